From an optimization exercise on the open Yosys and OpenROAD flow, aimed at small area, a short achievable clock period and few clock cycles per item; shortcuts taken in it are not production practice.
Where RTL was checked, it was by simulation tests only, not by an equivalence proof against the original.
Order is by start time. A run may have started before the one above it ended, and the first run may already hold edits.
Some runs may be left out. An edit can pass the tests and still lose a function that they never use.
For runs 7 and 13, only the layout was checked, not whether the RTL still works.
Power and IR drop assume default switching activity.

===== design/flow/config.mk =====
export PLATFORM = sky130hd
export DESIGN_NAME = cpu_top
export DESIGN_NICKNAME = cpu_top
export VERILOG_FILES = /design/flow/design.v
export SDC_FILE = /design/flow/constraint.sdc
export NUM_CORES = 4
export LEC_CHECK = 0
export CAP_MARGIN = 20
export CORE_MARGIN = 2
export CORE_UTILIZATION = 40
export SLEW_MARGIN = 20

===== design/flow/constraint.sdc =====
create_clock -name core_clock -period 7.0 [get_ports {clk}]
set_input_delay 1.4000 -clock core_clock [delete_from_list [all_inputs] [get_ports {clk}]]
set_output_delay 1.4000 -clock core_clock [all_outputs]
set_load 0.01 [all_outputs]

===== design/flow/design.v =====
`timescale 1ns/1ps
package cpu_isa_pkg;
    typedef logic [16-1:0]          data_t;
    typedef logic [$clog2(16)-1:0]  reg_id_t;
    typedef logic [8-1:0]          imm_t;
    typedef logic [8-1:0]           pc_t;
    typedef logic [8-1:0]           inst_id_t;
    typedef logic [3-1:0]           op_t;
    localparam op_t OP_ST      = 3'd0;
    localparam op_t OP_CMP_GT  = 3'd1;
    localparam op_t OP_ADD_IMM = 3'd2;
    localparam op_t OP_ADD     = 3'd3;
    localparam op_t OP_SHL     = 3'd4;
    localparam op_t OP_SHR     = 3'd5;
    localparam op_t OP_MUL     = 3'd6;
endpackage
`timescale 1ns/1ps
package cpu_uarch_pkg;
    typedef logic [16-1:0] reg_mask_t;
    typedef enum logic {
        FETCH_RUN,
        FETCH_DONE
    } fetch_state_t;
endpackage
`timescale 1ns/1ps
module reg_file (
    input  logic                  clk,
    input  logic                  rst_n,
    input  cpu_isa_pkg::reg_id_t  rd_addr0,
    input  cpu_isa_pkg::reg_id_t  rd_addr1,
    output cpu_isa_pkg::data_t    rd_data0,
    output cpu_isa_pkg::data_t    rd_data1,
    input  logic                  alu_wb_vld,
    input  cpu_isa_pkg::reg_id_t  alu_wb_reg,
    input  cpu_isa_pkg::data_t    alu_wb_data,
    input  logic                  mul_wb_vld,
    input  cpu_isa_pkg::reg_id_t  mul_wb_reg,
    input  cpu_isa_pkg::data_t    mul_wb_data
);
    cpu_isa_pkg::data_t regs [0:16-1];
    assign rd_data0 = regs[rd_addr0];
    assign rd_data1 = regs[rd_addr1];
    always_ff @(posedge clk or negedge rst_n) begin
        if (!rst_n) begin
            for (int i = 0; i < 16; i++) begin
                regs[i] <= '0;
            end
        end else begin
            if (alu_wb_vld) begin
                regs[alu_wb_reg] <= alu_wb_data;
            end
            if (mul_wb_vld) begin
                regs[mul_wb_reg] <= mul_wb_data;
            end
        end
    end
endmodule
`timescale 1ns/1ps
module int_unit (
    input  logic                   clk,
    input  logic                   rst_n,
    input  logic                   iss_int_vld,
    input  logic                   iss_mul_vld,
    input  cpu_isa_pkg::op_t       iss_op,
    input  cpu_isa_pkg::inst_id_t  iss_id,
    input  cpu_isa_pkg::reg_id_t   iss_dst,
    input  cpu_isa_pkg::imm_t      iss_imm,
    input  cpu_isa_pkg::data_t     iss_a,
    input  cpu_isa_pkg::data_t     iss_b,
    output logic                   alu_wb_vld,
    output cpu_isa_pkg::reg_id_t   alu_wb_reg,
    output cpu_isa_pkg::data_t     alu_wb_data,
    output logic                   write_mem_vld,
    output cpu_isa_pkg::inst_id_t  write_mem_id,
    output cpu_isa_pkg::data_t     write_mem_addr,
    output cpu_isa_pkg::data_t     write_mem_data
);
    localparam int SHAMT_BIT = $clog2(16);
    logic [SHAMT_BIT-1:0] shamt;
    cpu_isa_pkg::data_t                result;
    assign shamt = iss_b[SHAMT_BIT-1:0];
    always_comb begin
        case (iss_op)
            cpu_isa_pkg::OP_CMP_GT:  result = (iss_a > iss_b) ? cpu_isa_pkg::data_t'(1) : '0;
            cpu_isa_pkg::OP_ADD_IMM: result = iss_a + cpu_isa_pkg::data_t'(iss_imm);
            cpu_isa_pkg::OP_ADD:     result = iss_a + iss_b;
            cpu_isa_pkg::OP_SHL:     result = iss_a << shamt;
            cpu_isa_pkg::OP_SHR:     result = iss_a >> shamt;
            default:    result = '0;
        endcase
    end
    always_ff @(posedge clk or negedge rst_n) begin
        if (!rst_n) begin
            alu_wb_vld    <= 1'b0;
            write_mem_vld <= 1'b0;
        end else begin
            alu_wb_vld    <= iss_int_vld && (iss_op != cpu_isa_pkg::OP_ST);
            write_mem_vld <= iss_int_vld && (iss_op == cpu_isa_pkg::OP_ST);
        end
    end
    always_ff @(posedge clk) begin
        if (iss_int_vld) begin
            alu_wb_reg     <= iss_dst;
            alu_wb_data    <= result;
            write_mem_id   <= iss_id;
            write_mem_addr <= iss_a;
            write_mem_data <= iss_b;
        end
    end
endmodule
`timescale 1ns/1ps
module mul_unit (
    input  logic                  clk,
    input  logic                  rst_n,
    input  logic                   iss_int_vld,
    input  logic                   iss_mul_vld,
    input  cpu_isa_pkg::op_t       iss_op,
    input  cpu_isa_pkg::inst_id_t  iss_id,
    input  cpu_isa_pkg::reg_id_t   iss_dst,
    input  cpu_isa_pkg::imm_t      iss_imm,
    input  cpu_isa_pkg::data_t     iss_a,
    input  cpu_isa_pkg::data_t     iss_b,
    output logic                  mul_wb_vld,
    output cpu_isa_pkg::reg_id_t  mul_wb_reg,
    output cpu_isa_pkg::data_t    mul_wb_data
);
    localparam int STAGES = 2;
    logic              s1_vld;
    cpu_isa_pkg::reg_id_t           s1_dst;
    cpu_isa_pkg::data_t             s1_a;
    cpu_isa_pkg::data_t             s1_b;
    cpu_isa_pkg::data_t             product;
    logic [STAGES-2:0] vld_q;
    cpu_isa_pkg::reg_id_t           dst_q  [0:STAGES-2];
    cpu_isa_pkg::data_t             prod_q [0:STAGES-2];
    assign product = s1_a * s1_b;
    always_ff @(posedge clk or negedge rst_n) begin
        if (!rst_n) begin
            s1_vld <= 1'b0;
            vld_q  <= '0;
        end else begin
            s1_vld   <= iss_mul_vld;
            vld_q[0] <= s1_vld;
            for (int i = 1; i < STAGES - 1; i++) begin
                vld_q[i] <= vld_q[i-1];
            end
        end
    end
    always_ff @(posedge clk) begin
        if (iss_mul_vld) begin
            s1_dst <= iss_dst;
            s1_a   <= iss_a;
            s1_b   <= iss_b;
        end
        dst_q[0]  <= s1_dst;
        prod_q[0] <= product;
        for (int i = 1; i < STAGES - 1; i++) begin
            dst_q[i]  <= dst_q[i-1];
            prod_q[i] <= prod_q[i-1];
        end
    end
    assign mul_wb_vld  = vld_q[STAGES-2];
    assign mul_wb_reg  = dst_q[STAGES-2];
    assign mul_wb_data = prod_q[STAGES-2];
endmodule
`timescale 1ns/1ps
module issue_ctrl (
    input  logic                   clk,
    input  logic                   rst_n,
    input  logic                   inst_vld,
    input  logic                   inst_last,
    input  cpu_isa_pkg::op_t       inst_op,
    input  cpu_isa_pkg::inst_id_t  inst_id,
    input  cpu_isa_pkg::reg_id_t   inst_dst_reg,
    input  cpu_isa_pkg::reg_id_t   inst_src_reg0,
    input  cpu_isa_pkg::reg_id_t   inst_src_reg1,
    input  cpu_isa_pkg::imm_t      inst_imm,
    output logic                   inst_rdy,
    output logic                   fetch_vld,
    output cpu_isa_pkg::pc_t       fetch_pc,
    output cpu_isa_pkg::inst_id_t  fetch_id,
    output cpu_isa_pkg::reg_id_t   rd_addr0,
    output cpu_isa_pkg::reg_id_t   rd_addr1,
    input  cpu_isa_pkg::data_t     rd_data0,
    input  cpu_isa_pkg::data_t     rd_data1,
    input  logic                   alu_wb_vld,
    input  cpu_isa_pkg::reg_id_t   alu_wb_reg,
    input  logic                   mul_wb_vld,
    input  cpu_isa_pkg::reg_id_t   mul_wb_reg,
    output logic                   exec_finish,
    output logic                   iss_int_vld,
    output logic                   iss_mul_vld,
    output cpu_isa_pkg::op_t       iss_op,
    output cpu_isa_pkg::inst_id_t  iss_id,
    output cpu_isa_pkg::reg_id_t   iss_dst,
    output cpu_isa_pkg::imm_t      iss_imm,
    output cpu_isa_pkg::data_t     iss_a,
    output cpu_isa_pkg::data_t     iss_b
);
    cpu_uarch_pkg::fetch_state_t state;
    cpu_isa_pkg::pc_t          pc_q;
    cpu_isa_pkg::inst_id_t     id_q;
    cpu_uarch_pkg::reg_mask_t    pending;
    cpu_uarch_pkg::reg_mask_t    set_mask;
    cpu_uarch_pkg::reg_mask_t    clr_mask;
    logic         is_store;
    logic         hazard;
    logic         accept;
    assign is_store = (inst_op == cpu_isa_pkg::OP_ST);
    assign hazard   = pending[inst_src_reg0] || pending[inst_src_reg1] ||
                      (!is_store && pending[inst_dst_reg]);
    assign inst_rdy = inst_vld && !hazard;
    assign accept   = inst_vld && inst_rdy;
    assign fetch_vld = (state == cpu_uarch_pkg::FETCH_RUN) && (!inst_vld || (accept && !inst_last));
    assign fetch_pc  = pc_q;
    assign fetch_id  = id_q;
    assign rd_addr0 = inst_src_reg0;
    assign rd_addr1 = inst_src_reg1;
    assign iss_int_vld = accept && (inst_op != cpu_isa_pkg::OP_MUL);
    assign iss_mul_vld = accept && (inst_op == cpu_isa_pkg::OP_MUL);
    assign iss_op  = inst_op;
    assign iss_id  = inst_id;
    assign iss_dst = inst_dst_reg;
    assign iss_imm = inst_imm;
    assign iss_a   = rd_data0;
    assign iss_b   = rd_data1;
    always_comb begin
        set_mask = '0;
        clr_mask = '0;
        if (accept && !is_store) begin
            set_mask[inst_dst_reg] = 1'b1;
        end
        if (alu_wb_vld) begin
            clr_mask[alu_wb_reg] = 1'b1;
        end
        if (mul_wb_vld) begin
            clr_mask[mul_wb_reg] = 1'b1;
        end
    end
    always_ff @(posedge clk or negedge rst_n) begin
        if (!rst_n) begin
            pc_q <= '0;
            id_q <= '0;
        end else if (fetch_vld) begin
            pc_q <= pc_q + 1'b1;
            id_q <= id_q + 1'b1;
        end
    end
    always_ff @(posedge clk or negedge rst_n) begin
        if (!rst_n) begin
            state       <= cpu_uarch_pkg::FETCH_RUN;
            pending     <= '0;
            exec_finish <= 1'b0;
        end else begin
            if (state == cpu_uarch_pkg::FETCH_RUN && accept && inst_last) begin
                state <= cpu_uarch_pkg::FETCH_DONE;
            end
            pending <= (pending & ~clr_mask) | set_mask;
            if (state == cpu_uarch_pkg::FETCH_DONE && pending == '0) begin
                exec_finish <= 1'b1;
            end
        end
    end
endmodule
`timescale 1ns/1ps
module cpu_top (
    input  logic                   clk,
    input  logic                   rst_n,
    input  logic                   inst_vld,
    input  logic                   inst_last,
    input  cpu_isa_pkg::op_t       inst_op,
    input  cpu_isa_pkg::inst_id_t  inst_id,
    input  cpu_isa_pkg::reg_id_t   inst_dst_reg,
    input  cpu_isa_pkg::reg_id_t   inst_src_reg0,
    input  cpu_isa_pkg::reg_id_t   inst_src_reg1,
    input  cpu_isa_pkg::imm_t      inst_imm,
    output logic                   fetch_vld,
    output cpu_isa_pkg::pc_t       fetch_pc,
    output cpu_isa_pkg::inst_id_t  fetch_id,
    output logic                   inst_rdy,
    output logic                   write_mem_vld,
    output cpu_isa_pkg::inst_id_t  write_mem_id,
    output cpu_isa_pkg::data_t     write_mem_addr,
    output cpu_isa_pkg::data_t     write_mem_data,
    output logic                   exec_finish
);
    cpu_isa_pkg::reg_id_t rd_addr0;
    cpu_isa_pkg::reg_id_t rd_addr1;
    cpu_isa_pkg::data_t   rd_data0;
    cpu_isa_pkg::data_t   rd_data1;
    logic    alu_wb_vld;
    cpu_isa_pkg::reg_id_t alu_wb_reg;
    cpu_isa_pkg::data_t   alu_wb_data;
    logic    mul_wb_vld;
    cpu_isa_pkg::reg_id_t mul_wb_reg;
    cpu_isa_pkg::data_t   mul_wb_data;
    logic                   iss_int_vld;
    logic                   iss_mul_vld;
    cpu_isa_pkg::op_t                    iss_op;
    cpu_isa_pkg::inst_id_t               iss_id;
    cpu_isa_pkg::reg_id_t                iss_dst;
    cpu_isa_pkg::imm_t                   iss_imm;
    cpu_isa_pkg::data_t                  iss_a;
    cpu_isa_pkg::data_t                  iss_b;
    issue_ctrl u_issue_ctrl (
        .clk           (clk),
        .rst_n         (rst_n),
        .inst_vld      (inst_vld),
        .inst_last     (inst_last),
        .inst_op       (inst_op),
        .inst_id       (inst_id),
        .inst_dst_reg  (inst_dst_reg),
        .inst_src_reg0 (inst_src_reg0),
        .inst_src_reg1 (inst_src_reg1),
        .inst_imm      (inst_imm),
        .inst_rdy      (inst_rdy),
        .fetch_vld     (fetch_vld),
        .fetch_pc      (fetch_pc),
        .fetch_id      (fetch_id),
        .rd_addr0      (rd_addr0),
        .rd_addr1      (rd_addr1),
        .rd_data0      (rd_data0),
        .rd_data1      (rd_data1),
        .alu_wb_vld    (alu_wb_vld),
        .alu_wb_reg    (alu_wb_reg),
        .mul_wb_vld    (mul_wb_vld),
        .mul_wb_reg    (mul_wb_reg),
        .exec_finish   (exec_finish),
        .iss_int_vld   (iss_int_vld),
        .iss_mul_vld   (iss_mul_vld),
        .iss_op        (iss_op),
        .iss_id        (iss_id),
        .iss_dst       (iss_dst),
        .iss_imm       (iss_imm),
        .iss_a         (iss_a),
        .iss_b         (iss_b)
    );
    reg_file u_reg_file (
        .clk         (clk),
        .rst_n       (rst_n),
        .rd_addr0    (rd_addr0),
        .rd_addr1    (rd_addr1),
        .rd_data0    (rd_data0),
        .rd_data1    (rd_data1),
        .alu_wb_vld  (alu_wb_vld),
        .alu_wb_reg  (alu_wb_reg),
        .alu_wb_data (alu_wb_data),
        .mul_wb_vld  (mul_wb_vld),
        .mul_wb_reg  (mul_wb_reg),
        .mul_wb_data (mul_wb_data)
    );
    int_unit u_int_unit (
        .clk            (clk),
        .rst_n          (rst_n),
        .iss_int_vld   (iss_int_vld),
        .iss_mul_vld   (iss_mul_vld),
        .iss_op        (iss_op),
        .iss_id        (iss_id),
        .iss_dst       (iss_dst),
        .iss_imm       (iss_imm),
        .iss_a         (iss_a),
        .iss_b         (iss_b),
        .alu_wb_vld     (alu_wb_vld),
        .alu_wb_reg     (alu_wb_reg),
        .alu_wb_data    (alu_wb_data),
        .write_mem_vld  (write_mem_vld),
        .write_mem_id   (write_mem_id),
        .write_mem_addr (write_mem_addr),
        .write_mem_data (write_mem_data)
    );
    mul_unit u_mul_unit (
        .clk         (clk),
        .rst_n       (rst_n),
        .iss_int_vld   (iss_int_vld),
        .iss_mul_vld   (iss_mul_vld),
        .iss_op        (iss_op),
        .iss_id        (iss_id),
        .iss_dst       (iss_dst),
        .iss_imm       (iss_imm),
        .iss_a         (iss_a),
        .iss_b         (iss_b),
        .mul_wb_vld  (mul_wb_vld),
        .mul_wb_reg  (mul_wb_reg),
        .mul_wb_data (mul_wb_data)
    );
endmodule

===== design/flow/run.sh =====
#!/bin/bash
# synth_recipe.tcl (not shown) runs the flow's synth.tcl, then flattens the netlist and writes it again
# the make line also repeats each setting of config.mk as NAME=value (left out here)
make -C /OpenROAD-flow-scripts/flow DESIGN_CONFIG=/design/flow/config.mk WORK_HOME=/design/flow/orfs CLKGATE_MAP_FILE= SYNTH_SCRIPT=/design/flow/synth_recipe.tcl finish

==> results of run 1 <==
-- metal layers --
metal,track usage,share of wire,wire length (um)
met5,0,0,0
met4,0.159,0.057,6550
met3,0.0607,0.099,11300
met2,0.466,0.44,49900
met1,0.412,0.41,46300
-- final cells by class --
class	instances	area, um^2
well taps	940	1180
repair buffers	187	1630
fillers	6677	38300
clock buffers	62	1340
flip-flops and latches	410	10600
inverters	158	598
diodes	1	2.50
multi-input cells	2193	16400
clock inverters	29	314
-- cell families (layout without fill, tap and decap cells) --
family | count (synthesis) | count (layout) | share of synthesized area
multiplexers | 376 | 376 | 0.142
adder cells (fa/ha/maj) | 178 | 178 | 0.0993
flip-flops | 410 | 410 | 0.373
XOR/XNOR | 72 | 72 | 0.0221
buffers and inverters | 402 | 436 | 0.0560
AND/OR/NAND/NOR | 859 | 859 | 0.144
other | 0 | 1 | 0
AO/OA/AOI/OAI | 708 | 708 | 0.164
-- worst register-to-register path, cell delays in order, from the launching register on --
cell and delay, ps:
edfxtp_1 650, and2_1 300, fa_1 480, inv_1 50
fa_1 410, fa_1 520, fa_1 560, inv_1 60
fa_1 490, inv_1 50, fa_1 470, inv_1 50
ha_1 340, and2_1 200, o21ai_0 140, nand2_1 90
o41ai_1 670, xnor2_1 160
-- report_power, final --
part	total (mW)	switching [mW]	internal, mW
registers	4.58	1.24	3.34
logic	3.98	2.22	1.76
clock network	2.67	1.09	1.58
total	11.2	4.55	6.68
-- worst max-delay path by stage --
stage / from / to / slack, ps / cells past startpoint
finish: inst_dst_reg[0] / fetch_vld / 740 / 8
global route: inst_dst_reg[0] / fetch_vld / 570 / 8
CTS: inst_dst_reg[0] / fetch_vld / 730 / 8
detailed placement: inst_dst_reg[0] / fetch_vld / 750 / 8
global placement: inst_dst_reg[0] / fetch_vld / 840 / 8
floorplan: inst_src_reg0[0] / u_mul_unit.s1_a[0] / 800 / 5
-- cell usage in the layout, fill, tap and decap left out, drive strengths merged, types with 81 or more instances in the layout --
master         instances
mux2i                326
dfrtp                294
nor2                 279
a21oi                251
nand2                239
inv                  157
o21ai                106
buf                  102
ha                    97
edfxtp                96
a22oi                 95
and2                  88
clkdlybuf4s50         85
fa                    81
==> flow_summary.ini, run 1 <==
[grt]
first_global_vias = 24800
grt_max_degree = 139
track_usage = 0.306
overflow = 0
grt_pass1_wl_um = 167000
antenna_found_initial = 2

[synthesis]
yosys.area.top_type = dfrtp_1
synthTopCellsByCount = 326 x mux2i_1, 294 x dfrtp_1, 279 x nor2_1
yosysMostFrequentCell = mux2i_1
ys_async_sr_fraction = 0.717
ys_warn_count = 7
synthCells = 3005
synth_flop_cell = dfrtp_1
synth.avg_cell_area_um2 = 9.50
synth.top_cell.area_share = 0.258
synth-seq-cells = 410
syn_area_mm2 = 0.0285
ys_seq_area_frac = 0.373
synth_fp_nets = 3218
ys_types = 89
synth_area_leaders = dfrtp_1 26%, mux2i_1 11%, edfxtp_1 10%
synth_edf_count = 96

[power_and_ir_drop]
ir_drop_v = 0.000209
cellLeakagePower_nw = 14.5
total_power_mw = 11.2
powerDensity_mw_per_mm2 = 349

[route]
firstDrtPassIters = 12
antenna_left = 0
drt-total-wl_um = 114000
vias = 25000
drtIter0Drc = 3674
wl_per_cell_um = 28.7
drc_errors = 0
vias_per_cell = 6.29

[sta]
finalSetupViolCount = 0
slew_headroom = 0.228
max_freq_mhz = 160
worst_slack_ps = 743
timing.final.crit_share = 0.894
slew_viol_final = 0
period_minus_slack_ps = 6260
holdWs_ps = 342
finClkSkew_ps = 28.5
hold_viol = 0
rsz0062_at_grt = no
tightest_slew_ps = 1160
fin_setup_tns_ps = 0

[setup_path]
reg2reg_from = u_mul_unit.s1_a[4]
path_cells = clkdlybuf4s50_1 > mux4_1 > mux4_2 > a2111oi_4 > nand2b_2 > a21o_4 > inv_6 > clkdlybuf4s50_1
rrSetupSlack_ps = 1160
path_buf_inv = 3
crit_slowest_cell = clkdlybuf4s50_1
crit_type = input port to primary output
critPathMostFrequentCell = clkdlybuf4s50_1
cp-end-kind = primary output
ff2ff_path_depth = 17
slowest_delay_ps = 740
timing.rr.end = u_mul_unit.prod_q[0][15]
critPathLaunchType = input port
worstPathArrival_ps = 4860
cp_max_fo = 11
critPathTopFamily = buffers and inverters
required_ps = 5600

[finish]
largest_register_ffs = 256
regMostFlops = u_reg_file.regs
postLayoutCoreUtil = 0.457
nNetsFinal = 3212
area_growth_pct = 12.6
drive_above_1_share = 0.0921
final_cells = 3980
stdcell_area_mm2 = 0.0321

[placed_design]
dp_cells = 3888
gp_congestion = 0.999
pre_cts_ws_ps = 751
dpl.hpwl_um = 78100
io_buffers = 94
placed_area_mm2 = 0.0305

[floorplanning]
core_area_mm2 = 0.0704
die_w_um = 271
die_y_um = 271
start_util = 0.405
die-area_mm2 = 0.0735
fp-row-count = 97
pin_count = 95

[clocking]
post_cts_resized = 0
clk_path_buf_depth = 3
cts-root-buf = clkbuf_16
cts_htree_levels = 2
cts_setup_buffers = 0
hold_buffers = 0
numCtsBuffers = 49
clk_pin_slew_ps = 60
clock_latency_ps = 610
cts_num_sinks = 410
cts_tree = built

[min_path]
hold-path-cell-count = 0
worstHoldStart = u_mul_unit.s1_dst[3]
hold_end = u_mul_unit.dst_q[0][3]
min_path_type = flip-flop to flip-flop

[status]
status = timing/DRC/antenna clean

[flow_run]
drv_cap = 0
Testbench counts, summed over its fixed seeds: cycles 30,707, insts 22,445.
==> run 2: changes to the inputs <==
==> design/flow/design.v (replaced) <==
`timescale 1ns/1ps
package cpu_isa_pkg;
    typedef logic [16-1:0]          data_t;
    typedef logic [$clog2(16)-1:0]  reg_id_t;
    typedef logic [8-1:0]          imm_t;
    typedef logic [8-1:0]           pc_t;
    typedef logic [8-1:0]           inst_id_t;
    typedef logic [3-1:0]           op_t;
    localparam op_t OP_ST      = 3'd0;
    localparam op_t OP_CMP_GT  = 3'd1;
    localparam op_t OP_ADD_IMM = 3'd2;
    localparam op_t OP_ADD     = 3'd3;
    localparam op_t OP_SHL     = 3'd4;
    localparam op_t OP_SHR     = 3'd5;
    localparam op_t OP_MUL     = 3'd6;
endpackage
`timescale 1ns/1ps
package cpu_uarch_pkg;
    typedef logic [16-1:0] reg_mask_t;
endpackage
`timescale 1ns/1ps
module reg_file (
    input  logic                  clk,
    input  logic                  rst_n,
    input  cpu_isa_pkg::reg_id_t  rd_addr0,
    input  cpu_isa_pkg::reg_id_t  rd_addr1,
    output cpu_isa_pkg::data_t    rd_data0,
    output cpu_isa_pkg::data_t    rd_data1,
    input  logic                  wr_en,
    input  cpu_isa_pkg::reg_id_t  wr_reg,
    input  cpu_isa_pkg::data_t    wr_data
);
    cpu_isa_pkg::data_t        regs [0:16-1];
    logic [16-1:0]   valid;
    always_comb begin
        rd_data0 = '0;
        rd_data1 = '0;
        for (int i = 0; i < 16; i++) begin
            if (rd_addr0 == i && valid[i]) rd_data0 = rd_data0 | regs[i];
            if (rd_addr1 == i && valid[i]) rd_data1 = rd_data1 | regs[i];
        end
    end
    always_ff @(posedge clk or negedge rst_n) begin
        if (!rst_n) begin
            valid <= '0;
        end else if (wr_en) begin
            valid[wr_reg] <= 1'b1;
        end
    end
    always_ff @(posedge clk) begin
        for (int i = 0; i < 16; i++) begin
            if (wr_en && wr_reg == i) regs[i] <= wr_data;
        end
    end
endmodule
`timescale 1ns/1ps
module int_unit (
    input  cpu_isa_pkg::op_t    op,
    input  cpu_isa_pkg::imm_t   imm,
    input  cpu_isa_pkg::data_t  a,
    input  cpu_isa_pkg::data_t  b,
    output cpu_isa_pkg::data_t  result
);
    localparam int W = 16;
    cpu_isa_pkg::data_t add_b;
    cpu_isa_pkg::data_t sum;
    cpu_isa_pkg::data_t sh_in;
    cpu_isa_pkg::data_t sh_out;
    cpu_isa_pkg::data_t shr;
    logic               gt;
    assign add_b = (op == cpu_isa_pkg::OP_ADD_IMM) ? cpu_isa_pkg::data_t'(imm) : b;
    assign sum   = a + add_b;
    assign gt    = a > b;
    always_comb begin
        for (int i = 0; i < W; i++) sh_in[i] = (op == cpu_isa_pkg::OP_SHR) ? a[W-1-i] : a[i];
    end
    assign sh_out = sh_in << b[$clog2(W)-1:0];
    always_comb begin
        for (int i = 0; i < W; i++) shr[i] = sh_out[W-1-i];
    end
    always_comb begin
        case (op)
            cpu_isa_pkg::OP_CMP_GT:  result = cpu_isa_pkg::data_t'(gt);
            cpu_isa_pkg::OP_ADD_IMM,
            cpu_isa_pkg::OP_ADD:     result = sum;
            cpu_isa_pkg::OP_SHL:     result = sh_out;
            cpu_isa_pkg::OP_SHR:     result = shr;
            default:                 result = '0;
        endcase
    end
endmodule
`timescale 1ns/1ps
module mul_unit (
    input  logic                  clk,
    input  cpu_isa_pkg::data_t    a,
    input  cpu_isa_pkg::data_t    b,
    output cpu_isa_pkg::data_t    product
);
    cpu_isa_pkg::data_t a_q;
    cpu_isa_pkg::data_t b_q;
    always_ff @(posedge clk) begin
        a_q <= a;
        b_q <= b;
    end
    assign product = a_q * b_q;
endmodule
`timescale 1ns/1ps
`timescale 1ns/1ps
module cpu_top (
    input  logic                   clk,
    input  logic                   rst_n,
    input  logic                   inst_vld,
    input  logic                   inst_last,
    input  cpu_isa_pkg::op_t       inst_op,
    input  cpu_isa_pkg::inst_id_t  inst_id,
    input  cpu_isa_pkg::reg_id_t   inst_dst_reg,
    input  cpu_isa_pkg::reg_id_t   inst_src_reg0,
    input  cpu_isa_pkg::reg_id_t   inst_src_reg1,
    input  cpu_isa_pkg::imm_t      inst_imm,
    output logic                   fetch_vld,
    output cpu_isa_pkg::pc_t       fetch_pc,
    output cpu_isa_pkg::inst_id_t  fetch_id,
    output logic                   inst_rdy,
    output logic                   write_mem_vld,
    output cpu_isa_pkg::inst_id_t  write_mem_id,
    output cpu_isa_pkg::data_t     write_mem_addr,
    output cpu_isa_pkg::data_t     write_mem_data,
    output logic                   exec_finish
);
    cpu_isa_pkg::pc_t      pc_q;
    logic                  last_acc_q;    
    logic                  fin_q;
    logic                  ib_vld;
    logic                  ib_last;
    cpu_isa_pkg::op_t      ib_op;
    cpu_isa_pkg::inst_id_t ib_id;
    cpu_isa_pkg::reg_id_t  ib_dst;
    cpu_isa_pkg::reg_id_t  ib_s0;
    cpu_isa_pkg::reg_id_t  ib_s1;
    cpu_isa_pkg::imm_t     ib_imm;
    logic                  s1_vld;        
    cpu_isa_pkg::reg_id_t  s1_dst;
    cpu_isa_pkg::data_t    product;
    logic                  m_vld;         
    cpu_isa_pkg::reg_id_t  m_dst;
    cpu_isa_pkg::data_t    m_data;
    logic                  is_st, is_mul, is_alu, uses_s1;
    logic                  raw, conflict, stall, issue;
    logic                  alu_we;
    cpu_isa_pkg::data_t    rf_a, rf_b, op_a, op_b, alu_res;
    logic                  rf_we;
    cpu_isa_pkg::reg_id_t  rf_wreg;
    cpu_isa_pkg::data_t    rf_wdata;
    logic                  s1_to_m, m_keep;
    assign is_st   = (ib_op == cpu_isa_pkg::OP_ST);
    assign is_mul  = (ib_op == cpu_isa_pkg::OP_MUL);
    assign is_alu  = !is_st && !is_mul;
    assign uses_s1 = (ib_op != cpu_isa_pkg::OP_ADD_IMM);
    assign raw      = s1_vld && ((ib_s0 == s1_dst) || (uses_s1 && ib_s1 == s1_dst));
    assign conflict = is_alu && m_vld && s1_vld;
    assign stall    = raw || conflict;
    assign issue    = ib_vld && !stall;
    assign alu_we   = issue && is_alu;
    assign inst_rdy  = !ib_vld || !stall;
    assign fetch_vld = !last_acc_q && (!inst_vld || (inst_rdy && !inst_last));
    assign fetch_pc  = pc_q;
    assign fetch_id  = pc_q;
    always_ff @(posedge clk or negedge rst_n) begin
        if (!rst_n) begin
            pc_q       <= '0;
            last_acc_q <= 1'b0;
            fin_q      <= 1'b0;
            ib_vld     <= 1'b0;
        end else begin
            if (fetch_vld) pc_q <= pc_q + 1'b1;
            if (inst_vld && inst_rdy && inst_last) last_acc_q <= 1'b1;
            if (issue && ib_last) fin_q <= 1'b1;
            if (inst_rdy) ib_vld <= inst_vld;
        end
    end
    always_ff @(posedge clk) begin
        if (inst_rdy) begin
            ib_last <= inst_last;
            ib_op   <= inst_op;
            ib_id   <= inst_id;
            ib_dst  <= inst_dst_reg;
            ib_s0   <= inst_src_reg0;
            ib_s1   <= inst_src_reg1;
            ib_imm  <= inst_imm;
        end
    end
    reg_file u_reg_file (
        .clk      (clk),
        .rst_n    (rst_n),
        .rd_addr0 (ib_s0),
        .rd_addr1 (ib_s1),
        .rd_data0 (rf_a),
        .rd_data1 (rf_b),
        .wr_en    (rf_we),
        .wr_reg   (rf_wreg),
        .wr_data  (rf_wdata)
    );
    assign op_a = (m_vld && m_dst == ib_s0) ? m_data : rf_a;
    assign op_b = (m_vld && m_dst == ib_s1) ? m_data : rf_b;
    int_unit u_int_unit (
        .op     (ib_op),
        .imm    (ib_imm),
        .a      (op_a),
        .b      (op_b),
        .result (alu_res)
    );
    mul_unit u_mul_unit (
        .clk     (clk),
        .a       (op_a),
        .b       (op_b),
        .product (product)
    );
    assign rf_we    = alu_we || m_vld;
    assign rf_wreg  = alu_we ? ib_dst : m_dst;
    assign rf_wdata = alu_we ? alu_res : m_data;
    assign s1_to_m = s1_vld && !(alu_we && ib_dst == s1_dst);
    assign m_keep  = m_vld && alu_we && (ib_dst != m_dst);
    always_ff @(posedge clk or negedge rst_n) begin
        if (!rst_n) begin
            s1_vld <= 1'b0;
            m_vld  <= 1'b0;
        end else begin
            s1_vld <= issue && is_mul;
            m_vld  <= s1_to_m || m_keep;
        end
    end
    always_ff @(posedge clk) begin
        s1_dst <= ib_dst;
        if (s1_vld) begin
            m_dst  <= s1_dst;
            m_data <= product;
        end
    end
    assign write_mem_vld  = issue && is_st;
    assign write_mem_id   = ib_id;
    assign write_mem_addr = op_a;
    assign write_mem_data = op_b;
    assign exec_finish    = fin_q || (issue && ib_last);
endmodule
==> flow_summary.ini, run 2 <==
[setup_path]
critPathTopFamily = simple AND/OR/NAND/NOR gates
worstPathArrival_ps = 6570
required_ps = 7260
critPathMostFrequentCell = a21oi_1
crit_type = flip-flop to flip-flop
reg2reg_from = ib_s0[2]
cp_max_fo = 17
rrSetupSlack_ps = 690
worst-path-stages = 19
crit_slowest_cell = nor3b_1
slowest_delay_ps = 920
cp-end-kind = flip-flop
path_buf_inv = 2
critPathLaunchType = flip-flop
startpoint = ib_s0[2]
path_cells = nor3b_1 > and2_1 > a222oi_1 > and3_1 > a21oi_1 > buf_4 > ha_1 > inv_1 > fa_1 > nand2b_1 > a21oi_1 > o211ai_1 > a21oi_1 > o31ai_1 > o21ai_0 > xnor2_1 > nor2_1 > a211o_1 > o221a_2
ff2ff_path_depth = 19

[route]
firstDrtPassIters = 10
drt-total-wl_um = 82800
drtIter0Drc = 2902
vias_per_cell = 6.26
vias = 17700
drc_errors = 0
antenna_left = 0
wl_per_cell_um = 29.3

[sta]
rsz0062_at_grt = no
max_freq_mhz = 159
timing.final.crit_share = 0.901
slew_viol_final = 0
period_minus_slack_ps = 6310
tightest_slew_ps = 1140
slew_headroom = 0.239
hold_viol = 0
fin_setup_tns_ps = 0
finClkSkew_ps = 25.3
finalSetupViolCount = 0

[clocking]
cts_htree_levels = 2
clock_latency_ps = 580
clk_path_buf_depth = 3
cts_setup_buffers = 0
clk_pin_slew_ps = 60
cts-root-buf = clkbuf_16
post_cts_resized = 0
cts_num_sinks = 373
numCtsBuffers = 40
hold_buffers = 0
cts_tree = built

[finish]
regMostFlops = u_reg_file.regs
largest_register_ffs = 256
area_growth_pct = 14.3
drive_above_1_share = 0.101
diodes = 0
final_common_cell = edfxtp_1
fillerInstances = 5013
nNetsFinal = 2253
area.sequential_mm2 = 0.0107
postLayoutCoreUtil = 0.463
layout.cells.most_common_list = 308 x edfxtp_1, 154 x nand2_1, 151 x inv_1
multiInputGateArea_mm2 = 0.0105

[synthesis]
synth_flop_cell = edfxtp_1
ys_warn_count = 5
synth-seq-cells = 373
synth.top_cell.area_share = 0.415
synthTopCellsByCount = 308 x edfxtp_1, 154 x nand2_1, 151 x inv_1
ys_async_sr_fraction = 0.0777
synth_fp_nets = 2165
synth_edf_count = 308
syn_area_mm2 = 0.0223
yosysMostFrequentCell = edfxtp_1
synthCells = 1964
synth.avg_cell_area_um2 = 11.4
ys_types = 84
synth_area_leaders = edfxtp_1 41%, fa_1 7.3%, ha_1 4.8%
yosys.area.top_type = edfxtp_1
ys_seq_area_frac = 0.480

[power_and_ir_drop]
ir_drop_v = 0.000168
combPwrFrac = 0.352
total_power_mw = 7.83
cellLeakagePower_nw = 10.0
p_switching_mw = 2.86
seqPwrFrac = 0.380
powerDensity_mw_per_mm2 = 307
sw_frac_of_total = 0.365
p_int_mw = 4.98
p_clk_frac = 0.268

[grt]
first_global_vias = 17500
grt_max_degree = 37
overflow = 0
track_usage = 0.286
grt_pass1_wl_um = 119000
antenna_found_initial = 1

[placed_design]
dpl.hpwl_um = 58100
gp_congestion = 0.967
io_buffers = 94

[floorplanning]
die_y_um = 240
core_area_mm2 = 0.0551
start_util = 0.405
fp-row-count = 86
die_w_um = 240
die-area_mm2 = 0.0576
pin_count = 95

[min_path]
min_path_type = flip-flop to flip-flop
hold-path-cell-count = 1
worstHoldStart = fin_q

[flow_run]
drv_cap = 0

[status]
status = timing/DRC/antenna clean
-- run 2: stage by stage --
stage                     instance area (um^2)  cells  setup WS, ps  hold WS [ps]
final                                    25500   2828           695           460
after global routing                     25500   2828           524           494
after floorplan                          22300   1964          1920           428
after CTS                                25500   2828           985           468
after global placement                   24200   2758          1290           440
after detailed placement                 24200   2758          1060           454
-- run 2: final cells by class --
| class | count | share of cell area |
|---|---|---|
| Clock inverter | 22 | 0.00731 |
| Multi-Input combinational cell | 1319 | 0.413 |
| Inverter | 153 | 0.0225 |
| Clock buffer | 48 | 0.0425 |
| Timing Repair Buffer | 165 | 0.0578 |
| Tap cell | 748 | 0.0367 |
| Sequential cell | 373 | 0.420 |
-- run 2: worst reg2reg max path, cell delays in order (launching register included) --
cell      delay (ps)
edfxtp_1         610
nor3b_1          930
and2_1           740
a222oi_1         180
and3_1           330
a21oi_1          200
buf_4            170
ha_1             200
inv_1             70
fa_1             400
nand2b_1         200
a21oi_1          270
o211ai_1         160
a21oi_1          280
o31ai_1          160
o21ai_0          250
xnor2_1          160
nor2_1            90
a211o_1          240
o221a_2          350
-- run 2: routing by layer --
layer	global-route usage	up-vias	share of wire
met5	0	-	0.00014
met4	0.129	2	0.047
met3	0.0843	283	0.12
met2	0.429	1209	0.44
met1	0.383	8717	0.40
li1	-	7494	-
-- run 2: logic make-up (layout without fill, tap and decap cells) --
group | Yosys count | count (layout) | synth area share
adder cells (fa/ha/maj) | 166 | 166 | 0.120
buffers and inverters | 272 | 388 | 0.0514
XOR/XNOR | 87 | 87 | 0.0342
flip-flops | 373 | 373 | 0.480
AO/OA/AOI/OAI | 421 | 421 | 0.147
AND/OR/NAND/NOR | 611 | 611 | 0.148
multiplexers | 34 | 34 | 0.0197
-- run 2: worst paths after layout --
path,to
worst max-delay path,u_reg_file.regs[14][14]
worst min-delay path,fin_q
worst max register to register,u_reg_file.regs[14][14]
worst min register to register,fin_q
max in group asynchronous,u_reg_file.valid[2]
min in group asynchronous,pc_q[0]
-- run 2: power by group through the flow --
stage	Clock, mW	Combinational, mW	Sequential [mW]
floorplan	0	1.84	2.82
global placement	0	2.70	3.01
detailed placement	0	2.70	3.01
CTS	2.11	2.74	2.96
global route	2.19	3.04	2.99
finish	2.10	2.76	2.98
Testbench counts for the RTL of run 2, summed over its fixed seeds: cycles 23,795, insts 22,445.
==> run 3: changes to the inputs <==
==> design/flow/design.v (replaced) <==
`timescale 1ns/1ps
package cpu_isa_pkg;
    typedef logic [16-1:0]          data_t;
    typedef logic [$clog2(16)-1:0]  reg_id_t;
    typedef logic [8-1:0]          imm_t;
    typedef logic [8-1:0]           pc_t;
    typedef logic [8-1:0]           inst_id_t;
    typedef logic [3-1:0]           op_t;
    localparam op_t OP_ST      = 3'd0;
    localparam op_t OP_CMP_GT  = 3'd1;
    localparam op_t OP_ADD_IMM = 3'd2;
    localparam op_t OP_ADD     = 3'd3;
    localparam op_t OP_SHL     = 3'd4;
    localparam op_t OP_SHR     = 3'd5;
    localparam op_t OP_MUL     = 3'd6;
endpackage
`timescale 1ns/1ps
package cpu_uarch_pkg;
    typedef logic [16-1:0] reg_mask_t;
endpackage
`timescale 1ns/1ps
module reg_file (
    input  logic                  clk,
    input  logic                  rst_n,
    input  cpu_isa_pkg::reg_id_t  rd_addr0,
    input  cpu_isa_pkg::reg_id_t  rd_addr1,
    output cpu_isa_pkg::data_t    rd_data0,
    output cpu_isa_pkg::data_t    rd_data1,
    input  logic                  wr_en,
    input  cpu_isa_pkg::reg_id_t  wr_reg,
    input  cpu_isa_pkg::data_t    wr_data
);
    cpu_isa_pkg::data_t        regs [0:16-1];
    logic [16-1:0]   valid;
    always_comb begin
        rd_data0 = '0;
        rd_data1 = '0;
        for (int i = 0; i < 16; i++) begin
            if (rd_addr0 == i && valid[i]) rd_data0 = rd_data0 | regs[i];
            if (rd_addr1 == i && valid[i]) rd_data1 = rd_data1 | regs[i];
        end
    end
    always_ff @(posedge clk or negedge rst_n) begin
        if (!rst_n) begin
            valid <= '0;
        end else if (wr_en) begin
            valid[wr_reg] <= 1'b1;
        end
    end
    always_ff @(posedge clk) begin
        for (int i = 0; i < 16; i++) begin
            if (wr_en && wr_reg == i) regs[i] <= wr_data;
        end
    end
endmodule
`timescale 1ns/1ps
module int_unit (
    input  logic                is_add,
    input  logic                is_cmp,
    input  logic                is_shl,
    input  logic                is_shr,
    input  cpu_isa_pkg::data_t  a,
    input  cpu_isa_pkg::data_t  b,
    output cpu_isa_pkg::data_t  result
);
    localparam int W = 16;
    logic [W:0]         sum;
    cpu_isa_pkg::data_t sh;
    cpu_isa_pkg::data_t shr;
    assign sum = {1'b0, a} + {1'b0, b};
    assign sh  = a << b[$clog2(W)-1:0];
    always_comb begin
        for (int i = 0; i < W; i++) shr[i] = sh[W-1-i];
    end
    assign result = ({W{is_add}} & sum[W-1:0])
                  | ({W{is_cmp}} & cpu_isa_pkg::data_t'(sum[W]))
                  | ({W{is_shl}} & sh)
                  | ({W{is_shr}} & shr);
endmodule
`timescale 1ns/1ps
module mul_unit (
    input  cpu_isa_pkg::data_t  a,
    input  logic [7:0]         one,
    input  logic [7:0]         two,
    input  logic [7:0]         neg,
    output cpu_isa_pkg::data_t  sum_s,
    output cpu_isa_pkg::data_t  sum_c
);
    logic pp0_0;
    logic pn0;
    logic pp0_1;
    logic pp0_2;
    logic pp0_3;
    logic pp0_4;
    logic pp0_5;
    logic pp0_6;
    logic pp0_7;
    logic pp0_8;
    logic pp0_9;
    logic pp0_10;
    logic pp0_11;
    logic pp0_12;
    logic pp0_13;
    logic pp0_14;
    logic pp0_15;
    logic pp1_2;
    logic pn1;
    logic pp1_3;
    logic pp1_4;
    logic pp1_5;
    logic pp1_6;
    logic pp1_7;
    logic pp1_8;
    logic pp1_9;
    logic pp1_10;
    logic pp1_11;
    logic pp1_12;
    logic pp1_13;
    logic pp1_14;
    logic pp1_15;
    logic pp2_4;
    logic pn2;
    logic pp2_5;
    logic pp2_6;
    logic pp2_7;
    logic pp2_8;
    logic pp2_9;
    logic pp2_10;
    logic pp2_11;
    logic pp2_12;
    logic pp2_13;
    logic pp2_14;
    logic pp2_15;
    logic pp3_6;
    logic pn3;
    logic pp3_7;
    logic pp3_8;
    logic pp3_9;
    logic pp3_10;
    logic pp3_11;
    logic pp3_12;
    logic pp3_13;
    logic pp3_14;
    logic pp3_15;
    logic pp4_8;
    logic pn4;
    logic pp4_9;
    logic pp4_10;
    logic pp4_11;
    logic pp4_12;
    logic pp4_13;
    logic pp4_14;
    logic pp4_15;
    logic pp5_10;
    logic pn5;
    logic pp5_11;
    logic pp5_12;
    logic pp5_13;
    logic pp5_14;
    logic pp5_15;
    logic pp6_12;
    logic pn6;
    logic pp6_13;
    logic pp6_14;
    logic pp6_15;
    logic pp7_14;
    logic pn7;
    logic pp7_15;
    logic s0;
    logic c0;
    logic s1;
    logic c1;
    logic s2;
    logic c2;
    logic s3;
    logic c3;
    logic s4;
    logic c4;
    logic s5;
    logic c5;
    logic s6;
    logic s7;
    logic s8;
    logic s9;
    logic c9;
    logic s10;
    logic c10;
    logic s11;
    logic c11;
    logic s12;
    logic c12;
    logic s13;
    logic c13;
    logic s14;
    logic c14;
    logic s15;
    logic c15;
    logic s16;
    logic c16;
    logic s17;
    logic c17;
    logic s18;
    logic c18;
    logic s19;
    logic c19;
    logic s20;
    logic c20;
    logic s21;
    logic c21;
    logic s22;
    logic c22;
    logic s23;
    logic s24;
    logic s25;
    logic c25;
    logic s26;
    logic c26;
    logic s27;
    logic c27;
    logic s28;
    logic c28;
    logic s29;
    logic c29;
    logic s30;
    logic c30;
    logic s31;
    logic c31;
    logic s32;
    logic c32;
    logic s33;
    logic c33;
    logic s34;
    logic c34;
    logic s35;
    logic s36;
    logic c36;
    logic s37;
    logic c37;
    logic s38;
    logic c38;
    logic s39;
    logic c39;
    logic s40;
    logic c40;
    logic s41;
    logic c41;
    logic s42;
    logic c42;
    logic s43;
    logic c43;
    logic s44;
    logic c44;
    logic s45;
    logic c45;
    logic s46;
    logic c46;
    logic s47;
    logic c47;
    logic s48;
    assign pp0_0 = (one[0] & a[0]);
    assign pn0 = neg[0] & ~(one[0] & a[0]);
    assign pp0_1 = ((one[0] & a[1]) | (two[0] & a[0])) ^ neg[0];
    assign pp0_2 = ((one[0] & a[2]) | (two[0] & a[1])) ^ neg[0];
    assign pp0_3 = ((one[0] & a[3]) | (two[0] & a[2])) ^ neg[0];
    assign pp0_4 = ((one[0] & a[4]) | (two[0] & a[3])) ^ neg[0];
    assign pp0_5 = ((one[0] & a[5]) | (two[0] & a[4])) ^ neg[0];
    assign pp0_6 = ((one[0] & a[6]) | (two[0] & a[5])) ^ neg[0];
    assign pp0_7 = ((one[0] & a[7]) | (two[0] & a[6])) ^ neg[0];
    assign pp0_8 = ((one[0] & a[8]) | (two[0] & a[7])) ^ neg[0];
    assign pp0_9 = ((one[0] & a[9]) | (two[0] & a[8])) ^ neg[0];
    assign pp0_10 = ((one[0] & a[10]) | (two[0] & a[9])) ^ neg[0];
    assign pp0_11 = ((one[0] & a[11]) | (two[0] & a[10])) ^ neg[0];
    assign pp0_12 = ((one[0] & a[12]) | (two[0] & a[11])) ^ neg[0];
    assign pp0_13 = ((one[0] & a[13]) | (two[0] & a[12])) ^ neg[0];
    assign pp0_14 = ((one[0] & a[14]) | (two[0] & a[13])) ^ neg[0];
    assign pp0_15 = ((one[0] & a[15]) | (two[0] & a[14])) ^ neg[0];
    assign pp1_2 = (one[1] & a[0]);
    assign pn1 = neg[1] & ~(one[1] & a[0]);
    assign pp1_3 = ((one[1] & a[1]) | (two[1] & a[0])) ^ neg[1];
    assign pp1_4 = ((one[1] & a[2]) | (two[1] & a[1])) ^ neg[1];
    assign pp1_5 = ((one[1] & a[3]) | (two[1] & a[2])) ^ neg[1];
    assign pp1_6 = ((one[1] & a[4]) | (two[1] & a[3])) ^ neg[1];
    assign pp1_7 = ((one[1] & a[5]) | (two[1] & a[4])) ^ neg[1];
    assign pp1_8 = ((one[1] & a[6]) | (two[1] & a[5])) ^ neg[1];
    assign pp1_9 = ((one[1] & a[7]) | (two[1] & a[6])) ^ neg[1];
    assign pp1_10 = ((one[1] & a[8]) | (two[1] & a[7])) ^ neg[1];
    assign pp1_11 = ((one[1] & a[9]) | (two[1] & a[8])) ^ neg[1];
    assign pp1_12 = ((one[1] & a[10]) | (two[1] & a[9])) ^ neg[1];
    assign pp1_13 = ((one[1] & a[11]) | (two[1] & a[10])) ^ neg[1];
    assign pp1_14 = ((one[1] & a[12]) | (two[1] & a[11])) ^ neg[1];
    assign pp1_15 = ((one[1] & a[13]) | (two[1] & a[12])) ^ neg[1];
    assign pp2_4 = (one[2] & a[0]);
    assign pn2 = neg[2] & ~(one[2] & a[0]);
    assign pp2_5 = ((one[2] & a[1]) | (two[2] & a[0])) ^ neg[2];
    assign pp2_6 = ((one[2] & a[2]) | (two[2] & a[1])) ^ neg[2];
    assign pp2_7 = ((one[2] & a[3]) | (two[2] & a[2])) ^ neg[2];
    assign pp2_8 = ((one[2] & a[4]) | (two[2] & a[3])) ^ neg[2];
    assign pp2_9 = ((one[2] & a[5]) | (two[2] & a[4])) ^ neg[2];
    assign pp2_10 = ((one[2] & a[6]) | (two[2] & a[5])) ^ neg[2];
    assign pp2_11 = ((one[2] & a[7]) | (two[2] & a[6])) ^ neg[2];
    assign pp2_12 = ((one[2] & a[8]) | (two[2] & a[7])) ^ neg[2];
    assign pp2_13 = ((one[2] & a[9]) | (two[2] & a[8])) ^ neg[2];
    assign pp2_14 = ((one[2] & a[10]) | (two[2] & a[9])) ^ neg[2];
    assign pp2_15 = ((one[2] & a[11]) | (two[2] & a[10])) ^ neg[2];
    assign pp3_6 = (one[3] & a[0]);
    assign pn3 = neg[3] & ~(one[3] & a[0]);
    assign pp3_7 = ((one[3] & a[1]) | (two[3] & a[0])) ^ neg[3];
    assign pp3_8 = ((one[3] & a[2]) | (two[3] & a[1])) ^ neg[3];
    assign pp3_9 = ((one[3] & a[3]) | (two[3] & a[2])) ^ neg[3];
    assign pp3_10 = ((one[3] & a[4]) | (two[3] & a[3])) ^ neg[3];
    assign pp3_11 = ((one[3] & a[5]) | (two[3] & a[4])) ^ neg[3];
    assign pp3_12 = ((one[3] & a[6]) | (two[3] & a[5])) ^ neg[3];
    assign pp3_13 = ((one[3] & a[7]) | (two[3] & a[6])) ^ neg[3];
    assign pp3_14 = ((one[3] & a[8]) | (two[3] & a[7])) ^ neg[3];
    assign pp3_15 = ((one[3] & a[9]) | (two[3] & a[8])) ^ neg[3];
    assign pp4_8 = (one[4] & a[0]);
    assign pn4 = neg[4] & ~(one[4] & a[0]);
    assign pp4_9 = ((one[4] & a[1]) | (two[4] & a[0])) ^ neg[4];
    assign pp4_10 = ((one[4] & a[2]) | (two[4] & a[1])) ^ neg[4];
    assign pp4_11 = ((one[4] & a[3]) | (two[4] & a[2])) ^ neg[4];
    assign pp4_12 = ((one[4] & a[4]) | (two[4] & a[3])) ^ neg[4];
    assign pp4_13 = ((one[4] & a[5]) | (two[4] & a[4])) ^ neg[4];
    assign pp4_14 = ((one[4] & a[6]) | (two[4] & a[5])) ^ neg[4];
    assign pp4_15 = ((one[4] & a[7]) | (two[4] & a[6])) ^ neg[4];
    assign pp5_10 = (one[5] & a[0]);
    assign pn5 = neg[5] & ~(one[5] & a[0]);
    assign pp5_11 = ((one[5] & a[1]) | (two[5] & a[0])) ^ neg[5];
    assign pp5_12 = ((one[5] & a[2]) | (two[5] & a[1])) ^ neg[5];
    assign pp5_13 = ((one[5] & a[3]) | (two[5] & a[2])) ^ neg[5];
    assign pp5_14 = ((one[5] & a[4]) | (two[5] & a[3])) ^ neg[5];
    assign pp5_15 = ((one[5] & a[5]) | (two[5] & a[4])) ^ neg[5];
    assign pp6_12 = (one[6] & a[0]);
    assign pn6 = neg[6] & ~(one[6] & a[0]);
    assign pp6_13 = ((one[6] & a[1]) | (two[6] & a[0])) ^ neg[6];
    assign pp6_14 = ((one[6] & a[2]) | (two[6] & a[1])) ^ neg[6];
    assign pp6_15 = ((one[6] & a[3]) | (two[6] & a[2])) ^ neg[6];
    assign pp7_14 = (one[7] & a[0]);
    assign pn7 = neg[7] & ~(one[7] & a[0]);
    assign pp7_15 = ((one[7] & a[1]) | (two[7] & a[0])) ^ neg[7];
    assign s0 = pp0_11 ^ pp1_11;
    assign c0 = pp0_11 & pp1_11;
    assign s1 = pp0_12 ^ pp1_12 ^ pp2_12;
    assign c1 = (pp0_12 & pp1_12) | (pp0_12 & pp2_12) | (pp1_12 & pp2_12);
    assign s2 = pp0_13 ^ pp1_13 ^ pp2_13;
    assign c2 = (pp0_13 & pp1_13) | (pp0_13 & pp2_13) | (pp1_13 & pp2_13);
    assign s3 = pp3_13 ^ pp4_13;
    assign c3 = pp3_13 & pp4_13;
    assign s4 = pp0_14 ^ pp1_14 ^ pp2_14;
    assign c4 = (pp0_14 & pp1_14) | (pp0_14 & pp2_14) | (pp1_14 & pp2_14);
    assign s5 = pp3_14 ^ pp4_14 ^ pp5_14;
    assign c5 = (pp3_14 & pp4_14) | (pp3_14 & pp5_14) | (pp4_14 & pp5_14);
    assign s6 = pp0_15 ^ pp1_15 ^ pp2_15;
    assign s7 = pp3_15 ^ pp4_15 ^ pp5_15;
    assign s8 = pp6_15 ^ pn7;
    assign s9 = pp0_7 ^ pp1_7;
    assign c9 = pp0_7 & pp1_7;
    assign s10 = pp0_8 ^ pp1_8 ^ pp2_8;
    assign c10 = (pp0_8 & pp1_8) | (pp0_8 & pp2_8) | (pp1_8 & pp2_8);
    assign s11 = pp0_9 ^ pp1_9 ^ pp2_9;
    assign c11 = (pp0_9 & pp1_9) | (pp0_9 & pp2_9) | (pp1_9 & pp2_9);
    assign s12 = pp3_9 ^ pn4;
    assign c12 = pp3_9 & pn4;
    assign s13 = pp0_10 ^ pp1_10 ^ pp2_10;
    assign c13 = (pp0_10 & pp1_10) | (pp0_10 & pp2_10) | (pp1_10 & pp2_10);
    assign s14 = pp3_10 ^ pp4_10 ^ pp5_10;
    assign c14 = (pp3_10 & pp4_10) | (pp3_10 & pp5_10) | (pp4_10 & pp5_10);
    assign s15 = s0 ^ pp2_11 ^ pp3_11;
    assign c15 = (s0 & pp2_11) | (s0 & pp3_11) | (pp2_11 & pp3_11);
    assign s16 = pp4_11 ^ pn5 ^ pp5_11;
    assign c16 = (pp4_11 & pn5) | (pp4_11 & pp5_11) | (pn5 & pp5_11);
    assign s17 = s1 ^ pp3_12 ^ pp4_12;
    assign c17 = (s1 & pp3_12) | (s1 & pp4_12) | (pp3_12 & pp4_12);
    assign s18 = pp5_12 ^ pp6_12 ^ c0;
    assign c18 = (pp5_12 & pp6_12) | (pp5_12 & c0) | (pp6_12 & c0);
    assign s19 = s2 ^ s3 ^ pp5_13;
    assign c19 = (s2 & s3) | (s2 & pp5_13) | (s3 & pp5_13);
    assign s20 = pn6 ^ pp6_13 ^ c1;
    assign c20 = (pn6 & pp6_13) | (pn6 & c1) | (pp6_13 & c1);
    assign s21 = s4 ^ s5 ^ pp6_14;
    assign c21 = (s4 & s5) | (s4 & pp6_14) | (s5 & pp6_14);
    assign s22 = pp7_14 ^ c2 ^ c3;
    assign c22 = (pp7_14 & c2) | (pp7_14 & c3) | (c2 & c3);
    assign s23 = s6 ^ s7 ^ s8;
    assign s24 = pp7_15 ^ c4 ^ c5;
    assign s25 = pp0_5 ^ pp1_5;
    assign c25 = pp0_5 & pp1_5;
    assign s26 = pp0_6 ^ pp1_6 ^ pp2_6;
    assign c26 = (pp0_6 & pp1_6) | (pp0_6 & pp2_6) | (pp1_6 & pp2_6);
    assign s27 = s9 ^ pp2_7 ^ pn3;
    assign c27 = (s9 & pp2_7) | (s9 & pn3) | (pp2_7 & pn3);
    assign s28 = s10 ^ pp3_8 ^ pp4_8;
    assign c28 = (s10 & pp3_8) | (s10 & pp4_8) | (pp3_8 & pp4_8);
    assign s29 = s11 ^ s12 ^ pp4_9;
    assign c29 = (s11 & s12) | (s11 & pp4_9) | (s12 & pp4_9);
    assign s30 = s13 ^ s14 ^ c11;
    assign c30 = (s13 & s14) | (s13 & c11) | (s14 & c11);
    assign s31 = s15 ^ s16 ^ c13;
    assign c31 = (s15 & s16) | (s15 & c13) | (s16 & c13);
    assign s32 = s17 ^ s18 ^ c15;
    assign c32 = (s17 & s18) | (s17 & c15) | (s18 & c15);
    assign s33 = s19 ^ s20 ^ c17;
    assign c33 = (s19 & s20) | (s19 & c17) | (s20 & c17);
    assign s34 = s21 ^ s22 ^ c19;
    assign c34 = (s21 & s22) | (s21 & c19) | (s22 & c19);
    assign s35 = s23 ^ s24 ^ c21;
    assign s36 = pp0_3 ^ pn1;
    assign c36 = pp0_3 & pn1;
    assign s37 = pp0_4 ^ pp1_4 ^ pp2_4;
    assign c37 = (pp0_4 & pp1_4) | (pp0_4 & pp2_4) | (pp1_4 & pp2_4);
    assign s38 = s25 ^ pn2 ^ pp2_5;
    assign c38 = (s25 & pn2) | (s25 & pp2_5) | (pn2 & pp2_5);
    assign s39 = s26 ^ pp3_6 ^ c25;
    assign c39 = (s26 & pp3_6) | (s26 & c25) | (pp3_6 & c25);
    assign s40 = s27 ^ pp3_7 ^ c26;
    assign c40 = (s27 & pp3_7) | (s27 & c26) | (pp3_7 & c26);
    assign s41 = s28 ^ c9 ^ c27;
    assign c41 = (s28 & c9) | (s28 & c27) | (c9 & c27);
    assign s42 = s29 ^ c10 ^ c28;
    assign c42 = (s29 & c10) | (s29 & c28) | (c10 & c28);
    assign s43 = s30 ^ c12 ^ c29;
    assign c43 = (s30 & c12) | (s30 & c29) | (c12 & c29);
    assign s44 = s31 ^ c14 ^ c30;
    assign c44 = (s31 & c14) | (s31 & c30) | (c14 & c30);
    assign s45 = s32 ^ c16 ^ c31;
    assign c45 = (s32 & c16) | (s32 & c31) | (c16 & c31);
    assign s46 = s33 ^ c18 ^ c32;
    assign c46 = (s33 & c18) | (s33 & c32) | (c18 & c32);
    assign s47 = s34 ^ c20 ^ c33;
    assign c47 = (s34 & c20) | (s34 & c33) | (c20 & c33);
    assign s48 = s35 ^ c22 ^ c34;
    assign sum_s[0] = pp0_0;
    assign sum_c[0] = '0;
    assign sum_s[1] = pn0;
    assign sum_c[1] = pp0_1;
    assign sum_s[2] = pp0_2;
    assign sum_c[2] = pp1_2;
    assign sum_s[3] = s36;
    assign sum_c[3] = pp1_3;
    assign sum_s[4] = s37;
    assign sum_c[4] = c36;
    assign sum_s[5] = s38;
    assign sum_c[5] = c37;
    assign sum_s[6] = s39;
    assign sum_c[6] = c38;
    assign sum_s[7] = s40;
    assign sum_c[7] = c39;
    assign sum_s[8] = s41;
    assign sum_c[8] = c40;
    assign sum_s[9] = s42;
    assign sum_c[9] = c41;
    assign sum_s[10] = s43;
    assign sum_c[10] = c42;
    assign sum_s[11] = s44;
    assign sum_c[11] = c43;
    assign sum_s[12] = s45;
    assign sum_c[12] = c44;
    assign sum_s[13] = s46;
    assign sum_c[13] = c45;
    assign sum_s[14] = s47;
    assign sum_c[14] = c46;
    assign sum_s[15] = s48;
    assign sum_c[15] = c47;
endmodule
`timescale 1ns/1ps
`timescale 1ns/1ps
module cpu_top (
    input  logic                   clk,
    input  logic                   rst_n,
    input  logic                   inst_vld,
    input  logic                   inst_last,
    input  cpu_isa_pkg::op_t       inst_op,
    input  cpu_isa_pkg::inst_id_t  inst_id,
    input  cpu_isa_pkg::reg_id_t   inst_dst_reg,
    input  cpu_isa_pkg::reg_id_t   inst_src_reg0,
    input  cpu_isa_pkg::reg_id_t   inst_src_reg1,
    input  cpu_isa_pkg::imm_t      inst_imm,
    output logic                   fetch_vld,
    output cpu_isa_pkg::pc_t       fetch_pc,
    output cpu_isa_pkg::inst_id_t  fetch_id,
    output logic                   inst_rdy,
    output logic                   write_mem_vld,
    output cpu_isa_pkg::inst_id_t  write_mem_id,
    output cpu_isa_pkg::data_t     write_mem_addr,
    output cpu_isa_pkg::data_t     write_mem_data,
    output logic                   exec_finish
);
    localparam int W = 16;
    cpu_isa_pkg::pc_t      pc_q;
    logic                  last_acc_q;    
    logic                  fin_q;
    logic                  ib_vld;
    logic                  ib_last;
    cpu_isa_pkg::op_t      ib_op;
    cpu_isa_pkg::reg_id_t  ib_dst;
    cpu_isa_pkg::reg_id_t  ib_s0;
    cpu_isa_pkg::reg_id_t  ib_s1;
    cpu_isa_pkg::imm_t     ib_imm;
    logic                  x_we;          
    logic                  x_mul;         
    logic                  x_st;          
    logic                  x_last;        
    logic                  x_add, x_cmp, x_shl, x_shr;
    cpu_isa_pkg::reg_id_t  x_dst;
    cpu_isa_pkg::inst_id_t x_id;          
    cpu_isa_pkg::data_t    x_a, x_b;
    logic [W/2-1:0]        x_one, x_two;   
    cpu_isa_pkg::data_t    alu_res;
    logic                  m_vld;
    cpu_isa_pkg::reg_id_t  m_dst;
    cpu_isa_pkg::data_t    m_s, m_c;
    cpu_isa_pkg::data_t    mul_s, mul_c;
    cpu_isa_pkg::data_t    m_val;
    logic                  d_st, d_mul, d_add, d_cmp, d_shl, d_shr, d_addi, d_we;
    logic                  stall, go;
    cpu_isa_pkg::data_t    rf_a, rf_b, val_a, val_b;
    logic                  rf_we;
    cpu_isa_pkg::reg_id_t  rf_wreg;
    cpu_isa_pkg::data_t    rf_wdata;
    assign d_st   = (ib_op == cpu_isa_pkg::OP_ST);
    assign d_mul  = (ib_op == cpu_isa_pkg::OP_MUL);
    assign d_addi = (ib_op == cpu_isa_pkg::OP_ADD_IMM);
    assign d_add  = (ib_op == cpu_isa_pkg::OP_ADD) || d_addi;
    assign d_cmp  = (ib_op == cpu_isa_pkg::OP_CMP_GT);
    assign d_shl  = (ib_op == cpu_isa_pkg::OP_SHL);
    assign d_shr  = (ib_op == cpu_isa_pkg::OP_SHR);
    assign d_we   = d_add || d_cmp || d_shl || d_shr;
    assign stall = x_mul && ((ib_s0 == x_dst) || (!d_addi && ib_s1 == x_dst));
    assign go    = ib_vld && !stall;
    assign inst_rdy  = !ib_vld || !stall;
    assign fetch_vld = !last_acc_q && (!inst_vld || (inst_rdy && !inst_last));
    assign fetch_pc  = pc_q;
    assign fetch_id  = pc_q;
    always_ff @(posedge clk or negedge rst_n) begin
        if (!rst_n) begin
            pc_q       <= '0;
            last_acc_q <= 1'b0;
            fin_q      <= 1'b0;
            ib_vld     <= 1'b0;
        end else begin
            if (fetch_vld) pc_q <= pc_q + 1'b1;
            if (inst_vld && inst_rdy && inst_last) last_acc_q <= 1'b1;
            if (x_last) fin_q <= 1'b1;
            if (inst_rdy) ib_vld <= inst_vld;
        end
    end
    always_ff @(posedge clk) begin
        if (inst_rdy) begin
            ib_last <= inst_last;
            ib_op   <= inst_op;
            ib_dst  <= inst_dst_reg;
            ib_s0   <= inst_src_reg0;
            ib_s1   <= inst_src_reg1;
            ib_imm  <= inst_imm;
        end
    end
    reg_file u_reg_file (
        .clk      (clk),
        .rst_n    (rst_n),
        .rd_addr0 (ib_s0),
        .rd_addr1 (ib_s1),
        .rd_data0 (rf_a),
        .rd_data1 (rf_b),
        .wr_en    (rf_we),
        .wr_reg   (rf_wreg),
        .wr_data  (rf_wdata)
    );
    assign m_val = m_s + m_c;
    always_comb begin
        if (x_we && x_dst == ib_s0)      val_a = alu_res;
        else if (m_vld && m_dst == ib_s0) val_a = m_val;
        else                              val_a = rf_a;
        if (x_we && x_dst == ib_s1)      val_b = alu_res;
        else if (m_vld && m_dst == ib_s1) val_b = m_val;
        else                              val_b = rf_b;
    end
    always_ff @(posedge clk or negedge rst_n) begin
        if (!rst_n) begin
            x_we   <= 1'b0;
            x_mul  <= 1'b0;
            x_st   <= 1'b0;
            x_last <= 1'b0;
            x_id   <= '1;
        end else begin
            x_we   <= go && d_we;
            x_mul  <= go && d_mul;
            x_st   <= go && d_st;
            x_last <= go && ib_last;
            if (go) x_id <= x_id + 1'b1;
        end
    end
    always_ff @(posedge clk) begin
        x_add <= d_add;
        x_cmp <= d_cmp;
        x_shl <= d_shl;
        x_shr <= d_shr;
        x_dst <= ib_dst;
        for (int i = 0; i < W; i++) x_a[i] <= d_shr ? val_a[W-1-i] : val_a[i];
        for (int i = 0; i < W / 2; i++) begin
            x_one[i] <= val_b[2*i] ^ (i == 0 ? 1'b0 : val_b[2*i-1]);
            x_two[i] <= (val_b[2*i+1] & ~val_b[2*i] & ~(i == 0 ? 1'b0 : val_b[2*i-1])) |
                        (~val_b[2*i+1] & val_b[2*i] & (i == 0 ? 1'b0 : val_b[2*i-1]));
        end
        if (d_addi)     x_b <= cpu_isa_pkg::data_t'(ib_imm);
        else if (d_cmp) x_b <= ~val_b;
        else            x_b <= val_b;
    end
    int_unit u_int_unit (
        .is_add (x_add),
        .is_cmp (x_cmp),
        .is_shl (x_shl),
        .is_shr (x_shr),
        .a      (x_a),
        .b      (x_b),
        .result (alu_res)
    );
    logic [W/2-1:0] x_neg;
    always_comb begin
        for (int i = 0; i < W / 2; i++) x_neg[i] = x_b[2*i+1];
    end
    mul_unit u_mul_unit (
        .a     (x_a),
        .one   (x_one),
        .two   (x_two),
        .neg   (x_neg),
        .sum_s (mul_s),
        .sum_c (mul_c)
    );
    assign rf_we    = x_we || m_vld;
    assign rf_wreg  = x_we ? x_dst : m_dst;
    assign rf_wdata = x_we ? alu_res : m_val;
    always_ff @(posedge clk or negedge rst_n) begin
        if (!rst_n) begin
            m_vld <= 1'b0;
        end else begin
            m_vld <= x_mul || (m_vld && x_we && x_dst != m_dst);
        end
    end
    always_ff @(posedge clk) begin
        if (x_mul) begin
            m_dst <= x_dst;
            m_s   <= mul_s;
            m_c   <= mul_c;
        end
    end
    assign write_mem_vld  = x_st;
    assign write_mem_id   = x_id;
    assign write_mem_addr = x_a;
    assign write_mem_data = x_b;
    assign exec_finish    = fin_q || x_last;
endmodule
--- a/design/flow/config.mk
+++ b/design/flow/config.mk
@@ -8,4 +8,5 @@
 export CAP_MARGIN = 20
 export CORE_MARGIN = 2
 export CORE_UTILIZATION = 40
+export SETUP_SLACK_MARGIN = 3.0
 export SLEW_MARGIN = 20
==> flow_summary.ini, run 3 <==
[route]
vias_per_cell = 6.51
wl_per_cell_um = 29.7
antenna_left = 0
drt-total-wl_um = 85900
vias = 18800
firstDrtPassIters = 6
drtIter0Drc = 2656
drc_errors = 0

[grt]
overflow = 0
track_usage = 0.283
first_global_vias = 18000
grt_pass1_wl_um = 124000
antenna_found_initial = 0
grt_max_degree = 41

[sta]
hold_viol = 0
slew_headroom = 0.213
finalSetupViolCount = 0
tightest_slew_ps = 1180
period_minus_slack_ps = 3860
timing.final.crit_share = 0.551
fin_setup_tns_ps = 0
rsz0062_at_grt = no
max_freq_mhz = 259
slew_viol_final = 0
finClkSkew_ps = 37.4

[power_and_ir_drop]
p_switching_mw = 3.87
ir_drop_v = 0.000346
combPwrFrac = 0.393
seqPwrFrac = 0.360
p_clk_frac = 0.248
cellLeakagePower_nw = 9.83
p_int_mw = 6.32
total_power_mw = 10.2
sw_frac_of_total = 0.380
powerDensity_mw_per_mm2 = 383

[floorplanning]
start_util = 0.402
die_w_um = 244
core_area_mm2 = 0.0575
fp-row-count = 88
die_y_um = 244
die-area_mm2 = 0.0597
pin_count = 95

[finish]
fillerInstances = 5243
largest_register_ffs = 256
diodes = 0
multiInputGateArea_mm2 = 0.0107
regMostFlops = u_reg_file.regs
nNetsFinal = 2205
final_common_cell = edfxtp_1
stdcell_area_mm2 = 0.0266
layout.cells.most_common_list = 315 x edfxtp_1, 196 x a22oi_1, 134 x nand3_1
drive_above_1_share = 0.132
area.sequential_mm2 = 0.0116
area_growth_pct = 15.1

[synthesis]
ys_warn_count = 4
syn_area_mm2 = 0.0231
synth_fp_nets = 2148
synth-seq-cells = 411
yosysMostFrequentCell = edfxtp_1
synth_flop_cell = edfxtp_1
ys_async_sr_fraction = 0.0973
ys_seq_area_frac = 0.501
synth.avg_cell_area_um2 = 11.4
synthCells = 2032
synthTopCellsByCount = 315 x edfxtp_1, 196 x a22oi_1, 135 x nand3_1
synth_edf_count = 315
synth.top_cell.area_share = 0.409
synth_area_leaders = edfxtp_1 41%, a22oi_1 6.4%, dfxtp_1 4.8%
ys_types = 103
yosys.area.top_type = edfxtp_1

[setup_path]
timing.rr.end = m_s[15]
cp-end-kind = flip-flop
rrSetupSlack_ps = 3140
required_ps = 7340
cp_max_fo = 14
critPathLaunchType = flip-flop
ff2ff_path_depth = 11
crit_type = flip-flop to flip-flop
reg2reg_from = x_a[8]
worstPathArrival_ps = 4200

[clocking]
cts_tree = built
clk_path_buf_depth = 3
clock_latency_ps = 630
numCtsBuffers = 47
cts_htree_levels = 2
clk_pin_slew_ps = 60
cts-root-buf = clkbuf_16
cts_num_sinks = 411

[min_path]
hold_end = x_dst[1]
hold-path-cell-count = 0
worstHoldStart = ib_dst[1]
min_path_type = flip-flop to flip-flop

[placed_design]
gp_congestion = 0.952
dpl.hpwl_um = 55200
placed_area_mm2 = 0.0248
io_buffers = 86

[status]
status = timing/DRC/antenna clean

[flow_run]
drv_cap = 0
==> run 3: critical path, cell delays in order (launching register included) <==
cell and delay, ps:
dfxtp_1 890, a22oi_1 240, xor2_1 250, fa_1 480
fa_1 520, inv_1 50, fa_1 390, xnor2_1 150
xnor2_1 210, xnor2_1 170, xnor2_1 160, xnor2_1 90
==> run 3: final cells by class <==
| class | count | area share |
|---|---|---|
| Tap cell | 765 | 0.0360 |
| Clock inverter | 19 | 0.00785 |
| Sequential cell | 411 | 0.436 |
| Timing Repair Buffer | 173 | 0.0580 |
| Clock buffer | 67 | 0.0516 |
| Inverter | 62 | 0.00874 |
| Multi-Input combinational cell | 1394 | 0.402 |
==> run 3: timing repair <==
item	CTS	global route
gates cloned	0	1
resized for setup	11	8
pin swaps	3	2
hold buffers	0	0
endpoints found under the setup margin	18	55
setup buffers	11	5
==> run 3: cell families (layout without fill, tap and decap cells) <==
| kind of cell | count (synthesis) | count (layout) | share of synthesized area |
|---|---|---|---|
| xor gates and xnor gates | 141 | 141 | 0.0534 |
| adders and majority gates | 81 | 81 | 0.0562 |
| AOI/OAI and AO/OA | 500 | 500 | 0.167 |
| and+or+nand+nor | 586 | 586 | 0.137 |
| buffers and inverters | 227 | 321 | 0.0416 |
| DFF | 411 | 411 | 0.501 |
| muxes | 86 | 86 | 0.0443 |
==> run 3: through the flow <==
step / instances / utilization / setup slack [ps] / hold WS [ps]
2_1_floorplan: 2032 / - / 3030 / 323
3_3_place_gp: 2788 / 0.431 / 2600 / 332
3_5_place_dp: 2788 / 0.431 / 2570 / 333
4_1_cts: 2885 / 0.461 / 2870 / 343
5_1_grt: 2891 / 0.463 / 3000 / 354
6_report: 2891 / 0.463 / 3140 / 342
==> run 3: how the worst max path moves through the flow <==
stage / from / to / cells past startpoint
after detailed placement: inst_last / fetch_vld / 4
after floorplan: x_mul / fetch_vld / 3
after global placement: inst_last / fetch_vld / 4
after CTS: inst_last / fetch_vld / 4
after global routing: x_b[1] / m_s[15] / 12
final: x_a[8] / m_s[15] / 11
==> run 3: metal layers <==
layer | up-vias | global-route usage | share of wire
met1 | 9207 | 0.372 | 0.38
li1 | 7908 | - | -
met4 | 0 | 0.131 | 0.053
met5 | - | 0 | 0
met3 | 308 | 0.0735 | 0.12
met2 | 1384 | 0.437 | 0.44
==> run 3: power by group through the flow <==
stage	Combinational, mW	Sequential (mW)	Clock, mW
after global placement	3.81	3.70	0
after floorplan	2.57	3.50	0
after CTS	3.96	3.64	2.55
after global routing	4.34	3.69	2.64
final	4.00	3.66	2.52
after detailed placement	3.91	3.70	0
Testbench counts for the RTL of run 3, summed over its fixed seeds: cycles 23,762, insts 22,445.
==> run 4: changes to the inputs <==
--- a/design/flow/design.v
+++ b/design/flow/design.v
@@ -84,7 +84,8 @@
     input  logic [7:0]         two,
     input  logic [7:0]         neg,
     output cpu_isa_pkg::data_t  sum_s,
-    output cpu_isa_pkg::data_t  sum_c
+    output cpu_isa_pkg::data_t  sum_c,
+    output logic [4:0]         sum_x
 );
     logic pp0_0;
     logic pn0;
@@ -179,8 +180,11 @@
     logic s5;
     logic c5;
     logic s6;
+    logic c6;
     logic s7;
+    logic c7;
     logic s8;
+    logic c8;
     logic s9;
     logic c9;
     logic s10;
@@ -210,7 +214,9 @@
     logic s22;
     logic c22;
     logic s23;
+    logic c23;
     logic s24;
+    logic c24;
     logic s25;
     logic c25;
     logic s26;
@@ -232,6 +238,7 @@
     logic s34;
     logic c34;
     logic s35;
+    logic c35;
     logic s36;
     logic c36;
     logic s37;
@@ -244,19 +251,7 @@
     logic c40;
     logic s41;
     logic c41;
-    logic s42;
-    logic c42;
-    logic s43;
-    logic c43;
-    logic s44;
-    logic c44;
-    logic s45;
-    logic c45;
-    logic s46;
-    logic c46;
-    logic s47;
-    logic c47;
-    logic s48;
+    logic top_pp;
     assign pp0_0 = (one[0] & a[0]);
     assign pn0 = neg[0] & ~(one[0] & a[0]);
     assign pp0_1 = ((one[0] & a[1]) | (two[0] & a[0])) ^ neg[0];
@@ -337,129 +332,128 @@
     assign pp7_14 = (one[7] & a[0]);
     assign pn7 = neg[7] & ~(one[7] & a[0]);
     assign pp7_15 = ((one[7] & a[1]) | (two[7] & a[0])) ^ neg[7];
-    assign s0 = pp0_11 ^ pp1_11;
-    assign c0 = pp0_11 & pp1_11;
-    assign s1 = pp0_12 ^ pp1_12 ^ pp2_12;
-    assign c1 = (pp0_12 & pp1_12) | (pp0_12 & pp2_12) | (pp1_12 & pp2_12);
-    assign s2 = pp0_13 ^ pp1_13 ^ pp2_13;
-    assign c2 = (pp0_13 & pp1_13) | (pp0_13 & pp2_13) | (pp1_13 & pp2_13);
-    assign s3 = pp3_13 ^ pp4_13;
-    assign c3 = pp3_13 & pp4_13;
-    assign s4 = pp0_14 ^ pp1_14 ^ pp2_14;
-    assign c4 = (pp0_14 & pp1_14) | (pp0_14 & pp2_14) | (pp1_14 & pp2_14);
-    assign s5 = pp3_14 ^ pp4_14 ^ pp5_14;
-    assign c5 = (pp3_14 & pp4_14) | (pp3_14 & pp5_14) | (pp4_14 & pp5_14);
-    assign s6 = pp0_15 ^ pp1_15 ^ pp2_15;
-    assign s7 = pp3_15 ^ pp4_15 ^ pp5_15;
-    assign s8 = pp6_15 ^ pn7;
-    assign s9 = pp0_7 ^ pp1_7;
-    assign c9 = pp0_7 & pp1_7;
-    assign s10 = pp0_8 ^ pp1_8 ^ pp2_8;
-    assign c10 = (pp0_8 & pp1_8) | (pp0_8 & pp2_8) | (pp1_8 & pp2_8);
-    assign s11 = pp0_9 ^ pp1_9 ^ pp2_9;
-    assign c11 = (pp0_9 & pp1_9) | (pp0_9 & pp2_9) | (pp1_9 & pp2_9);
-    assign s12 = pp3_9 ^ pn4;
-    assign c12 = pp3_9 & pn4;
-    assign s13 = pp0_10 ^ pp1_10 ^ pp2_10;
-    assign c13 = (pp0_10 & pp1_10) | (pp0_10 & pp2_10) | (pp1_10 & pp2_10);
-    assign s14 = pp3_10 ^ pp4_10 ^ pp5_10;
-    assign c14 = (pp3_10 & pp4_10) | (pp3_10 & pp5_10) | (pp4_10 & pp5_10);
-    assign s15 = s0 ^ pp2_11 ^ pp3_11;
-    assign c15 = (s0 & pp2_11) | (s0 & pp3_11) | (pp2_11 & pp3_11);
-    assign s16 = pp4_11 ^ pn5 ^ pp5_11;
-    assign c16 = (pp4_11 & pn5) | (pp4_11 & pp5_11) | (pn5 & pp5_11);
-    assign s17 = s1 ^ pp3_12 ^ pp4_12;
-    assign c17 = (s1 & pp3_12) | (s1 & pp4_12) | (pp3_12 & pp4_12);
-    assign s18 = pp5_12 ^ pp6_12 ^ c0;
-    assign c18 = (pp5_12 & pp6_12) | (pp5_12 & c0) | (pp6_12 & c0);
-    assign s19 = s2 ^ s3 ^ pp5_13;
-    assign c19 = (s2 & s3) | (s2 & pp5_13) | (s3 & pp5_13);
-    assign s20 = pn6 ^ pp6_13 ^ c1;
-    assign c20 = (pn6 & pp6_13) | (pn6 & c1) | (pp6_13 & c1);
-    assign s21 = s4 ^ s5 ^ pp6_14;
-    assign c21 = (s4 & s5) | (s4 & pp6_14) | (s5 & pp6_14);
-    assign s22 = pp7_14 ^ c2 ^ c3;
-    assign c22 = (pp7_14 & c2) | (pp7_14 & c3) | (c2 & c3);
-    assign s23 = s6 ^ s7 ^ s8;
-    assign s24 = pp7_15 ^ c4 ^ c5;
-    assign s25 = pp0_5 ^ pp1_5;
-    assign c25 = pp0_5 & pp1_5;
-    assign s26 = pp0_6 ^ pp1_6 ^ pp2_6;
-    assign c26 = (pp0_6 & pp1_6) | (pp0_6 & pp2_6) | (pp1_6 & pp2_6);
-    assign s27 = s9 ^ pp2_7 ^ pn3;
-    assign c27 = (s9 & pp2_7) | (s9 & pn3) | (pp2_7 & pn3);
-    assign s28 = s10 ^ pp3_8 ^ pp4_8;
-    assign c28 = (s10 & pp3_8) | (s10 & pp4_8) | (pp3_8 & pp4_8);
-    assign s29 = s11 ^ s12 ^ pp4_9;
-    assign c29 = (s11 & s12) | (s11 & pp4_9) | (s12 & pp4_9);
-    assign s30 = s13 ^ s14 ^ c11;
-    assign c30 = (s13 & s14) | (s13 & c11) | (s14 & c11);
-    assign s31 = s15 ^ s16 ^ c13;
-    assign c31 = (s15 & s16) | (s15 & c13) | (s16 & c13);
-    assign s32 = s17 ^ s18 ^ c15;
-    assign c32 = (s17 & s18) | (s17 & c15) | (s18 & c15);
-    assign s33 = s19 ^ s20 ^ c17;
-    assign c33 = (s19 & s20) | (s19 & c17) | (s20 & c17);
-    assign s34 = s21 ^ s22 ^ c19;
-    assign c34 = (s21 & s22) | (s21 & c19) | (s22 & c19);
-    assign s35 = s23 ^ s24 ^ c21;
-    assign s36 = pp0_3 ^ pn1;
-    assign c36 = pp0_3 & pn1;
-    assign s37 = pp0_4 ^ pp1_4 ^ pp2_4;
-    assign c37 = (pp0_4 & pp1_4) | (pp0_4 & pp2_4) | (pp1_4 & pp2_4);
-    assign s38 = s25 ^ pn2 ^ pp2_5;
-    assign c38 = (s25 & pn2) | (s25 & pp2_5) | (pn2 & pp2_5);
-    assign s39 = s26 ^ pp3_6 ^ c25;
-    assign c39 = (s26 & pp3_6) | (s26 & c25) | (pp3_6 & c25);
-    assign s40 = s27 ^ pp3_7 ^ c26;
-    assign c40 = (s27 & pp3_7) | (s27 & c26) | (pp3_7 & c26);
-    assign s41 = s28 ^ c9 ^ c27;
-    assign c41 = (s28 & c9) | (s28 & c27) | (c9 & c27);
-    assign s42 = s29 ^ c10 ^ c28;
-    assign c42 = (s29 & c10) | (s29 & c28) | (c10 & c28);
-    assign s43 = s30 ^ c12 ^ c29;
-    assign c43 = (s30 & c12) | (s30 & c29) | (c12 & c29);
-    assign s44 = s31 ^ c14 ^ c30;
-    assign c44 = (s31 & c14) | (s31 & c30) | (c14 & c30);
-    assign s45 = s32 ^ c16 ^ c31;
-    assign c45 = (s32 & c16) | (s32 & c31) | (c16 & c31);
-    assign s46 = s33 ^ c18 ^ c32;
-    assign c46 = (s33 & c18) | (s33 & c32) | (c18 & c32);
-    assign s47 = s34 ^ c20 ^ c33;
-    assign c47 = (s34 & c20) | (s34 & c33) | (c20 & c33);
-    assign s48 = s35 ^ c22 ^ c34;
+    assign s0 = pn1 ^ pp0_3 ^ pp1_3;
+    assign c0 = (pn1 & pp0_3) | (pn1 & pp1_3) | (pp0_3 & pp1_3);
+    assign s1 = pp2_4 ^ pp0_4 ^ pp1_4;
+    assign c1 = (pp2_4 & pp0_4) | (pp2_4 & pp1_4) | (pp0_4 & pp1_4);
+    assign s2 = pn2 ^ pp0_5 ^ pp1_5;
+    assign c2 = (pn2 & pp0_5) | (pn2 & pp1_5) | (pp0_5 & pp1_5);
+    assign s3 = pp2_5 ^ c1 ^ s2;
+    assign c3 = (pp2_5 & c1) | (pp2_5 & s2) | (c1 & s2);
+    assign s4 = pp3_6 ^ pp0_6 ^ pp1_6;
+    assign c4 = (pp3_6 & pp0_6) | (pp3_6 & pp1_6) | (pp0_6 & pp1_6);
+    assign s5 = pp2_6 ^ c2 ^ s4;
+    assign c5 = (pp2_6 & c2) | (pp2_6 & s4) | (c2 & s4);
+    assign s6 = pn3 ^ pp0_7 ^ pp1_7;
+    assign c6 = (pn3 & pp0_7) | (pn3 & pp1_7) | (pp0_7 & pp1_7);
+    assign s7 = pp2_7 ^ pp3_7 ^ c4;
+    assign c7 = (pp2_7 & pp3_7) | (pp2_7 & c4) | (pp3_7 & c4);
+    assign s8 = s6 ^ c5 ^ s7;
+    assign c8 = (s6 & c5) | (s6 & s7) | (c5 & s7);
+    assign s9 = pp4_8 ^ pp0_8 ^ pp1_8;
+    assign c9 = (pp4_8 & pp0_8) | (pp4_8 & pp1_8) | (pp0_8 & pp1_8);
+    assign s10 = pp2_8 ^ pp3_8 ^ c6;
+    assign c10 = (pp2_8 & pp3_8) | (pp2_8 & c6) | (pp3_8 & c6);
+    assign s11 = s9 ^ c7 ^ s10;
+    assign c11 = (s9 & c7) | (s9 & s10) | (c7 & s10);
+    assign s12 = pn4 ^ pp0_9 ^ pp1_9;
+    assign c12 = (pn4 & pp0_9) | (pn4 & pp1_9) | (pp0_9 & pp1_9);
+    assign s13 = pp2_9 ^ pp3_9 ^ pp4_9;
+    assign c13 = (pp2_9 & pp3_9) | (pp2_9 & pp4_9) | (pp3_9 & pp4_9);
+    assign s14 = c9 ^ s12 ^ s13;
+    assign c14 = (c9 & s12) | (c9 & s13) | (s12 & s13);
+    assign s15 = c10 ^ s14 ^ c11;
+    assign c15 = (c10 & s14) | (c10 & c11) | (s14 & c11);
+    assign s16 = pp5_10 ^ pp0_10 ^ pp1_10;
+    assign c16 = (pp5_10 & pp0_10) | (pp5_10 & pp1_10) | (pp0_10 & pp1_10);
+    assign s17 = pp2_10 ^ pp3_10 ^ pp4_10;
+    assign c17 = (pp2_10 & pp3_10) | (pp2_10 & pp4_10) | (pp3_10 & pp4_10);
+    assign s18 = c12 ^ c13 ^ s16;
+    assign c18 = (c12 & c13) | (c12 & s16) | (c13 & s16);
+    assign s19 = s17 ^ c14 ^ s18;
+    assign c19 = (s17 & c14) | (s17 & s18) | (c14 & s18);
+    assign s20 = pn5 ^ pp0_11 ^ pp1_11;
+    assign c20 = (pn5 & pp0_11) | (pn5 & pp1_11) | (pp0_11 & pp1_11);
+    assign s21 = pp2_11 ^ pp3_11 ^ pp4_11;
+    assign c21 = (pp2_11 & pp3_11) | (pp2_11 & pp4_11) | (pp3_11 & pp4_11);
+    assign s22 = pp5_11 ^ c16 ^ c17;
+    assign c22 = (pp5_11 & c16) | (pp5_11 & c17) | (c16 & c17);
+    assign s23 = s20 ^ s21 ^ c18;
+    assign c23 = (s20 & s21) | (s20 & c18) | (s21 & c18);
+    assign s24 = s22 ^ c19 ^ s23;
+    assign c24 = (s22 & c19) | (s22 & s23) | (c19 & s23);
+    assign s25 = pp6_12 ^ pp0_12 ^ pp1_12;
+    assign c25 = (pp6_12 & pp0_12) | (pp6_12 & pp1_12) | (pp0_12 & pp1_12);
+    assign s26 = pp2_12 ^ pp3_12 ^ pp4_12;
+    assign c26 = (pp2_12 & pp3_12) | (pp2_12 & pp4_12) | (pp3_12 & pp4_12);
+    assign s27 = pp5_12 ^ c20 ^ c21;
+    assign c27 = (pp5_12 & c20) | (pp5_12 & c21) | (c20 & c21);
+    assign s28 = s25 ^ s26 ^ c22;
+    assign c28 = (s25 & s26) | (s25 & c22) | (s26 & c22);
+    assign s29 = s27 ^ s28 ^ c23;
+    assign c29 = (s27 & s28) | (s27 & c23) | (s28 & c23);
+    assign s30 = pn6 ^ pp0_13 ^ pp1_13;
+    assign c30 = (pn6 & pp0_13) | (pn6 & pp1_13) | (pp0_13 & pp1_13);
+    assign s31 = pp2_13 ^ pp3_13 ^ pp4_13;
+    assign c31 = (pp2_13 & pp3_13) | (pp2_13 & pp4_13) | (pp3_13 & pp4_13);
+    assign s32 = pp5_13 ^ pp6_13 ^ c25;
+    assign c32 = (pp5_13 & pp6_13) | (pp5_13 & c25) | (pp6_13 & c25);
+    assign s33 = c26 ^ s30 ^ s31;
+    assign c33 = (c26 & s30) | (c26 & s31) | (s30 & s31);
+    assign s34 = c27 ^ s32 ^ s33;
+    assign c34 = (c27 & s32) | (c27 & s33) | (s32 & s33);
+    assign s35 = c28 ^ s34 ^ c29;
+    assign c35 = (c28 & s34) | (c28 & c29) | (s34 & c29);
+    assign s36 = pp7_14 ^ pp0_14 ^ pp1_14;
+    assign c36 = (pp7_14 & pp0_14) | (pp7_14 & pp1_14) | (pp0_14 & pp1_14);
+    assign s37 = pp2_14 ^ pp3_14 ^ pp4_14;
+    assign c37 = (pp2_14 & pp3_14) | (pp2_14 & pp4_14) | (pp3_14 & pp4_14);
+    assign s38 = pp5_14 ^ pp6_14 ^ c30;
+    assign c38 = (pp5_14 & pp6_14) | (pp5_14 & c30) | (pp6_14 & c30);
+    assign s39 = c31 ^ s36 ^ s37;
+    assign c39 = (c31 & s36) | (c31 & s37) | (s36 & s37);
+    assign s40 = c32 ^ c33 ^ s38;
+    assign c40 = (c32 & c33) | (c32 & s38) | (c33 & s38);
+    assign s41 = s39 ^ c34 ^ s40;
+    assign c41 = (s39 & c34) | (s39 & s40) | (c34 & s40);
+    assign top_pp = pp0_15 ^ pp1_15 ^ pp2_15 ^ pp3_15 ^ pp4_15 ^ pp5_15 ^ pp6_15 ^ pn7 ^ pp7_15;
     assign sum_s[0] = pp0_0;
     assign sum_c[0] = '0;
     assign sum_s[1] = pn0;
     assign sum_c[1] = pp0_1;
-    assign sum_s[2] = pp0_2;
-    assign sum_c[2] = pp1_2;
-    assign sum_s[3] = s36;
-    assign sum_c[3] = pp1_3;
-    assign sum_s[4] = s37;
-    assign sum_c[4] = c36;
-    assign sum_s[5] = s38;
-    assign sum_c[5] = c37;
-    assign sum_s[6] = s39;
-    assign sum_c[6] = c38;
-    assign sum_s[7] = s40;
-    assign sum_c[7] = c39;
-    assign sum_s[8] = s41;
-    assign sum_c[8] = c40;
-    assign sum_s[9] = s42;
-    assign sum_c[9] = c41;
-    assign sum_s[10] = s43;
-    assign sum_c[10] = c42;
-    assign sum_s[11] = s44;
-    assign sum_c[11] = c43;
-    assign sum_s[12] = s45;
-    assign sum_c[12] = c44;
-    assign sum_s[13] = s46;
-    assign sum_c[13] = c45;
-    assign sum_s[14] = s47;
-    assign sum_c[14] = c46;
-    assign sum_s[15] = s48;
-    assign sum_c[15] = c47;
+    assign sum_s[2] = pp1_2;
+    assign sum_c[2] = pp0_2;
+    assign sum_s[3] = s0;
+    assign sum_c[3] = '0;
+    assign sum_s[4] = c0;
+    assign sum_c[4] = s1;
+    assign sum_s[5] = s3;
+    assign sum_c[5] = '0;
+    assign sum_s[6] = c3;
+    assign sum_c[6] = s5;
+    assign sum_s[7] = s8;
+    assign sum_c[7] = '0;
+    assign sum_s[8] = c8;
+    assign sum_c[8] = s11;
+    assign sum_s[9] = s15;
+    assign sum_c[9] = '0;
+    assign sum_s[10] = s19;
+    assign sum_c[10] = c15;
+    assign sum_s[11] = s24;
+    assign sum_c[11] = '0;
+    assign sum_s[12] = c24;
+    assign sum_c[12] = s29;
+    assign sum_s[13] = s35;
+    assign sum_c[13] = '0;
+    assign sum_s[14] = s41;
+    assign sum_c[14] = c35;
+    assign sum_s[15] = top_pp;
+    assign sum_c[15] = c36;
+    assign sum_x[0] = c37;
+    assign sum_x[1] = c38;
+    assign sum_x[2] = c39;
+    assign sum_x[3] = c40;
+    assign sum_x[4] = c41;
 endmodule
 `timescale 1ns/1ps
 `timescale 1ns/1ps
@@ -509,6 +503,9 @@
     cpu_isa_pkg::reg_id_t  m_dst;
     cpu_isa_pkg::data_t    m_s, m_c;
     cpu_isa_pkg::data_t    mul_s, mul_c;
+    localparam int NX = 5;                
+    logic [NX-1:0]         m_x, mul_x;
+    cpu_isa_pkg::data_t    m_sum;
     cpu_isa_pkg::data_t    m_val;
     logic                  d_st, d_mul, d_add, d_cmp, d_shl, d_shr, d_addi, d_we;
     logic                  stall, go;
@@ -564,7 +561,8 @@
         .wr_reg   (rf_wreg),
         .wr_data  (rf_wdata)
     );
-    assign m_val = m_s + m_c;
+    assign m_sum = m_s + m_c;
+    assign m_val = {m_sum[W-1] ^ (^m_x), m_sum[W-2:0]};
     always_comb begin
         if (x_we && x_dst == ib_s0)      val_a = alu_res;
         else if (m_vld && m_dst == ib_s0) val_a = m_val;
@@ -623,7 +621,8 @@
         .two   (x_two),
         .neg   (x_neg),
         .sum_s (mul_s),
-        .sum_c (mul_c)
+        .sum_c (mul_c),
+        .sum_x (mul_x)
     );
     assign rf_we    = x_we || m_vld;
     assign rf_wreg  = x_we ? x_dst : m_dst;
@@ -640,6 +639,7 @@
             m_dst <= x_dst;
             m_s   <= mul_s;
             m_c   <= mul_c;
+            m_x   <= mul_x;
         end
     end
     assign write_mem_vld  = x_st;
--- a/design/flow/config.mk
+++ b/design/flow/config.mk
@@ -7,6 +7,6 @@
 export LEC_CHECK = 0
 export CAP_MARGIN = 20
 export CORE_MARGIN = 2
-export CORE_UTILIZATION = 40
-export SETUP_SLACK_MARGIN = 3.0
+export CORE_UTILIZATION = 50
+export SETUP_SLACK_MARGIN = 3.5
 export SLEW_MARGIN = 20
==> flow_summary.ini, run 4 <==
[finish]
diodes = 0
final_common_cell = edfxtp_1
largest_register_ffs = 256
fillerInstances = 3662
area_growth_pct = 16.5
regMostFlops = u_reg_file.regs
drive_above_1_share = 0.152
layout.cells.most_common_list = 314 x edfxtp_1, 249 x a22oi_1, 131 x nand2_1
nNetsFinal = 2143
final_cells = 2660
postLayoutCoreUtil = 0.590
stdcell_area_mm2 = 0.0261

[route]
vias = 18200
antenna_left = 0
drc_errors = 0
vias_per_cell = 6.83
drtIter0Drc = 2487
firstDrtPassIters = 6
drt-total-wl_um = 82800
wl_per_cell_um = 31.1

[setup_path]
path_cells = clkdlybuf4s50_1 > a21oi_4 > buf_2
crit_slowest_cell = clkdlybuf4s50_1
crit_type = input port to primary output
timing.rr.end = x_b[4]
path_buf_inv = 2
startpoint = inst_vld
ff2ff_path_depth = 11
reg2reg_from = ib_s1[2]
rrSetupSlack_ps = 3470
critPathLaunchType = input port
worstPathArrival_ps = 2260
slowest_delay_ps = 500
required_ps = 5600
cp_max_fo = 3
cp-end-kind = primary output
critPathTopFamily = buffers and inverters

[clocking]
cts-root-buf = clkbuf_16
clk_path_buf_depth = 3
cts_tree = built
clock_latency_ps = 590
cts_num_sinks = 410
clk_pin_slew_ps = 50
cts_htree_levels = 2
numCtsBuffers = 44

[sta]
holdWs_ps = 340
slew_headroom = 0.245
max_freq_mhz = 274
tightest_slew_ps = 1120
finalSetupViolCount = 0
finClkSkew_ps = 25.8
rsz0062_at_grt = yes
period_minus_slack_ps = 3660
timing.final.crit_share = 0.522
hold_viol = 0
slew_viol_final = 0
fin_setup_tns_ps = 0

[power_and_ir_drop]
ir_drop_v = 0.000482
p_switching_mw = 3.57
sw_frac_of_total = 0.370
combPwrFrac = 0.377
p_int_mw = 6.08
powerDensity_mw_per_mm2 = 370
p_clk_frac = 0.245
cellLeakagePower_nw = 9.80
seqPwrFrac = 0.378

[floorplanning]
fp-row-count = 77
die_y_um = 216
pin_count = 95
core_area_mm2 = 0.0442
die_w_um = 216
die-area_mm2 = 0.0465
start_util = 0.506

[synthesis]
syn_area_mm2 = 0.0224
synth.top_cell.area_share = 0.421
synth_fp_nets = 2056
synth_area_leaders = edfxtp_1 42%, a22oi_1 8.4%, dfxtp_1 5.0%
synth_edf_count = 314
synth.avg_cell_area_um2 = 11.5
synthCells = 1946
ys_async_sr_fraction = 0.0976
ys_types = 84
synth_flop_cell = edfxtp_1
synth-seq-cells = 410
yosysMostFrequentCell = edfxtp_1
synthTopCellsByCount = 314 x edfxtp_1, 250 x a22oi_1, 132 x nand2_1
yosys.area.top_type = edfxtp_1
ys_seq_area_frac = 0.516
ys_warn_count = 4

[placed_design]
placed_area_mm2 = 0.0240
io_buffers = 86
gp_congestion = 0.971
dpl.hpwl_um = 53500
dp_cells = 2549

[grt]
antenna_found_initial = 1
grt_max_degree = 41
grt_pass1_wl_um = 118000
track_usage = 0.350
overflow = 0
first_global_vias = 17400

[min_path]
hold_end = x_dst[0]
worstHoldStart = ib_dst[0]
min_path_type = flip-flop to flip-flop
hold-path-cell-count = 0

[flow_run]
drv_cap = 0

[status]
status = timing/DRC/antenna clean
run 4: how the worst max path moves through the flow:
stage	to	slack, ps	cells past startpoint
4_1_cts	fetch_vld	3320	7
5_1_grt	fetch_vld	3280	7
3_3_place_gp	fetch_vld	2370	4
6_report	fetch_vld	3340	3
3_5_place_dp	fetch_vld	2300	4
2_1_floorplan	m_s[13]	3440	11
run 4: logic make-up after synthesis:
group,Yosys count,synth area share
AOI/OAI and AO/OA,511,0.171
DFF,410,0.516
xor gates and xnor gates,145,0.0567
buffers and inverters,210,0.0377
muxes,70,0.0374
adders and majority gates,75,0.0567
and+or+nand+nor,525,0.124
run 4: layout make-up:
type	instances	area [um^2]	share of cell area
Sequential cell	410	11600	0.445
Multi-Input combinational cell	1327	10400	0.397
Timing Repair Buffer	187	1680	0.0645
Clock buffer	61	1270	0.0486
Tap cell	592	741	0.0284
Inverter	63	241	0.00926
Clock inverter	20	196	0.00753
run 4: repair_timing:
| action | in CTS | in global routing |
|---|---|---|
| hold endpoints to repair | 0 | 0 |
| pin swaps | 7 | 7 |
| setup buffers | 20 | 8 |
| endpoints found under the setup margin | 157 | 74 |
| gates cloned | 1 | 1 |
| hold buffers | 0 | 0 |
| gates resized for setup | 67 | 39 |
run 4: stage by stage:
step	power (mW)	setup slack, ps
2_1_floorplan	5.70	3440
3_3_place_gp	7.09	2370
3_5_place_dp	7.16	2300
4_1_cts	9.58	3320
5_1_grt	10.1	3280
6_report	9.65	3340
run 4: routing by layer:
metal	vias up	global-route usage	share of wire
li1	7615	-	-
met1	8961	0.449	0.38
met2	1249	0.561	0.46
met3	336	0.0686	0.10
met4	0	0.189	0.063
met5	-	0	0
run 4: power groups by stage:
stage	sequential, mW	combinational (mW)	clock, mW
CTS	3.62	3.57	2.40
global route	3.66	3.98	2.49
detailed placement	3.66	3.50	0
floorplan	3.48	2.22	0
finish	3.64	3.64	2.37
global placement	3.66	3.42	0
Testbench counts for the RTL of run 4, summed over its fixed seeds: cycles 23,762, insts 22,445.
==> run 5: changes to the inputs <==
==> design/flow/flow/run.sh (new file) <==
#!/bin/bash
# The standard layout, with the port buffers made of sky130 buf cells (which
# the timing repair may resize) instead of the delay-buffer cell that
# buffer_ports picks by default.
set -euo pipefail
export BUFFER_PORTS_ARGS="-buffer_cell sky130_fd_sc_hd__buf_2"
bash standard.sh > make_flow.log 2>&1
==> design/flow/standard.sh (new file) <==
#!/bin/bash
# synth_recipe.tcl (not shown) runs the flow's synth.tcl, then flattens the netlist and writes it again
# the make line also repeats each setting of config.mk as NAME=value (left out here)
make -C /OpenROAD-flow-scripts/flow DESIGN_CONFIG=/design/flow/config.mk WORK_HOME=/design/flow/orfs CLKGATE_MAP_FILE= SYNTH_SCRIPT=/design/flow/synth_recipe.tcl "${@:-finish}"
removed: design/flow/run.sh
==> flow_summary.ini, run 5 <==
[route]
drc_errors = 0
wl_per_cell_um = 31.0
antenna_left = 0
vias = 18200
vias_per_cell = 6.81
firstDrtPassIters = 6
drt-total-wl_um = 82700
drtIter0Drc = 2416

[floorplanning]
die-area_mm2 = 0.0465
fp-row-count = 77
die_w_um = 216
core_area_mm2 = 0.0442
die_y_um = 216
start_util = 0.506
pin_count = 95

[clocking]
cts_tree = built
numCtsBuffers = 45
cts-root-buf = clkbuf_16
clk_pin_slew_ps = 60
clk_path_buf_depth = 3
cts_num_sinks = 410
clock_latency_ps = 590
hold_buffers = 0
cts_htree_levels = 2

[setup_path]
critPathLaunchType = flip-flop
ff2ff_path_depth = 7
cp-end-kind = primary output
worstPathArrival_ps = 2180
required_ps = 5600
cp_max_fo = 2
crit_type = flip-flop to primary output

[sta]
slew_headroom = 0.260
fin_setup_tns_ps = 0
tightest_slew_ps = 1100
max_freq_mhz = 280
slew_viol_final = 0
worst_slack_ps = 3420
period_minus_slack_ps = 3580
hold_viol = 0
holdWs_ps = 339
finalSetupViolCount = 0
rsz0062_at_grt = yes
timing.final.crit_share = 0.511
finClkSkew_ps = 22.1

[synthesis]
ys_warn_count = 4
ys_seq_area_frac = 0.516
synth.top_cell.area_share = 0.421
synth_flop_cell = edfxtp_1
synth-seq-cells = 410
synth_area_leaders = edfxtp_1 42%, a22oi_1 8.4%, dfxtp_1 5.0%
yosysMostFrequentCell = edfxtp_1
synth_edf_count = 314
synthTopCellsByCount = 314 x edfxtp_1, 250 x a22oi_1, 132 x nand2_1
synthCells = 1946
synth_fp_nets = 2056
ys_async_sr_fraction = 0.0976
yosys.area.top_type = edfxtp_1
synth.avg_cell_area_um2 = 11.5
ys_types = 84
syn_area_mm2 = 0.0224

[grt]
grt_max_degree = 41
first_global_vias = 17600
antenna_found_initial = 0
overflow = 0
grt_pass1_wl_um = 118000
track_usage = 0.347

[finish]
stdcell_area_mm2 = 0.0258
final_common_cell = edfxtp_1
postLayoutCoreUtil = 0.584
layout.cells.most_common_list = 314 x edfxtp_1, 245 x a22oi_1, 130 x nand2_1
largest_register_ffs = 256
final_cells = 2671
diodes = 0
regMostFlops = u_reg_file.regs
area_growth_pct = 15.4
drive_above_1_share = 0.199
nNetsFinal = 2153

[power_and_ir_drop]
powerDensity_mw_per_mm2 = 381
cellLeakagePower_nw = 9.92
total_power_mw = 9.84
ir_drop_v = 0.000630

[placed_design]
pre_cts_ws_ps = 2790
gp_congestion = 0.952
placed_area_mm2 = 0.0236
io_buffers = 86
dp_cells = 2549
dpl.hpwl_um = 52600

[min_path]
min_path_type = flip-flop to flip-flop
hold-path-cell-count = 0

[status]
status = timing/DRC/antenna clean

[flow_run]
drv_cap = 0
[run 5: timing repair]
item	4_1_cts	5_1_grt
endpoints found under the setup margin	148	128
pin swaps	6	9
endpoints found under the hold margin	0	0
resized for setup	44	72
setup buffers	25	12
gates cloned	1	1
[run 5: cell families after synthesis]
kind of cell,synth area share
AO/OA/AOI/OAI,0.171
XOR/XNOR,0.0567
adder cells (fa/ha/maj),0.0567
buffers and inverters,0.0377
flip-flops,0.516
multiplexers,0.0374
AND/OR/NAND/NOR,0.124
[run 5: worst paths after layout]
| path | start | endpoint | slack (ps) |
|---|---|---|---|
| worst max-delay path | ib_s1[0] | fetch_vld | 3420 |
| worst min-delay path | ib_dst[2] | x_dst[2] | 340 |
| worst max register to register | x_a[12] | m_c[14] | 3560 |
| worst min register to register | ib_dst[2] | x_dst[2] | 340 |
| max in group asynchronous | rst_n | x_mul | 5400 |
| min in group asynchronous | rst_n | u_reg_file.valid[5] | 960 |
[run 5: worst max-delay path, stage by stage, from the launching register on]
cell	delay (ps)
edfxtp_1	440
xor2_1	200
nor4_2	310
a21o_1	220
nand3_4	110
nand2b_4	140
a21oi_4	60
buf_6	120
[run 5: area by class of cell]
class                   count  area (um^2)
multi-input cells        1327        10400
repair buffers            196         1390
flip-flops and latches    410        11600
clock buffers              57         1210
well taps                 592          741
fillers                  3718        18400
inverters                  63          238
clock inverters            26          258
[run 5: layer usage]
layer	global-route usage	up-vias	wire length, um
li1	-	7632	-
met1	0.440	9008	30900
met2	0.551	1256	37900
met3	0.0867	305	8840
met4	0.184	0	5020
met5	0	-	0
[run 5: report_power, final]
part / total (mW) / internal (mW) / leakage [nW] / switching, mW
combinational: 3.78 / 1.45 / 5.40 / 2.33
clock: 2.39 / 1.38 / 0.706 / 1.01
sequential: 3.67 / 3.25 / 3.82 / 0.421
total: 9.84 / 6.07 / 9.92 / 3.76
==> run 6: changes to the inputs <==
--- a/design/flow/design.v
+++ b/design/flow/design.v
@@ -521,7 +521,8 @@
     assign d_shl  = (ib_op == cpu_isa_pkg::OP_SHL);
     assign d_shr  = (ib_op == cpu_isa_pkg::OP_SHR);
     assign d_we   = d_add || d_cmp || d_shl || d_shr;
-    assign stall = x_mul && ((ib_s0 == x_dst) || (!d_addi && ib_s1 == x_dst));
+    logic stall_q;
+    assign stall = stall_q;
     assign go    = ib_vld && !stall;
     assign inst_rdy  = !ib_vld || !stall;
     assign fetch_vld = !last_acc_q && (!inst_vld || (inst_rdy && !inst_last));
@@ -540,6 +541,15 @@
             if (inst_rdy) ib_vld <= inst_vld;
         end
     end
+    always_ff @(posedge clk or negedge rst_n) begin
+        if (!rst_n) begin
+            stall_q <= 1'b0;
+        end else begin
+            stall_q <= go && d_mul &&
+                       ((inst_src_reg0 == ib_dst) ||
+                        (inst_op != cpu_isa_pkg::OP_ADD_IMM && inst_src_reg1 == ib_dst));
+        end
+    end
     always_ff @(posedge clk) begin
         if (inst_rdy) begin
             ib_last <= inst_last;
--- a/design/flow/config.mk
+++ b/design/flow/config.mk
@@ -8,5 +8,6 @@
 export CAP_MARGIN = 20
 export CORE_MARGIN = 2
 export CORE_UTILIZATION = 50
+export CTS_BUF_LIST = sky130_fd_sc_hd__clkbuf_4 sky130_fd_sc_hd__clkbuf_8
 export SETUP_SLACK_MARGIN = 3.5
 export SLEW_MARGIN = 20
==> flow_summary.ini, run 6 <==
[setup_path]
required_ps = 7540
worst-path-stages = 9
cp_max_fo = 9
path_buf_inv = 1
cp-end-kind = flip-flop
crit_slowest_cell = and3_1
path_cells = nor2b_1 > and3_1 > buf_4 > a22oi_1 > nand3_1 > or4_1 > a22oi_4 > or3_1 > mux2i_1
slowest_delay_ps = 840
rrSetupSlack_ps = 3510
critPathLaunchType = flip-flop
endpoint = x_two[6]
ff2ff_path_depth = 9
critPathTopFamily = simple AND/OR/NAND/NOR gates
startpoint = ib_s1[1]
reg2reg_from = ib_s1[1]
crit_type = flip-flop to flip-flop
timing.rr.end = x_two[6]
worstPathArrival_ps = 4030

[sta]
slew_viol_final = 0
period_minus_slack_ps = 3490
max_freq_mhz = 286
tightest_slew_ps = 1110
hold_viol = 0
finClkSkew_ps = 41.2
worst_slack_ps = 3510
timing.final.crit_share = 0.499
holdWs_ps = 429
slew_headroom = 0.253
finalSetupViolCount = 0
rsz0062_at_grt = yes
fin_setup_tns_ps = 0

[synthesis]
syn_area_mm2 = 0.0225
synth.top_cell.area_share = 0.419
synth-seq-cells = 411
synth_area_leaders = edfxtp_1 42%, a22oi_1 8.5%, dfxtp_1 5.0%
ys_async_sr_fraction = 0.0998
ys_types = 87
synthTopCellsByCount = 314 x edfxtp_1, 256 x a22oi_1, 143 x nand2_1
yosysMostFrequentCell = edfxtp_1
yosys.area.top_type = edfxtp_1
synth_flop_cell = edfxtp_1
synth_edf_count = 314
ys_warn_count = 4
ys_seq_area_frac = 0.515
synth_fp_nets = 2040
synth.avg_cell_area_um2 = 11.7
synthCells = 1930

[finish]
final_cells = 2686
postLayoutCoreUtil = 0.576
fillerInstances = 3792
regMostFlops = u_reg_file.regs
nNetsFinal = 2149
drive_above_1_share = 0.202
largest_register_ffs = 256
area_growth_pct = 13.4
stdcell_area_mm2 = 0.0255
final_common_cell = edfxtp_1
area.sequential_mm2 = 0.0116
diodes = 0
multiInputGateArea_mm2 = 0.0103
layout.cells.most_common_list = 314 x edfxtp_1, 256 x a22oi_1, 142 x nand2_1

[clocking]
clock_latency_ps = 640
numCtsBuffers = 71
cts_num_sinks = 411
hold_buffers = 0
cts_htree_levels = 3
clk_path_buf_depth = 3
cts-root-buf = clkbuf_8
clk_pin_slew_ps = 60
cts_tree = built

[route]
vias = 17900
drc_errors = 0
drtIter0Drc = 2674
vias_per_cell = 6.65
drt-total-wl_um = 78800
antenna_left = 0
firstDrtPassIters = 6
wl_per_cell_um = 29.3

[grt]
antenna_found_initial = 0
first_global_vias = 17200
track_usage = 0.332
grt_pass1_wl_um = 113000
grt_max_degree = 42
overflow = 0

[min_path]
hold-path-cell-count = 0
min_path_type = flip-flop to flip-flop

[floorplanning]
die_w_um = 216
core_area_mm2 = 0.0443
fp-row-count = 77
die_y_um = 216
pin_count = 95
die-area_mm2 = 0.0467
start_util = 0.508

[power_and_ir_drop]
p_int_mw = 5.92
seqPwrFrac = 0.390
ir_drop_v = 0.000299
total_power_mw = 9.51
powerDensity_mw_per_mm2 = 372
p_switching_mw = 3.59
combPwrFrac = 0.378
p_clk_frac = 0.233
sw_frac_of_total = 0.378
cellLeakagePower_nw = 9.81

[flow_run]
drv_cap = 0

[placed_design]
io_buffers = 86
placed_area_mm2 = 0.0237
dp_cells = 2531
gp_congestion = 0.930
dpl.hpwl_um = 50100
pre_cts_ws_ps = 2800

[status]
status = timing/DRC/antenna clean
run 6: cell types whose count changed after synthesis, sizes merged, moves of 11 or more:
cell    before  now
and3        97   71
xnor2       87  102
nand2      132  143
clkbuf     119  105
buf         28   39
mux2i       50   65
nor3         8   22
nor2        80   60
run 6: how the worst min path moves through the flow:
stage,start,endpoint,slack [ps]
floorplan,x_dst[2],m_dst[2],410
global placement,ib_dst[2],x_dst[2],420
detailed placement,ib_dst[2],x_dst[2],430
CTS,ib_dst[2],x_dst[2],440
global route,ib_dst[2],x_dst[2],440
finish,ib_dst[2],x_dst[2],430
run 6: layer usage:
layer,track usage,routed length [um],vias to the layer above
li1,-,-,7568
met1,0.464,31400,8730
met2,0.472,33300,1321
met3,0.104,10500,231
met4,0.152,3590,0
met5,0,0,-
run 6: cells by family (layout without fill, tap and decap cells):
| group | count (synthesis) | after routing | share of synthesized area |
|---|---|---|---|
| AO/OA/AOI/OAI | 496 | 496 | 0.166 |
| XOR/XNOR | 159 | 159 | 0.0619 |
| adder cells (fa/ha/maj) | 75 | 75 | 0.0564 |
| buffers and inverters | 212 | 376 | 0.0382 |
| flip-flops | 411 | 411 | 0.515 |
| multiplexers | 92 | 92 | 0.0484 |
| AND/OR/NAND/NOR | 485 | 485 | 0.114 |
run 6: power by group through the flow:
| stage | Combinational [mW] | Clock, mW | Sequential, mW |
|---|---|---|---|
| finish | 3.59 | 2.21 | 3.70 |
| global route | 3.95 | 2.34 | 3.72 |
| CTS | 3.53 | 2.24 | 3.67 |
| detailed placement | 3.47 | 0 | 3.72 |
| global placement | 3.37 | 0 | 3.71 |
| floorplan | 2.43 | 0 | 3.53 |
run 6: final cells by class:
cell class / count / area share
Clock inverter: 28 / 0.00730
Multi-Input combinational cell: 1307 / 0.403
Tap cell: 592 / 0.0290
Clock buffer: 100 / 0.0485
Sequential cell: 411 / 0.455
Inverter: 68 / 0.0103
Timing Repair Buffer: 180 / 0.0468
run 6: timing repair:
| action | in CTS | in global routing |
|---|---|---|
| gates resized for setup | 26 | 32 |
| setup endpoints to repair | 113 | 131 |
| setup buffers | 18 | 9 |
| pin swaps | 3 | 2 |
Testbench counts for the RTL of run 6, summed over its fixed seeds: cycles 23,762, insts 22,445.
==> run 7: changes to the inputs <==
--- a/design/flow/design.v
+++ b/design/flow/design.v
@@ -20,15 +20,15 @@
 endpackage
 `timescale 1ns/1ps
 module reg_file (
-    input  logic                  clk,
-    input  logic                  rst_n,
-    input  cpu_isa_pkg::reg_id_t  rd_addr0,
-    input  cpu_isa_pkg::reg_id_t  rd_addr1,
-    output cpu_isa_pkg::data_t    rd_data0,
-    output cpu_isa_pkg::data_t    rd_data1,
-    input  logic                  wr_en,
-    input  cpu_isa_pkg::reg_id_t  wr_reg,
-    input  cpu_isa_pkg::data_t    wr_data
+    input  logic                    clk,
+    input  logic                    rst_n,
+    input  logic [16-1:0] rd_sel0,
+    input  logic [16-1:0] rd_sel1,
+    output cpu_isa_pkg::data_t      rd_data0,
+    output cpu_isa_pkg::data_t      rd_data1,
+    input  logic                    wr_en,
+    input  cpu_isa_pkg::reg_id_t    wr_reg,
+    input  cpu_isa_pkg::data_t      wr_data
 );
     cpu_isa_pkg::data_t        regs [0:16-1];
     logic [16-1:0]   valid;
@@ -36,8 +36,8 @@
         rd_data0 = '0;
         rd_data1 = '0;
         for (int i = 0; i < 16; i++) begin
-            if (rd_addr0 == i && valid[i]) rd_data0 = rd_data0 | regs[i];
-            if (rd_addr1 == i && valid[i]) rd_data1 = rd_data1 | regs[i];
+            if (rd_sel0[i] && valid[i]) rd_data0 = rd_data0 | regs[i];
+            if (rd_sel1[i] && valid[i]) rd_data1 = rd_data1 | regs[i];
         end
     end
     always_ff @(posedge clk or negedge rst_n) begin
@@ -486,8 +486,8 @@
     logic                  ib_last;
     cpu_isa_pkg::op_t      ib_op;
     cpu_isa_pkg::reg_id_t  ib_dst;
-    cpu_isa_pkg::reg_id_t  ib_s0;
-    cpu_isa_pkg::reg_id_t  ib_s1;
+    cpu_uarch_pkg::reg_mask_t ib_s0;      
+    cpu_uarch_pkg::reg_mask_t ib_s1;
     cpu_isa_pkg::imm_t     ib_imm;
     logic                  x_we;          
     logic                  x_mul;         
@@ -555,16 +555,16 @@
             ib_last <= inst_last;
             ib_op   <= inst_op;
             ib_dst  <= inst_dst_reg;
-            ib_s0   <= inst_src_reg0;
-            ib_s1   <= inst_src_reg1;
+            ib_s0   <= cpu_uarch_pkg::reg_mask_t'(1) << inst_src_reg0;
+            ib_s1   <= cpu_uarch_pkg::reg_mask_t'(1) << inst_src_reg1;
             ib_imm  <= inst_imm;
         end
     end
     reg_file u_reg_file (
         .clk      (clk),
         .rst_n    (rst_n),
-        .rd_addr0 (ib_s0),
-        .rd_addr1 (ib_s1),
+        .rd_sel0  (ib_s0),
+        .rd_sel1  (ib_s1),
         .rd_data0 (rf_a),
         .rd_data1 (rf_b),
         .wr_en    (rf_we),
@@ -574,12 +574,12 @@
     assign m_sum = m_s + m_c;
     assign m_val = {m_sum[W-1] ^ (^m_x), m_sum[W-2:0]};
     always_comb begin
-        if (x_we && x_dst == ib_s0)      val_a = alu_res;
-        else if (m_vld && m_dst == ib_s0) val_a = m_val;
-        else                              val_a = rf_a;
-        if (x_we && x_dst == ib_s1)      val_b = alu_res;
-        else if (m_vld && m_dst == ib_s1) val_b = m_val;
-        else                              val_b = rf_b;
+        if (x_we && ib_s0[x_dst])      val_a = alu_res;
+        else if (m_vld && ib_s0[m_dst]) val_a = m_val;
+        else                            val_a = rf_a;
+        if (x_we && ib_s1[x_dst])      val_b = alu_res;
+        else if (m_vld && ib_s1[m_dst]) val_b = m_val;
+        else                            val_b = rf_b;
     end
     always_ff @(posedge clk or negedge rst_n) begin
         if (!rst_n) begin
==> flow_summary.ini, run 7 <==
[finish]
nNetsFinal = 2108
largest_register_ffs = 256
regMostFlops = u_reg_file.regs
fillerInstances = 3718
area_growth_pct = 13.3
drive_above_1_share = 0.221
area.sequential_mm2 = 0.0123
diodes = 0
final_common_cell = edfxtp_1
multiInputGateArea_mm2 = 0.0102
stdcell_area_mm2 = 0.0263
final_cells = 2656
layout.cells.most_common_list = 338 x edfxtp_1, 216 x a22oi_1, 89 x nand2_1, 89 x xnor2_1

[route]
antenna_left = 0
firstDrtPassIters = 6
vias_per_cell = 6.64
wl_per_cell_um = 29.3
drtIter0Drc = 2210
drt-total-wl_um = 77700
vias = 17600
drc_errors = 0

[synthesis]
ys_async_sr_fraction = 0.0943
synth-seq-cells = 435
syn_area_mm2 = 0.0232
synth_fp_nets = 2011
ys_types = 75
ys_warn_count = 4
synth_area_leaders = edfxtp_1 44%, a22oi_1 7.0%, dfxtp_1 4.8%
synthCells = 1901
synthTopCellsByCount = 338 x edfxtp_1, 217 x a22oi_1, 113 x clkbuf_1
yosysMostFrequentCell = edfxtp_1
synth_edf_count = 338
synth.avg_cell_area_um2 = 12.2
yosys.area.top_type = edfxtp_1
synth.top_cell.area_share = 0.438
synth_flop_cell = edfxtp_1
ys_seq_area_frac = 0.531

[floorplanning]
core_area_mm2 = 0.0456
pin_count = 95
die_w_um = 219
fp-row-count = 78
die_y_um = 219
start_util = 0.509
die-area_mm2 = 0.0481

[sta]
max_freq_mhz = 289
hold_viol = 0
slew_viol_final = 0
period_minus_slack_ps = 3460
rsz0062_at_grt = no
worst_slack_ps = 3540
finalSetupViolCount = 0
finClkSkew_ps = 45.5
fin_setup_tns_ps = 0
tightest_slew_ps = 972
timing.final.crit_share = 0.494
slew_headroom = 0.352
holdWs_ps = 442

[setup_path]
path_buf_inv = 2
crit_slowest_cell = a21oi_4
cp-end-kind = primary output
path_cells = buf_2 > nand2b_1 > a21oi_4 > buf_6
worstPathArrival_ps = 2060
crit_type = input port to primary output
rrSetupSlack_ps = 3610
critPathLaunchType = input port
startpoint = inst_last
slowest_delay_ps = 250
cp_max_fo = 5
timing.rr.end = m_s[13]
reg2reg_from = x_a[8]
ff2ff_path_depth = 9
required_ps = 5600
critPathTopFamily = buffers and inverters

[grt]
first_global_vias = 17300
grt_pass1_wl_um = 112000
overflow = 0
grt_max_degree = 53
track_usage = 0.323
antenna_found_initial = 0

[clocking]
cts_htree_levels = 3
cts_tree = built
cts-root-buf = clkbuf_8
numCtsBuffers = 75
clock_latency_ps = 670
clk_pin_slew_ps = 50
clk_path_buf_depth = 3
cts_num_sinks = 435

[placed_design]
placed_area_mm2 = 0.0243
dp_cells = 2509
io_buffers = 86
dpl.hpwl_um = 48600
gp_congestion = 0.928
pre_cts_ws_ps = 2790

[min_path]
worstHoldStart = ib_imm[2]
hold-path-cell-count = 2
hold_end = x_b[2]
min_path_type = flip-flop to flip-flop

[flow_run]
drv_cap = 0

[power_and_ir_drop]
cellLeakagePower_nw = 9.77
ir_drop_v = 0.000303
powerDensity_mw_per_mm2 = 378

[status]
status = timing/DRC/antenna clean
run 7: metrics by stage:
step	util	total power [mW]
after detailed placement	0.534	7.40
after CTS	0.571	9.87
final	0.576	9.94
after floorplan	-	6.23
after global routing	0.576	10.5
after global placement	0.533	7.32
run 7: kinds of logic (layout without fill, tap and decap cells):
group | count (synthesis) | count (layout) | share of synthesized area
adders and majority gates | 75 | 75 | 0.0547
AOI/OAI and AO/OA | 503 | 503 | 0.165
muxes | 120 | 120 | 0.0687
DFF | 435 | 435 | 0.531
and+or+nand+nor | 421 | 421 | 0.0915
buffers and inverters | 209 | 364 | 0.0372
xor gates and xnor gates | 138 | 138 | 0.0521
run 7: layout make-up:
type / count / share of cell area
Sequential cell: 435 / 0.470
Multi-Input combinational cell: 1257 / 0.389
Clock buffer: 110 / 0.0519
Timing Repair Buffer: 166 / 0.0431
Tap cell: 600 / 0.0286
Inverter: 63 / 0.00914
Clock inverter: 25 / 0.00876
run 7: how the worst max path moves through the flow:
stage                              endpoint  cells past startpoint  slack, ps
floorplan                           m_s[13]                     11       3480
global placement    u_reg_file.regs[13][14]                      9       2850
detailed placement   u_reg_file.regs[8][14]                      9       2790
CTS                 u_reg_file.regs[11][14]                      9       3480
global route                      fetch_vld                      4       3490
finish                            fetch_vld                      4       3540
run 7: power breakdown:
| part | leakage (nW) | internal (mW) | total, mW | switching (mW) |
|---|---|---|---|---|
| logic | 4.80 | 1.46 | 3.62 | 2.15 |
| clock network | 0.839 | 1.37 | 2.44 | 1.07 |
| registers | 4.14 | 3.47 | 3.88 | 0.412 |
| total | 9.77 | 6.30 | 9.94 | 3.64 |
run 7: what timing repair did:
item | in CTS | in global routing
cloned | 0 | 1
setup endpoints to repair | 141 | 135
setup buffers | 3 | 8
pin swaps | 2 | 7
gates resized for setup | 32 | 42
hold buffers | 0 | 0
run 7: metal layers:
| metal | wire (um) | track usage | part of all wire | up-vias |
|---|---|---|---|---|
| met2 | 34000 | 0.475 | 0.44 | 1205 |
| li1 | - | - | - | 7496 |
| met5 | 0 | 0 | 0 | - |
| met1 | 30900 | 0.445 | 0.40 | 8676 |
| met4 | 3900 | 0.170 | 0.050 | 0 |
| met3 | 8940 | 0.0780 | 0.11 | 257 |
run 7: worst reg2reg max path, stage by stage, from the launching register on:
cell,delay (ps)
dfxtp_2,590
a22oi_1,220
xnor2_2,180
fa_1,550
inv_1,60
fa_1,450
fa_1,420
inv_1,90
fa_1,200
fa_1,380
==> run 8: changes to the inputs <==
==> design/flow/design.v: back to that of run 6 <==
--- a/design/flow/config.mk
+++ b/design/flow/config.mk
@@ -8,6 +8,7 @@
 export CAP_MARGIN = 20
 export CORE_MARGIN = 2
 export CORE_UTILIZATION = 50
-export CTS_BUF_LIST = sky130_fd_sc_hd__clkbuf_4 sky130_fd_sc_hd__clkbuf_8
+export CTS_CLUSTER_DIAMETER = 120
+export CTS_CLUSTER_SIZE = 30
 export SETUP_SLACK_MARGIN = 3.5
 export SLEW_MARGIN = 20
==> flow_summary.ini, run 8 <==
[power_and_ir_drop]
seqPwrFrac = 0.429
total_power_mw = 8.63
cellLeakagePower_nw = 9.34
combPwrFrac = 0.419
sw_frac_of_total = 0.392
p_clk_frac = 0.152
p_switching_mw = 3.38
powerDensity_mw_per_mm2 = 348
p_int_mw = 5.25
ir_drop_v = 0.000393

[grt]
first_global_vias = 16600
grt_max_degree = 42
track_usage = 0.324
overflow = 0
grt_pass1_wl_um = 111000
antenna_found_initial = 0

[finish]
area.sequential_mm2 = 0.0116
drive_above_1_share = 0.167
area_growth_pct = 10.0
final_cells = 2592
layout.cells.most_common_list = 314 x edfxtp_1, 256 x a22oi_1, 142 x nand2_1
nNetsFinal = 2097
largest_register_ffs = 256
final_common_cell = edfxtp_1
multiInputGateArea_mm2 = 0.0103
fillerInstances = 3796
regMostFlops = u_reg_file.regs

[route]
vias_per_cell = 6.73
antenna_left = 0
drtIter0Drc = 2893
vias = 17400
drt-total-wl_um = 77600
wl_per_cell_um = 29.9
firstDrtPassIters = 6
drc_errors = 0

[sta]
slew_viol_final = 0
fin_setup_tns_ps = 0
tightest_slew_ps = 1170
timing.final.crit_share = 0.496
finClkSkew_ps = 45.1
hold_viol = 0
slew_headroom = 0.221
finalSetupViolCount = 0
worst_slack_ps = 3530
max_freq_mhz = 288
period_minus_slack_ps = 3470
rsz0062_at_grt = yes

[setup_path]
required_ps = 7250
timing.rr.end = u_reg_file.regs[8][9]
ff2ff_path_depth = 7
critPathLaunchType = flip-flop
crit_type = flip-flop to flip-flop
worstPathArrival_ps = 3720
crit_slowest_cell = nor2_2
path_cells = buf_4 > mux2_2 > inv_1 > ha_1 > o21ai_0 > nor2_2 > buf_4
reg2reg_from = x_we
startpoint = x_we
cp_max_fo = 35
critPathMostFrequentCell = buf_4
endpoint = u_reg_file.regs[8][9]
slowest_delay_ps = 700
rrSetupSlack_ps = 3530
cp-end-kind = flip-flop

[synthesis]
synth.top_cell.area_share = 0.419
synthCells = 1930
synth_flop_cell = edfxtp_1
yosys.area.top_type = edfxtp_1
synth.avg_cell_area_um2 = 11.7
synthTopCellsByCount = 314 x edfxtp_1, 256 x a22oi_1, 143 x nand2_1
ys_types = 87
synth_area_leaders = edfxtp_1 42%, a22oi_1 8.5%, dfxtp_1 5.0%
ys_seq_area_frac = 0.515
synth_edf_count = 314
synth_fp_nets = 2040
ys_async_sr_fraction = 0.0998
syn_area_mm2 = 0.0225
ys_warn_count = 4
yosysMostFrequentCell = edfxtp_1
synth-seq-cells = 411

[floorplanning]
core_area_mm2 = 0.0443
die_y_um = 216
fp-row-count = 77
start_util = 0.508
pin_count = 95
die_w_um = 216
die-area_mm2 = 0.0467

[clocking]
numCtsBuffers = 18
cts_num_sinks = 411
cts_htree_levels = 1
cts_tree = built
clk_pin_slew_ps = 120
cts-root-buf = clkbuf_16
clock_latency_ps = 560
clk_path_buf_depth = 3

[placed_design]
io_buffers = 86
dpl.hpwl_um = 50100
dp_cells = 2531
gp_congestion = 0.930
pre_cts_ws_ps = 2800

[min_path]
min_path_type = flip-flop to flip-flop

[flow_run]
drv_cap = 0

[status]
status = timing/DRC/antenna clean
run 8: changes by cell type after synthesis, sizes merged, moves of 16 or more:
cell	before	now
a221oi	57	7
edfxtp	338	314
a22o	56	13
nor3	39	22
nand4	44	16
nand2	90	143
mux2	35	15
nor2	96	60
a2111oi	0	18
a22oi	217	263
and3	13	71
nor4	2	18
and2	46	27
run 8: worst min path at each step:
stage	startpoint	end	slack, ps	depth (start not counted)
floorplan	x_dst[2]	m_dst[2]	410	0
global placement	ib_dst[2]	x_dst[2]	420	0
detailed placement	ib_dst[2]	x_dst[2]	430	0
CTS	ib_dst[0]	x_dst[0]	450	0
global route	ib_dst[2]	x_dst[2]	460	0
finish	ib_dst[0]	x_dst[0]	440	0
run 8: repair_timing:
item	in CTS	in global routing
hold buffers	0	0
setup buffers	20	7
resized for setup	29	49
pin swaps	1	7
setup endpoints to repair	110	137
run 8: layout make-up:
class	instances	area share
flip-flops and latches	411	0.470
multi-input cells	1307	0.416
repair buffers	181	0.0510
well taps	592	0.0299
clock buffers	29	0.0207
inverters	68	0.0106
clock inverters	3	0.00187
diodes	1	0.000101
run 8: cells by family (layout without fill, tap and decap cells):
| kind of cell | count (synthesis) | count (layout) | share of synthesized area |
|---|---|---|---|
| buf+inv | 212 | 281 | 0.0382 |
| fa+ha+maj | 75 | 75 | 0.0564 |
| mux | 92 | 92 | 0.0484 |
| other cells | 0 | 1 | 0 |
| flops | 411 | 411 | 0.515 |
| simple gates | 485 | 485 | 0.114 |
| compound gates | 496 | 496 | 0.166 |
| xor+xnor | 159 | 159 | 0.0619 |
run 8: worst max-delay path, delay by kind of cell (launching register included):
kind,cells,cell delay (ps)
and+or+nand+nor,1,700
muxes,1,480
DFF,1,340
AOI/OAI and AO/OA,1,360
buffers and inverters,3,960
adders and majority gates,1,300
run 8: layer usage:
| metal | share of wire | track usage | up-vias |
|---|---|---|---|
| li1 | - | - | 7431 |
| met1 | 0.40 | 0.470 | 8505 |
| met2 | 0.42 | 0.470 | 1301 |
| met3 | 0.13 | 0.0797 | 212 |
| met4 | 0.045 | 0.124 | 0 |
| met5 | 0 | 0 | - |
run 8: power by group through the flow:
stage | clock [mW] | combinational [mW] | sequential, mW
finish | 1.31 | 3.62 | 3.70
global route | 1.39 | 3.98 | 3.73
CTS | 1.32 | 3.52 | 3.67
detailed placement | 0 | 3.47 | 3.72
global placement | 0 | 3.37 | 3.71
floorplan | 0 | 2.43 | 3.53
run 8: through the flow:
| stage | area, um^2 | hold slack (ps) | util |
|---|---|---|---|
| 5_1_grt | 24800 | 460 | 0.559 |
| 2_1_floorplan | 22500 | 406 | - |
| 3_5_place_dp | 23700 | 426 | 0.534 |
| 3_3_place_gp | 23700 | 423 | 0.534 |
| 4_1_cts | 24500 | 449 | 0.552 |
| 6_report | 24800 | 443 | 0.559 |
Testbench counts for the RTL of run 8, summed over its fixed seeds: cycles 23,762, insts 22,445.
==> run 9: changes to the inputs <==
==> design/flow/flow/run.sh (replaced) <==
#!/bin/bash
# The standard layout, with the port buffers made of sky130 buf cells (which
# the timing repair may resize) instead of the delay-buffer cell that
# buffer_ports picks by default, and a clock tree without dummy loads.
set -euo pipefail
export BUFFER_PORTS_ARGS="-buffer_cell sky130_fd_sc_hd__buf_2"
export CTS_ARGS="-sink_clustering_enable -repair_clock_nets -dont_use_dummy_load -sink_clustering_size 30 -sink_clustering_max_diameter 120"
bash standard.sh > make_flow.log 2>&1
==> flow_summary.ini, run 9 <==
[min_path]
hold-path-cell-count = 0
min_path_type = flip-flop to flip-flop

[sta]
slew_headroom = 0.229
tightest_slew_ps = 1160
max_freq_mhz = 289
period_minus_slack_ps = 3460
timing.final.crit_share = 0.495
finalSetupViolCount = 0
finClkSkew_ps = 71.1
rsz0062_at_grt = yes
worst_slack_ps = 3540
fin_setup_tns_ps = 0
slew_viol_final = 0
hold_viol = 0

[floorplanning]
start_util = 0.508
die_w_um = 216
fp-row-count = 77
pin_count = 95
die-area_mm2 = 0.0467
die_y_um = 216
core_area_mm2 = 0.0443

[status]
status = timing/DRC/antenna clean

[synthesis]
ys_seq_area_frac = 0.515
synth.top_cell.area_share = 0.419
ys_async_sr_fraction = 0.0998
synth_fp_nets = 2040
synthCells = 1930
synth_flop_cell = edfxtp_1
synthTopCellsByCount = 314 x edfxtp_1, 256 x a22oi_1, 143 x nand2_1
ys_warn_count = 4
yosysMostFrequentCell = edfxtp_1
synth_edf_count = 314
syn_area_mm2 = 0.0225
ys_types = 87
synth-seq-cells = 411
yosys.area.top_type = edfxtp_1
synth.avg_cell_area_um2 = 11.7
synth_area_leaders = edfxtp_1 42%, a22oi_1 8.5%, dfxtp_1 5.0%

[route]
vias_per_cell = 6.78
antenna_left = 0
drc_errors = 0
drtIter0Drc = 3004
vias = 17500
drt-total-wl_um = 77300
wl_per_cell_um = 30.0
firstDrtPassIters = 6

[clocking]
clk_path_buf_depth = 3
cts_num_sinks = 411
cts_tree = built
clk_pin_slew_ps = 120
clock_latency_ps = 550
cts-root-buf = clkbuf_16
numCtsBuffers = 18
cts_htree_levels = 1

[finish]
regMostFlops = u_reg_file.regs
nNetsFinal = 2100
area_growth_pct = 9.78
area.sequential_mm2 = 0.0116
fillerInstances = 3802
largest_register_ffs = 256
stdcell_area_mm2 = 0.0247
final_common_cell = edfxtp_1
drive_above_1_share = 0.169
multiInputGateArea_mm2 = 0.0103
diodes = 0
layout.cells.most_common_list = 314 x edfxtp_1, 256 x a22oi_1, 142 x nand2_1

[power_and_ir_drop]
p_clk_frac = 0.140
sw_frac_of_total = 0.390
powerDensity_mw_per_mm2 = 346
combPwrFrac = 0.427
cellLeakagePower_nw = 9.32
ir_drop_v = 0.000386
p_switching_mw = 3.33
p_int_mw = 5.22
seqPwrFrac = 0.433

[grt]
first_global_vias = 16600
grt_pass1_wl_um = 111000
track_usage = 0.323
overflow = 0
antenna_found_initial = 0
grt_max_degree = 42

[flow_run]
drv_cap = 0

[setup_path]
critPathLaunchType = flip-flop
cp_max_fo = 9
crit_type = flip-flop to flip-flop
ff2ff_path_depth = 9
cp-end-kind = flip-flop
required_ps = 7470
worstPathArrival_ps = 3940

[placed_design]
pre_cts_ws_ps = 2800
placed_area_mm2 = 0.0237
dpl.hpwl_um = 50100
io_buffers = 86
gp_congestion = 0.930
[run 9: final cells by class]
type	count	area share
flip-flops and latches	411	0.471
multi-input cells	1307	0.418
repair buffers	184	0.0527
well taps	592	0.0300
clock buffers	18	0.0182
inverters	68	0.0106
[run 9: path summary, 6_finish.rpt]
check                          start                   to  slack [ps]
setup / recovery            ib_s1[1]             x_two[6]        3540
hold / removal             ib_dst[2]             x_dst[2]         450
setup reg to reg            ib_s1[1]             x_two[6]        3540
hold reg to reg            ib_dst[2]             x_dst[2]         450
max in group asynchronous      rst_n  u_reg_file.valid[9]        5340
min in group asynchronous      rst_n              pc_q[3]         980
[run 9: stage by stage]
step | total power [mW] | hold slack (ps) | util | instances
finish | 8.55 | 450 | 0.558 | 2580
global route | 9.03 | 460 | 0.558 | 2580
CTS | 8.40 | 452 | 0.550 | 2570
detailed placement | 7.19 | 426 | 0.534 | 2531
global placement | 7.08 | 423 | 0.534 | 2531
floorplan | 5.96 | 406 | - | 1930
[run 9: critical path, stage by stage, from the launching register on]
cell	delay (ps)
edfxtp_1	550
nor2b_1	490
and3_1	830
buf_4	360
a22oi_1	110
nand2_1	110
nor4_1	70
a22oi_1	450
mux2i_4	170
mux2i_1	240
[run 9: repair_timing]
action,CTS,global route
pin swaps,1,9
setup buffers,21,9
hold buffers,0,0
endpoints found under the setup margin,111,131
endpoints found under the hold margin,0,0
gates resized for setup,29,54
[run 9: power by group through the flow]
stage	registers, mW	clock network, mW	logic (mW)
detailed placement	3.72	0	3.47
global placement	3.71	0	3.37
global route	3.73	1.28	4.02
finish	3.70	1.20	3.65
floorplan	3.53	0	2.43
CTS	3.67	1.22	3.52
[run 9: cells by family (layout without fill, tap and decap cells)]
logic type | after synthesis | after routing | synth area share
and+or+nand+nor | 485 | 485 | 0.114
AOI/OAI and AO/OA | 496 | 496 | 0.166
DFF | 411 | 411 | 0.515
buffers and inverters | 212 | 270 | 0.0382
adders and majority gates | 75 | 75 | 0.0564
muxes | 92 | 92 | 0.0484
xor gates and xnor gates | 159 | 159 | 0.0619
[run 9: metal layers]
layer	routed length [um]	vias up	track usage
met5	0	-	0
met4	3310	0	0.123
met3	10200	218	0.0783
met2	32800	1288	0.470
met1	31000	8578	0.468
li1	-	7421	-
==> run 10: changes to the inputs <==
==> design/flow/flow/run.sh (replaced) <==
#!/bin/bash
# The standard layout (standard.sh, unchanged synthesis) with two
# changes: the port buffers are sky130 buf cells, which the timing repair
# may resize, instead of the delay-buffer cell buffer_ports picks by default;
# and the clock tree is built without dummy loads. make's output goes to
# make_flow.log; each ORFS step keeps its own log under orfs/logs.
set -euo pipefail
export BUFFER_PORTS_ARGS="-buffer_cell sky130_fd_sc_hd__buf_2"
export CTS_ARGS="-sink_clustering_enable -repair_clock_nets -dont_use_dummy_load -sink_clustering_size 24 -sink_clustering_max_diameter 100"
bash standard.sh > make_flow.log 2>&1
--- a/design/flow/config.mk
+++ b/design/flow/config.mk
@@ -8,7 +8,7 @@
 export CAP_MARGIN = 20
 export CORE_MARGIN = 2
 export CORE_UTILIZATION = 50
-export CTS_CLUSTER_DIAMETER = 120
-export CTS_CLUSTER_SIZE = 30
+export CTS_CLUSTER_DIAMETER = 100
+export CTS_CLUSTER_SIZE = 24
 export SETUP_SLACK_MARGIN = 3.5
 export SLEW_MARGIN = 20
==> flow_summary.ini, run 10 <==
[status]
status = timing/DRC/antenna clean

[finish]
fillerInstances = 3809
final_common_cell = edfxtp_1
nNetsFinal = 2102
largest_register_ffs = 256
drive_above_1_share = 0.166
regMostFlops = u_reg_file.regs
final_cells = 2582
layout.cells.most_common_list = 314 x edfxtp_1, 256 x a22oi_1, 142 x nand2_1
diodes = 0
area_growth_pct = 9.73

[min_path]
min_path_type = flip-flop to flip-flop

[floorplanning]
die_y_um = 216
die_w_um = 216
start_util = 0.508
pin_count = 95
core_area_mm2 = 0.0443
fp-row-count = 77
die-area_mm2 = 0.0467

[placed_design]
gp_congestion = 0.930
io_buffers = 86
dp_cells = 2531
dpl.hpwl_um = 50100

[route]
vias = 17500
wl_per_cell_um = 30.0
drc_errors = 0
vias_per_cell = 6.76
antenna_left = 0
firstDrtPassIters = 7
drt-total-wl_um = 77500
drtIter0Drc = 3102

[setup_path]
required_ps = 7460
rrSetupSlack_ps = 3510
critPathLaunchType = flip-flop
crit_slowest_cell = and3_1
timing.rr.end = x_two[6]
slowest_delay_ps = 840
reg2reg_from = ib_s1[1]
cp-end-kind = flip-flop
startpoint = ib_s1[1]
endpoint = x_two[6]
cp_max_fo = 9
ff2ff_path_depth = 9
critPathMostFrequentCell = a22oi_1
path_cells = nor2b_1 > and3_1 > buf_4 > a22oi_1 > nand2_1 > nor4_1 > a22oi_1 > mux2i_4 > mux2i_1
crit_type = flip-flop to flip-flop
worstPathArrival_ps = 3950

[grt]
first_global_vias = 16600
track_usage = 0.325
antenna_found_initial = 0
grt_max_degree = 42
overflow = 0
grt_pass1_wl_um = 111000

[sta]
max_freq_mhz = 286
timing.final.crit_share = 0.499
period_minus_slack_ps = 3490
fin_setup_tns_ps = 0
slew_headroom = 0.215
hold_viol = 0
tightest_slew_ps = 1170
finClkSkew_ps = 43.7
finalSetupViolCount = 0
rsz0062_at_grt = yes
slew_viol_final = 0

[synthesis]
synth_compound_area_frac = 0.166
yosysMostFrequentCell = edfxtp_1
synth.top_cell.area_share = 0.419
synthSimpleGateAreaFrac = 0.114
synth_flop_cell = edfxtp_1
synthAdderAreaFrac = 0.0564
synthCells = 1930
syn_area_mm2 = 0.0225
ys_seq_area_frac = 0.515
ys_warn_count = 4
synth-xor-area-share = 0.0619
synth-seq-cells = 411
synth_comb_area_leader = compound AO/OA/AOI/OAI gates
yosys-mux-area-fraction = 0.0484
synth.avg_cell_area_um2 = 11.7
synthTopCellsByCount = 314 x edfxtp_1, 256 x a22oi_1, 143 x nand2_1
ys_types = 87
synth_edf_count = 314
synth_fp_nets = 2040
synth_area_leaders = edfxtp_1 42%, a22oi_1 8.5%, dfxtp_1 5.0%
ys_async_sr_fraction = 0.0998
yosys.area.top_type = edfxtp_1

[clocking]
clock_latency_ps = 580
numCtsBuffers = 21
cts_num_sinks = 411
clk_path_buf_depth = 3
clk_pin_slew_ps = 90
cts_htree_levels = 1
cts-root-buf = clkbuf_16
hold_buffers = 0
cts_tree = built

[power_and_ir_drop]
p_clk_frac = 0.151
seqPwrFrac = 0.430
sw_frac_of_total = 0.389
ir_drop_v = 0.000298
p_switching_mw = 3.34
p_int_mw = 5.25
cellLeakagePower_nw = 9.34
combPwrFrac = 0.419
powerDensity_mw_per_mm2 = 348

[flow_run]
drv_cap = 0
## run 10: metrics by stage
step           utilization  hold WS [ps]  total power [mW]  setup WS [ps]  cell area [um^2]
2_1_floorplan            -           406              5.96           3510             22500
3_3_place_gp         0.534           423              7.08           2820             23700
3_5_place_dp         0.534           426              7.19           2800             23700
4_1_cts              0.552           443              8.51           3500             24500
5_1_grt              0.557           446              9.08           3470             24700
6_report             0.557           440              8.59           3510             24700
## run 10: logic make-up (layout without fill, tap and decap cells)
group           count (synthesis)  count (layout)
compound gates                496             496
mux                            92              92
fa+ha+maj                      75              75
xor+xnor                      159             159
simple gates                  485             485
buf+inv                       212             272
flops                         411             411
## run 10: power groups by stage
stage | Clock, mW | Sequential [mW] | Combinational, mW
detailed placement | 0 | 3.72 | 3.47
finish | 1.30 | 3.70 | 3.60
CTS | 1.31 | 3.67 | 3.53
global route | 1.39 | 3.72 | 3.98
floorplan | 0 | 3.53 | 2.43
global placement | 0 | 3.71 | 3.37
## run 10: how the worst min path moves through the flow
stage / start / end / slack [ps] / cells after the start
after detailed placement: ib_dst[2] / x_dst[2] / 430 / 0
after floorplan: x_dst[2] / m_dst[2] / 410 / 0
after CTS: ib_dst[2] / x_dst[2] / 440 / 0
after global routing: ib_dst[2] / x_dst[2] / 450 / 0
after global placement: ib_dst[2] / x_dst[2] / 420 / 0
final: ib_dst[2] / x_dst[2] / 440 / 0
## run 10: area by class of cell
class                           count  area, um^2  share of cell area
Clock buffer                       21         526              0.0213
Multi-Input combinational cell   1307       10300               0.417
Inverter                           68         263              0.0106
Tap cell                          592         741              0.0300
Sequential cell                   411       11600               0.471
Timing Repair Buffer              183        1250              0.0507
## run 10: critical path, delay by kind of cell (launching register included)
family	cells	cell delay [ps]
AND/OR/NAND/NOR	4	1500
AO/OA/AOI/OAI	2	560
flip-flops	1	540
multiplexers	2	430
buffers and inverters	1	360
## run 10: what timing repair did
item,CTS,global route
endpoints found under the setup margin,110,140
gates resized for setup,29,34
pin swaps,3,4
setup buffers,17,12
## run 10: metal layers
metal	wire length, um	global-route usage	share of wire
met5	0	0	0
met4	3260	0.124	0.042
met3	10200	0.0738	0.13
met2	32800	0.474	0.42
met1	31200	0.472	0.40
==> run 11: changes to the inputs <==
--- a/design/flow/config.mk
+++ b/design/flow/config.mk
@@ -10,5 +10,5 @@
 export CORE_UTILIZATION = 50
 export CTS_CLUSTER_DIAMETER = 100
 export CTS_CLUSTER_SIZE = 24
-export SETUP_SLACK_MARGIN = 3.5
+export SETUP_SLACK_MARGIN = 3.7
 export SLEW_MARGIN = 20
==> flow_summary.ini, run 11 <==
[status]
status = timing/DRC/antenna clean

[sta]
slew_headroom = 0.233
finalSetupViolCount = 0
finClkSkew_ps = 30.8
fin_setup_tns_ps = 0
period_minus_slack_ps = 3300
rsz0062_at_grt = yes
hold_viol = 0
slew_viol_final = 0
timing.final.crit_share = 0.472
max_freq_mhz = 303
tightest_slew_ps = 1150
holdWs_ps = 453

[route]
firstDrtPassIters = 7
vias_per_cell = 6.78
drtIter0Drc = 2710
antenna_left = 0
wl_per_cell_um = 30.5
vias = 17800
drc_errors = 0
drt-total-wl_um = 80100

[placed_design]
io_buffers = 86
dpl.hpwl_um = 49900
placed_area_mm2 = 0.0236
gp_congestion = 0.938

[synthesis]
synth_flop_cell = edfxtp_1
yosysMostFrequentCell = edfxtp_1
syn_area_mm2 = 0.0225
yosys-mux-area-fraction = 0.0484
synth_compound_area_frac = 0.166
synth-seq-cells = 411
synthCells = 1930
ys_warn_count = 4
synthTopCellsByCount = 314 x edfxtp_1, 256 x a22oi_1, 143 x nand2_1
synth_comb_area_leader = compound AO/OA/AOI/OAI gates
ys_async_sr_fraction = 0.0998
synth_edf_count = 314
synthAdderAreaFrac = 0.0564
synth.avg_cell_area_um2 = 11.7
synth_fp_nets = 2040
synth_area_leaders = edfxtp_1 42%, a22oi_1 8.5%, dfxtp_1 5.0%
ys_seq_area_frac = 0.515
synthSimpleGateAreaFrac = 0.114
ys_types = 87
synth.top_cell.area_share = 0.419
synth-xor-area-share = 0.0619
yosys.area.top_type = edfxtp_1

[grt]
grt_max_degree = 42
grt_util_met2 = 0.496
antenna_found_initial = 0
grt_busiest_layer = met2
track_usage = 0.330
overflow = 0
first_global_vias = 16800
grt_pass1_wl_um = 113000
grt_use_met1 = 0.470
grt_use_met3 = 0.0761

[finish]
multiInputGateArea_mm2 = 0.0105
regMostFlops = u_reg_file.regs
fillerInstances = 3709
final_common_cell = edfxtp_1
area.sequential_mm2 = 0.0117
nNetsFinal = 2142
drive_above_1_share = 0.203
layout.cells.most_common_list = 314 x edfxtp_1, 249 x a22oi_1, 143 x nand2_1
largest_register_ffs = 256
stdcell_area_mm2 = 0.0255
area_growth_pct = 13.1
postLayoutCoreUtil = 0.574

[clocking]
cts_num_sinks = 411
clk_path_buf_depth = 3
numCtsBuffers = 21
clk_pin_slew_ps = 100
cts_tree = built
cts-root-buf = clkbuf_16
cts_htree_levels = 1
clock_latency_ps = 560

[floorplanning]
start_util = 0.508
die_w_um = 216
die-area_mm2 = 0.0467
pin_count = 95
die_y_um = 216
fp-row-count = 77
core_area_mm2 = 0.0443

[setup_path]
crit_type = flip-flop to flip-flop
critPathLaunchType = flip-flop
required_ps = 7450
cp_max_fo = 9
cp-end-kind = flip-flop
worstPathArrival_ps = 3750

[power_and_ir_drop]
cellLeakagePower_nw = 9.64
ir_drop_v = 0.000372
powerDensity_mw_per_mm2 = 348

[flow_run]
drv_cap = 0

[min_path]
min_path_type = flip-flop to flip-flop
-- run 11: kinds of logic (layout without fill, tap and decap cells) --
group                      Yosys count  after routing
adders and majority gates           75             75
xor gates and xnor gates           159            159
other                                0              1
and+or+nand+nor                    485            485
DFF                                411            411
buffers and inverters              212            312
AOI/OAI and AO/OA                  496            496
muxes                               92             92
-- run 11: timing repair --
action                                  in CTS  in global routing
setup buffers                               50                 25
hold buffers                                 0                  0
endpoints found under the setup margin     230                131
pin swaps                                    7                 18
cloned                                       0                  3
gates resized for setup                     81                 44
-- run 11: final timing paths --
check,startpoint,endpoint,slack (ps),depth (start not counted)
hold reg to reg,ib_dst[2],x_dst[2],450,0
min in group asynchronous,rst_n,pc_q[6],720,1
setup reg to reg,ib_s1[0],x_b[8],3700,9
setup / recovery,ib_s1[0],x_b[8],3700,9
hold / removal,ib_dst[2],x_dst[2],450,0
max in group asynchronous,rst_n,x_id[0],5750,2
-- run 11: final cells by class --
class / instances / share of cell area
Clock buffer: 21 / 0.0206
Timing Repair Buffer: 223 / 0.0691
Inverter: 68 / 0.0103
Tap cell: 592 / 0.0291
Multi-Input combinational cell: 1307 / 0.412
Sequential cell: 411 / 0.459
Antenna cell: 1 / 0.0000983
-- run 11: worst max-delay path: stages, from the launching register on --
cell,delay (ps)
edfxtp_1,550
buf_4,230
and4b_1,350
and2_1,430
a22oi_1,220
nand2_1,80
nor4_2,450
mux2i_1,180
o21ai_2,290
mux2i_1,380
-- run 11: per-layer routing --
| metal | vias to the layer above | share of wire |
|---|---|---|
| met5 | - | 0 |
| met4 | 0 | 0.044 |
| met3 | 247 | 0.12 |
| met2 | 1237 | 0.44 |
| met1 | 8775 | 0.40 |
| li1 | 7514 | - |
-- run 11: through the flow --
stage / setup slack (ps) / total power, mW / cells
floorplan: 3680 / 6.00 / 1930
global placement: 2850 / 7.07 / 2522
detailed placement: 2740 / 7.16 / 2522
CTS: 3680 / 8.66 / 2593
global route: 3670 / 9.35 / 2622
finish: 3700 / 8.85 / 2623
-- run 11: power breakdown --
group	internal [mW]	leakage, nW	switching, mW
registers	3.30	3.84	0.428
clock network	0.538	0.259	0.755
logic	1.57	5.54	2.25
total	5.41	9.64	3.44
==> run 12: changes to the inputs <==
--- a/design/flow/config.mk
+++ b/design/flow/config.mk
@@ -10,5 +10,6 @@
 export CORE_UTILIZATION = 50
 export CTS_CLUSTER_DIAMETER = 100
 export CTS_CLUSTER_SIZE = 24
-export SETUP_SLACK_MARGIN = 3.7
+export SETUP_SLACK_MARGIN = 3.5
 export SLEW_MARGIN = 20
+export TNS_END_PERCENT = 10
==> flow_summary.ini, run 12 <==
[power_and_ir_drop]
cellLeakagePower_nw = 9.22
ir_drop_v = 0.000299
seqPwrFrac = 0.433
combPwrFrac = 0.414
p_switching_mw = 3.32
powerDensity_mw_per_mm2 = 348
p_int_mw = 5.18
p_clk_frac = 0.153
sw_frac_of_total = 0.391

[synthesis]
yosys-mux-area-fraction = 0.0484
synth-xor-area-share = 0.0619
ys_types = 87
synthSimpleGateAreaFrac = 0.114
synth_compound_area_frac = 0.166
yosysMostFrequentCell = edfxtp_1
synthCells = 1930
synthTopCellsByCount = 314 x edfxtp_1, 256 x a22oi_1, 143 x nand2_1
synth_flop_cell = edfxtp_1
yosys.area.top_type = edfxtp_1
ys_seq_area_frac = 0.515
synth-seq-cells = 411
syn_area_mm2 = 0.0225
ys_warn_count = 4
synth_area_leaders = edfxtp_1 42%, a22oi_1 8.5%, dfxtp_1 5.0%
synth.top_cell.area_share = 0.419
synth_comb_area_leader = compound AO/OA/AOI/OAI gates
synth.avg_cell_area_um2 = 11.7
synth_fp_nets = 2040
synth_edf_count = 314
ys_async_sr_fraction = 0.0998
synthAdderAreaFrac = 0.0564

[placed_design]
placed_area_mm2 = 0.0237
dpl.hpwl_um = 50100
io_buffers = 86
gp_congestion = 0.930

[setup_path]
slowest_delay_ps = 770
ff2ff_path_depth = 9
crit_type = flip-flop to flip-flop
cp_max_fo = 13
path_buf_inv = 2
critPathTopFamily = adder cells
timing.rr.end = m_s[13]
path_cells = a22oi_1 > xnor2_1 > fa_1 > inv_1 > fa_1 > fa_1 > inv_1 > fa_1 > fa_1
critPathMostFrequentCell = fa_1
cp-end-kind = flip-flop
worstPathArrival_ps = 3960
critPathLaunchType = flip-flop
crit_slowest_cell = dfxtp_1
required_ps = 7290
rrSetupSlack_ps = 3330
reg2reg_from = x_a[9]

[floorplanning]
die_y_um = 216
die_w_um = 216
core_area_mm2 = 0.0443
die-area_mm2 = 0.0467
pin_count = 95
start_util = 0.508
fp-row-count = 77

[route]
vias = 17300
firstDrtPassIters = 7
drt-total-wl_um = 77000
antenna_left = 0
drtIter0Drc = 3019
wl_per_cell_um = 30.0
drc_errors = 0
vias_per_cell = 6.75

[sta]
timing.final.crit_share = 0.525
fin_setup_tns_ps = 0
rsz0062_at_grt = yes
tightest_slew_ps = 1140
slew_headroom = 0.232
period_minus_slack_ps = 3670
slew_viol_final = 0
hold_viol = 0
max_freq_mhz = 272
finClkSkew_ps = 49.4
finalSetupViolCount = 0

[finish]
regMostFlops = u_reg_file.regs
largest_register_ffs = 256
stdcell_area_mm2 = 0.0244
nNetsFinal = 2087
area_growth_pct = 8.39
layout.cells.most_common_list = 314 x edfxtp_1, 256 x a22oi_1, 142 x nand2_1
final_common_cell = edfxtp_1
drive_above_1_share = 0.148

[grt]
antenna_found_initial = 0
first_global_vias = 16600
grt_pass1_wl_um = 111000
track_usage = 0.324
grt_max_degree = 42
overflow = 0

[clocking]
cts-root-buf = clkbuf_16
cts_tree = built
numCtsBuffers = 21
cts_htree_levels = 1
hold_buffers = 0
clock_latency_ps = 580
clk_pin_slew_ps = 100
clk_path_buf_depth = 3
cts_num_sinks = 411

[status]
status = timing/DRC/antenna clean

[min_path]
min_path_type = flip-flop to flip-flop
worstHoldStart = ib_dst[2]
hold_end = x_dst[2]
hold-path-cell-count = 0

[flow_run]
drv_cap = 0
[run 12: power by group through the flow]
stage          combinational (mW)  sequential, mW  clock, mW
2_1_floorplan                2.43            3.53          0
3_3_place_gp                 3.37            3.71          0
3_5_place_dp                 3.47            3.72          0
4_1_cts                      3.50            3.67       1.31
5_1_grt                      3.90            3.71       1.39
6_report                     3.52            3.68       1.30
[run 12: kinds of logic (layout without fill, tap and decap cells)]
logic type / Yosys count / after routing
AO/OA/AOI/OAI: 496 / 496
XOR/XNOR: 159 / 159
adder cells (fa/ha/maj): 75 / 75
buffers and inverters: 212 / 257
flip-flops: 411 / 411
multiplexers: 92 / 92
other: 0 / 2
AND/OR/NAND/NOR: 485 / 485
[run 12: how the worst max path moves through the flow]
stage | startpoint | end | slack (ps) | cells after the start
2_1_floorplan | x_a[0] | m_s[13] | 3510 | 10
5_1_grt | x_b[0] | u_reg_file.regs[0][12] | 3190 | 11
4_1_cts | ib_s1[3] | x_b[8] | 3360 | 9
3_3_place_gp | x_b[2] | u_reg_file.regs[6][12] | 2820 | 9
3_5_place_dp | x_b[2] | u_reg_file.regs[2][12] | 2800 | 9
6_report | x_a[9] | m_s[13] | 3330 | 9
[run 12: repair_timing]
action	4_1_cts	5_1_grt
pin swaps	0	0
resized for setup	13	5
endpoints found under the setup margin	110	172
endpoints found under the hold margin	0	0
setup buffers	10	5
[run 12: through the flow]
| step | power, mW | setup WS, ps | hold slack, ps | util | instances |
|---|---|---|---|---|---|
| after floorplan | 5.96 | 3510 | 406 | - | 1930 |
| after global placement | 7.08 | 2820 | 423 | 0.534 | 2531 |
| after detailed placement | 7.19 | 2800 | 426 | 0.534 | 2531 |
| after CTS | 8.48 | 3360 | 443 | 0.549 | 2562 |
| after global routing | 8.99 | 3190 | 446 | 0.550 | 2567 |
| final | 8.50 | 3330 | 439 | 0.551 | 2569 |
[run 12: per-layer routing]
layer,vias to the layer above,wire [um],track usage
met2,1278,32500,0.470
met1,8455,31200,0.472
met3,210,9840,0.0745
met4,2,3300,0.128
li1,7399,-,-
met5,-,120,0
[run 12: area by class of cell]
class / instances / area [um^2]
fill: 3832 / 19900
sequential: 411 / 11600
multi-input combinational: 1307 / 10200
timing repair buffer: 168 / 1050
tap: 592 / 741
clock buffer: 21 / 526
inverter: 68 / 259
antenna: 2 / 5.00
==> run 13: changes to the inputs <==
--- a/design/flow/design.v
+++ b/design/flow/design.v
@@ -26,8 +26,10 @@
     input  cpu_isa_pkg::reg_id_t  rd_addr1,
     output cpu_isa_pkg::data_t    rd_data0,
     output cpu_isa_pkg::data_t    rd_data1,
-    input  logic                  wr_en,
-    input  cpu_isa_pkg::reg_id_t  wr_reg,
+    input  logic                  wr_en0,     
+    input  cpu_isa_pkg::reg_id_t  wr_reg0,
+    input  logic                  wr_en1,
+    input  cpu_isa_pkg::reg_id_t  wr_reg1,
     input  cpu_isa_pkg::data_t    wr_data
 );
     cpu_isa_pkg::data_t        regs [0:16-1];
@@ -40,16 +42,21 @@
             if (rd_addr1 == i && valid[i]) rd_data1 = rd_data1 | regs[i];
         end
     end
+    logic [16-1:0]   we;
+    always_comb begin
+        for (int i = 0; i < 16; i++)
+            we[i] = (wr_en0 && wr_reg0 == i) || (wr_en1 && wr_reg1 == i);
+    end
     always_ff @(posedge clk or negedge rst_n) begin
         if (!rst_n) begin
             valid <= '0;
-        end else if (wr_en) begin
-            valid[wr_reg] <= 1'b1;
+        end else begin
+            valid <= valid | we;
         end
     end
     always_ff @(posedge clk) begin
         for (int i = 0; i < 16; i++) begin
-            if (wr_en && wr_reg == i) regs[i] <= wr_data;
+            if (we[i]) regs[i] <= wr_data;
         end
     end
 endmodule
@@ -510,8 +517,6 @@
     logic                  d_st, d_mul, d_add, d_cmp, d_shl, d_shr, d_addi, d_we;
     logic                  stall, go;
     cpu_isa_pkg::data_t    rf_a, rf_b, val_a, val_b;
-    logic                  rf_we;
-    cpu_isa_pkg::reg_id_t  rf_wreg;
     cpu_isa_pkg::data_t    rf_wdata;
     assign d_st   = (ib_op == cpu_isa_pkg::OP_ST);
     assign d_mul  = (ib_op == cpu_isa_pkg::OP_MUL);
@@ -524,8 +529,9 @@
     logic stall_q;
     assign stall = stall_q;
     assign go    = ib_vld && !stall;
+    logic no_next_q;
     assign inst_rdy  = !ib_vld || !stall;
-    assign fetch_vld = !last_acc_q && (!inst_vld || (inst_rdy && !inst_last));
+    assign fetch_vld = !((inst_vld || last_acc_q) && (inst_last || no_next_q));
     assign fetch_pc  = pc_q;
     assign fetch_id  = pc_q;
     always_ff @(posedge clk or negedge rst_n) begin
@@ -536,18 +542,24 @@
             ib_vld     <= 1'b0;
         end else begin
             if (fetch_vld) pc_q <= pc_q + 1'b1;
-            if (inst_vld && inst_rdy && inst_last) last_acc_q <= 1'b1;
+            last_acc_q <= last_acc_d;
             if (x_last) fin_q <= 1'b1;
-            if (inst_rdy) ib_vld <= inst_vld;
+            ib_vld <= ib_vld_d;
         end
     end
+    logic stall_d, ib_vld_d, last_acc_d;
+    assign stall_d    = go && d_mul &&
+                        ((inst_src_reg0 == ib_dst) ||
+                         (inst_op != cpu_isa_pkg::OP_ADD_IMM && inst_src_reg1 == ib_dst));
+    assign ib_vld_d   = inst_rdy ? inst_vld : ib_vld;
+    assign last_acc_d = last_acc_q || (inst_vld && inst_rdy && inst_last);
     always_ff @(posedge clk or negedge rst_n) begin
         if (!rst_n) begin
-            stall_q <= 1'b0;
+            stall_q   <= 1'b0;
+            no_next_q <= 1'b0;
         end else begin
-            stall_q <= go && d_mul &&
-                       ((inst_src_reg0 == ib_dst) ||
-                        (inst_op != cpu_isa_pkg::OP_ADD_IMM && inst_src_reg1 == ib_dst));
+            stall_q   <= stall_d;
+            no_next_q <= last_acc_d || (ib_vld_d && stall_d);
         end
     end
     always_ff @(posedge clk) begin
@@ -567,8 +579,10 @@
         .rd_addr1 (ib_s1),
         .rd_data0 (rf_a),
         .rd_data1 (rf_b),
-        .wr_en    (rf_we),
-        .wr_reg   (rf_wreg),
+        .wr_en0   (x_we),
+        .wr_reg0  (x_dst),
+        .wr_en1   (m_vld && !x_we),
+        .wr_reg1  (m_dst),
         .wr_data  (rf_wdata)
     );
     assign m_sum = m_s + m_c;
@@ -634,8 +648,6 @@
         .sum_c (mul_c),
         .sum_x (mul_x)
     );
-    assign rf_we    = x_we || m_vld;
-    assign rf_wreg  = x_we ? x_dst : m_dst;
     assign rf_wdata = x_we ? alu_res : m_val;
     always_ff @(posedge clk or negedge rst_n) begin
         if (!rst_n) begin
--- a/design/flow/config.mk
+++ b/design/flow/config.mk
@@ -10,6 +10,5 @@
 export CORE_UTILIZATION = 50
 export CTS_CLUSTER_DIAMETER = 100
 export CTS_CLUSTER_SIZE = 24
-export SETUP_SLACK_MARGIN = 3.5
+export SETUP_SLACK_MARGIN = 3.7
 export SLEW_MARGIN = 20
-export TNS_END_PERCENT = 10
==> flow_summary.ini, run 13 <==
[route]
vias_per_cell = 6.90
antenna_left = 0
drtIter0Drc = 2731
drc_errors = 0
wl_per_cell_um = 31.2
vias = 17900
drt-total-wl_um = 80900
firstDrtPassIters = 7

[synthesis]
synthCells = 1950
ys_types = 86
yosys.area.top_type = edfxtp_1
syn_area_mm2 = 0.0226
ys_seq_area_frac = 0.513
synthTopCellsByCount = 314 x edfxtp_1, 220 x a22oi_1, 120 x clkbuf_1
synth.top_cell.area_share = 0.417
synth.avg_cell_area_um2 = 11.6
synth_area_leaders = edfxtp_1 42%, a22oi_1 7.3%, dfxtp_1 5.0%
synth_fp_nets = 2056
synth_edf_count = 314
synth_flop_cell = edfxtp_1
yosysMostFrequentCell = edfxtp_1
ys_warn_count = 4
synth-seq-cells = 412
ys_async_sr_fraction = 0.102

[power_and_ir_drop]
ir_drop_v = 0.000234
powerDensity_mw_per_mm2 = 314
cellLeakagePower_nw = 9.33

[setup_path]
cp-end-kind = flip-flop
rrSetupSlack_ps = 3660
required_ps = 7400
crit_type = flip-flop to flip-flop
critPathLaunchType = flip-flop
ff2ff_path_depth = 9
timing.rr.end = x_b[5]
worstPathArrival_ps = 3740
cp_max_fo = 21
reg2reg_from = x_b[0]

[floorplanning]
fp-row-count = 77
die_y_um = 217
pin_count = 95
die_w_um = 217
start_util = 0.509
die-area_mm2 = 0.0469
core_area_mm2 = 0.0444

[finish]
largest_register_ffs = 256
area.sequential_mm2 = 0.0117
drive_above_1_share = 0.189
multiInputGateArea_mm2 = 0.0106
final_common_cell = edfxtp_1
nNetsFinal = 2108
area_growth_pct = 10.6
layout.cells.most_common_list = 314 x edfxtp_1, 216 x a22oi_1, 96 x nand2_1
regMostFlops = u_reg_file.regs
fillerInstances = 3755

[min_path]
worstHoldStart = ib_dst[2]
hold_end = x_dst[2]
min_path_type = flip-flop to flip-flop
hold-path-cell-count = 0

[sta]
hold_viol = 0
finalSetupViolCount = 0
tightest_slew_ps = 1210
timing.final.crit_share = 0.477
worst_slack_ps = 3660
slew_headroom = 0.192
max_freq_mhz = 300
period_minus_slack_ps = 3340
slew_viol_final = 0
finClkSkew_ps = 42.3
rsz0062_at_grt = yes
fin_setup_tns_ps = 0

[status]
status = timing/DRC/antenna clean

[clocking]
cts-root-buf = clkbuf_16
cts_num_sinks = 412
hold_buffers = 0
numCtsBuffers = 21
cts_htree_levels = 1
clock_latency_ps = 570
clk_pin_slew_ps = 90
clk_path_buf_depth = 3
cts_tree = built

[grt]
track_usage = 0.340
first_global_vias = 17200
overflow = 0
antenna_found_initial = 1
grt_max_degree = 43
grt_pass1_wl_um = 116000

[placed_design]
io_buffers = 86
gp_congestion = 0.968
pre_cts_ws_ps = 3130
dpl.hpwl_um = 50900

[flow_run]
drv_cap = 0
## run 13: changes by cell type after synthesis, moves of 18 or more
cell | previous run | this run
a22oi_1 | 256 | 220
and3_1 | 70 | 93
nand2_1 | 143 | 97
nand3_1 | 36 | 87
nand4_1 | 16 | 35
nor2_1 | 60 | 40
xnor2_1 | 102 | 84
## run 13: how the worst max path moves through the flow
stage                     startpoint  depth (start not counted)  slack, ps                     end
after global placement       x_a[11]                          9       2720                x_two[6]
after detailed placement      x_b[5]                          7       3130  u_reg_file.regs[14][8]
after floorplan               x_a[0]                         10       3710                 m_s[13]
after global routing          x_b[0]                          9       3580                  x_b[5]
final                         x_b[0]                          9       3660                  x_b[5]
after CTS                   ib_s1[2]                         10       3640                x_two[6]
## run 13: kinds of logic (layout without fill, tap and decap cells)
| logic type | Yosys count | after routing | share of synthesized area |
|---|---|---|---|
| and+or+nand+nor | 527 | 527 | 0.128 |
| AOI/OAI and AO/OA | 486 | 486 | 0.161 |
| DFF | 412 | 412 | 0.513 |
| buffers and inverters | 222 | 272 | 0.0400 |
| xor gates and xnor gates | 146 | 146 | 0.0565 |
| muxes | 86 | 86 | 0.0464 |
| adders and majority gates | 71 | 71 | 0.0539 |
| other | 0 | 1 | 0 |
## run 13: through the flow
stage / instances / hold slack (ps) / total power [mW] / util / cell area, um^2
after detailed placement: 2528 / 433 / 6.43 / 0.537 / 23800
after CTS: 2583 / 455 / 7.78 / 0.559 / 24800
final: 2593 / 453 / 7.86 / 0.563 / 25000
after floorplan: 1950 / 406 / 5.43 / - / 22800
after global routing: 2593 / 476 / 8.32 / 0.563 / 25000
after global placement: 2528 / 429 / 6.38 / 0.536 / 23800
## run 13: power by group
| part | switching, mW | internal [mW] |
|---|---|---|
| Combinational | 1.84 | 1.18 |
| Clock | 0.747 | 0.538 |
| Sequential | 0.366 | 3.19 |
## run 13: cell type report
type	instances	share of cell area
well taps	592	0.0296
clock buffers	21	0.0210
flip-flops and latches	412	0.467
diodes	1	0.000100
repair buffers	179	0.0469
multi-input cells	1316	0.424
inverters	72	0.0110
## run 13: worst max-delay path, stage by stage (launching register included)
cell and delay [ps]:
dfxtp_1 320, buf_4 310, mux4_1 640, a22oi_1 450
a2bb2oi_1 220, nor2_1 70, a211oi_2 490, a2bb2oi_4 330
mux2i_1 250, a31oi_1 60
## run 13: layer usage
| metal | part of all wire | track usage |
|---|---|---|
| met2 | 0.42 | 0.493 |
| met1 | 0.39 | 0.489 |
| met3 | 0.13 | 0.0796 |
| met4 | 0.050 | 0.145 |
| met5 | 0 | 0 |
## run 13: repair_timing
action,CTS,global route
setup buffers,34,9
pin swaps,3,4
endpoints found under the setup margin,191,96
resized for setup,63,32
hold endpoints to repair,0,0
==> run 14: changes to the inputs <==
--- a/design/flow/design.v
+++ b/design/flow/design.v
@@ -22,8 +22,10 @@
 module reg_file (
     input  logic                  clk,
     input  logic                  rst_n,
-    input  cpu_isa_pkg::reg_id_t  rd_addr0,
-    input  cpu_isa_pkg::reg_id_t  rd_addr1,
+    input  logic [3:0]            rd_lo0,     
+    input  logic [3:0]            rd_hi0,
+    input  logic [3:0]            rd_lo1,
+    input  logic [3:0]            rd_hi1,
     output cpu_isa_pkg::data_t    rd_data0,
     output cpu_isa_pkg::data_t    rd_data1,
     input  logic                  wr_en0,     
@@ -38,8 +40,8 @@
         rd_data0 = '0;
         rd_data1 = '0;
         for (int i = 0; i < 16; i++) begin
-            if (rd_addr0 == i && valid[i]) rd_data0 = rd_data0 | regs[i];
-            if (rd_addr1 == i && valid[i]) rd_data1 = rd_data1 | regs[i];
+            if (rd_lo0[i%4] && rd_hi0[i/4] && valid[i]) rd_data0 = rd_data0 | regs[i];
+            if (rd_lo1[i%4] && rd_hi1[i/4] && valid[i]) rd_data1 = rd_data1 | regs[i];
         end
     end
     logic [16-1:0]   we;
@@ -493,8 +495,7 @@
     logic                  ib_last;
     cpu_isa_pkg::op_t      ib_op;
     cpu_isa_pkg::reg_id_t  ib_dst;
-    cpu_isa_pkg::reg_id_t  ib_s0;
-    cpu_isa_pkg::reg_id_t  ib_s1;
+    logic [3:0]            ib_s0_lo, ib_s0_hi, ib_s1_lo, ib_s1_hi;
     cpu_isa_pkg::imm_t     ib_imm;
     logic                  x_we;          
     logic                  x_mul;         
@@ -567,16 +568,20 @@
             ib_last <= inst_last;
             ib_op   <= inst_op;
             ib_dst  <= inst_dst_reg;
-            ib_s0   <= inst_src_reg0;
-            ib_s1   <= inst_src_reg1;
+            ib_s0_lo <= 4'(1) << inst_src_reg0[1:0];
+            ib_s0_hi <= 4'(1) << inst_src_reg0[3:2];
+            ib_s1_lo <= 4'(1) << inst_src_reg1[1:0];
+            ib_s1_hi <= 4'(1) << inst_src_reg1[3:2];
             ib_imm  <= inst_imm;
         end
     end
     reg_file u_reg_file (
         .clk      (clk),
         .rst_n    (rst_n),
-        .rd_addr0 (ib_s0),
-        .rd_addr1 (ib_s1),
+        .rd_lo0   (ib_s0_lo),
+        .rd_hi0   (ib_s0_hi),
+        .rd_lo1   (ib_s1_lo),
+        .rd_hi1   (ib_s1_hi),
         .rd_data0 (rf_a),
         .rd_data1 (rf_b),
         .wr_en0   (x_we),
@@ -588,12 +593,12 @@
     assign m_sum = m_s + m_c;
     assign m_val = {m_sum[W-1] ^ (^m_x), m_sum[W-2:0]};
     always_comb begin
-        if (x_we && x_dst == ib_s0)      val_a = alu_res;
-        else if (m_vld && m_dst == ib_s0) val_a = m_val;
-        else                              val_a = rf_a;
-        if (x_we && x_dst == ib_s1)      val_b = alu_res;
-        else if (m_vld && m_dst == ib_s1) val_b = m_val;
-        else                              val_b = rf_b;
+        if (x_we && ib_s0_lo[x_dst[1:0]] && ib_s0_hi[x_dst[3:2]])       val_a = alu_res;
+        else if (m_vld && ib_s0_lo[m_dst[1:0]] && ib_s0_hi[m_dst[3:2]]) val_a = m_val;
+        else                                                           val_a = rf_a;
+        if (x_we && ib_s1_lo[x_dst[1:0]] && ib_s1_hi[x_dst[3:2]])       val_b = alu_res;
+        else if (m_vld && ib_s1_lo[m_dst[1:0]] && ib_s1_hi[m_dst[3:2]]) val_b = m_val;
+        else                                                           val_b = rf_b;
     end
     always_ff @(posedge clk or negedge rst_n) begin
         if (!rst_n) begin
==> flow_summary.ini, run 14 <==
[power_and_ir_drop]
cellLeakagePower_nw = 8.91
total_power_mw = 8.07
powerDensity_mw_per_mm2 = 324
ir_drop_v = 0.000229

[grt]
overflow = 0
grt_busiest_layer = met2
track_usage = 0.333
first_global_vias = 16900
grt_max_degree = 43
grt_use_met3 = 0.0879
antenna_found_initial = 1
grt_util_met2 = 0.499
grt_pass1_wl_um = 113000
grt_use_met1 = 0.456

[setup_path]
crit_type = input port to primary output
crit_slowest_cell = o22ai_4
reg2reg_from = x_b[0]
critPathLaunchType = input port
cp-end-kind = primary output
cp_max_fo = 3
ff2ff_path_depth = 11
required_ps = 5600
rrSetupSlack_ps = 3790
endpoint = fetch_vld
critPathMostFrequentCell = buf_2
startpoint = inst_vld
worstPathArrival_ps = 1870
timing.rr.end = x_b[0]
slowest_delay_ps = 190
path_cells = buf_2 > o22ai_4 > buf_2

[clocking]
cts_num_sinks = 420
cts_tree = built
clk_pin_slew_ps = 90
clock_latency_ps = 570
clk_path_buf_depth = 3
cts_htree_levels = 1
cts-root-buf = clkbuf_16
numCtsBuffers = 22

[route]
wl_per_cell_um = 31.5
antenna_left = 0
drt-total-wl_um = 78900
vias_per_cell = 6.97
drtIter0Drc = 2514
firstDrtPassIters = 8
vias = 17500
drc_errors = 0

[placed_design]
placed_area_mm2 = 0.0235
pre_cts_ws_ps = 2960
io_buffers = 86
dpl.hpwl_um = 48400
gp_congestion = 0.934

[floorplanning]
die_w_um = 215
core_area_mm2 = 0.0441
pin_count = 95
die_y_um = 215
fp-row-count = 77
die-area_mm2 = 0.0464
start_util = 0.506

[synthesis]
ys_warn_count = 4
synth_flop_cell = edfxtp_1
synthCells = 1859
ys_async_sr_fraction = 0.100
synth-seq-cells = 420
syn_area_mm2 = 0.0223
synthTopCellsByCount = 322 x edfxtp_1, 151 x a22oi_1, 130 x clkbuf_1
synth_fp_nets = 1965
yosys.area.top_type = edfxtp_1
yosysMostFrequentCell = edfxtp_1
synth_area_leaders = edfxtp_1 43%, a22oi_1 5.1%, dfxtp_1 5.0%
ys_seq_area_frac = 0.530
ys_types = 78
synth.avg_cell_area_um2 = 12.0
synth_edf_count = 322
synth.top_cell.area_share = 0.433

[sta]
tightest_slew_ps = 1190
max_freq_mhz = 306
slew_viol_final = 0
period_minus_slack_ps = 3270
fin_setup_tns_ps = 0
worst_slack_ps = 3730
timing.final.crit_share = 0.467
slew_headroom = 0.208
rsz0062_at_grt = yes
finClkSkew_ps = 64.0
hold_viol = 0
finalSetupViolCount = 0

[flow_run]
drv_cap = 0

[finish]
area_growth_pct = 11.4
nNetsFinal = 2021
final_common_cell = edfxtp_1
largest_register_ffs = 256
layout.cells.most_common_list = 322 x edfxtp_1, 142 x a22oi_1, 87 x a22o_1
diodes = 0
stdcell_area_mm2 = 0.0249
regMostFlops = u_reg_file.regs
drive_above_1_share = 0.202

[min_path]
min_path_type = flip-flop to flip-flop

[status]
status = timing/DRC/antenna clean
-- run 14: cell count changes after synthesis, moves of 22 or more --
cell | before | now
a2111oi_0 | 23 | 1
a22oi_1 | 220 | 151
a22o_1 | 23 | 87
a221oi_1 | 14 | 86
nand3_1 | 87 | 42
and3_1 | 93 | 42
-- run 14: worst min path at each step --
stage / startpoint / endpoint / slack [ps] / cells past startpoint
2_1_floorplan: x_dst[0] / m_dst[0] / 410 / 0
3_3_place_gp: ib_dst[3] / x_dst[3] / 430 / 0
3_5_place_dp: ib_dst[1] / x_dst[1] / 430 / 0
4_1_cts: ib_dst[1] / x_dst[1] / 460 / 0
5_1_grt: ib_dst[1] / x_dst[1] / 480 / 0
6_report: ib_dst[1] / x_dst[1] / 450 / 0
-- run 14: logic make-up after synthesis --
kind of cell / count (synthesis) / share of synthesized area
buffers and inverters: 218 / 0.0389
muxes: 77 / 0.0472
xor gates and xnor gates: 126 / 0.0494
adders and majority gates: 71 / 0.0545
AOI/OAI and AO/OA: 539 / 0.183
and+or+nand+nor: 408 / 0.0965
DFF: 420 / 0.530
-- run 14: routing by layer --
metal | vias up | routed length [um]
li1 | 7301 | -
met1 | 8603 | 30900
met2 | 1230 | 34100
met3 | 328 | 9470
met4 | 4 | 4360
met5 | - | 40
-- run 14: final cells by class --
class	instances	area, um^2
Clock buffer	22	551
Fill cell	3780	19200
Inverter	66	254
Multi-Input combinational cell	1222	10200
Sequential cell	420	11900
Tap cell	592	741
Timing Repair Buffer	182	1250
Timing Repair inverter	1	5.00
-- run 14: report_power, final --
group	switching (mW)	total (mW)	internal (mW)	leakage (nW)
Sequential	0.308	3.56	3.25	3.94
Clock	0.765	1.33	0.562	0.271
Combinational	1.91	3.19	1.27	4.69
Total	2.99	8.07	5.09	8.91
-- run 14: critical path, delay by kind of cell --
family | cells | cell delay, ps
compound gates | 1 | 190
buf+inv | 2 | 280
-- run 14: through the flow --
stage	hold slack [ps]	instances	utilization
after floorplan	406	1859	-
after CTS	455	2492	0.556
after detailed placement	434	2436	0.533
after global routing	475	2505	0.564
after global placement	428	2436	0.533
final	454	2505	0.564
-- run 14: what timing repair did --
item | 4_1_cts | 5_1_grt
gates cloned | 1 | 1
setup buffers | 33 | 10
gates resized for setup | 68 | 42
hold buffers | 0 | 0
setup endpoints to repair | 207 | 95
pin swaps | 6 | 19
Testbench counts for the RTL of run 14, summed over its fixed seeds: cycles 23,762, insts 22,445.
==> run 15: changes to the inputs <==
--- a/design/flow/config.mk
+++ b/design/flow/config.mk
@@ -7,7 +7,7 @@
 export LEC_CHECK = 0
 export CAP_MARGIN = 20
 export CORE_MARGIN = 2
-export CORE_UTILIZATION = 50
+export CORE_UTILIZATION = 60
 export CTS_CLUSTER_DIAMETER = 100
 export CTS_CLUSTER_SIZE = 24
 export SETUP_SLACK_MARGIN = 3.7
==> flow_summary.ini, run 15 <==
[finish]
layout.cells.most_common_list = 322 x edfxtp_1, 145 x a22oi_1, 89 x buf_4
fillerInstances = 2759
diodes = 0
nNetsFinal = 2024
area_growth_pct = 10.2
regMostFlops = u_reg_file.regs
final_cells = 2384
area.sequential_mm2 = 0.0119
final_common_cell = edfxtp_1
multiInputGateArea_mm2 = 0.0101
largest_register_ffs = 256
drive_above_1_share = 0.204

[sta]
timing.final.crit_share = 0.465
max_freq_mhz = 307
finClkSkew_ps = 27.8
period_minus_slack_ps = 3250
slew_viol_final = 0
tightest_slew_ps = 1280
finalSetupViolCount = 0
rsz0062_at_grt = yes
slew_headroom = 0.150
hold_viol = 0
fin_setup_tns_ps = 0

[floorplanning]
die-area_mm2 = 0.0388
start_util = 0.610
die_y_um = 197
pin_count = 95
fp-row-count = 70
core_area_mm2 = 0.0366
die_w_um = 197

[placed_design]
dpl.hpwl_um = 46300
io_buffers = 86
gp_congestion = 0.955
dp_cells = 2305

[route]
drtIter0Drc = 2924
vias = 17500
drc_errors = 0
vias_per_cell = 7.35
wl_per_cell_um = 31.4
firstDrtPassIters = 8
antenna_left = 0
drt-total-wl_um = 74800

[grt]
overflow = 0
grt_use_met1 = 0.517
grt_use_met3 = 0.109
track_usage = 0.379
grt_max_degree = 43
antenna_found_initial = 0
grt_busiest_layer = met2
grt_pass1_wl_um = 107000
grt_util_met2 = 0.574
first_global_vias = 16700

[clocking]
numCtsBuffers = 21
cts_htree_levels = 1
cts-root-buf = clkbuf_16
clk_pin_slew_ps = 100
clk_path_buf_depth = 3
clock_latency_ps = 560
cts_tree = built
cts_num_sinks = 420

[synthesis]
synth_area_leaders = edfxtp_1 43%, a22oi_1 5.1%, dfxtp_1 5.0%
synth_edf_count = 322
ys_seq_area_frac = 0.530
yosysMostFrequentCell = edfxtp_1
synth_fp_nets = 1965
synth.avg_cell_area_um2 = 12.0
ys_types = 78
synthCells = 1859
synthTopCellsByCount = 322 x edfxtp_1, 151 x a22oi_1, 130 x clkbuf_1
ys_warn_count = 4
ys_async_sr_fraction = 0.100
synth_flop_cell = edfxtp_1
yosys.area.top_type = edfxtp_1
synth.top_cell.area_share = 0.433
syn_area_mm2 = 0.0223
synth-seq-cells = 420

[setup_path]
ff2ff_path_depth = 9
rrSetupSlack_ps = 3750
cp-end-kind = flip-flop
reg2reg_from = x_a[0]
critPathLaunchType = flip-flop
timing.rr.end = u_reg_file.regs[8][0]
crit_type = flip-flop to flip-flop
cp_max_fo = 22
required_ps = 7270
worstPathArrival_ps = 3520

[flow_run]
drv_cap = 0

[min_path]
hold_end = x_dst[0]
hold-path-cell-count = 0
worstHoldStart = ib_dst[0]
min_path_type = flip-flop to flip-flop

[power_and_ir_drop]
ir_drop_v = 0.000223
powerDensity_mw_per_mm2 = 323
total_power_mw = 7.95
cellLeakagePower_nw = 8.91

[status]
status = timing/DRC/antenna clean
[run 15: cell counts after synthesis]
Identical to the previous run, type by type.
[run 15: critical path, cell delays in order, from the launching register on]
cell,delay (ps)
dfxtp_1,320
buf_6,170
ha_1,250
fa_1,410
a21o_1,240
a221oi_4,330
o21ai_1,150
a311o_1,330
a211o_1,390
mux2_4,380
[run 15: final cells by class]
type	count	area share
sequential	420	0.485
timing repair buffer	187	0.0515
inverter	66	0.0105
clock buffer	21	0.0213
tap	468	0.0238
multi-input combinational	1221	0.408
timing repair inverter	1	0.000203
[run 15: cells by family after synthesis]
family	synth area share
AND/OR/NAND/NOR	0.0965
adder cells (fa/ha/maj)	0.0545
multiplexers	0.0472
buffers and inverters	0.0389
AO/OA/AOI/OAI	0.183
flip-flops	0.530
XOR/XNOR	0.0494
[run 15: through the flow]
stage                      util  setup slack (ps)  cell area (um^2)  hold WS, ps
final                     0.673              3750             24600          461
after global routing      0.673              3630             24600          474
after CTS                 0.657              3670             24000          449
after detailed placement  0.635              2610             23300          428
after global placement    0.635              2690             23200          427
after floorplan               -              3670             22400          406
[run 15: worst max-delay path by stage]
| stage | from | end | slack (ps) | cells after the start |
|---|---|---|---|---|
| after floorplan | x_a[1] | m_s[13] | 3670 | 11 |
| after global placement | x_b[5] | u_reg_file.regs[11][8] | 2690 | 7 |
| after detailed placement | x_b[5] | u_reg_file.regs[11][8] | 2610 | 7 |
| after CTS | x_a[6] | m_s[13] | 3670 | 9 |
| after global routing | x_b[0] | u_reg_file.regs[4][0] | 3630 | 9 |
| final | x_a[0] | u_reg_file.regs[8][0] | 3750 | 9 |
[run 15: what timing repair did]
item                                   CTS  global route
endpoints found under the hold margin    0             0
cloned                                   1             0
hold buffers                             0             0
resized for setup                       57            43
pin swaps                                3            13
setup buffers                            8            48
setup endpoints to repair              271           225
[run 15: per-layer routing]
layer | share of wire | vias to the layer above
met5 | 0 | -
li1 | - | 7311
met3 | 0.14 | 282
met4 | 0.050 | 0
met2 | 0.44 | 1411
met1 | 0.37 | 8527
[run 15: where the power goes]
group          internal (mW)  leakage (nW)  switching (mW)  total (mW)
sequential              3.25          3.94           0.323        3.57
clock                  0.538         0.259           0.750        1.29
combinational           1.25          4.71            1.84        3.09
==> run 16: changes to the inputs <==
--- a/design/flow/flow/run.sh
+++ b/design/flow/flow/run.sh
@@ -5,6 +5,6 @@
 # and the clock tree is built without dummy loads. make's output goes to
 # make_flow.log; each ORFS step keeps its own log under orfs/logs.
 set -euo pipefail
-export BUFFER_PORTS_ARGS="-buffer_cell sky130_fd_sc_hd__buf_2"
+export BUFFER_PORTS_ARGS="-buffer_cell sky130_fd_sc_hd__buf_1"
 export CTS_ARGS="-sink_clustering_enable -repair_clock_nets -dont_use_dummy_load -sink_clustering_size 24 -sink_clustering_max_diameter 100"
 bash standard.sh > make_flow.log 2>&1
--- a/design/flow/config.mk
+++ b/design/flow/config.mk
@@ -7,7 +7,7 @@
 export LEC_CHECK = 0
 export CAP_MARGIN = 20
 export CORE_MARGIN = 2
-export CORE_UTILIZATION = 60
+export CORE_UTILIZATION = 50
 export CTS_CLUSTER_DIAMETER = 100
 export CTS_CLUSTER_SIZE = 24
 export SETUP_SLACK_MARGIN = 3.7
==> flow_summary.ini, run 16 <==
[clocking]
cts_tree = built
clk_path_buf_depth = 3
numCtsBuffers = 21
hold_buffers = 0
clk_pin_slew_ps = 90
cts-root-buf = clkbuf_16
cts_num_sinks = 420
clock_latency_ps = 580
cts_htree_levels = 1

[grt]
overflow = 0
grt_max_degree = 43
grt_pass1_wl_um = 113000
first_global_vias = 16900
antenna_found_initial = 2
track_usage = 0.330

[sta]
period_minus_slack_ps = 3290
fin_setup_tns_ps = 0
rsz0062_at_grt = yes
max_freq_mhz = 304
tightest_slew_ps = 1350
timing.final.crit_share = 0.469
slew_viol_final = 0
holdWs_ps = 458
finalSetupViolCount = 0
hold_viol = 0
finClkSkew_ps = 61.5
slew_headroom = 0.102

[route]
wl_per_cell_um = 31.1
drc_errors = 0
antenna_left = 0
vias_per_cell = 6.97
vias = 17500
firstDrtPassIters = 8
drtIter0Drc = 2613
drt-total-wl_um = 78200

[synthesis]
synth.top_cell.area_share = 0.433
yosys.area.top_type = edfxtp_1
ys_seq_area_frac = 0.530
synth_area_leaders = edfxtp_1 43%, a22oi_1 5.1%, dfxtp_1 5.0%
synth_flop_cell = edfxtp_1
synth.avg_cell_area_um2 = 12.0
synth_edf_count = 322
ys_types = 78
synth-seq-cells = 420
synth_fp_nets = 1965
synthTopCellsByCount = 322 x edfxtp_1, 151 x a22oi_1, 130 x clkbuf_1
yosysMostFrequentCell = edfxtp_1
ys_warn_count = 4
syn_area_mm2 = 0.0223
ys_async_sr_fraction = 0.100
synthCells = 1859

[setup_path]
ff2ff_path_depth = 9
cp_max_fo = 16
critPathLaunchType = flip-flop
worstPathArrival_ps = 3670
cp-end-kind = flip-flop
required_ps = 7390
crit_type = flip-flop to flip-flop

[flow_run]
drv_cap = 0

[finish]
diodes = 0
nNetsFinal = 2026
area_growth_pct = 11.2
regMostFlops = u_reg_file.regs
postLayoutCoreUtil = 0.563
largest_register_ffs = 256
multiInputGateArea_mm2 = 0.0101
final_common_cell = edfxtp_1
layout.cells.most_common_list = 322 x edfxtp_1, 140 x a22oi_1, 88 x buf_4
fillerInstances = 3775
stdcell_area_mm2 = 0.0248
drive_above_1_share = 0.164
area.sequential_mm2 = 0.0119

[power_and_ir_drop]
powerDensity_mw_per_mm2 = 323
ir_drop_v = 0.000293
cellLeakagePower_nw = 8.67
total_power_mw = 8.03

[status]
status = timing/DRC/antenna clean

[min_path]
min_path_type = flip-flop to flip-flop
hold-path-cell-count = 0

[floorplanning]
pin_count = 95
fp-row-count = 77
core_area_mm2 = 0.0441
die_y_um = 215
start_util = 0.506
die-area_mm2 = 0.0464
die_w_um = 215

[placed_design]
gp_congestion = 0.972
dpl.hpwl_um = 48400
io_buffers = 86
placed_area_mm2 = 0.0234
[run 16: cell count changes in the layout (fill, tap and decap cells not counted), moves of 2 or more]
cell / previous run / this run
dfxtp_2: 7 / 9
a22oi_2: 6 / 11
xnor2_1: 75 / 73
a22oi_1: 145 / 140
buf_2: 85 / 1
o22ai_2: 9 / 6
buf_6: 7 / 2
o22ai_4: 9 / 13
a21oi_2: 5 / 3
xnor2_2: 6 / 8
buf_1: 0 / 84
buf_12: 4 / 11
a21oi_1: 31 / 33
[run 16: routing by layer]
| layer | up-vias | GRT usage | wire [um] |
|---|---|---|---|
| met5 | - | 0.00833 | 13 |
| li1 | 7313 | - | - |
| met3 | 253 | 0.0748 | 9210 |
| met4 | 2 | 0.132 | 3470 |
| met2 | 1216 | 0.508 | 34700 |
| met1 | 8709 | 0.456 | 30800 |
[run 16: logic make-up after synthesis]
kind of cell	share of synthesized area
adder cells (fa/ha/maj)	0.0545
AO/OA/AOI/OAI	0.183
buffers and inverters	0.0389
flip-flops	0.530
AND/OR/NAND/NOR	0.0965
multiplexers	0.0472
XOR/XNOR	0.0494
[run 16: what timing repair did]
action	in CTS	in global routing
setup buffers	32	24
gates resized for setup	64	47
pin swaps	10	21
gates cloned	1	1
endpoints found under the setup margin	246	207
[run 16: layout make-up]
class | count | area share
Timing Repair Buffer | 188 | 0.0502
Clock buffer | 21 | 0.0212
Inverter | 66 | 0.0102
Sequential cell | 420 | 0.480
Timing Repair inverter | 1 | 0.000302
Multi-Input combinational cell | 1222 | 0.408
Tap cell | 592 | 0.0298
[run 16: critical path: stages, from the launching register on]
cell      delay (ps)
edfxtp_1         560
mux4_2           530
nand3_1           90
buf_4            330
nand4_1          120
nor4_1           920
o21a_1           210
a31oi_2           90
nand2_1          170
o22ai_2          110
[run 16: final timing paths]
kind	endpoint	slack, ps	startpoint
worst max-delay path	x_two[7]	3710	ib_s1_hi[1]
worst min-delay path	x_dst[3]	460	ib_dst[3]
worst max register to register	x_two[7]	3710	ib_s1_hi[1]
worst min register to register	x_dst[3]	460	ib_dst[3]
max in group asynchronous	x_we	5680	rst_n
min in group asynchronous	u_reg_file.valid[7]	870	rst_n
[run 16: where the power goes]
group | leakage (nW) | switching, mW | total (mW) | internal [mW]
sequential | 3.94 | 0.343 | 3.59 | 3.25
clock | 0.259 | 0.762 | 1.30 | 0.538
combinational | 4.47 | 1.87 | 3.14 | 1.27
total | 8.67 | 2.98 | 8.03 | 5.06
[run 16: per-stage QoR]
stage | setup slack (ps) | cells
floorplan | 3670 | 1859
CTS | 3690 | 2485
global placement | 2790 | 2431
global route | 3690 | 2510
detailed placement | 2760 | 2431
finish | 3710 | 2510
==> run 17: changes to the inputs <==
--- a/design/flow/flow/run.sh
+++ b/design/flow/flow/run.sh
@@ -5,6 +5,6 @@
 # and the clock tree is built without dummy loads. make's output goes to
 # make_flow.log; each ORFS step keeps its own log under orfs/logs.
 set -euo pipefail
-export BUFFER_PORTS_ARGS="-buffer_cell sky130_fd_sc_hd__buf_1"
+export BUFFER_PORTS_ARGS="-buffer_cell sky130_fd_sc_hd__buf_2"
 export CTS_ARGS="-sink_clustering_enable -repair_clock_nets -dont_use_dummy_load -sink_clustering_size 24 -sink_clustering_max_diameter 100"
 bash standard.sh > make_flow.log 2>&1
--- a/design/flow/config.mk
+++ b/design/flow/config.mk
@@ -5,10 +5,10 @@
 export SDC_FILE = /design/flow/constraint.sdc
 export NUM_CORES = 4
 export LEC_CHECK = 0
-export CAP_MARGIN = 20
+export CAP_MARGIN = 10
 export CORE_MARGIN = 2
 export CORE_UTILIZATION = 50
 export CTS_CLUSTER_DIAMETER = 100
 export CTS_CLUSTER_SIZE = 24
 export SETUP_SLACK_MARGIN = 3.7
-export SLEW_MARGIN = 20
+export SLEW_MARGIN = 10
==> flow_summary.ini, run 17 <==
[power_and_ir_drop]
p_clk_frac = 0.163
sw_frac_of_total = 0.371
p_switching_mw = 3.00
ir_drop_v = 0.000359
combPwrFrac = 0.396
powerDensity_mw_per_mm2 = 326
seqPwrFrac = 0.440
p_int_mw = 5.09
cellLeakagePower_nw = 8.86

[floorplanning]
pin_count = 95
die_y_um = 215
core_area_mm2 = 0.0441
start_util = 0.506
die-area_mm2 = 0.0464
die_w_um = 215
fp-row-count = 77

[sta]
rsz0062_at_grt = yes
hold_viol = 0
period_minus_slack_ps = 3320
finalSetupViolCount = 0
slew_headroom = 0.0606
timing.final.crit_share = 0.474
max_freq_mhz = 302
fin_setup_tns_ps = 0
tightest_slew_ps = 1410
finClkSkew_ps = 28.9
slew_viol_final = 0

[route]
antenna_left = 0
vias = 17400
wl_per_cell_um = 31.3
drtIter0Drc = 2981
drt-total-wl_um = 78200
vias_per_cell = 6.96
firstDrtPassIters = 6
drc_errors = 0

[grt]
antenna_found_initial = 1
grt_pass1_wl_um = 111000
grt_max_degree = 43
first_global_vias = 16800
overflow = 0
track_usage = 0.327

[finish]
area_growth_pct = 11.1
postLayoutCoreUtil = 0.562
drive_above_1_share = 0.197
regMostFlops = u_reg_file.regs
largest_register_ffs = 256
final_common_cell = edfxtp_1
layout.cells.most_common_list = 322 x edfxtp_1, 145 x a22oi_1, 87 x a22o_1, 87 x buf_2, 85 x nand2_1
final_cells = 2496
nNetsFinal = 2011

[setup_path]
critPathTopFamily = adder cells
path_cells = buf_4 > a22oi_1 > xnor2_1 > fa_1 > inv_1 > fa_1 > inv_1 > fa_2 > fa_1
critPathLaunchType = flip-flop
cp-end-kind = flip-flop
ff2ff_path_depth = 9
crit_slowest_cell = fa_2
reg2reg_from = x_a[6]
cp_max_fo = 9
worst-path-stages = 9
worstPathArrival_ps = 3600
timing.rr.end = m_s[13]
rrSetupSlack_ps = 3680
required_ps = 7290
crit_type = flip-flop to flip-flop
critPathMostFrequentCell = fa_1
slowest_delay_ps = 580
path_buf_inv = 3

[clocking]
cts_tree = built
clk_pin_slew_ps = 90
cts-root-buf = clkbuf_16
clk_path_buf_depth = 3
cts_htree_levels = 1
hold_buffers = 0
clock_latency_ps = 570
numCtsBuffers = 22
cts_num_sinks = 420

[min_path]
hold-path-cell-count = 0
hold_end = x_dst[3]
worstHoldStart = ib_dst[3]
min_path_type = flip-flop to flip-flop

[synthesis]
synthCells = 1859
synth_flop_cell = edfxtp_1
ys_warn_count = 4
ys_seq_area_frac = 0.530
syn_area_mm2 = 0.0223
yosysMostFrequentCell = edfxtp_1
synth.avg_cell_area_um2 = 12.0
synth_fp_nets = 1965
ys_types = 78
synth_edf_count = 322
ys_async_sr_fraction = 0.100
synth-seq-cells = 420
yosys.area.top_type = edfxtp_1
synth_area_leaders = edfxtp_1 43%, a22oi_1 5.1%, dfxtp_1 5.0%
synthTopCellsByCount = 322 x edfxtp_1, 151 x a22oi_1, 130 x clkbuf_1
synth.top_cell.area_share = 0.433

[flow_run]
drv_cap = 0

[placed_design]
io_buffers = 86
dp_cells = 2436
gp_congestion = 0.934
dpl.hpwl_um = 48400

[status]
status = timing/DRC/antenna clean
## run 17: cell counts after synthesis
No cell type changed its count.
## run 17: area by class of cell
type | instances | area, um^2
fill | 3792 | 19300
timing repair buffer | 172 | 1180
multi-input combinational | 1222 | 10200
inverter | 66 | 254
clock buffer | 22 | 551
antenna | 1 | 2.50
timing repair inverter | 1 | 5.00
sequential | 420 | 11900
tap | 592 | 741
## run 17: logic make-up (layout without fill, tap and decap cells)
logic type	after synthesis	after routing	synth area share
AO/OA/AOI/OAI	539	539	0.183
buffers and inverters	218	261	0.0389
AND/OR/NAND/NOR	408	408	0.0965
XOR/XNOR	126	126	0.0494
flip-flops	420	420	0.530
other	0	1	0
adder cells (fa/ha/maj)	71	71	0.0545
multiplexers	77	78	0.0472
## run 17: metal layers
metal,global-route usage,vias to the layer above,share of wire
li1,-,7290,-
met1,0.457,8528,0.38
met2,0.492,1277,0.44
met3,0.0734,284,0.13
met4,0.142,0,0.053
met5,0,-,0
## run 17: power groups by stage
stage               clock network [mW]  logic, mW  registers, mW
CTS                               1.34       2.99           3.56
floorplan                            0       2.06           3.46
global placement                     0       2.84           3.61
finish                            1.32       3.21           3.56
global route                      1.42       3.49           3.59
detailed placement                   0       2.90           3.62
## run 17: how the worst max path moves through the flow
stage	from	end	slack, ps
after floorplan	x_a[1]	m_s[13]	3670
after global placement	x_b[5]	u_reg_file.regs[3][10]	3030
after detailed placement	x_b[5]	u_reg_file.regs[1][10]	3010
after CTS	x_a[2]	m_s[13]	3480
after global routing	x_a[6]	m_s[13]	3610
final	x_a[6]	m_s[13]	3680
## run 17: stage by stage
| step | hold WS (ps) | cell area [um^2] | setup slack [ps] | total power, mW |
|---|---|---|---|---|
| global placement | 428 | 23500 | 3030 | 6.46 |
| finish | 453 | 24800 | 3680 | 8.09 |
| global route | 473 | 24800 | 3610 | 8.50 |
| detailed placement | 434 | 23500 | 3010 | 6.52 |
| floorplan | 406 | 22400 | 3670 | 5.53 |
| CTS | 455 | 24300 | 3480 | 7.89 |
## run 17: repair_timing
action                     CTS  global route
pin swaps                    4            16
gates resized for setup     45            68
setup endpoints to repair  206           180
gates cloned                 1             2
setup buffers                6            28
==> run 18: changes to the inputs <==
--- a/design/flow/design.v
+++ b/design/flow/design.v
@@ -496,7 +496,6 @@
     cpu_isa_pkg::op_t      ib_op;
     cpu_isa_pkg::reg_id_t  ib_dst;
     logic [3:0]            ib_s0_lo, ib_s0_hi, ib_s1_lo, ib_s1_hi;
-    cpu_isa_pkg::imm_t     ib_imm;
     logic                  x_we;          
     logic                  x_mul;         
     logic                  x_st;          
@@ -570,9 +569,12 @@
             ib_dst  <= inst_dst_reg;
             ib_s0_lo <= 4'(1) << inst_src_reg0[1:0];
             ib_s0_hi <= 4'(1) << inst_src_reg0[3:2];
-            ib_s1_lo <= 4'(1) << inst_src_reg1[1:0];
-            ib_s1_hi <= 4'(1) << inst_src_reg1[3:2];
-            ib_imm  <= inst_imm;
+            if (inst_op == cpu_isa_pkg::OP_ADD_IMM) begin
+                {ib_s1_hi, ib_s1_lo} <= inst_imm;
+            end else begin
+                ib_s1_lo <= 4'(1) << inst_src_reg1[1:0];
+                ib_s1_hi <= 4'(1) << inst_src_reg1[3:2];
+            end
         end
     end
     reg_file u_reg_file (
@@ -627,7 +629,7 @@
             x_two[i] <= (val_b[2*i+1] & ~val_b[2*i] & ~(i == 0 ? 1'b0 : val_b[2*i-1])) |
                         (~val_b[2*i+1] & val_b[2*i] & (i == 0 ? 1'b0 : val_b[2*i-1]));
         end
-        if (d_addi)     x_b <= cpu_isa_pkg::data_t'(ib_imm);
+        if (d_addi)     x_b <= cpu_isa_pkg::data_t'({ib_s1_hi, ib_s1_lo});
         else if (d_cmp) x_b <= ~val_b;
         else            x_b <= val_b;
     end
--- a/design/flow/config.mk
+++ b/design/flow/config.mk
@@ -5,10 +5,10 @@
 export SDC_FILE = /design/flow/constraint.sdc
 export NUM_CORES = 4
 export LEC_CHECK = 0
-export CAP_MARGIN = 10
+export CAP_MARGIN = 20
 export CORE_MARGIN = 2
 export CORE_UTILIZATION = 50
 export CTS_CLUSTER_DIAMETER = 100
 export CTS_CLUSTER_SIZE = 24
 export SETUP_SLACK_MARGIN = 3.7
-export SLEW_MARGIN = 10
+export SLEW_MARGIN = 20
==> flow_summary.ini, run 18 <==
[flow_run]
drv_cap = 0

[synthesis]
ys_async_sr_fraction = 0.102
yosys.area.top_type = edfxtp_1
synthCells = 1829
ys_types = 84
ys_seq_area_frac = 0.525
yosysMostFrequentCell = edfxtp_1
synth.top_cell.area_share = 0.426
synth_edf_count = 314
synth_flop_cell = edfxtp_1
synth.avg_cell_area_um2 = 12.1
synth_area_leaders = edfxtp_1 43%, a22oi_1 5.2%, dfxtp_1 5.1%
synth_fp_nets = 1935
ys_warn_count = 4
syn_area_mm2 = 0.0221
synthTopCellsByCount = 314 x edfxtp_1, 152 x a22oi_1, 111 x clkbuf_1
synth-seq-cells = 412

[finish]
final_common_cell = edfxtp_1
largest_register_ffs = 256
regMostFlops = u_reg_file.regs
drive_above_1_share = 0.203
layout.cells.most_common_list = 314 x edfxtp_1, 147 x a22oi_1, 88 x buf_4
nNetsFinal = 1996
final_cells = 2481
area_growth_pct = 11.2

[route]
vias_per_cell = 7.02
antenna_left = 0
drtIter0Drc = 2546
firstDrtPassIters = 7
wl_per_cell_um = 31.0
drc_errors = 0
vias = 17400
drt-total-wl_um = 76900

[setup_path]
cp_max_fo = 4
crit_type = flip-flop to flip-flop
path_buf_inv = 1
critPathMostFrequentCell = a21oi_1
ff2ff_path_depth = 11
cp-end-kind = flip-flop
crit_slowest_cell = a21oi_1
worstPathArrival_ps = 3730
rrSetupSlack_ps = 3730
critPathLaunchType = flip-flop
reg2reg_from = m_s[1]
path_cells = ha_1 > inv_1 > fa_1 > nand3b_1 > a211oi_2 > a311o_1 > a31o_2 > xnor2_2 > a21oi_1 > a21oi_1 > o2bb2ai_1
required_ps = 7460
critPathTopFamily = compound AO/OA/AOI/OAI gates
slowest_delay_ps = 490
timing.rr.end = x_two[7]

[floorplanning]
start_util = 0.504
die_w_um = 214
fp-row-count = 77
core_area_mm2 = 0.0439
die-area_mm2 = 0.0459
die_y_um = 214
pin_count = 95

[sta]
period_minus_slack_ps = 3270
tightest_slew_ps = 1210
rsz0062_at_grt = yes
timing.final.crit_share = 0.467
slew_headroom = 0.195
holdWs_ps = 461
max_freq_mhz = 306
finClkSkew_ps = 27.1
fin_setup_tns_ps = 0
hold_viol = 0
finalSetupViolCount = 0
slew_viol_final = 0

[min_path]
min_path_type = flip-flop to flip-flop
hold-path-cell-count = 0
worstHoldStart = ib_dst[3]
hold_end = x_dst[3]

[grt]
grt_max_degree = 43
track_usage = 0.323
antenna_found_initial = 2
grt_pass1_wl_um = 110000
overflow = 0
first_global_vias = 16300

[clocking]
clk_pin_slew_ps = 100
clock_latency_ps = 570
cts_num_sinks = 412
hold_buffers = 0
cts_htree_levels = 1
numCtsBuffers = 21
cts_tree = built
cts-root-buf = clkbuf_16
clk_path_buf_depth = 3

[power_and_ir_drop]
ir_drop_v = 0.000413
powerDensity_mw_per_mm2 = 337
cellLeakagePower_nw = 8.84
total_power_mw = 8.29

[status]
status = timing/DRC/antenna clean

[placed_design]
dp_cells = 2409
dpl.hpwl_um = 47600
io_buffers = 86
gp_congestion = 0.941
-- run 18: changes by cell type in the layout (fill, tap and decap cells not counted), sizes merged, moves of 10 or more --
cell    delta
and3      +10
o22ai     -10
mux2      -12
nand2     -11
buf       +11
mux2i     +22
a211oi    +11
nand4     -13
-- run 18: cells by family (layout without fill, tap and decap cells) --
| family | count (synthesis) | in the layout | synth area share |
|---|---|---|---|
| other | 0 | 1 | 0 |
| adders and majority gates | 71 | 71 | 0.0551 |
| muxes | 87 | 87 | 0.0515 |
| and+or+nand+nor | 384 | 384 | 0.0917 |
| DFF | 412 | 412 | 0.525 |
| xor gates and xnor gates | 128 | 128 | 0.0507 |
| buffers and inverters | 209 | 268 | 0.0382 |
| AOI/OAI and AO/OA | 538 | 538 | 0.188 |
-- run 18: power breakdown --
group | internal (mW) | switching [mW] | total, mW
clock network | 0.538 | 0.754 | 1.29
registers | 3.26 | 0.377 | 3.64
logic | 1.36 | 2.00 | 3.36
total | 5.16 | 3.13 | 8.29
-- run 18: worst max-delay path by stage --
stage | cells past startpoint | startpoint | slack, ps | end
5_1_grt | 10 | x_a[8] | 3630 | m_s[11]
2_1_floorplan | 8 | x_b[3] | 3700 | m_s[9]
6_report | 11 | m_s[1] | 3730 | x_two[7]
4_1_cts | 5 | x_b[0] | 3700 | u_reg_file.regs[6][2]
3_5_place_dp | 8 | x_b[0] | 2860 | u_reg_file.regs[1][10]
3_3_place_gp | 8 | x_b[0] | 2830 | u_reg_file.regs[1][0]
-- run 18: repair_timing --
action                     CTS  global route
gates resized for setup     56            37
setup buffers               17            33
pin swaps                    2            11
setup endpoints to repair  313           135
-- run 18: metrics by stage --
stage	setup slack [ps]	utilization	cell area, um^2
after floorplan	3700	-	22200
after global placement	2830	0.530	23300
after detailed placement	2860	0.530	23300
after CTS	3700	0.549	24100
after global routing	3630	0.560	24600
final	3730	0.560	24600
-- run 18: layout make-up --
cell class / instances / area (um^2)
fillers: 3692 / 19300
flip-flops and latches: 412 / 11700
multi-input cells: 1208 / 10100
repair buffers: 183 / 1230
well taps: 592 / 741
clock buffers: 21 / 526
inverters: 64 / 255
diodes: 1 / 2.50
-- run 18: routing by layer --
metal | GRT usage | routed length [um] | up-vias
li1 | - | - | 7231
met3 | 0.0692 | 9400 | 243
met2 | 0.488 | 33600 | 1283
met4 | 0.133 | 3840 | 0
met5 | 0 | 0 | -
met1 | 0.456 | 30100 | 8663
Testbench counts for the RTL of run 18, summed over its fixed seeds: cycles 23,762, insts 22,445.
==> run 19: changes to the inputs <==
--- a/design/flow/config.mk
+++ b/design/flow/config.mk
@@ -10,5 +10,5 @@
 export CORE_UTILIZATION = 50
 export CTS_CLUSTER_DIAMETER = 100
 export CTS_CLUSTER_SIZE = 24
-export SETUP_SLACK_MARGIN = 3.7
+export SETUP_SLACK_MARGIN = 3.8
 export SLEW_MARGIN = 20
==> flow_summary.ini, run 19 <==
[power_and_ir_drop]
powerDensity_mw_per_mm2 = 334
cellLeakagePower_nw = 9.04
ir_drop_v = 0.000277

[sta]
finalSetupViolCount = 0
rsz0062_at_grt = yes
hold_viol = 0
fin_setup_tns_ps = 0
slew_headroom = 0.243
period_minus_slack_ps = 3220
timing.final.crit_share = 0.460
worst_slack_ps = 3780
tightest_slew_ps = 1100
finClkSkew_ps = 23.5
slew_viol_final = 0
max_freq_mhz = 311

[clocking]
cts_htree_levels = 1
clk_path_buf_depth = 3
cts_tree = built
cts_num_sinks = 412
cts-root-buf = clkbuf_16
clock_latency_ps = 570
clk_pin_slew_ps = 90
numCtsBuffers = 21

[synthesis]
synth-xor-area-share = 0.0507
synthAdderAreaFrac = 0.0551
syn_area_mm2 = 0.0221
ys_async_sr_fraction = 0.102
yosysMostFrequentCell = edfxtp_1
synth_compound_area_frac = 0.188
ys_types = 84
synth_fp_nets = 1935
synth_area_leaders = edfxtp_1 43%, a22oi_1 5.2%, dfxtp_1 5.1%
synthCells = 1829
synth_flop_cell = edfxtp_1
ys_warn_count = 4
synth.avg_cell_area_um2 = 12.1
synth_comb_area_leader = compound AO/OA/AOI/OAI gates
synthSimpleGateAreaFrac = 0.0917
synth_edf_count = 314
synth.top_cell.area_share = 0.426
synthTopCellsByCount = 314 x edfxtp_1, 152 x a22oi_1, 111 x clkbuf_1
yosys.area.top_type = edfxtp_1
yosys-mux-area-fraction = 0.0515
ys_seq_area_frac = 0.525
synth-seq-cells = 412

[placed_design]
dp_cells = 2413
pre_cts_ws_ps = 2820
dpl.hpwl_um = 47300
io_buffers = 86
gp_congestion = 0.916

[setup_path]
required_ps = 7500
critPathLaunchType = flip-flop
worstPathArrival_ps = 3720
path_cells = and3_1 > buf_4 > a221oi_1 > and4_1 > mux2_2 > mux2i_4 > or3b_1 > o21ai_1
crit_slowest_cell = and3_1
cp_max_fo = 9
crit_type = flip-flop to flip-flop
cp-end-kind = flip-flop
slowest_delay_ps = 720

[finish]
area_growth_pct = 13.3
nNetsFinal = 2031
largest_register_ffs = 256
final_cells = 2516
regMostFlops = u_reg_file.regs
final_common_cell = edfxtp_1
fillerInstances = 3699
layout.cells.most_common_list = 314 x edfxtp_1, 142 x a22oi_1, 118 x buf_4
drive_above_1_share = 0.224

[route]
drt-total-wl_um = 77200
wl_per_cell_um = 30.7
vias_per_cell = 6.91
drtIter0Drc = 2710
antenna_left = 0
drc_errors = 0
firstDrtPassIters = 10
vias = 17400

[floorplanning]
pin_count = 95
die-area_mm2 = 0.0459
core_area_mm2 = 0.0439
fp-row-count = 77
start_util = 0.504
die_y_um = 214
die_w_um = 214

[grt]
grt_max_degree = 43
track_usage = 0.328
first_global_vias = 16700
overflow = 0
antenna_found_initial = 0
grt_pass1_wl_um = 111000

[min_path]
min_path_type = flip-flop to flip-flop

[flow_run]
drv_cap = 0

[status]
status = timing/DRC/antenna clean
-- run 19: metal layers --
| layer | routed length [um] | part of all wire | vias to the layer above | GRT usage |
|---|---|---|---|---|
| met4 | 4070 | 0.053 | 0 | 0.136 |
| met2 | 33600 | 0.44 | 1244 | 0.499 |
| met3 | 9080 | 0.12 | 300 | 0.0776 |
| met5 | 0 | 0 | - | 0 |
| met1 | 30400 | 0.39 | 8536 | 0.454 |
| li1 | - | - | 7311 | - |
-- run 19: cell type report --
| type | count | area [um^2] | share of cell area |
|---|---|---|---|
| Antenna cell | 1 | 2.50 | 0.0000999 |
| Multi-Input combinational cell | 1208 | 10200 | 0.408 |
| Tap cell | 592 | 741 | 0.0296 |
| Inverter | 64 | 251 | 0.0100 |
| Timing Repair Buffer | 218 | 1610 | 0.0641 |
| Clock buffer | 21 | 526 | 0.0210 |
| Sequential cell | 412 | 11700 | 0.467 |
-- run 19: worst max-delay path: cells and delay by family, from the launching register on --
| kind | cells | cell delay, ps |
|---|---|---|
| buf+inv | 1 | 340 |
| compound gates | 2 | 180 |
| mux | 2 | 620 |
| simple gates | 3 | 1390 |
| flops | 1 | 610 |
-- run 19: power by group --
| group | switching, mW | internal [mW] |
|---|---|---|
| sequential | 0.380 | 3.26 |
| clock | 0.745 | 0.537 |
| combinational | 2.01 | 1.44 |
| total | 3.14 | 5.23 |
-- run 19: repair_timing --
action / CTS / global route
pin swaps: 14 / 18
setup buffers: 48 / 33
cloned: 0 / 0
resized for setup: 71 / 46
hold buffers: 0 / 0
setup endpoints to repair: 378 / 314
hold endpoints to repair: 0 / 0
-- run 19: kinds of logic (layout without fill, tap and decap cells) --
logic type	count (synthesis)	in the layout
other	0	1
flip-flops	412	412
AND/OR/NAND/NOR	384	384
multiplexers	87	87
adder cells (fa/ha/maj)	71	71
XOR/XNOR	128	128
buffers and inverters	209	303
AO/OA/AOI/OAI	538	538
-- run 19: path summary, 6_finish.rpt --
check | endpoint | startpoint | slack [ps] | depth (start not counted)
setup reg to reg | x_two[4] | ib_s1_lo[2] | 3780 | 8
max in group asynchronous | x_we | rst_n | 5760 | 1
hold reg to reg | x_dst[2] | ib_dst[2] | 450 | 0
hold / removal | x_dst[2] | ib_dst[2] | 450 | 0
setup / recovery | x_two[4] | ib_s1_lo[2] | 3780 | 8
min in group asynchronous | pc_q[6] | rst_n | 830 | 1
-- run 19: per-stage QoR --
stage	cell area [um^2]	hold WS [ps]	util	total power, mW
after floorplan	22200	406	-	5.73
after global placement	23300	433	0.531	6.69
after detailed placement	23300	438	0.531	6.75
after CTS	24600	458	0.559	8.15
after global routing	25100	467	0.570	8.87
final	25100	450	0.570	8.37
==> run 20: changes to the inputs <==
--- a/design/flow/design.v
+++ b/design/flow/design.v
@@ -496,6 +496,7 @@
     cpu_isa_pkg::op_t      ib_op;
     cpu_isa_pkg::reg_id_t  ib_dst;
     logic [3:0]            ib_s0_lo, ib_s0_hi, ib_s1_lo, ib_s1_hi;
+    cpu_isa_pkg::imm_t     ib_imm;
     logic                  x_we;          
     logic                  x_mul;         
     logic                  x_st;          
@@ -569,12 +570,9 @@
             ib_dst  <= inst_dst_reg;
             ib_s0_lo <= 4'(1) << inst_src_reg0[1:0];
             ib_s0_hi <= 4'(1) << inst_src_reg0[3:2];
-            if (inst_op == cpu_isa_pkg::OP_ADD_IMM) begin
-                {ib_s1_hi, ib_s1_lo} <= inst_imm;
-            end else begin
-                ib_s1_lo <= 4'(1) << inst_src_reg1[1:0];
-                ib_s1_hi <= 4'(1) << inst_src_reg1[3:2];
-            end
+            ib_s1_lo <= 4'(1) << inst_src_reg1[1:0];
+            ib_s1_hi <= 4'(1) << inst_src_reg1[3:2];
+            ib_imm  <= inst_imm;
         end
     end
     reg_file u_reg_file (
@@ -629,7 +627,7 @@
             x_two[i] <= (val_b[2*i+1] & ~val_b[2*i] & ~(i == 0 ? 1'b0 : val_b[2*i-1])) |
                         (~val_b[2*i+1] & val_b[2*i] & (i == 0 ? 1'b0 : val_b[2*i-1]));
         end
-        if (d_addi)     x_b <= cpu_isa_pkg::data_t'({ib_s1_hi, ib_s1_lo});
+        if (d_addi)     x_b <= cpu_isa_pkg::data_t'(ib_imm);
         else if (d_cmp) x_b <= ~val_b;
         else            x_b <= val_b;
     end
--- a/design/flow/config.mk
+++ b/design/flow/config.mk
@@ -10,5 +10,7 @@
 export CORE_UTILIZATION = 50
 export CTS_CLUSTER_DIAMETER = 100
 export CTS_CLUSTER_SIZE = 24
-export SETUP_SLACK_MARGIN = 3.8
+export GPL_ROUTABILITY_DRIVEN = 0
+export PLACE_DENSITY = 0.7
+export SETUP_SLACK_MARGIN = 3.7
 export SLEW_MARGIN = 20
==> flow_summary.ini, run 20 <==
[setup_path]
worst-path-stages = 9
worstPathArrival_ps = 3630
path_cells = buf_4 > ha_1 > fa_1 > a21o_1 > a221oi_4 > o21ai_0 > a311o_1 > a211o_1 > mux2_2
cp_max_fo = 21
slowest_delay_ps = 430
crit_slowest_cell = mux2_2
critPathLaunchType = flip-flop
crit_type = flip-flop to flip-flop
path_buf_inv = 1
required_ps = 7280
cp-end-kind = flip-flop
critPathTopFamily = compound AO/OA/AOI/OAI gates
rrSetupSlack_ps = 3650
ff2ff_path_depth = 9

[finish]
nNetsFinal = 2004
regMostFlops = u_reg_file.regs
area_growth_pct = 9.90
layout.cells.most_common_list = 322 x edfxtp_1, 147 x a22oi_1, 87 x a22o_1
multiInputGateArea_mm2 = 0.0100
area.sequential_mm2 = 0.0119
largest_register_ffs = 256
drive_above_1_share = 0.191
fillerInstances = 3692
final_common_cell = edfxtp_1
diodes = 0

[placed_design]
io_buffers = 86
dpl.hpwl_um = 45400

[floorplanning]
pin_count = 95
fp-row-count = 77
core_area_mm2 = 0.0441
die_y_um = 215
start_util = 0.506
die-area_mm2 = 0.0464
die_w_um = 215

[sta]
finClkSkew_ps = 62.1
slew_viol_final = 0
finalSetupViolCount = 0
rsz0062_at_grt = yes
slew_headroom = 0.157
holdWs_ps = 460
hold_viol = 0
tightest_slew_ps = 1260
timing.final.crit_share = 0.479
max_freq_mhz = 298
fin_setup_tns_ps = 0
period_minus_slack_ps = 3350

[route]
drc_errors = 0
wl_met1_um = 26100
antenna_left = 0
wl_per_cell_um = 29.5
vias = 17500
drt-total-wl_um = 73400
met2_length_um = 32200
drtIter0Drc = 2977
firstDrtPassIters = 9
route.met3.wl_um = 10300
routed.top_layer = met4
vias_per_cell = 7.05

[status]
status = timing/DRC/antenna clean

[power_and_ir_drop]
ir_drop_v = 0.000200
cellLeakagePower_nw = 8.80
powerDensity_mw_per_mm2 = 320

[synthesis]
synth.top_cell.area_share = 0.433
synthTopCellsByCount = 322 x edfxtp_1, 151 x a22oi_1, 130 x clkbuf_1
ys_async_sr_fraction = 0.100
synth_flop_cell = edfxtp_1
synth_area_leaders = edfxtp_1 43%, a22oi_1 5.1%, dfxtp_1 5.0%
ys_types = 78
yosys.area.top_type = edfxtp_1
ys_warn_count = 4
synth.avg_cell_area_um2 = 12.0
ys_seq_area_frac = 0.530
yosysMostFrequentCell = edfxtp_1
synthCells = 1859
synth-seq-cells = 420
synth_fp_nets = 1965
synth_edf_count = 322
syn_area_mm2 = 0.0223

[clocking]
cts_tree = built
cts-root-buf = clkbuf_16
clk_pin_slew_ps = 100
cts_num_sinks = 420
cts_htree_levels = 1
numCtsBuffers = 21
clk_path_buf_depth = 3
hold_buffers = 0
clock_latency_ps = 590

[grt]
grt_max_degree = 43
overflow = 0
antenna_found_initial = 0
track_usage = 0.306
grt_pass1_wl_um = 106000
first_global_vias = 16800

[flow_run]
drv_cap = 0

[min_path]
hold-path-cell-count = 1
min_path_type = flip-flop to flip-flop
## run 20: power breakdown
part	internal, mW	switching (mW)	total (mW)
registers	3.25	0.334	3.59
logic	1.19	1.80	2.99
clock network	0.537	0.745	1.28
total	4.97	2.88	7.85
## run 20: per-stage QoR
stage / cells / instance area, um^2 / utilization / power (mW) / setup slack (ps)
2_1_floorplan: 1859 / 22400 / - / 5.53 / 3670
3_3_place_gp: 2436 / 23400 / 0.531 / 6.34 / 2790
3_5_place_dp: 2436 / 23400 / 0.531 / 6.43 / 3070
4_1_cts: 2462 / 24200 / 0.547 / 7.72 / 3630
5_1_grt: 2488 / 24600 / 0.556 / 8.29 / 3570
6_report: 2488 / 24600 / 0.556 / 7.85 / 3650
## run 20: path summary, 6_finish.rpt
kind | end | startpoint
setup / recovery | u_reg_file.regs[5][0] | x_b[0]
hold / removal | x_last | ib_last
setup reg to reg | u_reg_file.regs[5][0] | x_b[0]
hold reg to reg | x_last | ib_last
max in group asynchronous | x_we | rst_n
min in group asynchronous | stall_q | rst_n
## run 20: cell type report
class                           instances  area share
Multi-Input combinational cell       1221       0.407
Clock buffer                           21      0.0214
Inverter                               66      0.0105
Sequential cell                       420       0.486
Tap cell                              592      0.0302
Timing Repair Buffer                  167      0.0445
Timing Repair inverter                  1    0.000306
## run 20: what timing repair did
item                                    in CTS  in global routing
endpoints found under the setup margin     248                235
setup buffers                                4                 25
gates resized for setup                     47                 42
pin swaps                                    2                  4
cloned                                       1                  0
## run 20: layer usage
layer	up-vias	global-route usage
met5	-	0
li1	7265	-
met1	8455	0.399
met2	1485	0.462
met3	334	0.0825
met4	0	0.177
## run 20: cells by family after synthesis
| group | Yosys count | share of synthesized area |
|---|---|---|
| buf+inv | 218 | 0.0389 |
| flops | 420 | 0.530 |
| compound gates | 539 | 0.183 |
| simple gates | 408 | 0.0965 |
| xor+xnor | 126 | 0.0494 |
| mux | 77 | 0.0472 |
| fa+ha+maj | 71 | 0.0545 |
Testbench counts for the RTL of run 20, summed over its fixed seeds: cycles 23,762, insts 22,445.
==> run 21: changes to the inputs <==
--- a/design/flow/design.v
+++ b/design/flow/design.v
@@ -496,7 +496,6 @@
     cpu_isa_pkg::op_t      ib_op;
     cpu_isa_pkg::reg_id_t  ib_dst;
     logic [3:0]            ib_s0_lo, ib_s0_hi, ib_s1_lo, ib_s1_hi;
-    cpu_isa_pkg::imm_t     ib_imm;
     logic                  x_we;          
     logic                  x_mul;         
     logic                  x_st;          
@@ -570,9 +569,12 @@
             ib_dst  <= inst_dst_reg;
             ib_s0_lo <= 4'(1) << inst_src_reg0[1:0];
             ib_s0_hi <= 4'(1) << inst_src_reg0[3:2];
-            ib_s1_lo <= 4'(1) << inst_src_reg1[1:0];
-            ib_s1_hi <= 4'(1) << inst_src_reg1[3:2];
-            ib_imm  <= inst_imm;
+            if (inst_op == cpu_isa_pkg::OP_ADD_IMM) begin
+                {ib_s1_hi, ib_s1_lo} <= inst_imm;
+            end else begin
+                ib_s1_lo <= 4'(1) << inst_src_reg1[1:0];
+                ib_s1_hi <= 4'(1) << inst_src_reg1[3:2];
+            end
         end
     end
     reg_file u_reg_file (
@@ -627,7 +629,7 @@
             x_two[i] <= (val_b[2*i+1] & ~val_b[2*i] & ~(i == 0 ? 1'b0 : val_b[2*i-1])) |
                         (~val_b[2*i+1] & val_b[2*i] & (i == 0 ? 1'b0 : val_b[2*i-1]));
         end
-        if (d_addi)     x_b <= cpu_isa_pkg::data_t'(ib_imm);
+        if (d_addi)     x_b <= cpu_isa_pkg::data_t'({ib_s1_hi, ib_s1_lo});
         else if (d_cmp) x_b <= ~val_b;
         else            x_b <= val_b;
     end
--- a/design/flow/config.mk
+++ b/design/flow/config.mk
@@ -7,10 +7,8 @@
 export LEC_CHECK = 0
 export CAP_MARGIN = 20
 export CORE_MARGIN = 2
-export CORE_UTILIZATION = 50
+export CORE_UTILIZATION = 60
 export CTS_CLUSTER_DIAMETER = 100
 export CTS_CLUSTER_SIZE = 24
-export GPL_ROUTABILITY_DRIVEN = 0
-export PLACE_DENSITY = 0.7
 export SETUP_SLACK_MARGIN = 3.7
 export SLEW_MARGIN = 20
==> flow_summary.ini, run 21 <==
[power_and_ir_drop]
powerDensity_mw_per_mm2 = 340
seqPwrFrac = 0.434
ir_drop_v = 0.000271
combPwrFrac = 0.414
p_switching_mw = 3.13
p_int_mw = 5.24
cellLeakagePower_nw = 8.94
sw_frac_of_total = 0.374
p_clk_frac = 0.152

[clocking]
cts_htree_levels = 1
numCtsBuffers = 21
clk_pin_slew_ps = 100
hold_buffers = 0
cts_tree = built
cts_num_sinks = 412
cts-root-buf = clkbuf_16
clk_path_buf_depth = 3
clock_latency_ps = 570

[route]
drt-total-wl_um = 74100
drc_errors = 0
vias_per_cell = 7.28
antenna_left = 0
vias = 17300
drtIter0Drc = 3084
firstDrtPassIters = 7
wl_per_cell_um = 31.2

[flow_run]
drv_cap = 0

[synthesis]
synth.top_cell.area_share = 0.426
ys_seq_area_frac = 0.525
synth-seq-cells = 412
synth.avg_cell_area_um2 = 12.1
ys_warn_count = 4
synth_area_leaders = edfxtp_1 43%, a22oi_1 5.2%, dfxtp_1 5.1%
syn_area_mm2 = 0.0221
synth_flop_cell = edfxtp_1
ys_types = 84
synthCells = 1829
ys_async_sr_fraction = 0.102
synth_fp_nets = 1935
yosys.area.top_type = edfxtp_1
synthTopCellsByCount = 314 x edfxtp_1, 152 x a22oi_1, 111 x clkbuf_1
yosysMostFrequentCell = edfxtp_1
synth_edf_count = 314

[placed_design]
dpl.hpwl_um = 45800
gp_congestion = 0.951
io_buffers = 86

[finish]
drive_above_1_share = 0.209
area.sequential_mm2 = 0.0117
regMostFlops = u_reg_file.regs
area_growth_pct = 11.3
final_common_cell = edfxtp_1
fillerInstances = 2713
nNetsFinal = 2015
layout.cells.most_common_list = 314 x edfxtp_1, 146 x a22oi_1, 99 x buf_4
postLayoutCoreUtil = 0.676
multiInputGateArea_mm2 = 0.0101
largest_register_ffs = 256

[grt]
antenna_found_initial = 1
first_global_vias = 16200
grt_max_degree = 43
overflow = 0
track_usage = 0.374
grt_pass1_wl_um = 105000

[sta]
fin_setup_tns_ps = 0
finClkSkew_ps = 41.3
rsz0062_at_grt = yes
slew_viol_final = 0
max_freq_mhz = 306
finalSetupViolCount = 0
tightest_slew_ps = 1180
timing.final.crit_share = 0.467
hold_viol = 0
holdWs_ps = 437
period_minus_slack_ps = 3270
slew_headroom = 0.213

[setup_path]
ff2ff_path_depth = 5
cp-end-kind = flip-flop
critPathLaunchType = flip-flop
cp_max_fo = 22
crit_type = flip-flop to flip-flop
worstPathArrival_ps = 3420
reg2reg_from = x_we
timing.rr.end = u_reg_file.regs[1][0]
required_ps = 7160
rrSetupSlack_ps = 3730

[floorplanning]
die_y_um = 196
core_area_mm2 = 0.0364
die-area_mm2 = 0.0384
fp-row-count = 70
start_util = 0.607
pin_count = 95
die_w_um = 196

[min_path]
min_path_type = flip-flop to flip-flop
hold-path-cell-count = 0
worstHoldStart = ib_dst[0]
hold_end = x_dst[0]

[status]
status = timing/DRC/antenna clean
-- run 21: power by group through the flow --
stage / registers [mW] / logic, mW / clock network (mW)
after floorplan: 3.48 / 2.25 / 0
after global placement: 3.69 / 2.93 / 0
after detailed placement: 3.69 / 3.06 / 0
after CTS: 3.63 / 3.18 / 1.29
after global routing: 3.65 / 3.81 / 1.36
final: 3.63 / 3.46 / 1.27
-- run 21: layer usage --
| metal | vias up | routed length [um] | global-route usage |
|---|---|---|---|
| li1 | 7254 | - | - |
| met1 | 8452 | 28000 | 0.529 |
| met2 | 1331 | 32500 | 0.561 |
| met3 | 268 | 10000 | 0.0877 |
| met4 | 0 | 3660 | 0.155 |
| met5 | - | 0 | 0 |
-- run 21: layout make-up --
type / count / share of cell area
flip-flops and latches: 412 / 0.476
multi-input cells: 1208 / 0.411
repair buffers: 202 / 0.0576
well taps: 468 / 0.0238
clock buffers: 21 / 0.0213
inverters: 64 / 0.0102
diodes: 1 / 0.000102
-- run 21: kinds of logic (layout without fill, tap and decap cells) --
kind of cell,Yosys count,after routing,share of synthesized area
AOI/OAI and AO/OA,538,538,0.188
and+or+nand+nor,384,384,0.0917
xor gates and xnor gates,128,128,0.0507
adders and majority gates,71,71,0.0551
other,0,1,0
buffers and inverters,209,287,0.0382
DFF,412,412,0.525
muxes,87,87,0.0515
-- run 21: worst max-delay path by stage --
stage                       endpoint  slack (ps)  cells past startpoint   start
2_1_floorplan                 m_s[9]        3700                      8  x_b[3]
3_3_place_gp                  m_s[9]        3090                      8  x_b[3]
3_5_place_dp                  m_s[9]        3040                      8  x_b[3]
4_1_cts                       m_s[9]        3680                      8  x_b[3]
5_1_grt                     x_two[7]        3620                     12  x_b[0]
6_report       u_reg_file.regs[1][0]        3730                      5    x_we
-- run 21: worst max-delay path, cell delays in order (launching register included) --
cell and delay, ps:
dfrtp_1 370, buf_4 230, inv_1 700, nand2_1 150
or3_1 500, o22ai_4 890
-- run 21: per-stage QoR --
step | instance area (um^2) | power, mW | worst slack (ps) | cells
5_1_grt | 24600 | 8.82 | 3620 | 2376
3_5_place_dp | 23100 | 6.76 | 3040 | 2292
3_3_place_gp | 23100 | 6.62 | 3090 | 2292
6_report | 24600 | 8.37 | 3730 | 2376
2_1_floorplan | 22200 | 5.73 | 3700 | 1829
4_1_cts | 24000 | 8.10 | 3680 | 2331
-- run 21: what timing repair did --
item                                    in CTS  in global routing
gates cloned                                 0                  1
endpoints found under the setup margin     280                155
setup buffers                               18                 42
hold endpoints to repair                     0                  0
resized for setup                           59                 42
pin swaps                                    4                 15
Testbench counts for the RTL of run 21, summed over its fixed seeds: cycles 23,762, insts 22,445.

-- what the ideal ports hide --
No port has a modelled driver above. Below, the same layouts with a new extraction and two added sets of constraints.
Step 1 (the two cells are an assumption about what drives the block):
set clk [get_ports {clk}]
set_driving_cell -lib_cell sky130_fd_sc_hd__clkbuf_16 $clk
set_driving_cell -lib_cell sky130_fd_sc_hd__buf_2 [delete_from_list [all_inputs] $clk]
Step 2 adds t to the input delays and takes it off the output delays; t is the mean of the earliest and latest rising clock arrival at the registers after step 1. Input paths then give back, and output paths get back, about the clock's delay inside the block.
Three values: ideal ports, drivers, drivers and shift; two values: the first two.
| run | t (ns) | setup WS [ns] | worst setup path at the end | worst register clock-pin slew, ns |
|---|---|---|---|---|
| run 1 | 0.663 | 0.743 / 0.721 / 0.582 | input to register | 0.07 / 0.07 |
| run 2 | 0.619 | 0.695 / 0.695 / 0.695 | register to register | 0.07 / 0.07 |
| run 3 | 0.669 | 3.141 / 3.141 / 3.141 | register to register | 0.06 / 0.06 |
| run 4 | 0.634 | 3.344 / 3.310 / 3.312 | input to output | 0.07 / 0.07 |
| run 5 | 0.636 | 3.422 / 3.367 / 3.564 | register to register | 0.06 / 0.06 |
| run 6 | 0.679 | 3.507 / 3.507 / 3.507 | register to register | 0.06 / 0.06 |
| run 7 | 0.699 | 3.540 / 3.521 / 3.521 | input to output | 0.08 / 0.08 |
| run 8 | 0.603 | 3.527 / 3.524 / 3.524 | input to output | 0.12 / 0.12 |
| run 9 | 0.581 | 3.538 / 3.523 / 3.523 | input to output | 0.12 / 0.12 |
| run 10 | 0.619 | 3.509 / 3.509 / 3.509 | register to register | 0.10 / 0.10 |
| run 11 | 0.606 | 3.698 / 3.659 / 3.659 | input to output | 0.10 / 0.10 |
| run 12 | 0.619 | 3.328 / 3.322 / 3.322 | input to output | 0.10 / 0.10 |
| run 13 | 0.611 | 3.661 / 3.661 / 3.661 | register to register | 0.10 / 0.10 |
| run 14 | 0.603 | 3.728 / 3.688 / 3.688 | input to output | 0.11 / 0.11 |
| run 15 | 0.607 | 3.747 / 3.717 / 3.717 | input to output | 0.10 / 0.10 |
| run 16 | 0.605 | 3.715 / 3.689 / 3.689 | input to output | 0.11 / 0.11 |
| run 17 | 0.615 | 3.684 / 3.684 / 3.684 | register to register | 0.10 / 0.10 |
| run 18 | 0.615 | 3.733 / 3.717 / 3.717 | input to output | 0.11 / 0.11 |
| run 19 | 0.615 | 3.781 / 3.742 / 3.742 | input to output | 0.10 / 0.10 |
| run 20 | 0.608 | 3.646 / 3.646 / 3.646 | register to register | 0.10 / 0.10 |
| run 21 | 0.610 | 3.734 / 3.721 / 3.721 | input to output | 0.10 / 0.10 |
After both steps setup and hold are still met in every run listed. The setup slack of run 1, which loses most, moves by -0.022 ns with the drivers and by -0.161 ns with both steps.
